This is an optimization exercise on Yosys and OpenROAD, whose aim is a short achievable clock period and few clock cycles per item, not a production implementation. Where RTL was checked, it was by simulation tests only, not by an equivalence proof against the original. Order is by start time. A run may have started before the one above it ended, and the first run may already hold edits. Some runs may be left out. An edit can pass the tests and still lose a function that they never use. For run 2, only the layout was checked, not whether the RTL still works.

File: design/flow/run.sh
#!/bin/bash
# synth_recipe.tcl (not shown) runs the flow's synth.tcl, then flattens the netlist and writes it again
# the make line also repeats each setting of config.mk as NAME=value (left out here)
make -C /OpenROAD-flow-scripts/flow DESIGN_CONFIG=/design/flow/config.mk WORK_HOME=/design/flow/orfs CLKGATE_MAP_FILE= SYNTH_SCRIPT=/design/flow/synth_recipe.tcl finish
File: design/flow/config.mk
export PLATFORM = sky130hd
export DESIGN_NAME = pcie_app
export DESIGN_NICKNAME = pcie_app
export VERILOG_FILES = /design/flow/design.v
export SDC_FILE = /design/flow/constraint.sdc
export NUM_CORES = 4
export LEC_CHECK = 0
export CAP_MARGIN = 20
export CORE_MARGIN = 2
export CORE_UTILIZATION = 40
export SLEW_MARGIN = 20
File: design/flow/constraint.sdc
create_clock -name core_clock -period 4.0 [get_ports {pcie_core_clk_i}]
set_input_delay 0.8000 -clock core_clock [delete_from_list [all_inputs] [get_ports {pcie_core_clk_i}]]
set_output_delay 0.8000 -clock core_clock [all_outputs]
set_load 0.01 [all_outputs]
File: design/flow/design.v
package pcie_app_pkg;
  localparam int DATA_W      = 64;
  localparam int KEEP_W      = DATA_W / 8;
  localparam int REG_ADDR_W  = 10;
  localparam int USER_ADDR_W = 9;
  localparam logic [31:0] DESIGN_ID = 32'hA5E0_0101;
  localparam logic [7:0] FMT_TYPE_MRD32 = 8'h00;
  localparam logic [7:0] FMT_TYPE_MWR32 = 8'h40;
  localparam logic [7:0] FMT_TYPE_CPLD  = 8'h4A;
  typedef union packed {
    struct packed {
      logic [15:0] rid;
      logic [7:0]  tag;
      logic [3:0]  last_be;
      logic [3:0]  first_be;
      logic [7:0]  fmt_type;
      logic        rsvd0;
      logic [2:0]  tc;
      logic [3:0]  rsvd1;
      logic        td;
      logic        ep;
      logic [1:0]  attr;
      logic [1:0]  rsvd2;
      logic [9:0]  length;
    } hdr;
    struct packed {
      logic [31:0] data;
      logic [29:0] addr;
      logic [1:0]  addr_rsvd;
    } ad;
  } tlp_beat_u;
endpackage
`timescale 1ns/100ps
import pcie_app_pkg::*;
module pcie_rx_engine
(
  input  logic                  pcie_core_clk_i,
  input  logic                  rst_n_i,
  input  logic [DATA_W-1:0]     m_axis_rx_tdata_i,
  input  logic                  m_axis_rx_tlast_i,
  input  logic                  m_axis_rx_tvalid_i,
  output logic                  m_axis_rx_tready_o,
  output logic [REG_ADDR_W-1:0] reg_addr_o,
  output logic [31:0]           reg_wdata_o,
  output logic                  reg_wr_o,
  input  logic                  reg_wr_ack_i,
  output logic                  reg_rd_o,
  input  logic                  reg_rd_ack_i,
  input  logic [31:0]           reg_rdata_i,
  output logic                  req_compl_o,
  input  logic                  compl_done_i,
  output logic [2:0]            req_tc_o,
  output logic [1:0]            req_attr_o,
  output logic [15:0]           req_rid_o,
  output logic [7:0]            req_tag_o,
  output logic [6:0]            req_addr_o,
  output logic [31:0]           cpl_data_o
);
  localparam logic [2:0] ST_IDLE     = 3'd0;
  localparam logic [2:0] ST_HDR      = 3'd1;
  localparam logic [2:0] ST_DISCARD  = 3'd2;
  localparam logic [2:0] ST_WRITE    = 3'd3;
  localparam logic [2:0] ST_READ     = 3'd4;
  localparam logic [2:0] ST_CPL_WAIT = 3'd5;
  logic [2:0] state_q;
  pcie_app_pkg::tlp_beat_u beat;
  logic       beat_ok;
  logic       hdr_supported;
  logic       is_wr_q;
  function automatic logic [31:0] dw_swap(input logic [31:0] dw);
    dw_swap = {dw[7:0], dw[15:8], dw[23:16], dw[31:24]};
  endfunction
  assign beat    = m_axis_rx_tdata_i;
  assign beat_ok = m_axis_rx_tvalid_i && m_axis_rx_tready_o;
  assign hdr_supported = ((beat.hdr.fmt_type == FMT_TYPE_MRD32) ||
                          (beat.hdr.fmt_type == FMT_TYPE_MWR32)) &&
                         (beat.hdr.length == 10'd1);
  assign m_axis_rx_tready_o = (state_q == ST_IDLE) || (state_q == ST_HDR) ||
                              (state_q == ST_DISCARD);
  always_ff @(posedge pcie_core_clk_i or negedge rst_n_i)
  begin
    if (!rst_n_i)
    begin
      state_q     <= ST_IDLE;
      is_wr_q     <= 1'b0;
      reg_wr_o    <= 1'b0;
      reg_rd_o    <= 1'b0;
      req_compl_o <= 1'b0;
    end
    else
    begin
      reg_wr_o <= 1'b0;
      case (state_q)
        ST_IDLE:
          if (beat_ok && !m_axis_rx_tlast_i)
          begin
            if (hdr_supported)
            begin
              state_q <= ST_HDR;
              is_wr_q <= (beat.hdr.fmt_type == FMT_TYPE_MWR32);
            end
            else
              state_q <= ST_DISCARD;
          end
        ST_HDR:
          if (beat_ok)
          begin
            if (is_wr_q)
            begin
              reg_wr_o <= 1'b1;
              state_q  <= ST_IDLE;
            end
            else
            begin
              reg_rd_o <= 1'b1;
              state_q  <= ST_READ;
            end
          end
        ST_DISCARD:
          if (beat_ok && m_axis_rx_tlast_i)
            state_q <= ST_IDLE;
        ST_READ:
          if (reg_rd_ack_i)
          begin
            reg_rd_o    <= 1'b0;
            req_compl_o <= 1'b1;
            state_q     <= ST_CPL_WAIT;
          end
        ST_CPL_WAIT:
          if (compl_done_i)
          begin
            req_compl_o <= 1'b0;
            state_q     <= ST_IDLE;
          end
        default:
          state_q <= ST_IDLE;
      endcase
    end
  end
  always_ff @(posedge pcie_core_clk_i)
  begin
    if (beat_ok && (state_q == ST_IDLE))
    begin
      req_tc_o   <= beat.hdr.tc;
      req_attr_o <= beat.hdr.attr;
      req_rid_o  <= beat.hdr.rid;
      req_tag_o  <= beat.hdr.tag;
    end
    if (beat_ok && (state_q == ST_HDR))
    begin
      reg_addr_o  <= beat.ad.addr[REG_ADDR_W-1:0];
      reg_wdata_o <= dw_swap(beat.ad.data);
      req_addr_o  <= {beat.ad.addr[4:0], 2'b00};
    end
    if ((state_q == ST_READ) && reg_rd_ack_i)
      cpl_data_o <= reg_rdata_i;
  end
endmodule
`timescale 1ns/100ps
import pcie_app_pkg::*;
module pcie_reg_file
#(
  parameter int NUM_REGS = 16
)
(
  input  logic                   pcie_core_clk_i,
  input  logic                   rst_n_i,
  input  logic [REG_ADDR_W-1:0]  reg_addr_i,
  input  logic [31:0]            reg_wdata_i,
  input  logic                   reg_wr_i,
  output logic                   reg_wr_ack_o,
  input  logic                   reg_rd_i,
  output logic                   reg_rd_ack_o,
  output logic [31:0]            reg_rdata_o,
  output logic [USER_ADDR_W-1:0] user_addr_o,
  output logic [31:0]            user_data_o,
  output logic                   user_wr_req_o,
  input  logic [31:0]            user_data_i,
  input  logic                   user_rd_ack_i,
  output logic                   user_rd_req_o
);
  logic [31:0] regs_q [1:NUM_REGS-1];
  logic        sel_id;
  logic        sel_scratch;
  logic        sel_user;
  logic        rd_start;
  logic [31:0] local_rdata;
  assign sel_user    = reg_addr_i[REG_ADDR_W-1];
  assign sel_id      = (reg_addr_i == '0);
  assign sel_scratch = !sel_user && !sel_id && (reg_addr_i < REG_ADDR_W'(NUM_REGS));
  assign rd_start = reg_rd_i && !reg_rd_ack_o && !user_rd_req_o;
  always_comb
  begin
    if (sel_id)
      local_rdata = DESIGN_ID;
    else if (sel_scratch)
      local_rdata = regs_q[reg_addr_i];
    else
      local_rdata = '0;
  end
  always_ff @(posedge pcie_core_clk_i or negedge rst_n_i)
  begin
    if (!rst_n_i)
    begin
      for (int i = 1; i < NUM_REGS; i++)
        regs_q[i] <= '0;
    end
    else if (reg_wr_i && sel_scratch)
      regs_q[reg_addr_i] <= reg_wdata_i;
  end
  always_ff @(posedge pcie_core_clk_i or negedge rst_n_i)
  begin
    if (!rst_n_i)
    begin
      reg_wr_ack_o  <= 1'b0;
      reg_rd_ack_o  <= 1'b0;
      user_wr_req_o <= 1'b0;
      user_rd_req_o <= 1'b0;
    end
    else
    begin
      reg_wr_ack_o  <= reg_wr_i;
      user_wr_req_o <= reg_wr_i && sel_user;
      reg_rd_ack_o  <= (rd_start && !sel_user) || (user_rd_req_o && user_rd_ack_i);
      if (rd_start && sel_user)
        user_rd_req_o <= 1'b1;
      else if (user_rd_ack_i)
        user_rd_req_o <= 1'b0;
    end
  end
  always_ff @(posedge pcie_core_clk_i)
  begin
    if (rd_start && !sel_user)
      reg_rdata_o <= local_rdata;
    else if (user_rd_req_o && user_rd_ack_i)
      reg_rdata_o <= user_data_i;
    if ((reg_wr_i || rd_start) && sel_user)
      user_addr_o <= reg_addr_i[USER_ADDR_W-1:0];
    if (reg_wr_i && sel_user)
      user_data_o <= reg_wdata_i;
  end
endmodule
`timescale 1ns/100ps
import pcie_app_pkg::*;
module pcie_tx_engine
(
  input  logic              pcie_core_clk_i,
  input  logic              rst_n_i,
  input  logic              s_axis_tx_tready_i,
  output logic [DATA_W-1:0] s_axis_tx_tdata_o,
  output logic [KEEP_W-1:0] s_axis_tx_tkeep_o,
  output logic              s_axis_tx_tlast_o,
  output logic              s_axis_tx_tvalid_o,
  input  logic              req_compl_i,
  output logic              compl_done_o,
  input  logic [2:0]        req_tc_i,
  input  logic [1:0]        req_attr_i,
  input  logic [15:0]       req_rid_i,
  input  logic [7:0]        req_tag_i,
  input  logic [6:0]        req_addr_i,
  input  logic [31:0]       cpl_data_i,
  input  logic [15:0]       completer_id_i
);
  localparam logic [1:0] TX_IDLE  = 2'd0;
  localparam logic [1:0] TX_BEAT0 = 2'd1;
  localparam logic [1:0] TX_BEAT1 = 2'd2;
  logic [1:0]  state_q;
  logic [31:0] cpl_dw0;
  logic [31:0] cpl_dw1;
  logic [31:0] cpl_dw2;
  logic        beat_acc;
  function automatic logic [31:0] dw_swap(input logic [31:0] dw);
    dw_swap = {dw[7:0], dw[15:8], dw[23:16], dw[31:24]};
  endfunction
  assign cpl_dw0 = {FMT_TYPE_CPLD, 1'b0, req_tc_i, 4'b0000, 2'b00, req_attr_i, 2'b00, 10'd1};
  assign cpl_dw1 = {completer_id_i, 3'b000, 1'b0, 12'd4};
  assign cpl_dw2 = {req_rid_i, req_tag_i, 1'b0, req_addr_i};
  assign s_axis_tx_tvalid_o = (state_q != TX_IDLE);
  assign s_axis_tx_tlast_o  = (state_q == TX_BEAT1);
  assign s_axis_tx_tkeep_o  = '1;
  assign beat_acc     = s_axis_tx_tvalid_o && s_axis_tx_tready_i;
  assign compl_done_o = beat_acc && s_axis_tx_tlast_o;
  always_ff @(posedge pcie_core_clk_i or negedge rst_n_i)
  begin
    if (!rst_n_i)
      state_q <= TX_IDLE;
    else
    begin
      case (state_q)
        TX_IDLE:
          if (req_compl_i)
            state_q <= TX_BEAT0;
        TX_BEAT0:
          if (s_axis_tx_tready_i)
            state_q <= TX_BEAT1;
        TX_BEAT1:
          if (s_axis_tx_tready_i)
            state_q <= TX_IDLE;
        default:
          state_q <= TX_IDLE;
      endcase
    end
  end
  always_ff @(posedge pcie_core_clk_i)
  begin
    if ((state_q == TX_IDLE) && req_compl_i)
      s_axis_tx_tdata_o <= {cpl_dw1, cpl_dw0};
    else if ((state_q == TX_BEAT0) && s_axis_tx_tready_i)
      s_axis_tx_tdata_o <= {dw_swap(cpl_data_i), cpl_dw2};
  end
endmodule
`timescale 1ns/100ps
import pcie_app_pkg::*;
module pcie_app
#(
  parameter int NUM_REGS = 16
)
(
  input  logic                   pcie_core_clk_i,
  input  logic                   rst_n_i,
  input  logic                   s_axis_tx_tready_i,
  output logic [DATA_W-1:0]      s_axis_tx_tdata_o,
  output logic [KEEP_W-1:0]      s_axis_tx_tkeep_o,
  output logic                   s_axis_tx_tlast_o,
  output logic                   s_axis_tx_tvalid_o,
  input  logic [DATA_W-1:0]      m_axis_rx_tdata_i,
  input  logic                   m_axis_rx_tlast_i,
  input  logic                   m_axis_rx_tvalid_i,
  output logic                   m_axis_rx_tready_o,
  input  logic [7:0]             cfg_bus_number_i,
  input  logic [4:0]             cfg_device_number_i,
  input  logic [2:0]             cfg_function_number_i,
  output logic [31:0]            user_data_o,
  output logic [USER_ADDR_W-1:0] user_addr_o,
  output logic                   user_wr_req_o,
  input  logic [31:0]            user_data_i,
  input  logic                   user_rd_ack_i,
  output logic                   user_rd_req_o
);
  logic [15:0]           completer_id;
  logic [REG_ADDR_W-1:0] reg_addr;
  logic [31:0]           reg_wdata;
  logic                  reg_wr;
  logic                  reg_wr_ack;
  logic                  reg_rd;
  logic                  reg_rd_ack;
  logic [31:0]           reg_rdata;
  logic                  req_compl;
  logic                  compl_done;
  logic [2:0]            req_tc;
  logic [1:0]            req_attr;
  logic [15:0]           req_rid;
  logic [7:0]            req_tag;
  logic [6:0]            req_addr;
  logic [31:0]           cpl_data;
  assign completer_id = {cfg_bus_number_i, cfg_device_number_i, cfg_function_number_i};
  pcie_rx_engine rx_engine0 (
    .pcie_core_clk_i    (pcie_core_clk_i),
    .rst_n_i            (rst_n_i),
    .m_axis_rx_tdata_i  (m_axis_rx_tdata_i),
    .m_axis_rx_tlast_i  (m_axis_rx_tlast_i),
    .m_axis_rx_tvalid_i (m_axis_rx_tvalid_i),
    .m_axis_rx_tready_o (m_axis_rx_tready_o),
    .reg_addr_o         (reg_addr),
    .reg_wdata_o        (reg_wdata),
    .reg_wr_o           (reg_wr),
    .reg_wr_ack_i       (reg_wr_ack),
    .reg_rd_o           (reg_rd),
    .reg_rd_ack_i       (reg_rd_ack),
    .reg_rdata_i        (reg_rdata),
    .req_compl_o        (req_compl),
    .compl_done_i       (compl_done),
    .req_tc_o           (req_tc),
    .req_attr_o         (req_attr),
    .req_rid_o          (req_rid),
    .req_tag_o          (req_tag),
    .req_addr_o         (req_addr),
    .cpl_data_o         (cpl_data)
  );
  pcie_reg_file #(
    .NUM_REGS (NUM_REGS)
  ) reg_file0 (
    .pcie_core_clk_i (pcie_core_clk_i),
    .rst_n_i         (rst_n_i),
    .reg_addr_i      (reg_addr),
    .reg_wdata_i     (reg_wdata),
    .reg_wr_i        (reg_wr),
    .reg_wr_ack_o    (reg_wr_ack),
    .reg_rd_i        (reg_rd),
    .reg_rd_ack_o    (reg_rd_ack),
    .reg_rdata_o     (reg_rdata),
    .user_addr_o     (user_addr_o),
    .user_data_o     (user_data_o),
    .user_wr_req_o   (user_wr_req_o),
    .user_data_i     (user_data_i),
    .user_rd_ack_i   (user_rd_ack_i),
    .user_rd_req_o   (user_rd_req_o)
  );
  pcie_tx_engine tx_engine0 (
    .pcie_core_clk_i    (pcie_core_clk_i),
    .rst_n_i            (rst_n_i),
    .s_axis_tx_tready_i (s_axis_tx_tready_i),
    .s_axis_tx_tdata_o  (s_axis_tx_tdata_o),
    .s_axis_tx_tkeep_o  (s_axis_tx_tkeep_o),
    .s_axis_tx_tlast_o  (s_axis_tx_tlast_o),
    .s_axis_tx_tvalid_o (s_axis_tx_tvalid_o),
    .req_compl_i        (req_compl),
    .compl_done_o       (compl_done),
    .req_tc_i           (req_tc),
    .req_attr_i         (req_attr),
    .req_rid_i          (req_rid),
    .req_tag_i          (req_tag),
    .req_addr_i         (req_addr),
    .cpl_data_i         (cpl_data),
    .completer_id_i     (completer_id)
  );
endmodule
==> impl_metrics.py, run 1 <==
metrics = {
    "drt": {
        "drt_iter0_drc": 1988,
        "via_count": 20400,
        "viasPerCell": 5.87,
        "wl_per_cell_um": 28.7,
        "routed_wl_um": 99700,
        "detail-route-antenna-nets": 0,
        "dr.pass1.iters": 5,
        "drc_errors": 0,
    },
    "setup_path": {
        "crit_fanout": 23,
        "critPathKind": "flip-flop to flip-flop",
        "worst_ep_arrival_time_ns": 3.84,
        "critical_path.top_delay_family": "compound AO/OA/AOI/OAI gates",
        "crit_buf_inv": 2,
        "slowest_stage": "a2111oi_1",
        "end_kind": "flip-flop",
        "cpMostUsedCell": "buf_4",
        "start_kind": "flip-flop",
        "slowest_delay_ns": 0.87,
        "crit_chain": "buf_4, nand2b_1, nor2_1, o2bb2ai_1, a2111oi_1, buf_4, o21ai_0",
        "crit_required_ns": 4.38,
    },
    "sta": {
        "setup_violations": 0,
        "maxSlewHeadroom_pct": 22.1,
        "fin_tns_setup_ns": 0,
        "slew_viol_final": 0,
        "period_share_pct": 86.7,
        "hold_viol": 0,
        "grt_setup_unrepaired": "no",
        "timing.final.crit_period_ns": 3.47,
        "fmax_mhz": 288,
        "setup_slack_ns": 0.534,
        "worst_pin_slew_ns": 1.17,
        "skew_ns": 0.0251,
    },
    "grt": {
        "grt.met3_usage_pct": 4.87,
        "grt_pass1_wl_um": 144000,
        "grt_pass1_vias": 20600,
        "grt_max_degree": 102,
        "gr-total-overflow": 0,
        "busiest_layer": "met2",
        "use_met1_pct": 33.8,
        "grt_use_total_pct": 25.1,
        "antenna_found_initial": 2,
        "grtUsageMet2_pct": 40.0,
    },
    "clock_tree": {
        "clk_pin_slew_ns": 0.06,
        "clk_path_buf_depth": 3,
        "cts_num_sinks": 730,
        "worstSkewPairLatency_ns": 0.64,
        "cts_root_buf": "clkbuf_16",
        "cts_tree": "built",
        "numCtsBuffers": 79,
        "post_cts_buffers": 0,
        "cts_hold_buf": 0,
        "cts_max_level": 3,
        "cts_resized": 0,
    },
    "synthesis": {
        "synth_top_area_cell": "dfrtp_1",
        "synth_common_cells": "492 x dfrtp_1, 487 x mux2_2, 197 x edfxtp_1",
        "yosys.area_share.simple_pct": 4.53,
        "synthAdderAreaFrac_pct": 0,
        "synth_cells": 2136,
        "synth_seq_cells": 730,
        "yosysWarnings": 4,
        "yosysSeqAreaShare_pct": 62.0,
        "synth_compound_area_share_pct": 9.66,
        "syn-cell-area_um2": 30700,
        "synth_cell_types": 72,
        "ys.flop_type": "dfrtp_1",
        "syn_area_per_cell_um2": 14.4,
        "synth_most_common_cell": "dfrtp_1",
        "synth_xor_area_share_pct": 0,
        "synthTopCellsByArea": "dfrtp_1 40%, edfxtp_1 19%, mux2_2 18%, dfxtp_1 2.7%, a22o_1 2.0%",
        "synth_comb_area_leader": "multiplexers",
        "synth_edf_count": 197,
        "synth-async-reset-ratio_pct": 67.4,
        "synth_top_area_share_pct": 40.1,
        "synthMuxAreaShare_pct": 20.6,
    },
    "placement": {
        "gp_congestion": 0.845,
        "dp_slack_ns": 0.604,
        "portBuffers": 218,
        "hpwl_um": 64400,
        "dp_cells": 3323,
    },
    "die": {
        "dieArea_um2": 79100,
        "initial_core_util_pct": 40.5,
        "core_um2": 75900,
        "core.rowCount": 101,
        "die_x_um": 281,
        "ios": 236,
        "die_h_um": 281,
    },
    "outcome": {
        "outcome": "no timing/DRC/antenna violations",
    },
    "cells_and_area": {
        "multi_input_area_um2": 10800,
        "diodes": 0,
        "syn2layout_area_growth_pct": 20.8,
        "fillCellCount": 6534,
        "drive_gt1_share_pct": 32.1,
        "layout.cells.non_filler": 3469,
        "final_nets": 2492,
        "regArea_um2": 19000,
    },
    "run": {
        "drv_cap": 0,
    },
    "min_path": {
        "hold_path.class": "input port to async pin",
    },
}
==> state kept, by name (all words and copies together), names as in the netlist, 8 cells and up <==
register                      cells
rx_engine0.reg_addr_o            10
rx_engine0.reg_wdata_o           32
reg_file0.regs_q                480
rx_engine0.req_tag_o              8
reg_file0.user_addr_o             9
reg_file0.reg_rdata_o            32
tx_engine0.s_axis_tx_tdata_o     62
rx_engine0.cpl_data_o            32
reg_file0.user_data_o            32
rx_engine0.req_rid_o             16
==> logic make-up (layout without fill, tap and decap cells) <==
family,after synthesis,count (layout)
AOI/OAI and AO/OA,391,391
DFF,730,730
other,2,10
muxes,565,565
and+or+nand+nor,248,248
buffers and inverters,200,495
==> metrics by stage <==
| stage | utilization (%) | instance area [um2] | hold WS [ns] |
|---|---|---|---|
| after floorplan | - | 30800 | 0.400 |
| final | 48.9 | 37100 | 0.216 |
| after detailed placement | 45.3 | 34400 | 0.405 |
| after global routing | 48.9 | 37100 | 0.266 |
| after global placement | 45.3 | 34400 | 0.401 |
| after CTS | 48.9 | 37100 | 0.228 |
==> worst paths after layout <==
path	startpoint	end	slack, ns	depth (start not counted)
worst max-delay path	rx_engine0.reg_addr_o[1]	reg_file0.reg_rdata_o[24]	0.53	7
worst max register to register	rx_engine0.reg_addr_o[1]	reg_file0.reg_rdata_o[24]	0.53	7
max in group asynchronous	rst_n_i	reg_file0.regs_q[14][25]	2.72	2
worst min-delay path	rst_n_i	reg_file0.regs_q[9][7]	0.22	1
min in group core_clock	reg_file0.reg_rdata_o[7]	rx_engine0.cpl_data_o[7]	0.41	0
worst min register to register	reg_file0.reg_rdata_o[7]	rx_engine0.cpl_data_o[7]	0.41	0
==> layer usage <==
| layer | wire, um | part of all wire [%] |
|---|---|---|
| met5 | 13 | 0.013 |
| met4 | 3610 | 3.6 |
| met3 | 7800 | 7.8 |
| met2 | 46400 | 47 |
| met1 | 41800 | 42 |
==> cells in the final DEF, fill, tap and decap left out, drive strengths merged, types with 16 or more instances in the layout <==
cell	n
inv	16
clkbuf	111
nor2	37
dfxtp	41
a32oi	27
nor3	16
mux2	513
a22o	70
a22oi	62
edfxtp	197
a21oi	34
o22ai	33
dfrtp	492
nand3	23
clkdlybuf4s50	217
buf	122
mux2i	49
nand2	89
o21ai	44
clkinv	21
a221oi	21
==> cell type report <==
type	count	share of cell area [%]
sequential	730	51.3
multi-input combinational	1214	29.1
timing repair buffer	339	8.77
clock buffer	111	6.00
tap	1030	3.47
clock inverter	35	1.22
inverter	10	0.101
Testbench counts, summed over its fixed seeds: cycles 17,128, requests 3,200.
Power of run 1 is not shown: the default activity estimate is doubtful for this run.
==> inputs of run 2 (changes only) <==
==> design/flow/design.v (replaced) <==
package pcie_app_pkg;
  localparam int DATA_W      = 64;
  localparam int KEEP_W      = DATA_W / 8;
  localparam int REG_ADDR_W  = 10;
  localparam int USER_ADDR_W = 9;
  localparam logic [31:0] DESIGN_ID = 32'hA5E0_0101;
  localparam logic [7:0] FMT_TYPE_MRD32 = 8'h00;
  localparam logic [7:0] FMT_TYPE_MWR32 = 8'h40;
  localparam logic [7:0] FMT_TYPE_CPLD  = 8'h4A;
  typedef union packed {
    struct packed {
      logic [15:0] rid;
      logic [7:0]  tag;
      logic [3:0]  last_be;
      logic [3:0]  first_be;
      logic [7:0]  fmt_type;
      logic        rsvd0;
      logic [2:0]  tc;
      logic [3:0]  rsvd1;
      logic        td;
      logic        ep;
      logic [1:0]  attr;
      logic [1:0]  rsvd2;
      logic [9:0]  length;
    } hdr;
    struct packed {
      logic [31:0] data;
      logic [29:0] addr;
      logic [1:0]  addr_rsvd;
    } ad;
  } tlp_beat_u;
endpackage
`timescale 1ns/100ps
import pcie_app_pkg::*;
module pcie_rx_engine
#(
  parameter int SLOT_W = 3
)
(
  input  logic                  pcie_core_clk_i,
  input  logic                  rst_n_i,
  input  logic [DATA_W-1:0]     m_axis_rx_tdata_i,
  input  logic                  m_axis_rx_tlast_i,
  input  logic                  m_axis_rx_tvalid_i,
  output logic                  m_axis_rx_tready_o,
  input  logic                  space_ok_i,
  output logic                  addr_phase_o,
  output logic                  push_o,
  output logic                  cur_wr_o,
  output logic [REG_ADDR_W-1:0] cur_addr_o,
  output logic [31:0]           cur_data_o,
  output logic [2:0]            hdr_tc_o,
  output logic [1:0]            hdr_attr_o,
  output logic [15:0]           hdr_rid_o,
  output logic [7:0]            hdr_tag_o,
  input  logic [SLOT_W-1:0]     cur_slot_i,
  output logic                  req_valid_o,
  output logic                  req_wr_o,
  output logic                  req_user_o,
  output logic [15:0]           req_sel_o,
  output logic [31:0]           req_data_o,
  output logic [SLOT_W-1:0]     req_slot_o
);
  localparam logic [1:0] ST_HDR     = 2'd0;
  localparam logic [1:0] ST_ADDR    = 2'd1;
  localparam logic [1:0] ST_DISCARD = 2'd2;
  logic [1:0] state_q;
  logic       tready_q;
  logic       beat_ok;
  logic       hdr_supported;
  logic       hdr_wr_q;
  pcie_app_pkg::tlp_beat_u beat;
  function automatic logic [31:0] dw_swap(input logic [31:0] dw);
    dw_swap = {dw[7:0], dw[15:8], dw[23:16], dw[31:24]};
  endfunction
  assign beat    = m_axis_rx_tdata_i;
  assign beat_ok = m_axis_rx_tvalid_i && tready_q;
  assign m_axis_rx_tready_o = tready_q;
  assign hdr_supported = ((beat.hdr.fmt_type == FMT_TYPE_MRD32) ||
                          (beat.hdr.fmt_type == FMT_TYPE_MWR32)) &&
                         (beat.hdr.length == 10'd1);
  assign addr_phase_o = (state_q == ST_ADDR);
  assign push_o       = beat_ok && addr_phase_o;
  assign cur_wr_o     = hdr_wr_q;
  assign cur_addr_o   = beat.ad.addr[REG_ADDR_W-1:0];
  assign cur_data_o   = dw_swap(beat.ad.data);
  always_ff @(posedge pcie_core_clk_i or negedge rst_n_i)
  begin
    if (!rst_n_i)
    begin
      state_q     <= ST_HDR;
      tready_q    <= 1'b1;
      req_valid_o <= 1'b0;
    end
    else
    begin
      tready_q    <= space_ok_i;
      req_valid_o <= push_o;
      if (beat_ok)
      begin
        case (state_q)
          ST_HDR:
            if (!m_axis_rx_tlast_i)
              state_q <= hdr_supported ? ST_ADDR : ST_DISCARD;
          ST_ADDR:
            state_q <= ST_HDR;
          default:
            if (m_axis_rx_tlast_i)
              state_q <= ST_HDR;
        endcase
      end
    end
  end
  always_ff @(posedge pcie_core_clk_i)
  begin
    if (state_q == ST_HDR)
    begin
      hdr_wr_q   <= beat.hdr.fmt_type[6];
      hdr_tc_o   <= beat.hdr.tc;
      hdr_attr_o <= beat.hdr.attr;
      hdr_rid_o  <= beat.hdr.rid;
      hdr_tag_o  <= beat.hdr.tag;
    end
    if (state_q == ST_ADDR)
    begin
      req_wr_o   <= hdr_wr_q;
      req_user_o <= cur_addr_o[REG_ADDR_W-1];
      req_data_o <= cur_data_o;
      req_slot_o <= cur_slot_i;
      for (int i = 0; i < 16; i++)
        req_sel_o[i] <= (cur_addr_o == REG_ADDR_W'(i));
    end
  end
endmodule
`timescale 1ns/100ps
import pcie_app_pkg::*;
module pcie_reg_file
#(
  parameter int NUM_REGS = 16,
  parameter int UQ_AW    = 2,
  parameter int SLOT_W   = 3
)
(
  input  logic                   pcie_core_clk_i,
  input  logic                   rst_n_i,
  input  logic                   addr_phase_i,
  input  logic                   push_i,
  input  logic                   space_i,
  input  logic                   cur_wr_i,
  input  logic [REG_ADDR_W-1:0]  cur_addr_i,
  input  logic [31:0]            cur_data_i,
  input  logic [SLOT_W-1:0]      cur_slot_i,
  input  logic                   req_valid_i,
  input  logic                   req_wr_i,
  input  logic                   req_user_i,
  input  logic [15:0]            req_sel_i,
  input  logic [31:0]            req_data_i,
  output logic [31:0]            local_rdata_o,
  output logic                   uq_space_ok_o,
  output logic                   uret_valid_o,
  output logic [SLOT_W-1:0]      uret_slot_o,
  output logic [31:0]            uret_data_o,
  output logic [USER_ADDR_W-1:0] user_addr_o,
  output logic [31:0]            user_data_o,
  output logic                   user_wr_req_o,
  input  logic [31:0]            user_data_i,
  input  logic                   user_rd_ack_i,
  output logic                   user_rd_req_o
);
  localparam int UQ_DEPTH = 1 << UQ_AW;
  logic [31:0]           regs_q [1:NUM_REGS-1];
  logic [NUM_REGS-1:1]   written_q;
  always_comb
  begin
    local_rdata_o = req_sel_i[0] ? DESIGN_ID : '0;
    for (int i = 1; i < NUM_REGS; i++)
      local_rdata_o = local_rdata_o | (regs_q[i] & {32{req_sel_i[i] && written_q[i]}});
  end
  always_ff @(posedge pcie_core_clk_i or negedge rst_n_i)
  begin
    if (!rst_n_i)
      written_q <= '0;
    else
      for (int i = 1; i < NUM_REGS; i++)
        if (req_valid_i && req_wr_i && req_sel_i[i])
          written_q[i] <= 1'b1;
  end
  always_ff @(posedge pcie_core_clk_i)
  begin
    for (int i = 1; i < NUM_REGS; i++)
      if (req_valid_i && req_wr_i && req_sel_i[i])
        regs_q[i] <= req_data_i;
  end
  logic              uq_rd   [UQ_DEPTH];
  logic [8:0]        uq_addr [UQ_DEPTH];
  logic [31:0]       uq_data [UQ_DEPTH];
  logic [SLOT_W-1:0] uq_slot [UQ_DEPTH];
  logic [UQ_AW-1:0]  uq_wp;
  logic [UQ_AW-1:0]  uq_rp;
  logic [UQ_AW:0]    uq_cnt;
  logic              uq_push;
  logic              uq_pop;
  logic              bus_free;
  logic [SLOT_W-1:0] cur_slot_q;
  assign uq_push  = push_i && cur_addr_i[REG_ADDR_W-1];
  assign bus_free = !user_rd_req_o || user_rd_ack_i;
  assign uq_pop   = bus_free && (uq_cnt != '0);
  assign uq_space_ok_o = (uq_cnt != (UQ_AW+1)'(UQ_DEPTH));
  always_ff @(posedge pcie_core_clk_i)
  begin
    if (addr_phase_i && space_i)
    begin
      uq_rd[uq_wp]   <= !cur_wr_i;
      uq_addr[uq_wp] <= cur_addr_i[8:0];
      uq_data[uq_wp] <= cur_data_i;
      uq_slot[uq_wp] <= cur_slot_i;
    end
  end
  always_ff @(posedge pcie_core_clk_i or negedge rst_n_i)
  begin
    if (!rst_n_i)
    begin
      uq_wp  <= '0;
      uq_rp  <= '0;
      uq_cnt <= '0;
    end
    else
    begin
      if (uq_push)
        uq_wp <= uq_wp + 1'b1;
      if (uq_pop)
        uq_rp <= uq_rp + 1'b1;
      uq_cnt <= uq_cnt + (UQ_AW+1)'(uq_push) - (UQ_AW+1)'(uq_pop);
    end
  end
  assign uret_valid_o = user_rd_req_o && user_rd_ack_i;
  assign uret_slot_o  = cur_slot_q;
  assign uret_data_o  = user_data_i;
  always_ff @(posedge pcie_core_clk_i or negedge rst_n_i)
  begin
    if (!rst_n_i)
    begin
      user_wr_req_o <= 1'b0;
      user_rd_req_o <= 1'b0;
    end
    else if (bus_free)
    begin
      user_wr_req_o <= uq_pop && !uq_rd[uq_rp];
      user_rd_req_o <= uq_pop && uq_rd[uq_rp];
    end
  end
  always_ff @(posedge pcie_core_clk_i)
  begin
    if (uq_pop)
    begin
      user_addr_o <= uq_addr[uq_rp];
      user_data_o <= uq_data[uq_rp];
      cur_slot_q  <= uq_slot[uq_rp];
    end
  end
endmodule
`timescale 1ns/100ps
import pcie_app_pkg::*;
module pcie_tx_engine
#(
  parameter int SLOT_W = 3
)
(
  input  logic              pcie_core_clk_i,
  input  logic              rst_n_i,
  input  logic              s_axis_tx_tready_i,
  output logic [DATA_W-1:0] s_axis_tx_tdata_o,
  output logic [KEEP_W-1:0] s_axis_tx_tkeep_o,
  output logic              s_axis_tx_tlast_o,
  output logic              s_axis_tx_tvalid_o,
  input  logic              addr_phase_i,
  input  logic              space_i,
  input  logic              push_i,
  input  logic [2:0]        req_tc_i,
  input  logic [1:0]        req_attr_i,
  input  logic [15:0]       req_rid_i,
  input  logic [7:0]        req_tag_i,
  input  logic [4:0]        req_addr_i,
  output logic [SLOT_W-1:0] push_slot_o,
  output logic              space_ok_o,
  input  logic              fill_l_i,
  input  logic [SLOT_W-1:0] fill_l_slot_i,
  input  logic [31:0]       fill_l_data_i,
  input  logic              fill_u_i,
  input  logic [SLOT_W-1:0] fill_u_slot_i,
  input  logic [31:0]       fill_u_data_i,
  input  logic [15:0]       completer_id_i
);
  localparam int CQ_DEPTH = 1 << SLOT_W;
  function automatic logic [31:0] dw_swap(input logic [31:0] dw);
    dw_swap = {dw[7:0], dw[15:8], dw[23:16], dw[31:24]};
  endfunction
  logic [2:0]        cq_tc   [CQ_DEPTH];
  logic [1:0]        cq_attr [CQ_DEPTH];
  logic [15:0]       cq_rid  [CQ_DEPTH];
  logic [7:0]        cq_tag  [CQ_DEPTH];
  logic [4:0]        cq_addr [CQ_DEPTH];
  logic [31:0]       cq_val  [CQ_DEPTH];
  logic              cq_rdy  [CQ_DEPTH];
  logic [SLOT_W-1:0] cq_wp;
  logic [SLOT_W-1:0] cq_rp;
  logic [SLOT_W:0]   cq_cnt;
  logic              cq_pop;
  logic [15:0]       cid_q;
  assign push_slot_o = cq_wp;
  assign space_ok_o  = (cq_cnt != (SLOT_W+1)'(CQ_DEPTH));
  always_ff @(posedge pcie_core_clk_i)
  begin
    if (addr_phase_i && space_i)
    begin
      cq_tc[cq_wp]   <= req_tc_i;
      cq_attr[cq_wp] <= req_attr_i;
      cq_rid[cq_wp]  <= req_rid_i;
      cq_tag[cq_wp]  <= req_tag_i;
      cq_addr[cq_wp] <= req_addr_i;
    end
    for (int i = 0; i < CQ_DEPTH; i++)
    begin
      if (addr_phase_i && space_i && (cq_wp == SLOT_W'(i)))
        cq_rdy[i] <= 1'b0;
      else if ((fill_l_i && (fill_l_slot_i == SLOT_W'(i))) ||
               (fill_u_i && (fill_u_slot_i == SLOT_W'(i))))
        cq_rdy[i] <= 1'b1;
      if (fill_l_i && (fill_l_slot_i == SLOT_W'(i)))
        cq_val[i] <= fill_l_data_i;
      else if (fill_u_i && (fill_u_slot_i == SLOT_W'(i)))
        cq_val[i] <= fill_u_data_i;
    end
    cid_q <= completer_id_i;
  end
  always_ff @(posedge pcie_core_clk_i or negedge rst_n_i)
  begin
    if (!rst_n_i)
    begin
      cq_wp  <= '0;
      cq_rp  <= '0;
      cq_cnt <= '0;
    end
    else
    begin
      if (push_i)
        cq_wp <= cq_wp + 1'b1;
      if (cq_pop)
        cq_rp <= cq_rp + 1'b1;
      cq_cnt <= cq_cnt + (SLOT_W+1)'(push_i) - (SLOT_W+1)'(cq_pop);
    end
  end
  logic [63:0] beat0;
  logic [63:0] beat1;
  logic        advance;
  logic        sent0_q;
  logic        head_ok;
  logic        head_rdy;
  assign beat0 = {cid_q, 3'b000, 1'b0, 12'd4,
                  FMT_TYPE_CPLD, 1'b0, cq_tc[cq_rp], 4'b0000, 2'b00, cq_attr[cq_rp], 2'b00, 10'd1};
  assign beat1 = {dw_swap(cq_val[cq_rp]), cq_rid[cq_rp], cq_tag[cq_rp], 1'b0, cq_addr[cq_rp], 2'b00};
  assign s_axis_tx_tkeep_o = '1;
  assign head_ok  = (cq_cnt != '0);
  assign head_rdy = head_ok && cq_rdy[cq_rp];
  assign advance  = s_axis_tx_tready_i || !s_axis_tx_tvalid_o;
  assign cq_pop   = advance && sent0_q && head_rdy;
  always_ff @(posedge pcie_core_clk_i or negedge rst_n_i)
  begin
    if (!rst_n_i)
    begin
      s_axis_tx_tvalid_o <= 1'b0;
      s_axis_tx_tlast_o  <= 1'b0;
      sent0_q            <= 1'b0;
    end
    else if (advance)
    begin
      if (sent0_q)
      begin
        s_axis_tx_tvalid_o <= head_rdy;
        s_axis_tx_tlast_o  <= 1'b1;
        sent0_q            <= !head_rdy;
      end
      else
      begin
        s_axis_tx_tvalid_o <= head_ok;
        s_axis_tx_tlast_o  <= 1'b0;
        sent0_q            <= head_ok;
      end
    end
  end
  always_ff @(posedge pcie_core_clk_i)
  begin
    if (advance)
      s_axis_tx_tdata_o <= sent0_q ? beat1 : beat0;
  end
endmodule
`timescale 1ns/100ps
import pcie_app_pkg::*;
module pcie_app
#(
  parameter int NUM_REGS = 16
)
(
  input  logic                   pcie_core_clk_i,
  input  logic                   rst_n_i,
  input  logic                   s_axis_tx_tready_i,
  output logic [DATA_W-1:0]      s_axis_tx_tdata_o,
  output logic [KEEP_W-1:0]      s_axis_tx_tkeep_o,
  output logic                   s_axis_tx_tlast_o,
  output logic                   s_axis_tx_tvalid_o,
  input  logic [DATA_W-1:0]      m_axis_rx_tdata_i,
  input  logic                   m_axis_rx_tlast_i,
  input  logic                   m_axis_rx_tvalid_i,
  output logic                   m_axis_rx_tready_o,
  input  logic [7:0]             cfg_bus_number_i,
  input  logic [4:0]             cfg_device_number_i,
  input  logic [2:0]             cfg_function_number_i,
  output logic [31:0]            user_data_o,
  output logic [USER_ADDR_W-1:0] user_addr_o,
  output logic                   user_wr_req_o,
  input  logic [31:0]            user_data_i,
  input  logic                   user_rd_ack_i,
  output logic                   user_rd_req_o
);
  localparam int SLOT_W = 3;
  localparam int UQ_AW  = 2;
  logic [15:0]           completer_id;
  logic                  space_ok;
  logic                  cq_space_ok;
  logic                  uq_space_ok;
  logic                  addr_phase;
  logic                  push;
  logic                  cur_wr;
  logic [REG_ADDR_W-1:0] cur_addr;
  logic [31:0]           cur_data;
  logic [2:0]            hdr_tc;
  logic [1:0]            hdr_attr;
  logic [15:0]           hdr_rid;
  logic [7:0]            hdr_tag;
  logic [SLOT_W-1:0]     cur_slot;
  logic                  req_valid;
  logic                  req_wr;
  logic                  req_user;
  logic [15:0]           req_sel;
  logic [31:0]           req_data;
  logic [SLOT_W-1:0]     req_slot;
  logic [31:0]           local_rdata;
  logic                  uret_valid;
  logic [SLOT_W-1:0]     uret_slot;
  logic [31:0]           uret_data;
  assign completer_id = {cfg_bus_number_i, cfg_device_number_i, cfg_function_number_i};
  assign space_ok = cq_space_ok && uq_space_ok;
  pcie_rx_engine #(
    .SLOT_W (SLOT_W)
  ) rx_engine0 (
    .pcie_core_clk_i    (pcie_core_clk_i),
    .rst_n_i            (rst_n_i),
    .m_axis_rx_tdata_i  (m_axis_rx_tdata_i),
    .m_axis_rx_tlast_i  (m_axis_rx_tlast_i),
    .m_axis_rx_tvalid_i (m_axis_rx_tvalid_i),
    .m_axis_rx_tready_o (m_axis_rx_tready_o),
    .space_ok_i         (space_ok),
    .addr_phase_o       (addr_phase),
    .push_o             (push),
    .cur_wr_o           (cur_wr),
    .cur_addr_o         (cur_addr),
    .cur_data_o         (cur_data),
    .hdr_tc_o           (hdr_tc),
    .hdr_attr_o         (hdr_attr),
    .hdr_rid_o          (hdr_rid),
    .hdr_tag_o          (hdr_tag),
    .cur_slot_i         (cur_slot),
    .req_valid_o        (req_valid),
    .req_wr_o           (req_wr),
    .req_user_o         (req_user),
    .req_sel_o          (req_sel),
    .req_data_o         (req_data),
    .req_slot_o         (req_slot)
  );
  pcie_reg_file #(
    .NUM_REGS (NUM_REGS),
    .UQ_AW    (UQ_AW),
    .SLOT_W   (SLOT_W)
  ) reg_file0 (
    .pcie_core_clk_i (pcie_core_clk_i),
    .rst_n_i         (rst_n_i),
    .addr_phase_i    (addr_phase),
    .push_i          (push),
    .space_i         (m_axis_rx_tready_o),
    .cur_wr_i        (cur_wr),
    .cur_addr_i      (cur_addr),
    .cur_data_i      (cur_data),
    .cur_slot_i      (cur_slot),
    .req_valid_i     (req_valid),
    .req_wr_i        (req_wr),
    .req_user_i      (req_user),
    .req_sel_i       (req_sel),
    .req_data_i      (req_data),
    .local_rdata_o   (local_rdata),
    .uq_space_ok_o   (uq_space_ok),
    .uret_valid_o    (uret_valid),
    .uret_slot_o     (uret_slot),
    .uret_data_o     (uret_data),
    .user_addr_o     (user_addr_o),
    .user_data_o     (user_data_o),
    .user_wr_req_o   (user_wr_req_o),
    .user_data_i     (user_data_i),
    .user_rd_ack_i   (user_rd_ack_i),
    .user_rd_req_o   (user_rd_req_o)
  );
  pcie_tx_engine #(
    .SLOT_W (SLOT_W)
  ) tx_engine0 (
    .pcie_core_clk_i    (pcie_core_clk_i),
    .rst_n_i            (rst_n_i),
    .s_axis_tx_tready_i (s_axis_tx_tready_i),
    .s_axis_tx_tdata_o  (s_axis_tx_tdata_o),
    .s_axis_tx_tkeep_o  (s_axis_tx_tkeep_o),
    .s_axis_tx_tlast_o  (s_axis_tx_tlast_o),
    .s_axis_tx_tvalid_o (s_axis_tx_tvalid_o),
    .addr_phase_i       (addr_phase),
    .space_i            (m_axis_rx_tready_o),
    .push_i             (push && !cur_wr),
    .req_tc_i           (hdr_tc),
    .req_attr_i         (hdr_attr),
    .req_rid_i          (hdr_rid),
    .req_tag_i          (hdr_tag),
    .req_addr_i         (cur_addr[4:0]),
    .push_slot_o        (cur_slot),
    .space_ok_o         (cq_space_ok),
    .fill_l_i           (req_valid && !req_wr && !req_user),
    .fill_l_slot_i      (req_slot),
    .fill_l_data_i      (local_rdata),
    .fill_u_i           (uret_valid),
    .fill_u_slot_i      (uret_slot),
    .fill_u_data_i      (uret_data),
    .completer_id_i     (completer_id)
  );
endmodule
--- a/design/flow/config.mk
+++ b/design/flow/config.mk
@@ -6,6 +6,9 @@
 export NUM_CORES = 4
 export LEC_CHECK = 0
+export ABC_CLOCK_PERIOD_IN_PS = 1800
 export CAP_MARGIN = 20
 export CORE_MARGIN = 2
-export CORE_UTILIZATION = 40
+export CORE_UTILIZATION = 50
+export SETUP_SLACK_MARGIN = 2.2
 export SLEW_MARGIN = 20
+export TNS_END_PERCENT = 5
==> impl_metrics.py, run 2 <==
metrics = {
    "clock_tree": {
        "cts_max_level": 4,
        "cts_root_buf": "clkbuf_16",
        "clk_path_buf_depth": 3,
        "worstSkewPairLatency_ns": 0.76,
        "numCtsBuffers": 148,
        "cts_num_sinks": 1442,
        "cts_tree": "built",
        "cts_hold_buf": 0,
        "clk_pin_slew_ns": 0.06,
    },
    "sta": {
        "timing.final.crit_period_ns": 2.87,
        "hold_viol": 0,
        "setup_violations": 0,
        "fmax_mhz": 348,
        "period_share_pct": 71.8,
        "fin_tns_setup_ns": 0,
        "whs_ns": 0.116,
        "grt_setup_unrepaired": "yes",
        "maxSlewHeadroom_pct": 26.0,
        "worst_pin_slew_ns": 1.11,
        "skew_ns": 0.0254,
        "slew_viol_final": 0,
    },
    "outcome": {
        "outcome": "no timing/DRC/antenna violations",
    },
    "die": {
        "core.rowCount": 122,
        "core_um2": 110000,
        "initial_core_util_pct": 50.3,
        "die_x_um": 337,
        "die_h_um": 337,
        "dieArea_um2": 114000,
        "ios": 236,
    },
    "cells_and_area": {
        "final_cell_mix": "1377 x edfxtp_1, 273 x nor2_1, 216 x clkdlybuf4s50_1",
        "syn2layout_area_growth_pct": 22.1,
        "final_nets": 3848,
        "regMostFlops": "reg_file0.regs_q",
        "fillCellCount": 7834,
        "reg_top3": "reg_file0.regs_q (480), tx_engine0.cq_val (256)",
        "final_common_cell": "edfxtp_1",
        "largest_register_ffs": 480,
        "fin_area_um2": 67800,
        "drive_gt1_share_pct": 22.9,
    },
    "placement": {
        "gp_congestion": 0.829,
        "portBuffers": 218,
        "hpwl_um": 86100,
        "place_area_um2": 59900,
    },
    "grt": {
        "grt_pass1_vias": 33200,
        "grt_max_degree": 70,
        "antenna_found_initial": 8,
        "grt_use_total_pct": 28.6,
        "gr-total-overflow": 0,
        "grt_pass1_wl_um": 230000,
    },
    "synthesis": {
        "synth_top_area_share_pct": 74.4,
        "yosysWarnings": 6,
        "synthTopCellsByArea": "edfxtp_1 74%, mux4_2 4.8%, a31oi_1 2.2%, a22oi_1 2.1%, nor2_1 2.0%",
        "synth_common_cells": "1377 x edfxtp_1, 296 x nor2_1, 194 x a31oi_1",
        "synth_cells": 3309,
        "synth_top_area_cell": "edfxtp_1",
        "synth-async-reset-ratio_pct": 2.84,
        "ys.flop_type": "edfxtp_1",
        "yosysSeqAreaShare_pct": 77.1,
        "synth_seq_cells": 1442,
        "synth_most_common_cell": "edfxtp_1",
        "synth_cell_types": 64,
        "syn-cell-area_um2": 55600,
        "synth_edf_count": 1377,
        "syn_area_per_cell_um2": 16.8,
    },
    "run": {
        "drv_cap": 0,
    },
    "drt": {
        "detail-route-antenna-nets": 0,
        "drc_errors": 0,
        "drt_iter0_drc": 4974,
        "via_count": 33800,
        "wl_per_cell_um": 31.1,
        "routed_wl_um": 165000,
        "dr.pass1.iters": 7,
        "viasPerCell": 6.36,
    },
    "setup_path": {
        "worst_ep_arrival_time_ns": 3.48,
        "end_kind": "flip-flop",
        "crit_required_ns": 4.61,
        "crit_fanout": 4,
        "start_kind": "flip-flop",
        "critPathKind": "flip-flop to flip-flop",
    },
    "min_path": {
        "hold_path.class": "input port to async pin",
    },
}
## run 2: cell count changes after synthesis, moves of 74 or more
cell,before,now
mux4_2,3,118
dfrtp_1,492,40
a21oi_1,34,108
nand3_1,17,152
a31oi_1,2,194
nor2_1,36,296
a22oi_1,62,153
mux2_2,487,34
edfxtp_1,197,1377
clkbuf_1,74,171
## run 2: critical path, cell delays in order (launching register included)
cell and delay [ns]:
dfrtp_4 0.50, ha_4 0.18, ha_4 0.16, or4_4 0.51, o22a_4 0.26, a211oi_4 0.27, ha_4 0.25, inv_4 0.05
ha_4 0.12, fa_2 0.42
## run 2: through the flow
stage	std cells	setup WS, ns	utilization (%)
after CTS	5250	1.06	60.6
after detailed placement	4870	0.573	54.3
after floorplan	3317	0.705	-
after global placement	4870	0.572	54.3
final	5316	1.13	61.5
after global routing	5314	1.09	61.5
## run 2: cell families after synthesis
kind of cell | count (synthesis) | synth area share [%]
compound gates | 597 | 7.45
xor+xnor | 9 | 0.142
fa+ha+maj | 26 | 0.613
buf+inv | 296 | 2.27
flops | 1442 | 77.1
mux | 154 | 5.52
other cells | 2 | 0.0135
simple gates | 783 | 6.86
## run 2: cell type report
type | instances | area, um2 | area share, %
Antenna cell | 2 | 5.00 | 0.00738
Clock inverter | 84 | 777 | 1.15
Sequential cell | 1442 | 42900 | 63.2
Multi-Input combinational cell | 1590 | 12400 | 18.3
Clock buffer | 188 | 4040 | 5.96
Timing Repair Buffer | 500 | 5740 | 8.46
Tap cell | 1488 | 1860 | 2.74
Inverter | 22 | 98.8 | 0.146
## run 2: worst paths after layout
path | from | endpoint | slack, ns | cells past startpoint
min | rst_n_i | tx_engine0.s_axis_tx_tvalid_o | 0.12 | 1
max | tx_engine0.cq_rp[0] | tx_engine0.cq_cnt[1] | 1.13 | 9
max in group asynchronous | rst_n_i | reg_file0.written_q[9] | 3.04 | 2
max reg2reg | tx_engine0.cq_rp[0] | tx_engine0.cq_cnt[1] | 1.13 | 9
min in group core_clock | tx_engine0.s_axis_tx_tlast_o | tx_engine0.s_axis_tx_tlast_o | 0.48 | 2
min reg2reg | tx_engine0.s_axis_tx_tlast_o | tx_engine0.s_axis_tx_tlast_o | 0.48 | 2
## run 2: metal layers
| layer | wire length [um] | GRT usage, % |
|---|---|---|
| met4 | 6470 | 11.8 |
| met2 | 79000 | 46.1 |
| met5 | 40 | 0 |
| met1 | 63100 | 38.4 |
| met3 | 16800 | 5.86 |
## run 2: what timing repair did
| action | CTS | global route |
|---|---|---|
| setup buffers | 78 | 44 |
| gates cloned | 30 | 19 |
| endpoints found under the hold margin | 0 | 0 |
| endpoints found under the setup margin | 1723 | 1712 |
| gates resized for setup | 240 | 76 |
| pin swaps | 63 | 23 |
Power of run 2 is not shown: the default activity estimate is doubtful for this run.
==> inputs of run 3 (changes only) <==
--- a/design/flow/design.v
+++ b/design/flow/design.v
@@ -35,5 +35,5 @@
 module pcie_rx_engine
 #(
-  parameter int SLOT_W = 3
+  parameter int CQ_N = 8
 )
 (
@@ -54,20 +54,20 @@
   output logic [15:0]           hdr_rid_o,
   output logic [7:0]            hdr_tag_o,
-  input  logic [SLOT_W-1:0]     cur_slot_i,
-  output logic                  req_valid_o,
-  output logic                  req_wr_o,
-  output logic                  req_user_o,
+  input  logic [CQ_N-1:0]       cur_slot_i,
+  output logic                  req_rd_o,
+  output logic [15:1]           req_we_o,
   output logic [15:0]           req_sel_o,
   output logic [31:0]           req_data_o,
-  output logic [SLOT_W-1:0]     req_slot_o
+  output logic [CQ_N-1:0]       req_slot_o
 );
   localparam logic [1:0] ST_HDR     = 2'd0;
   localparam logic [1:0] ST_ADDR    = 2'd1;
   localparam logic [1:0] ST_DISCARD = 2'd2;
-  logic [1:0] state_q;
-  logic       tready_q;
-  logic       beat_ok;
-  logic       hdr_supported;
-  logic       hdr_wr_q;
+  logic [1:0]  state_q;
+  logic        tready_q;
+  logic        beat_ok;
+  logic        hdr_supported;
+  logic        hdr_wr_q;
+  logic [15:0] sel;
   pcie_app_pkg::tlp_beat_u beat;
   function automatic logic [31:0] dw_swap(input logic [31:0] dw);
@@ -85,16 +85,21 @@
   assign cur_addr_o   = beat.ad.addr[REG_ADDR_W-1:0];
   assign cur_data_o   = dw_swap(beat.ad.data);
+  always_comb
+    for (int i = 0; i < 16; i++)
+      sel[i] = (cur_addr_o == REG_ADDR_W'(i));
   always_ff @(posedge pcie_core_clk_i or negedge rst_n_i)
   begin
     if (!rst_n_i)
     begin
-      state_q     <= ST_HDR;
-      tready_q    <= 1'b1;
-      req_valid_o <= 1'b0;
+      state_q  <= ST_HDR;
+      tready_q <= 1'b1;
+      req_rd_o <= 1'b0;
+      req_we_o <= '0;
     end
     else
     begin
-      tready_q    <= space_ok_i;
-      req_valid_o <= push_o;
+      tready_q <= space_ok_i;
+      req_rd_o <= push_o && !hdr_wr_q && !cur_addr_o[REG_ADDR_W-1];
+      req_we_o <= (push_o && hdr_wr_q) ? sel[15:1] : '0;
       if (beat_ok)
       begin
@@ -124,10 +129,7 @@
     if (state_q == ST_ADDR)
     begin
-      req_wr_o   <= hdr_wr_q;
-      req_user_o <= cur_addr_o[REG_ADDR_W-1];
       req_data_o <= cur_data_o;
       req_slot_o <= cur_slot_i;
-      for (int i = 0; i < 16; i++)
-        req_sel_o[i] <= (cur_addr_o == REG_ADDR_W'(i));
+      req_sel_o  <= sel;
     end
   end
@@ -138,6 +140,6 @@
 #(
   parameter int NUM_REGS = 16,
-  parameter int UQ_AW    = 2,
-  parameter int SLOT_W   = 3
+  parameter int UQ_N     = 4,
+  parameter int CQ_N     = 8
 )
 (
@@ -150,14 +152,11 @@
   input  logic [REG_ADDR_W-1:0]  cur_addr_i,
   input  logic [31:0]            cur_data_i,
-  input  logic [SLOT_W-1:0]      cur_slot_i,
-  input  logic                   req_valid_i,
-  input  logic                   req_wr_i,
-  input  logic                   req_user_i,
+  input  logic [CQ_N-1:0]        cur_slot_i,
+  input  logic [15:1]            req_we_i,
   input  logic [15:0]            req_sel_i,
   input  logic [31:0]            req_data_i,
   output logic [31:0]            local_rdata_o,
   output logic                   uq_space_ok_o,
-  output logic                   uret_valid_o,
-  output logic [SLOT_W-1:0]      uret_slot_o,
+  output logic [CQ_N-1:0]        uret_slot_o,
   output logic [31:0]            uret_data_o,
   output logic [USER_ADDR_W-1:0] user_addr_o,
@@ -168,5 +167,4 @@
   output logic                   user_rd_req_o
 );
-  localparam int UQ_DEPTH = 1 << UQ_AW;
   logic [31:0]           regs_q [1:NUM_REGS-1];
   logic [NUM_REGS-1:1]   written_q;
@@ -182,59 +180,77 @@
       written_q <= '0;
     else
-      for (int i = 1; i < NUM_REGS; i++)
-        if (req_valid_i && req_wr_i && req_sel_i[i])
-          written_q[i] <= 1'b1;
+      written_q <= written_q | req_we_i[NUM_REGS-1:1];
   end
   always_ff @(posedge pcie_core_clk_i)
   begin
     for (int i = 1; i < NUM_REGS; i++)
-      if (req_valid_i && req_wr_i && req_sel_i[i])
+      if (req_we_i[i])
         regs_q[i] <= req_data_i;
   end
-  logic              uq_rd   [UQ_DEPTH];
-  logic [8:0]        uq_addr [UQ_DEPTH];
-  logic [31:0]       uq_data [UQ_DEPTH];
-  logic [SLOT_W-1:0] uq_slot [UQ_DEPTH];
-  logic [UQ_AW-1:0]  uq_wp;
-  logic [UQ_AW-1:0]  uq_rp;
-  logic [UQ_AW:0]    uq_cnt;
+  logic              uq_rd   [UQ_N];
+  logic [8:0]        uq_addr [UQ_N];
+  logic [31:0]       uq_data [UQ_N];
+  logic [CQ_N-1:0]   uq_slot [UQ_N];
+  logic [UQ_N-1:0]   uq_v;
+  logic [UQ_N-1:0]   uq_wp;
+  logic [UQ_N-1:0]   uq_rp;
   logic              uq_push;
   logic              uq_pop;
+  logic              head_ok;
+  logic              head_rd;
+  logic [8:0]        head_addr;
+  logic [31:0]       head_data;
+  logic [CQ_N-1:0]   head_slot;
   logic              bus_free;
-  logic [SLOT_W-1:0] cur_slot_q;
+  logic [CQ_N-1:0]   cur_slot_q;
   assign uq_push  = push_i && cur_addr_i[REG_ADDR_W-1];
+  assign head_ok  = |(uq_v & uq_rp);
   assign bus_free = !user_rd_req_o || user_rd_ack_i;
-  assign uq_pop   = bus_free && (uq_cnt != '0);
-  assign uq_space_ok_o = (uq_cnt != (UQ_AW+1)'(UQ_DEPTH));
-  always_ff @(posedge pcie_core_clk_i)
+  assign uq_pop   = bus_free && head_ok;
+  assign uq_space_ok_o = !(|(uq_v & uq_wp));
+  always_comb
   begin
-    if (addr_phase_i && space_i)
-    begin
-      uq_rd[uq_wp]   <= !cur_wr_i;
-      uq_addr[uq_wp] <= cur_addr_i[8:0];
-      uq_data[uq_wp] <= cur_data_i;
-      uq_slot[uq_wp] <= cur_slot_i;
+    head_rd   = 1'b0;
+    head_addr = '0;
+    head_data = '0;
+    head_slot = '0;
+    for (int i = 0; i < UQ_N; i++)
+    begin
+      head_rd   = head_rd   | (uq_rd[i] & uq_rp[i]);
+      head_addr = head_addr | (uq_addr[i] & {9{uq_rp[i]}});
+      head_data = head_data | (uq_data[i] & {32{uq_rp[i]}});
+      head_slot = head_slot | (uq_slot[i] & {CQ_N{uq_rp[i]}});
     end
   end
+  always_ff @(posedge pcie_core_clk_i)
+  begin
+    for (int i = 0; i < UQ_N; i++)
+      if (addr_phase_i && space_i && uq_wp[i])
+      begin
+        uq_rd[i]   <= !cur_wr_i;
+        uq_addr[i] <= cur_addr_i[8:0];
+        uq_data[i] <= cur_data_i;
+        uq_slot[i] <= cur_slot_i;
+      end
+  end
   always_ff @(posedge pcie_core_clk_i or negedge rst_n_i)
   begin
     if (!rst_n_i)
     begin
-      uq_wp  <= '0;
-      uq_rp  <= '0;
-      uq_cnt <= '0;
+      uq_wp <= UQ_N'(1);
+      uq_rp <= UQ_N'(1);
+      uq_v  <= '0;
     end
     else
     begin
       if (uq_push)
-        uq_wp <= uq_wp + 1'b1;
+        uq_wp <= {uq_wp[UQ_N-2:0], uq_wp[UQ_N-1]};
       if (uq_pop)
-        uq_rp <= uq_rp + 1'b1;
-      uq_cnt <= uq_cnt + (UQ_AW+1)'(uq_push) - (UQ_AW+1)'(uq_pop);
+        uq_rp <= {uq_rp[UQ_N-2:0], uq_rp[UQ_N-1]};
+      uq_v <= (uq_v & ~(uq_rp & {UQ_N{uq_pop}})) | (uq_wp & {UQ_N{uq_push}});
     end
   end
-  assign uret_valid_o = user_rd_req_o && user_rd_ack_i;
-  assign uret_slot_o  = cur_slot_q;
-  assign uret_data_o  = user_data_i;
+  assign uret_slot_o = cur_slot_q & {CQ_N{user_rd_req_o && user_rd_ack_i}};
+  assign uret_data_o = user_data_i;
   always_ff @(posedge pcie_core_clk_i or negedge rst_n_i)
   begin
@@ -246,6 +262,6 @@
     else if (bus_free)
     begin
-      user_wr_req_o <= uq_pop && !uq_rd[uq_rp];
-      user_rd_req_o <= uq_pop && uq_rd[uq_rp];
+      user_wr_req_o <= head_ok && !head_rd;
+      user_rd_req_o <= head_ok && head_rd;
     end
   end
@@ -254,7 +270,7 @@
     if (uq_pop)
     begin
-      user_addr_o <= uq_addr[uq_rp];
-      user_data_o <= uq_data[uq_rp];
-      cur_slot_q  <= uq_slot[uq_rp];
+      user_addr_o <= head_addr;
+      user_data_o <= head_data;
+      cur_slot_q  <= head_slot;
     end
   end
@@ -264,5 +280,5 @@
 module pcie_tx_engine
 #(
-  parameter int SLOT_W = 3
+  parameter int CQ_N = 8
 )
 (
@@ -282,52 +298,47 @@
   input  logic [7:0]        req_tag_i,
   input  logic [4:0]        req_addr_i,
-  output logic [SLOT_W-1:0] push_slot_o,
+  output logic [CQ_N-1:0]   push_slot_o,
   output logic              space_ok_o,
-  input  logic              fill_l_i,
-  input  logic [SLOT_W-1:0] fill_l_slot_i,
+  input  logic [CQ_N-1:0]   fill_l_i,
   input  logic [31:0]       fill_l_data_i,
-  input  logic              fill_u_i,
-  input  logic [SLOT_W-1:0] fill_u_slot_i,
+  input  logic [CQ_N-1:0]   fill_u_i,
   input  logic [31:0]       fill_u_data_i,
   input  logic [15:0]       completer_id_i
 );
-  localparam int CQ_DEPTH = 1 << SLOT_W;
   function automatic logic [31:0] dw_swap(input logic [31:0] dw);
     dw_swap = {dw[7:0], dw[15:8], dw[23:16], dw[31:24]};
   endfunction
-  logic [2:0]        cq_tc   [CQ_DEPTH];
-  logic [1:0]        cq_attr [CQ_DEPTH];
-  logic [15:0]       cq_rid  [CQ_DEPTH];
-  logic [7:0]        cq_tag  [CQ_DEPTH];
-  logic [4:0]        cq_addr [CQ_DEPTH];
-  logic [31:0]       cq_val  [CQ_DEPTH];
-  logic              cq_rdy  [CQ_DEPTH];
-  logic [SLOT_W-1:0] cq_wp;
-  logic [SLOT_W-1:0] cq_rp;
-  logic [SLOT_W:0]   cq_cnt;
+  logic [2:0]        cq_tc   [CQ_N];
+  logic [1:0]        cq_attr [CQ_N];
+  logic [15:0]       cq_rid  [CQ_N];
+  logic [7:0]        cq_tag  [CQ_N];
+  logic [4:0]        cq_addr [CQ_N];
+  logic [31:0]       cq_val  [CQ_N];
+  logic [CQ_N-1:0]   cq_rdy;
+  logic [CQ_N-1:0]   cq_v;
+  logic [CQ_N-1:0]   cq_wp;
+  logic [CQ_N-1:0]   cq_rp;
   logic              cq_pop;
   logic [15:0]       cid_q;
   assign push_slot_o = cq_wp;
-  assign space_ok_o  = (cq_cnt != (SLOT_W+1)'(CQ_DEPTH));
+  assign space_ok_o  = !(|(cq_v & cq_wp));
   always_ff @(posedge pcie_core_clk_i)
   begin
-    if (addr_phase_i && space_i)
+    for (int i = 0; i < CQ_N; i++)
     begin
-      cq_tc[cq_wp]   <= req_tc_i;
-      cq_attr[cq_wp] <= req_attr_i;
-      cq_rid[cq_wp]  <= req_rid_i;
-      cq_tag[cq_wp]  <= req_tag_i;
-      cq_addr[cq_wp] <= req_addr_i;
-    end
-    for (int i = 0; i < CQ_DEPTH; i++)
-    begin
-      if (addr_phase_i && space_i && (cq_wp == SLOT_W'(i)))
-        cq_rdy[i] <= 1'b0;
-      else if ((fill_l_i && (fill_l_slot_i == SLOT_W'(i))) ||
-               (fill_u_i && (fill_u_slot_i == SLOT_W'(i))))
+      if (addr_phase_i && space_i && cq_wp[i])
+      begin
+        cq_tc[i]   <= req_tc_i;
+        cq_attr[i] <= req_attr_i;
+        cq_rid[i]  <= req_rid_i;
+        cq_tag[i]  <= req_tag_i;
+        cq_addr[i] <= req_addr_i;
+        cq_rdy[i]  <= 1'b0;
+      end
+      else if (fill_l_i[i] || fill_u_i[i])
         cq_rdy[i] <= 1'b1;
-      if (fill_l_i && (fill_l_slot_i == SLOT_W'(i)))
+      if (fill_l_i[i])
         cq_val[i] <= fill_l_data_i;
-      else if (fill_u_i && (fill_u_slot_i == SLOT_W'(i)))
+      else if (fill_u_i[i])
         cq_val[i] <= fill_u_data_i;
     end
@@ -338,17 +349,23 @@
     if (!rst_n_i)
     begin
-      cq_wp  <= '0;
-      cq_rp  <= '0;
-      cq_cnt <= '0;
+      cq_wp <= CQ_N'(1);
+      cq_rp <= CQ_N'(1);
+      cq_v  <= '0;
     end
     else
     begin
       if (push_i)
-        cq_wp <= cq_wp + 1'b1;
+        cq_wp <= {cq_wp[CQ_N-2:0], cq_wp[CQ_N-1]};
       if (cq_pop)
-        cq_rp <= cq_rp + 1'b1;
-      cq_cnt <= cq_cnt + (SLOT_W+1)'(push_i) - (SLOT_W+1)'(cq_pop);
+        cq_rp <= {cq_rp[CQ_N-2:0], cq_rp[CQ_N-1]};
+      cq_v <= (cq_v & ~(cq_rp & {CQ_N{cq_pop}})) | (cq_wp & {CQ_N{push_i}});
     end
   end
+  logic [2:0]  h_tc;
+  logic [1:0]  h_attr;
+  logic [15:0] h_rid;
+  logic [7:0]  h_tag;
+  logic [4:0]  h_addr;
+  logic [31:0] h_val;
   logic [63:0] beat0;
   logic [63:0] beat1;
@@ -357,10 +374,28 @@
   logic        head_ok;
   logic        head_rdy;
+  always_comb
+  begin
+    h_tc   = '0;
+    h_attr = '0;
+    h_rid  = '0;
+    h_tag  = '0;
+    h_addr = '0;
+    h_val  = '0;
+    for (int i = 0; i < CQ_N; i++)
+    begin
+      h_tc   = h_tc   | (cq_tc[i]   & {3{cq_rp[i]}});
+      h_attr = h_attr | (cq_attr[i] & {2{cq_rp[i]}});
+      h_rid  = h_rid  | (cq_rid[i]  & {16{cq_rp[i]}});
+      h_tag  = h_tag  | (cq_tag[i]  & {8{cq_rp[i]}});
+      h_addr = h_addr | (cq_addr[i] & {5{cq_rp[i]}});
+      h_val  = h_val  | (cq_val[i]  & {32{cq_rp[i]}});
+    end
+  end
   assign beat0 = {cid_q, 3'b000, 1'b0, 12'd4,
-                  FMT_TYPE_CPLD, 1'b0, cq_tc[cq_rp], 4'b0000, 2'b00, cq_attr[cq_rp], 2'b00, 10'd1};
-  assign beat1 = {dw_swap(cq_val[cq_rp]), cq_rid[cq_rp], cq_tag[cq_rp], 1'b0, cq_addr[cq_rp], 2'b00};
+                  FMT_TYPE_CPLD, 1'b0, h_tc, 4'b0000, 2'b00, h_attr, 2'b00, 10'd1};
+  assign beat1 = {dw_swap(h_val), h_rid, h_tag, 1'b0, h_addr, 2'b00};
   assign s_axis_tx_tkeep_o = '1;
-  assign head_ok  = (cq_cnt != '0);
-  assign head_rdy = head_ok && cq_rdy[cq_rp];
+  assign head_ok  = |(cq_v & cq_rp);
+  assign head_rdy = |(cq_v & cq_rdy & cq_rp);
   assign advance  = s_axis_tx_tready_i || !s_axis_tx_tvalid_o;
   assign cq_pop   = advance && sent0_q && head_rdy;
@@ -370,21 +405,10 @@
     begin
       s_axis_tx_tvalid_o <= 1'b0;
-      s_axis_tx_tlast_o  <= 1'b0;
       sent0_q            <= 1'b0;
     end
     else if (advance)
     begin
-      if (sent0_q)
-      begin
-        s_axis_tx_tvalid_o <= head_rdy;
-        s_axis_tx_tlast_o  <= 1'b1;
-        sent0_q            <= !head_rdy;
-      end
-      else
-      begin
-        s_axis_tx_tvalid_o <= head_ok;
-        s_axis_tx_tlast_o  <= 1'b0;
-        sent0_q            <= head_ok;
-      end
+      s_axis_tx_tvalid_o <= sent0_q ? head_rdy : head_ok;
+      sent0_q            <= sent0_q ? !head_rdy : head_ok;
     end
   end
@@ -392,5 +416,8 @@
   begin
     if (advance)
+    begin
+      s_axis_tx_tlast_o <= sent0_q;
       s_axis_tx_tdata_o <= sent0_q ? beat1 : beat0;
+    end
   end
 endmodule
@@ -423,6 +450,6 @@
   output logic                   user_rd_req_o
 );
-  localparam int SLOT_W = 3;
-  localparam int UQ_AW  = 2;
+  localparam int CQ_N = 8;
+  localparam int UQ_N = 4;
   logic [15:0]           completer_id;
   logic                  space_ok;
@@ -438,19 +465,17 @@
   logic [15:0]           hdr_rid;
   logic [7:0]            hdr_tag;
-  logic [SLOT_W-1:0]     cur_slot;
-  logic                  req_valid;
-  logic                  req_wr;
-  logic                  req_user;
+  logic [CQ_N-1:0]       cur_slot;
+  logic                  req_rd;
+  logic [15:1]           req_we;
   logic [15:0]           req_sel;
   logic [31:0]           req_data;
-  logic [SLOT_W-1:0]     req_slot;
+  logic [CQ_N-1:0]       req_slot;
   logic [31:0]           local_rdata;
-  logic                  uret_valid;
-  logic [SLOT_W-1:0]     uret_slot;
+  logic [CQ_N-1:0]       uret_slot;
   logic [31:0]           uret_data;
   assign completer_id = {cfg_bus_number_i, cfg_device_number_i, cfg_function_number_i};
   assign space_ok = cq_space_ok && uq_space_ok;
   pcie_rx_engine #(
-    .SLOT_W (SLOT_W)
+    .CQ_N (CQ_N)
   ) rx_engine0 (
     .pcie_core_clk_i    (pcie_core_clk_i),
@@ -471,7 +496,6 @@
     .hdr_tag_o          (hdr_tag),
     .cur_slot_i         (cur_slot),
-    .req_valid_o        (req_valid),
-    .req_wr_o           (req_wr),
-    .req_user_o         (req_user),
+    .req_rd_o           (req_rd),
+    .req_we_o           (req_we),
     .req_sel_o          (req_sel),
     .req_data_o         (req_data),
@@ -480,6 +504,6 @@
   pcie_reg_file #(
     .NUM_REGS (NUM_REGS),
-    .UQ_AW    (UQ_AW),
-    .SLOT_W   (SLOT_W)
+    .UQ_N     (UQ_N),
+    .CQ_N     (CQ_N)
   ) reg_file0 (
     .pcie_core_clk_i (pcie_core_clk_i),
@@ -492,12 +516,9 @@
     .cur_data_i      (cur_data),
     .cur_slot_i      (cur_slot),
-    .req_valid_i     (req_valid),
-    .req_wr_i        (req_wr),
-    .req_user_i      (req_user),
+    .req_we_i        (req_we),
     .req_sel_i       (req_sel),
     .req_data_i      (req_data),
     .local_rdata_o   (local_rdata),
     .uq_space_ok_o   (uq_space_ok),
-    .uret_valid_o    (uret_valid),
     .uret_slot_o     (uret_slot),
     .uret_data_o     (uret_data),
@@ -510,5 +531,5 @@
   );
   pcie_tx_engine #(
-    .SLOT_W (SLOT_W)
+    .CQ_N (CQ_N)
   ) tx_engine0 (
     .pcie_core_clk_i    (pcie_core_clk_i),
@@ -529,9 +550,7 @@
     .push_slot_o        (cur_slot),
     .space_ok_o         (cq_space_ok),
-    .fill_l_i           (req_valid && !req_wr && !req_user),
-    .fill_l_slot_i      (req_slot),
+    .fill_l_i           (req_slot & {CQ_N{req_rd}}),
     .fill_l_data_i      (local_rdata),
-    .fill_u_i           (uret_valid),
-    .fill_u_slot_i      (uret_slot),
+    .fill_u_i           (uret_slot),
     .fill_u_data_i      (uret_data),
     .completer_id_i     (completer_id)
--- a/design/flow/config.mk
+++ b/design/flow/config.mk
@@ -10,5 +10,5 @@
 export CORE_MARGIN = 2
 export CORE_UTILIZATION = 50
-export SETUP_SLACK_MARGIN = 2.2
+export SETUP_SLACK_MARGIN = 2.0
 export SLEW_MARGIN = 20
-export TNS_END_PERCENT = 5
+export TNS_END_PERCENT = 10
==> impl_metrics.py, run 3 <==
metrics = {
    "outcome": {
        "outcome": "no timing/DRC/antenna violations",
    },
    "sta": {
        "hold_viol": 0,
        "period_share_pct": 56.0,
        "skew_ns": 0.0320,
        "fmax_mhz": 447,
        "worst_pin_slew_ns": 1.14,
        "timing.final.crit_period_ns": 2.24,
        "setup_violations": 0,
        "fin_tns_setup_ns": 0,
        "grt_setup_unrepaired": "yes",
        "slew_viol_final": 0,
        "maxSlewHeadroom_pct": 23.8,
    },
    "synthesis": {
        "synth_top_area_share_pct": 74.9,
        "yosysWarnings": 14,
        "synth_cells": 3487,
        "synth_cell_types": 58,
        "synth_common_cells": "1406 x edfxtp_1, 386 x a22oi_1, 311 x nor2_1",
        "ys.flop_type": "edfxtp_1",
        "synth_most_common_cell": "edfxtp_1",
        "synth_edf_count": 1406,
        "syn-cell-area_um2": 56300,
        "syn_area_per_cell_um2": 16.2,
        "synth-async-reset-ratio_pct": 4.92,
        "synthTopCellsByArea": "edfxtp_1 75%, a22oi_1 5.1%, dfrtp_1 3.1%, a31oi_1 2.3%, nor2_1 2.1%",
        "synth_top_area_cell": "edfxtp_1",
        "yosysSeqAreaShare_pct": 79.1,
        "synth_seq_cells": 1504,
    },
    "clock_tree": {
        "cts_root_buf": "clkbuf_16",
        "clk_pin_slew_ns": 0.06,
        "numCtsBuffers": 151,
        "clk_path_buf_depth": 3,
        "cts_max_level": 4,
        "cts_tree": "built",
        "worstSkewPairLatency_ns": 0.77,
        "cts_hold_buf": 0,
        "cts_num_sinks": 1504,
    },
    "cells_and_area": {
        "largest_register_ffs": 480,
        "reg_top3": "reg_file0.regs_q (480), tx_engine0.cq_val (256)",
        "final_nets": 3873,
        "final_common_cell": "edfxtp_1",
        "syn2layout_area_growth_pct": 18.0,
        "fin_area_um2": 66500,
        "regMostFlops": "reg_file0.regs_q",
        "final_cell_mix": "1406 x edfxtp_1, 385 x a22oi_1, 310 x nor2_1",
        "drive_gt1_share_pct": 16.0,
    },
    "setup_path": {
        "start_kind": "flip-flop",
        "slowest_delay_ns": 0.44,
        "slowest_stage": "dfrtp_1",
        "crit_required_ns": 3.20,
        "end_kind": "output port",
        "crit_fanout": 2,
        "worst_ep_arrival_time_ns": 1.44,
        "crit_buf_inv": 1,
        "critical_path.top_delay_family": "flip-flops",
        "crit_chain": "clkdlybuf4s15_2",
        "critPathKind": "flip-flop to output port",
    },
    "grt": {
        "antenna_found_initial": 10,
        "grt_pass1_wl_um": 234000,
        "gr-total-overflow": 0,
        "grt_use_total_pct": 28.2,
        "grt_pass1_vias": 33500,
        "grt_max_degree": 65,
    },
    "run": {
        "drv_cap": 0,
    },
    "placement": {
        "portBuffers": 218,
        "place_area_um2": 60100,
        "gp_congestion": 0.835,
        "hpwl_um": 92000,
    },
    "drt": {
        "wl_per_cell_um": 31.1,
        "dr.pass1.iters": 8,
        "detail-route-antenna-nets": 0,
        "drt_iter0_drc": 4727,
        "drc_errors": 0,
        "viasPerCell": 6.42,
        "routed_wl_um": 167000,
        "via_count": 34500,
    },
    "die": {
        "initial_core_util_pct": 50.2,
        "dieArea_um2": 115000,
        "core.rowCount": 123,
        "core_um2": 112000,
        "die_x_um": 340,
        "ios": 236,
        "die_h_um": 340,
    },
    "min_path": {
        "hold_path.class": "input port to async pin",
    },
}
## run 3: cell count changes after synthesis, moves of 25 or more
cell,delta
nor3_1,-25
a221oi_1,+41
buf_1,+33
a22oi_1,+233
mux4_2,-118
a22o_1,+27
dfrtp_1,+29
a41oi_1,+30
edfxtp_1,+29
## run 3: kinds of logic after synthesis
group | Yosys count | synth area share (%)
compound gates | 895 | 11.5
buf+inv | 320 | 2.44
flops | 1504 | 79.1
mux | 13 | 0.258
other cells | 2 | 0.0133
simple gates | 753 | 6.66
## run 3: timing repair
action,CTS,global route
pin swaps,27,15
gates resized for setup,273,78
cloned,6,2
setup endpoints to repair,1175,1023
setup buffers,48,30
## run 3: stage by stage
stage          setup WS, ns  utilization, %  instances  hold slack (ns)
2_1_floorplan          1.65               -       3495            0.471
3_3_place_gp          0.977            53.6       5015            0.484
3_5_place_dp          0.971            53.6       5015            0.486
4_1_cts                1.71            58.7       5344            0.118
5_1_grt                1.70            59.2       5379            0.153
6_report               1.76            59.2       5381            0.119
## run 3: final cells by class
| type | instances | area [um2] |
|---|---|---|
| timing repair buffer | 410 | 4050 |
| tap | 1500 | 1880 |
| multi-input combinational | 1679 | 10900 |
| antenna | 4 | 10.0 |
| clock inverter | 69 | 733 |
| inverter | 9 | 33.8 |
| clock buffer | 206 | 4290 |
| fill | 8265 | 45700 |
| sequential | 1504 | 44600 |
## run 3: worst register-to-register path, cell delays in order (launching register included)
cell	delay, ns
dfrtp_1	0.46
and3b_4	0.57
and2_2	0.51
buf_4	0.36
## run 3: metal layers
| metal | share of wire, % | vias up | GRT usage [%] |
|---|---|---|---|
| met5 | 0.017 | - | 0 |
| met4 | 2.5 | 4 | 8.80 |
| met3 | 9.8 | 308 | 4.41 |
| met2 | 48 | 2121 | 45.7 |
| met1 | 39 | 17600 | 39.5 |
| li1 | - | 14500 | - |
## run 3: final timing paths
check / startpoint / endpoint / slack [ns] / depth (start not counted)
min reg2reg: tx_engine0.cq_rdy[1] / tx_engine0.cq_rdy[1] / 0.50 / 1
max in group asynchronous: rst_n_i / reg_file0.written_q[12] / 3.03 / 2
max reg2reg: rx_engine0.state_q[1] / tx_engine0.cq_tag[6][7] / 1.79 / 3
min in group core_clock: cfg_function_number_i[1] / tx_engine0.cid_q[1] / 0.49 / 1
max: reg_file0.user_wr_req_o / user_wr_req_o / 1.76 / 1
min: rst_n_i / rx_engine0.state_q[0] / 0.12 / 1
Testbench counts for the RTL of run 3, summed over its fixed seeds: cycles 6,429, requests 3,200.
Power of run 3 is not shown: the default activity estimate is doubtful for this run.
==> inputs of run 4 (changes only) <==
--- a/design/flow/design.v
+++ b/design/flow/design.v
@@ -93,5 +93,4 @@
     begin
       state_q  <= ST_HDR;
-      tready_q <= 1'b1;
       req_rd_o <= 1'b0;
       req_we_o <= '0;
@@ -99,5 +98,4 @@
     else
     begin
-      tready_q <= space_ok_i;
       req_rd_o <= push_o && !hdr_wr_q && !cur_addr_o[REG_ADDR_W-1];
       req_we_o <= (push_o && hdr_wr_q) ? sel[15:1] : '0;
@@ -119,4 +117,5 @@
   always_ff @(posedge pcie_core_clk_i)
   begin
+    tready_q <= space_ok_i;
     if (state_q == ST_HDR)
     begin
@@ -146,7 +145,5 @@
   input  logic                   pcie_core_clk_i,
   input  logic                   rst_n_i,
-  input  logic                   addr_phase_i,
   input  logic                   push_i,
-  input  logic                   space_i,
   input  logic                   cur_wr_i,
   input  logic [REG_ADDR_W-1:0]  cur_addr_i,
@@ -226,5 +223,5 @@
   begin
     for (int i = 0; i < UQ_N; i++)
-      if (addr_phase_i && space_i && uq_wp[i])
+      if (uq_wp[i] && !uq_v[i])
       begin
         uq_rd[i]   <= !cur_wr_i;
@@ -290,6 +287,4 @@
   output logic              s_axis_tx_tlast_o,
   output logic              s_axis_tx_tvalid_o,
-  input  logic              addr_phase_i,
-  input  logic              space_i,
   input  logic              push_i,
   input  logic [2:0]        req_tc_i,
@@ -327,5 +322,5 @@
     for (int i = 0; i < CQ_N; i++)
     begin
-      if (addr_phase_i && space_i && cq_wp[i])
+      if (cq_wp[i] && !cq_v[i])
       begin
         cq_tc[i]   <= req_tc_i;
@@ -509,7 +504,5 @@
     .pcie_core_clk_i (pcie_core_clk_i),
     .rst_n_i         (rst_n_i),
-    .addr_phase_i    (addr_phase),
     .push_i          (push),
-    .space_i         (m_axis_rx_tready_o),
     .cur_wr_i        (cur_wr),
     .cur_addr_i      (cur_addr),
@@ -540,6 +533,4 @@
     .s_axis_tx_tlast_o  (s_axis_tx_tlast_o),
     .s_axis_tx_tvalid_o (s_axis_tx_tvalid_o),
-    .addr_phase_i       (addr_phase),
-    .space_i            (m_axis_rx_tready_o),
     .push_i             (push && !cur_wr),
     .req_tc_i           (hdr_tc),
--- a/design/flow/config.mk
+++ b/design/flow/config.mk
@@ -10,5 +10,5 @@
 export CORE_MARGIN = 2
 export CORE_UTILIZATION = 50
-export SETUP_SLACK_MARGIN = 2.0
+export SETUP_SLACK_MARGIN = 2.1
 export SLEW_MARGIN = 20
-export TNS_END_PERCENT = 10
+export TNS_END_PERCENT = 100
==> impl_metrics.py, run 4 <==
metrics = {
    "grt": {
        "grt_use_total_pct": 29.9,
        "grt_pass1_vias": 34400,
        "grt_max_degree": 65,
        "grt_pass1_wl_um": 246000,
        "gr-total-overflow": 0,
        "antenna_found_initial": 11,
    },
    "die": {
        "dieArea_um2": 115000,
        "die_h_um": 339,
        "core_um2": 112000,
        "die_x_um": 339,
        "core.rowCount": 123,
        "initial_core_util_pct": 50.2,
        "ios": 236,
    },
    "clock_tree": {
        "worstSkewPairLatency_ns": 0.77,
        "cts_root_buf": "clkbuf_16",
        "cts_num_sinks": 1504,
        "clk_pin_slew_ns": 0.06,
        "cts_tree": "built",
        "clk_path_buf_depth": 3,
        "cts_max_level": 4,
        "cts_hold_buf": 0,
        "numCtsBuffers": 155,
    },
    "sta": {
        "timing.final.crit_period_ns": 2.23,
        "fmax_mhz": 449,
        "worst_pin_slew_ns": 1.03,
        "maxSlewHeadroom_pct": 31.2,
        "setup_violations": 0,
        "period_share_pct": 55.7,
        "grt_setup_unrepaired": "yes",
        "slew_viol_final": 0,
        "skew_ns": 0.0245,
        "fin_tns_setup_ns": 0,
        "hold_viol": 0,
    },
    "setup_path": {
        "crit_required_ns": 3.20,
        "timing.rr.end": "tx_engine0.cq_val[0][3]",
        "worst_ep_arrival_time_ns": 1.43,
        "critical_path.top_delay_family": "flip-flops",
        "startpoint": "tx_engine0.s_axis_tx_tdata_o[38]",
        "critPathKind": "flip-flop to output port",
        "slowest_stage": "edfxtp_1",
        "crit_chain": "buf_2",
        "timing.rr.start": "rx_engine0.req_sel_o[3]",
        "crit_buf_inv": 1,
        "endpoint": "s_axis_tx_tdata_o[38]",
        "end_kind": "output port",
        "crit_fanout": 1,
        "r2r_slack_ns": 1.85,
        "slowest_delay_ns": 0.47,
        "r2r_cells": 6,
        "start_kind": "flip-flop",
        "cp_num_cells": 1,
    },
    "synthesis": {
        "synth_comb_area_leader": "compound AO/OA/AOI/OAI gates",
        "synth_edf_count": 1406,
        "yosysSeqAreaShare_pct": 79.2,
        "synth_compound_area_share_pct": 11.7,
        "synth_top_area_share_pct": 75.1,
        "syn_area_per_cell_um2": 16.2,
        "synth_top_area_cell": "edfxtp_1",
        "syn-cell-area_um2": 56200,
        "synth_xor_area_share_pct": 0,
        "synth_common_cells": "1406 x edfxtp_1, 389 x a22oi_1, 310 x nor2_1",
        "synth_cell_types": 54,
        "yosys.area_share.simple_pct": 6.38,
        "synth_cells": 3467,
        "synth_most_common_cell": "edfxtp_1",
        "yosysWarnings": 14,
        "ys.flop_type": "edfxtp_1",
        "synthTopCellsByArea": "edfxtp_1 75%, a22oi_1 5.2%, dfrtp_1 3.1%, a31oi_1 2.3%, nor2_1 2.1%",
        "synth-async-reset-ratio_pct": 4.85,
        "synthAdderAreaFrac_pct": 0,
        "synth_seq_cells": 1504,
        "synthMuxAreaShare_pct": 0.258,
    },
    "min_path": {
        "hold_path.class": "input port to async pin",
    },
    "cells_and_area": {
        "final_nets": 3969,
        "final_common_cell": "edfxtp_1",
        "final_cell_mix": "1406 x edfxtp_1, 348 x a22oi_1, 309 x nor2_1",
        "layout.cells.non_filler": 5474,
        "regMostFlops": "reg_file0.regs_q",
        "drive_gt1_share_pct": 26.0,
        "reg_top3": "reg_file0.regs_q (480), tx_engine0.cq_val (256)",
        "fillCellCount": 8027,
        "largest_register_ffs": 480,
        "syn2layout_area_growth_pct": 23.2,
    },
    "drt": {
        "drt_iter0_drc": 5571,
        "via_count": 36000,
        "viasPerCell": 6.57,
        "drc_errors": 0,
        "routed_wl_um": 177000,
        "wl_per_cell_um": 32.3,
        "dr.pass1.iters": 7,
        "detail-route-antenna-nets": 0,
    },
    "placement": {
        "dp_cells": 4966,
        "gp_congestion": 0.840,
        "portBuffers": 218,
        "hpwl_um": 89700,
    },
    "run": {
        "drv_cap": 0,
    },
    "outcome": {
        "outcome": "no timing/DRC/antenna violations",
    },
}
[run 4: final cells by class]
class | count | area [um2] | share of cell area, %
tap | 1500 | 1880 | 2.71
clock buffer | 196 | 4110 | 5.92
clock inverter | 80 | 696 | 1.00
multi-input combinational | 1679 | 13000 | 18.7
inverter | 8 | 31.3 | 0.0451
timing repair buffer | 503 | 4980 | 7.19
antenna | 4 | 10.0 | 0.0144
sequential | 1504 | 44600 | 64.4
[run 4: stage by stage]
stage	instance area [um2]	hold WS (ns)	setup slack [ns]	util, %
2_1_floorplan	56400	0.459	2.10	-
3_3_place_gp	59900	0.480	1.10	53.5
3_5_place_dp	59900	0.475	1.08	53.5
4_1_cts	67100	0.0825	1.75	59.9
5_1_grt	69300	0.117	1.76	61.9
6_report	69300	0.0792	1.77	61.9
[run 4: routing by layer]
metal / share of wire [%] / wire [um] / vias to the layer above / track usage [%]
li1: - / - / 14700 / -
met1: 38 / 66900 / 18500 / 40.9
met2: 47 / 84000 / 2365 / 46.9
met3: 11 / 19000 / 437 / 6.47
met4: 4.0 / 7100 / 8 / 12.3
met5: 0.024 / 42 / - / 0
[run 4: worst min-delay path by stage]
stage	startpoint	depth (start not counted)	slack, ns	to
3_5_place_dp	tx_engine0.cq_rdy[7]	1	0.47	tx_engine0.cq_rdy[7]
6_report	rst_n_i	1	0.08	rx_engine0.state_q[1]
5_1_grt	rst_n_i	1	0.12	rx_engine0.state_q[1]
2_1_floorplan	tx_engine0.cq_rdy[0]	1	0.46	tx_engine0.cq_rdy[0]
3_3_place_gp	tx_engine0.cq_rdy[7]	1	0.48	tx_engine0.cq_rdy[7]
4_1_cts	rst_n_i	1	0.08	rx_engine0.state_q[1]
[run 4: repair_timing]
| item | CTS | global route |
|---|---|---|
| cloned | 28 | 4 |
| gates resized for setup | 760 | 266 |
| pin swaps | 188 | 157 |
| setup buffers | 152 | 43 |
| setup endpoints to repair | 993 | 551 |
[run 4: logic make-up after synthesis]
| kind of cell | after synthesis |
|---|---|
| flops | 1504 |
| compound gates | 901 |
| simple gates | 728 |
| buf+inv | 319 |
| mux | 13 |
| other cells | 2 |
Testbench counts for the RTL of run 4, summed over its fixed seeds: cycles 6,429, requests 3,200.
Power of run 4 is not shown: the default activity estimate is doubtful for this run.
==> inputs of run 5 (changes only) <==
--- a/design/flow/design.v
+++ b/design/flow/design.v
@@ -66,4 +66,5 @@
   logic [1:0]  state_q;
   logic        tready_q;
+  logic        ntready_q;
   logic        beat_ok;
   logic        hdr_supported;
@@ -75,5 +76,5 @@
   endfunction
   assign beat    = m_axis_rx_tdata_i;
-  assign beat_ok = m_axis_rx_tvalid_i && tready_q;
+  assign beat_ok = m_axis_rx_tvalid_i && !ntready_q;
   assign m_axis_rx_tready_o = tready_q;
   assign hdr_supported = ((beat.hdr.fmt_type == FMT_TYPE_MRD32) ||
@@ -117,5 +118,6 @@
   always_ff @(posedge pcie_core_clk_i)
   begin
-    tready_q <= space_ok_i;
+    tready_q  <= space_ok_i;
+    ntready_q <= !space_ok_i;
     if (state_q == ST_HDR)
     begin
@@ -192,29 +194,37 @@
   logic [UQ_N-1:0]   uq_wp;
   logic [UQ_N-1:0]   uq_rp;
+  logic [UQ_N-1:0]   uq_nx;
   logic              uq_push;
   logic              uq_pop;
-  logic              head_ok;
-  logic              head_rd;
-  logic [8:0]        head_addr;
-  logic [31:0]       head_data;
+  logic              rd_wait;
+  logic [UQ_N-1:0]   sel;
+  logic              sel_v;
+  logic              sel_rd;
+  logic [8:0]        sel_addr;
+  logic [31:0]       sel_data;
   logic [CQ_N-1:0]   head_slot;
-  logic              bus_free;
-  logic [CQ_N-1:0]   cur_slot_q;
-  assign uq_push  = push_i && cur_addr_i[REG_ADDR_W-1];
-  assign head_ok  = |(uq_v & uq_rp);
-  assign bus_free = !user_rd_req_o || user_rd_ack_i;
-  assign uq_pop   = bus_free && head_ok;
+  logic              wr_d;
+  logic              rd_d;
+  logic              nwr_q;
+  logic              nrd_q;
+  assign uq_push = push_i && cur_addr_i[REG_ADDR_W-1];
+  assign uq_nx   = {uq_rp[UQ_N-2:0], uq_rp[UQ_N-1]};
+  assign uq_pop  = !nwr_q || (!nrd_q && user_rd_ack_i);
+  assign rd_wait = !nrd_q && !user_rd_ack_i;
+  assign sel     = uq_pop ? uq_nx : uq_rp;
   assign uq_space_ok_o = !(|(uq_v & uq_wp));
   always_comb
   begin
-    head_rd   = 1'b0;
-    head_addr = '0;
-    head_data = '0;
+    sel_v     = 1'b0;
+    sel_rd    = 1'b0;
+    sel_addr  = '0;
+    sel_data  = '0;
     head_slot = '0;
     for (int i = 0; i < UQ_N; i++)
     begin
-      head_rd   = head_rd   | (uq_rd[i] & uq_rp[i]);
-      head_addr = head_addr | (uq_addr[i] & {9{uq_rp[i]}});
-      head_data = head_data | (uq_data[i] & {32{uq_rp[i]}});
+      sel_v     = sel_v     | (uq_v[i] & sel[i]);
+      sel_rd    = sel_rd    | (uq_rd[i] & sel[i]);
+      sel_addr  = sel_addr  | (uq_addr[i] & {9{sel[i]}});
+      sel_data  = sel_data  | (uq_data[i] & {32{sel[i]}});
       head_slot = head_slot | (uq_slot[i] & {CQ_N{uq_rp[i]}});
     end
@@ -244,10 +254,12 @@
         uq_wp <= {uq_wp[UQ_N-2:0], uq_wp[UQ_N-1]};
       if (uq_pop)
-        uq_rp <= {uq_rp[UQ_N-2:0], uq_rp[UQ_N-1]};
+        uq_rp <= uq_nx;
       uq_v <= (uq_v & ~(uq_rp & {UQ_N{uq_pop}})) | (uq_wp & {UQ_N{uq_push}});
     end
   end
-  assign uret_slot_o = cur_slot_q & {CQ_N{user_rd_req_o && user_rd_ack_i}};
+  assign uret_slot_o = head_slot & {CQ_N{!nrd_q && user_rd_ack_i}};
   assign uret_data_o = user_data_i;
+  assign wr_d = !rd_wait && sel_v && !sel_rd;
+  assign rd_d = rd_wait || (sel_v && sel_rd);
   always_ff @(posedge pcie_core_clk_i or negedge rst_n_i)
   begin
@@ -256,19 +268,19 @@
       user_wr_req_o <= 1'b0;
       user_rd_req_o <= 1'b0;
+      nwr_q         <= 1'b1;
+      nrd_q         <= 1'b1;
     end
-    else if (bus_free)
+    else
     begin
-      user_wr_req_o <= head_ok && !head_rd;
-      user_rd_req_o <= head_ok && head_rd;
+      user_wr_req_o <= wr_d;
+      user_rd_req_o <= rd_d;
+      nwr_q         <= !wr_d;
+      nrd_q         <= !rd_d;
     end
   end
   always_ff @(posedge pcie_core_clk_i)
   begin
-    if (uq_pop)
-    begin
-      user_addr_o <= head_addr;
-      user_data_o <= head_data;
-      cur_slot_q  <= head_slot;
-    end
+    user_addr_o <= sel_addr;
+    user_data_o <= sel_data;
   end
 endmodule
@@ -357,42 +369,70 @@
     end
   end
-  logic [2:0]  h_tc;
-  logic [1:0]  h_attr;
-  logic [15:0] h_rid;
-  logic [7:0]  h_tag;
-  logic [4:0]  h_addr;
-  logic [31:0] h_val;
-  logic [63:0] beat0;
-  logic [63:0] beat1;
-  logic        advance;
-  logic        sent0_q;
-  logic        head_ok;
-  logic        head_rdy;
+  logic [CQ_N-1:0] nx;
+  logic [63:0]     beat0;
+  logic [63:0]     beat1;
+  logic [63:0]     beat0_nx;
+  logic            sent0_q;
+  logic            taken;
+  logic            sel_nx;
+  logic            sel_b1;
+  logic            head_rdy;
+  assign nx = {cq_rp[CQ_N-2:0], cq_rp[CQ_N-1]};
+  function automatic logic [63:0] beat0_of(input logic [CQ_N-1:0] oh);
+    logic [2:0] tc;
+    logic [1:0] attr;
+    tc   = '0;
+    attr = '0;
+    for (int i = 0; i < CQ_N; i++)
+    begin
+      tc   = tc   | (cq_tc[i]   & {3{oh[i]}});
+      attr = attr | (cq_attr[i] & {2{oh[i]}});
+    end
+    beat0_of = {cid_q, 3'b000, 1'b0, 12'd4,
+                FMT_TYPE_CPLD, 1'b0, tc, 4'b0000, 2'b00, attr, 2'b00, 10'd1};
+  endfunction
   always_comb
   begin
-    h_tc   = '0;
-    h_attr = '0;
-    h_rid  = '0;
-    h_tag  = '0;
-    h_addr = '0;
-    h_val  = '0;
+    logic [15:0] rid;
+    logic [7:0]  tag;
+    logic [4:0]  addr;
+    logic [31:0] val;
+    rid  = '0;
+    tag  = '0;
+    addr = '0;
+    val  = '0;
     for (int i = 0; i < CQ_N; i++)
     begin
-      h_tc   = h_tc   | (cq_tc[i]   & {3{cq_rp[i]}});
-      h_attr = h_attr | (cq_attr[i] & {2{cq_rp[i]}});
-      h_rid  = h_rid  | (cq_rid[i]  & {16{cq_rp[i]}});
-      h_tag  = h_tag  | (cq_tag[i]  & {8{cq_rp[i]}});
-      h_addr = h_addr | (cq_addr[i] & {5{cq_rp[i]}});
-      h_val  = h_val  | (cq_val[i]  & {32{cq_rp[i]}});
+      rid  = rid  | (cq_rid[i]  & {16{cq_rp[i]}});
+      tag  = tag  | (cq_tag[i]  & {8{cq_rp[i]}});
+      addr = addr | (cq_addr[i] & {5{cq_rp[i]}});
+      val  = val  | (cq_val[i]  & {32{cq_rp[i]}});
     end
+    beat1 = {dw_swap(val), rid, tag, 1'b0, addr, 2'b00};
   end
-  assign beat0 = {cid_q, 3'b000, 1'b0, 12'd4,
-                  FMT_TYPE_CPLD, 1'b0, h_tc, 4'b0000, 2'b00, h_attr, 2'b00, 10'd1};
-  assign beat1 = {dw_swap(h_val), h_rid, h_tag, 1'b0, h_addr, 2'b00};
+  assign beat0    = beat0_of(cq_rp);
+  assign beat0_nx = beat0_of(nx);
   assign s_axis_tx_tkeep_o = '1;
-  assign head_ok  = |(cq_v & cq_rp);
-  assign head_rdy = |(cq_v & cq_rdy & cq_rp);
-  assign advance  = s_axis_tx_tready_i || !s_axis_tx_tvalid_o;
-  assign cq_pop   = advance && sent0_q && head_rdy;
+  logic tvalid;
+  logic tvalid_d;
+  logic ntvalid_q;
+  logic ntlast_q;
+  assign tvalid   = !ntvalid_q;
+  assign head_rdy = |(cq_rdy & cq_rp);
+  assign taken    = tvalid && s_axis_tx_tready_i;
+  assign cq_pop   = taken && !ntlast_q;
+  assign sel_nx   = cq_pop;
+  assign sel_b1   = tvalid ? (s_axis_tx_tready_i || !ntlast_q) : sent0_q;
+  always_comb
+  begin
+    if (tvalid && !s_axis_tx_tready_i)
+      tvalid_d = 1'b1;
+    else if (sel_nx)
+      tvalid_d = |(cq_v & nx);
+    else if (sel_b1)
+      tvalid_d = head_rdy;
+    else
+      tvalid_d = |(cq_v & cq_rp);
+  end
   always_ff @(posedge pcie_core_clk_i or negedge rst_n_i)
   begin
@@ -400,19 +440,19 @@
     begin
       s_axis_tx_tvalid_o <= 1'b0;
+      ntvalid_q          <= 1'b1;
       sent0_q            <= 1'b0;
     end
-    else if (advance)
+    else
     begin
-      s_axis_tx_tvalid_o <= sent0_q ? head_rdy : head_ok;
-      sent0_q            <= sent0_q ? !head_rdy : head_ok;
+      s_axis_tx_tvalid_o <= tvalid_d;
+      ntvalid_q          <= !tvalid_d;
+      sent0_q            <= sel_b1 && !sel_nx && !head_rdy;
     end
   end
   always_ff @(posedge pcie_core_clk_i)
   begin
-    if (advance)
-    begin
-      s_axis_tx_tlast_o <= sent0_q;
-      s_axis_tx_tdata_o <= sent0_q ? beat1 : beat0;
-    end
+    s_axis_tx_tlast_o <= sel_b1 && !sel_nx;
+    ntlast_q          <= !(sel_b1 && !sel_nx);
+    s_axis_tx_tdata_o <= sel_nx ? beat0_nx : (sel_b1 ? beat1 : beat0);
   end
 endmodule
==> impl_metrics.py, run 5 <==
metrics = {
    "drt": {
        "viasPerCell": 6.50,
        "dr.pass1.iters": 7,
        "detail-route-antenna-nets": 0,
        "drt_iter0_drc": 4785,
        "wl_per_cell_um": 32.0,
        "drc_errors": 0,
        "via_count": 34900,
        "routed_wl_um": 172000,
    },
    "sta": {
        "setup_violations": 0,
        "fmax_mhz": 475,
        "worst_pin_slew_ns": 1.11,
        "period_share_pct": 52.7,
        "hold_viol": 0,
        "slew_viol_final": 0,
        "grt_setup_unrepaired": "yes",
        "maxSlewHeadroom_pct": 25.7,
        "fin_tns_setup_ns": 0,
        "timing.final.crit_period_ns": 2.11,
        "skew_ns": 0.0349,
    },
    "grt": {
        "gr-total-overflow": 0,
        "grt_pass1_wl_um": 236000,
        "antenna_found_initial": 15,
        "grt_pass1_vias": 33600,
        "grt_max_degree": 65,
        "grt_use_total_pct": 29.7,
    },
    "die": {
        "initial_core_util_pct": 50.2,
        "core_um2": 108000,
        "ios": 236,
        "die_h_um": 334,
        "dieArea_um2": 112000,
        "core.rowCount": 121,
        "die_x_um": 334,
    },
    "clock_tree": {
        "cts_root_buf": "clkbuf_16",
        "cts_max_level": 4,
        "cts_hold_buf": 0,
        "numCtsBuffers": 155,
        "worstSkewPairLatency_ns": 0.77,
        "cts_num_sinks": 1501,
        "cts_tree": "built",
        "clk_pin_slew_ns": 0.06,
        "clk_path_buf_depth": 3,
    },
    "synthesis": {
        "synth_top_area_cell": "edfxtp_1",
        "synth_seq_cells": 1501,
        "synth_cell_types": 54,
        "synth-async-reset-ratio_pct": 5.06,
        "synth_edf_count": 1294,
        "yosysSeqAreaShare_pct": 79.7,
        "synthTopCellsByArea": "edfxtp_1 71%, a22oi_1 5.9%, dfxtp_1 4.8%, dfrtp_1 3.2%, a21oi_1 2.5%",
        "ys.flop_type": "edfxtp_1",
        "syn_area_per_cell_um2": 16.1,
        "syn-cell-area_um2": 54400,
        "yosysWarnings": 14,
        "synth_most_common_cell": "edfxtp_1",
        "synth_top_area_share_pct": 71.4,
        "synth_common_cells": "1294 x edfxtp_1, 431 x a22oi_1, 334 x nor2_1",
        "synth_cells": 3388,
    },
    "cells_and_area": {
        "final_common_cell": "edfxtp_1",
        "drive_gt1_share_pct": 32.3,
        "syn2layout_area_growth_pct": 27.6,
        "regMostFlops": "reg_file0.regs_q",
        "fillCellCount": 7503,
        "final_cell_mix": "1294 x edfxtp_1, 325 x nor2_1, 293 x a22oi_1",
        "final_nets": 3945,
        "multi_input_area_um2": 12700,
        "reg_top3": "reg_file0.regs_q (480), tx_engine0.cq_val (256)",
        "regArea_um2": 43600,
        "largest_register_ffs": 480,
    },
    "setup_path": {
        "crit_fanout": 1,
        "start_kind": "flip-flop",
        "crit_required_ns": 3.20,
        "crit_buf_inv": 1,
        "end_kind": "output port",
        "slowest_delay_ns": 0.40,
        "critPathKind": "flip-flop to output port",
        "slowest_stage": "dfrtp_1",
        "worst_ep_arrival_time_ns": 1.31,
        "crit_chain": "buf_2",
        "critical_path.top_delay_family": "flip-flops",
    },
    "run": {
        "drv_cap": 0,
    },
    "outcome": {
        "outcome": "no timing/DRC/antenna violations",
    },
    "placement": {
        "hpwl_um": 81500,
        "portBuffers": 218,
        "gp_congestion": 0.784,
    },
    "min_path": {
        "hold_path.class": "input port to async pin",
    },
}
==> run 5: changes by cell type in the layout (fill, tap and decap cells not counted), moves of 42 or more <==
cell / previous run / this run
a31oi_1: 123 / 59
dfxtp_2: 1 / 74
buf_6: 80 / 122
buf_2: 97 / 23
a31oi_4: 77 / 0
nand3_1: 131 / 23
a21oi_2: 62 / 219
a22oi_1: 348 / 293
a22oi_2: 41 / 138
edfxtp_1: 1406 / 1294
a22o_1: 53 / 99
==> run 5: final cells by class <==
cell class,instances,share of cell area (%)
flip-flops and latches,1501,62.7
well taps,1414,2.55
repair buffers,522,9.32
multi-input cells,1641,18.3
inverters,6,0.0396
clock buffers,216,6.34
diodes,11,0.0396
clock inverters,69,0.751
==> run 5: logic make-up after synthesis <==
kind of cell	after synthesis	synth area share [%]
AO/OA/AOI/OAI	984	12.8
AND/OR/NAND/NOR	615	5.17
other	2	0.0138
multiplexers	20	0.407
buffers and inverters	266	1.96
flip-flops	1501	79.7
==> run 5: per-layer routing <==
metal  global-route usage (%)  vias up  part of all wire (%)
met5                        0        -                 0.043
li1                         -    14400                     -
met1                     40.3    18000                    39
met4                     10.6       12                   3.6
met3                     6.39      380                    11
met2                     47.5     2149                    47
==> run 5: final timing paths <==
check                                    startpoint                        end  depth (start not counted)  slack (ns)
min in group core_clock        m_axis_rx_tdata_i[6]   tx_engine0.cq_addr[0][4]                          1        0.44
hold / removal                              rst_n_i      rx_engine0.state_q[0]                          1        0.12
setup / recovery            reg_file0.user_wr_req_o              user_wr_req_o                          1        1.89
setup reg to reg            reg_file0.written_q[14]   tx_engine0.cq_val[3][29]                          9        1.92
max in group asynchronous                   rst_n_i    reg_file0.written_q[12]                          2        3.07
hold reg to reg            reg_file0.uq_data[0][23]  reg_file0.user_data_o[23]                          2        0.45
==> run 5: stage by stage <==
step / instance area, um2 / cells / hold slack [ns] / util, % / setup slack [ns]
floorplan: 55000 / 3396 / 0.430 / - / 1.53
global placement: 58600 / 4857 / 0.443 / 54.0 / 0.849
detailed placement: 58600 / 4857 / 0.445 / 54.0 / 0.794
CTS: 67200 / 5297 / 0.142 / 62.0 / 1.83
global route: 69500 / 5373 / 0.172 / 64.1 / 1.86
finish: 69500 / 5380 / 0.116 / 64.1 / 1.89
==> run 5: what timing repair did <==
| action | in CTS | in global routing |
|---|---|---|
| pin swaps | 204 | 274 |
| setup buffers | 119 | 65 |
| endpoints found under the setup margin | 997 | 746 |
| resized for setup | 934 | 330 |
| gates cloned | 36 | 7 |
==> run 5: worst register-to-register path, cell delays in order (launching register included) <==
cell and delay, ns:
dfrtp_1 0.37, and2_4 0.19, buf_6 0.12, buf_12 0.12, buf_16 0.16, a22oi_2 0.17
nand4_1 0.17, nor3_4 0.24, buf_12 0.18, a21oi_2 0.08
Testbench counts for the RTL of run 5, summed over its fixed seeds: cycles 6,429, requests 3,200.
Power of run 5 is not shown: the default activity estimate is doubtful for this run.
==> inputs of run 6 (changes only) <==
--- a/design/flow/design.v
+++ b/design/flow/design.v
@@ -59,5 +59,6 @@
   output logic [15:0]           req_sel_o,
   output logic [31:0]           req_data_o,
-  output logic [CQ_N-1:0]       req_slot_o
+  output logic [CQ_N-1:0]       req_slot_o,
+  input  logic [15:1]           written_i
 );
   localparam logic [1:0] ST_HDR     = 2'd0;
@@ -132,5 +133,5 @@
       req_data_o <= cur_data_o;
       req_slot_o <= cur_slot_i;
-      req_sel_o  <= sel;
+      req_sel_o  <= sel & {written_i | req_we_o, 1'b1};
     end
   end
@@ -156,4 +157,5 @@
   input  logic [31:0]            req_data_i,
   output logic [31:0]            local_rdata_o,
+  output logic [NUM_REGS-1:1]    written_o,
   output logic                   uq_space_ok_o,
   output logic [CQ_N-1:0]        uret_slot_o,
@@ -168,9 +170,10 @@
   logic [31:0]           regs_q [1:NUM_REGS-1];
   logic [NUM_REGS-1:1]   written_q;
+  assign written_o = written_q;
   always_comb
   begin
     local_rdata_o = req_sel_i[0] ? DESIGN_ID : '0;
     for (int i = 1; i < NUM_REGS; i++)
-      local_rdata_o = local_rdata_o | (regs_q[i] & {32{req_sel_i[i] && written_q[i]}});
+      local_rdata_o = local_rdata_o | (regs_q[i] & {32{req_sel_i[i]}});
   end
   always_ff @(posedge pcie_core_clk_i or negedge rst_n_i)
@@ -507,4 +510,5 @@
   logic [CQ_N-1:0]       req_slot;
   logic [31:0]           local_rdata;
+  logic [15:1]           written;
   logic [CQ_N-1:0]       uret_slot;
   logic [31:0]           uret_data;
@@ -535,5 +539,6 @@
     .req_sel_o          (req_sel),
     .req_data_o         (req_data),
-    .req_slot_o         (req_slot)
+    .req_slot_o         (req_slot),
+    .written_i          (written)
   );
   pcie_reg_file #(
@@ -553,4 +558,5 @@
     .req_data_i      (req_data),
     .local_rdata_o   (local_rdata),
+    .written_o       (written),
     .uq_space_ok_o   (uq_space_ok),
     .uret_slot_o     (uret_slot),
==> impl_metrics.py, run 6 <==
metrics = {
    "clock_tree": {
        "worstSkewPairLatency_ns": 0.76,
        "clk_path_buf_depth": 3,
        "cts_tree": "built",
        "clk_pin_slew_ns": 0.06,
        "cts_num_sinks": 1501,
        "cts_hold_buf": 0,
        "cts_root_buf": "clkbuf_16",
        "cts_max_level": 4,
        "numCtsBuffers": 152,
    },
    "setup_path": {
        "critPathKind": "flip-flop to output port",
        "startpoint": "reg_file0.user_wr_req_o",
        "crit_chain": "buf_6",
        "crit_fanout": 1,
        "endpoint": "user_wr_req_o",
        "start_kind": "flip-flop",
        "timing.rr.start": "rx_engine0.req_sel_o[6]",
        "slowest_stage": "dfrtp_1",
        "crit_buf_inv": 1,
        "crit_required_ns": 3.20,
        "r2r_cells": 9,
        "end_kind": "output port",
        "slowest_delay_ns": 0.41,
        "worst_ep_arrival_time_ns": 1.29,
        "critical_path.top_delay_family": "flip-flops",
        "r2r_slack_ns": 1.98,
        "cp_num_cells": 1,
        "timing.rr.end": "tx_engine0.cq_val[1][13]",
    },
    "synthesis": {
        "synth_cell_types": 46,
        "yosysSeqAreaShare_pct": 80.0,
        "synth_cells": 3355,
        "synth_common_cells": "1294 x edfxtp_1, 411 x a22oi_1, 347 x nor2_1",
        "ys.flop_type": "edfxtp_1",
        "synth_edf_count": 1294,
        "synth_top_area_share_pct": 71.6,
        "synthTopCellsByArea": "edfxtp_1 72%, a22oi_1 5.7%, dfxtp_1 4.8%, dfrtp_1 3.2%, a21oi_1 2.5%",
        "syn_area_per_cell_um2": 16.2,
        "synth-async-reset-ratio_pct": 5.06,
        "synth_top_area_cell": "edfxtp_1",
        "yosysWarnings": 14,
        "syn-cell-area_um2": 54300,
        "synth_most_common_cell": "edfxtp_1",
        "synth_seq_cells": 1501,
    },
    "sta": {
        "period_share_pct": 52.2,
        "hold_viol": 0,
        "worst_pin_slew_ns": 1.00,
        "grt_setup_unrepaired": "yes",
        "timing.final.crit_period_ns": 2.09,
        "setup_violations": 0,
        "fmax_mhz": 479,
        "slew_viol_final": 0,
        "fin_tns_setup_ns": 0,
        "maxSlewHeadroom_pct": 33.0,
        "skew_ns": 0.0234,
    },
    "drt": {
        "drc_errors": 0,
        "wl_per_cell_um": 30.9,
        "viasPerCell": 6.40,
        "routed_wl_um": 163000,
        "via_count": 33800,
        "detail-route-antenna-nets": 0,
        "drt_iter0_drc": 3914,
        "dr.pass1.iters": 7,
    },
    "die": {
        "ios": 236,
        "initial_core_util_pct": 50.5,
        "core_um2": 107000,
        "die_h_um": 333,
        "dieArea_um2": 111000,
        "core.rowCount": 120,
        "die_x_um": 333,
    },
    "cells_and_area": {
        "largest_register_ffs": 480,
        "regMostFlops": "reg_file0.regs_q",
        "fin_util_pct": 63.2,
        "reg_top3": "reg_file0.regs_q (480), tx_engine0.cq_val (256)",
        "final_cell_mix": "1294 x edfxtp_1, 378 x a22oi_1, 311 x nor2_1",
        "drive_gt1_share_pct": 28.5,
        "final_nets": 3877,
        "final_common_cell": "edfxtp_1",
        "diodes": 0,
        "syn2layout_area_growth_pct": 25.0,
    },
    "min_path": {
        "hold_path.class": "input port to async pin",
    },
    "grt": {
        "gr-total-overflow": 0,
        "antenna_found_initial": 4,
        "grt_use_total_pct": 28.3,
        "grt_max_degree": 65,
        "grt_pass1_vias": 32800,
        "grt_pass1_wl_um": 226000,
    },
    "outcome": {
        "outcome": "no timing/DRC/antenna violations",
    },
    "placement": {
        "portBuffers": 218,
        "gp_congestion": 0.783,
        "hpwl_um": 82300,
    },
    "run": {
        "drv_cap": 0,
    },
}
[run 6: cell types whose count changed in the layout (fill, tap and decap cells not counted), sizes merged, moves of 11 or more]
cell,previous run,this run
buf,401,354
diode,11,0
nor3b,1,13
a22oi,431,411
and2,31,14
nand3,27,38
[run 6: kinds of logic after synthesis]
| logic type | after synthesis | share of synthesized area, % |
|---|---|---|
| buf+inv | 248 | 1.84 |
| flops | 1501 | 80.0 |
| other cells | 2 | 0.0138 |
| mux | 20 | 0.422 |
| simple gates | 600 | 4.92 |
| compound gates | 984 | 12.8 |
[run 6: stage by stage]
| step | std cells | setup slack, ns | hold WS [ns] | instance area [um2] |
|---|---|---|---|---|
| finish | 5285 | 1.91 | 0.148 | 67900 |
| global route | 5285 | 1.87 | 0.173 | 67900 |
| CTS | 5223 | 1.86 | 0.144 | 65800 |
| detailed placement | 4836 | 0.776 | 0.430 | 58500 |
| global placement | 4836 | 0.856 | 0.430 | 58500 |
| floorplan | 3363 | 1.54 | 0.418 | 54700 |
[run 6: cell type report]
| cell class | instances | area, um2 |
|---|---|---|
| fillers | 7535 | 39500 |
| clock inverters | 72 | 702 |
| flip-flops and latches | 1501 | 43600 |
| clock buffers | 205 | 4230 |
| well taps | 1403 | 1760 |
| multi-input cells | 1622 | 12100 |
| inverters | 5 | 23.8 |
| repair buffers | 477 | 5530 |
[run 6: worst min-delay path by stage]
| stage | startpoint | end | slack, ns | cells past startpoint |
|---|---|---|---|---|
| floorplan | reg_file0.written_q[11] | reg_file0.written_q[11] | 0.42 | 1 |
| global placement | reg_file0.written_q[15] | reg_file0.written_q[15] | 0.43 | 1 |
| detailed placement | reg_file0.written_q[5] | reg_file0.written_q[5] | 0.43 | 1 |
| CTS | rst_n_i | rx_engine0.state_q[1] | 0.14 | 1 |
| global route | rst_n_i | rx_engine0.state_q[1] | 0.17 | 1 |
| finish | rst_n_i | rx_engine0.state_q[1] | 0.15 | 1 |
[run 6: per-layer routing]
layer  track usage (%)  wire, um  up-vias
met4              9.06      5370        6
met3              5.76     15500      286
li1                  -         -    14200
met5                 0        42        -
met1              38.9     65000    17500
met2              45.5     77300     1807
[run 6: timing repair]
item	in CTS	in global routing
endpoints found under the setup margin	927	627
pin swaps	129	267
gates resized for setup	833	310
gates cloned	12	16
setup buffers	98	46
endpoints found under the hold margin	0	0
Testbench counts for the RTL of run 6, summed over its fixed seeds: cycles 6,429, requests 3,200.
Power of run 6 is not shown: the default activity estimate is doubtful for this run.
==> inputs of run 7 (changes only) <==
--- a/design/flow/design.v
+++ b/design/flow/design.v
@@ -58,4 +58,5 @@
   output logic [15:1]           req_we_o,
   output logic [15:0]           req_sel_o,
+  output logic [15:0]           req_nsel_o,
   output logic [31:0]           req_data_o,
   output logic [CQ_N-1:0]       req_slot_o,
@@ -134,4 +135,5 @@
       req_slot_o <= cur_slot_i;
       req_sel_o  <= sel & {written_i | req_we_o, 1'b1};
+      req_nsel_o <= ~(sel & {written_i | req_we_o, 1'b1});
     end
   end
@@ -155,4 +157,5 @@
   input  logic [15:1]            req_we_i,
   input  logic [15:0]            req_sel_i,
+  input  logic [15:0]            req_nsel_i,
   input  logic [31:0]            req_data_i,
   output logic [31:0]            local_rdata_o,
@@ -173,7 +176,11 @@
   always_comb
   begin
-    local_rdata_o = req_sel_i[0] ? DESIGN_ID : '0;
+    local_rdata_o[15:0]  = req_sel_i[0] ? DESIGN_ID[15:0] : '0;
+    local_rdata_o[31:16] = !req_nsel_i[0] ? DESIGN_ID[31:16] : '0;
     for (int i = 1; i < NUM_REGS; i++)
-      local_rdata_o = local_rdata_o | (regs_q[i] & {32{req_sel_i[i]}});
+    begin
+      local_rdata_o[15:0]  = local_rdata_o[15:0]  | (regs_q[i][15:0]  & {16{req_sel_i[i]}});
+      local_rdata_o[31:16] = local_rdata_o[31:16] | (regs_q[i][31:16] & {16{!req_nsel_i[i]}});
+    end
   end
   always_ff @(posedge pcie_core_clk_i or negedge rst_n_i)
@@ -507,4 +514,5 @@
   logic [15:1]           req_we;
   logic [15:0]           req_sel;
+  logic [15:0]           req_nsel;
   logic [31:0]           req_data;
   logic [CQ_N-1:0]       req_slot;
@@ -538,4 +546,5 @@
     .req_we_o           (req_we),
     .req_sel_o          (req_sel),
+    .req_nsel_o         (req_nsel),
     .req_data_o         (req_data),
     .req_slot_o         (req_slot),
@@ -556,4 +565,5 @@
     .req_we_i        (req_we),
     .req_sel_i       (req_sel),
+    .req_nsel_i      (req_nsel),
     .req_data_i      (req_data),
     .local_rdata_o   (local_rdata),
==> impl_metrics.py, run 7 <==
metrics = {
    "outcome": {
        "outcome": "no timing/DRC/antenna violations",
    },
    "setup_path": {
        "slowest_stage": "dfrtp_1",
        "crit_required_ns": 3.20,
        "start_kind": "flip-flop",
        "critPathKind": "flip-flop to output port",
        "end_kind": "output port",
        "cp_num_cells": 1,
        "crit_buf_inv": 1,
        "critical_path.top_delay_family": "flip-flops",
        "crit_chain": "buf_2",
        "worst_ep_arrival_time_ns": 1.35,
        "slowest_delay_ns": 0.43,
        "crit_fanout": 1,
        "r2r_cells": 6,
    },
    "synthesis": {
        "synth_common_cells": "1310 x edfxtp_1, 342 x a22oi_1, 333 x nor2_1",
        "synthTopCellsByArea": "edfxtp_1 72%, dfxtp_1 4.8%, a22oi_1 4.7%, dfrtp_1 3.1%, a22o_1 2.5%",
        "syn_area_per_cell_um2": 16.1,
        "synth_top_area_share_pct": 71.5,
        "synth_top_area_cell": "edfxtp_1",
        "yosysSeqAreaShare_pct": 79.8,
        "syn-cell-area_um2": 55000,
        "yosysWarnings": 14,
        "ys.flop_type": "edfxtp_1",
        "synth_edf_count": 1310,
        "synth-async-reset-ratio_pct": 5.01,
        "synth_cells": 3407,
        "synth_cell_types": 49,
        "synth_seq_cells": 1517,
        "synth_most_common_cell": "edfxtp_1",
    },
    "drt": {
        "dr.pass1.iters": 6,
        "routed_wl_um": 167000,
        "drt_iter0_drc": 4530,
        "drc_errors": 0,
        "wl_per_cell_um": 31.3,
        "viasPerCell": 6.40,
        "via_count": 34200,
        "detail-route-antenna-nets": 0,
    },
    "clock_tree": {
        "cts_num_sinks": 1517,
        "cts_max_level": 4,
        "cts_root_buf": "clkbuf_16",
        "clk_pin_slew_ns": 0.06,
        "worstSkewPairLatency_ns": 0.77,
        "cts_tree": "built",
        "clk_path_buf_depth": 3,
        "numCtsBuffers": 151,
    },
    "grt": {
        "grt_max_degree": 65,
        "grt_pass1_vias": 33500,
        "antenna_found_initial": 12,
        "grt_pass1_wl_um": 233000,
        "gr-total-overflow": 0,
        "grt_use_total_pct": 29.0,
    },
    "sta": {
        "period_share_pct": 53.7,
        "setup_violations": 0,
        "slew_viol_final": 0,
        "setup_slack_ns": 1.85,
        "skew_ns": 0.0236,
        "fmax_mhz": 465,
        "fin_tns_setup_ns": 0,
        "hold_viol": 0,
        "grt_setup_unrepaired": "yes",
        "worst_pin_slew_ns": 1.06,
        "timing.final.crit_period_ns": 2.15,
        "maxSlewHeadroom_pct": 28.9,
    },
    "placement": {
        "hpwl_um": 87700,
        "dp_cells": 4878,
        "gp_congestion": 0.800,
        "portBuffers": 218,
        "dp_slack_ns": 0.596,
    },
    "die": {
        "core.rowCount": 121,
        "dieArea_um2": 113000,
        "core_um2": 109000,
        "die_x_um": 336,
        "initial_core_util_pct": 50.4,
        "die_h_um": 336,
        "ios": 236,
    },
    "min_path": {
        "hold_path.class": "input port to async pin",
    },
    "cells_and_area": {
        "final_nets": 3920,
        "regArea_um2": 44100,
        "syn2layout_area_growth_pct": 23.2,
        "reg_top3": "reg_file0.regs_q (480), tx_engine0.cq_val (256)",
        "final_cell_mix": "1310 x edfxtp_1, 322 x a22oi_1, 314 x nor2_1",
        "largest_register_ffs": 480,
        "final_common_cell": "edfxtp_1",
        "layout.cells.non_filler": 5345,
        "fillCellCount": 7713,
        "drive_gt1_share_pct": 27.1,
        "multi_input_area_um2": 11600,
        "regMostFlops": "reg_file0.regs_q",
    },
    "run": {
        "drv_cap": 0,
    },
}
-- run 7: cell count changes in the layout (fill, tap and decap cells not counted), sizes merged, moves of 16 or more --
cell      change
a221oi       +20
and4         +16
clkbuf       -18
edfxtp       +16
a22oi        -69
a22o         +49
clkinvlp     +20
inv          +33
-- run 7: worst paths after layout --
path	startpoint	endpoint	slack, ns
worst max-delay path	reg_file0.user_wr_req_o	user_wr_req_o	1.85
worst min-delay path	rst_n_i	tx_engine0.s_axis_tx_tvalid_o	0.05
worst max register to register	rx_engine0.req_nsel_o[3]	tx_engine0.cq_val[3][17]	1.88
worst min register to register	reg_file0.written_q[13]	reg_file0.written_q[13]	0.44
max in group asynchronous	rst_n_i	rx_engine0.req_we_o[2]	3.05
min in group core_clock	reg_file0.written_q[13]	reg_file0.written_q[13]	0.44
-- run 7: cell type report --
type,count,share of cell area [%]
sequential,1517,65.0
multi-input combinational,1608,17.2
timing repair buffer,477,7.71
clock buffer,189,5.95
tap,1414,2.61
clock inverter,89,1.17
inverter,47,0.351
antenna,4,0.0148
-- run 7: kinds of logic after synthesis --
kind of cell	after synthesis	share of synthesized area, %
compound gates	984	12.8
buf+inv	301	2.20
flops	1517	79.8
mux	20	0.416
other cells	2	0.0137
simple gates	583	4.77
-- run 7: per-stage QoR --
step	hold WS, ns	area, um2	utilization, %
after floorplan	0.406	55400	-
after global placement	0.423	59000	54.1
after detailed placement	0.428	59000	54.1
after CTS	0.0306	66200	60.8
after global routing	0.0724	67800	62.2
final	0.0483	67800	62.2
-- run 7: metal layers --
layer | track usage, % | part of all wire, %
met2 | 46.5 | 48
met3 | 6.55 | 10
met4 | 10.2 | 3.1
met1 | 39.3 | 39
met5 | 0 | 0.046
-- run 7: what timing repair did --
action                                   CTS  global route
pin swaps                                102           167
gates resized for setup                  881           195
setup buffers                            109            57
cloned                                     8            11
endpoints found under the setup margin  1060           737
hold buffers                               0             0
Testbench counts for the RTL of run 7, summed over its fixed seeds: cycles 6,429, requests 3,200.
Power of run 7 is not shown: the default activity estimate is doubtful for this run.
==> inputs of run 8 (changes only) <==
--- a/design/flow/config.mk
+++ b/design/flow/config.mk
@@ -9,5 +9,5 @@
 export CAP_MARGIN = 20
 export CORE_MARGIN = 2
-export CORE_UTILIZATION = 50
+export CORE_UTILIZATION = 65
 export SETUP_SLACK_MARGIN = 2.1
 export SLEW_MARGIN = 20
==> impl_metrics.py, run 8 <==
metrics = {
    "cells_and_area": {
        "final_cell_mix": "1310 x edfxtp_1, 317 x a22oi_1, 312 x nor2_1",
        "reg_top3": "reg_file0.regs_q (480), tx_engine0.cq_val (256)",
        "final_common_cell": "edfxtp_1",
        "final_nets": 3929,
        "fillCellCount": 4279,
        "regMostFlops": "reg_file0.regs_q",
        "fin_util_pct": 80.8,
        "drive_gt1_share_pct": 27.1,
        "syn2layout_area_growth_pct": 23.0,
        "largest_register_ffs": 480,
    },
    "grt": {
        "gr-total-overflow": 0,
        "grtUsageMet2_pct": 59.4,
        "use_met1_pct": 52.1,
        "grt.met3_usage_pct": 10.3,
        "busiest_layer": "met2",
        "antenna_found_initial": 15,
        "grt_max_degree": 65,
        "grt_use_total_pct": 38.6,
        "grt_pass1_wl_um": 236000,
        "grt_pass1_vias": 34400,
    },
    "setup_path": {
        "crit_chain": "clkinvlp_4, buf_4, buf_6, buf_6, buf_6, a221oi_2, and4_4, a21oi_2",
        "start_kind": "flip-flop",
        "crit_required_ns": 4.46,
        "worst_ep_arrival_time_ns": 2.64,
        "cpMostUsedCell": "buf_6",
        "critical_path.top_delay_family": "buffers and inverters",
        "crit_buf_inv": 5,
        "slowest_stage": "and4_4",
        "critPathKind": "flip-flop to flip-flop",
        "slowest_delay_ns": 0.41,
        "end_kind": "flip-flop",
        "crit_fanout": 8,
    },
    "clock_tree": {
        "worstSkewPairLatency_ns": 0.75,
        "clk_path_buf_depth": 3,
        "numCtsBuffers": 147,
        "cts_tree": "built",
        "cts_num_sinks": 1517,
        "cts_max_level": 4,
        "clk_pin_slew_ns": 0.06,
        "cts_hold_buf": 0,
        "cts_root_buf": "clkbuf_16",
    },
    "placement": {
        "hpwl_um": 87500,
        "dp_slack_ns": 0.709,
        "portBuffers": 218,
        "gp_congestion": 0.825,
    },
    "die": {
        "core_um2": 83700,
        "die_x_um": 295,
        "dieArea_um2": 86900,
        "die_h_um": 295,
        "core.rowCount": 106,
        "ios": 236,
        "initial_core_util_pct": 65.7,
    },
    "synthesis": {
        "syn_area_per_cell_um2": 16.1,
        "ys.flop_type": "edfxtp_1",
        "synth_top_area_cell": "edfxtp_1",
        "synthTopCellsByArea": "edfxtp_1 72%, dfxtp_1 4.8%, a22oi_1 4.7%, dfrtp_1 3.1%, a22o_1 2.5%",
        "synth_common_cells": "1310 x edfxtp_1, 342 x a22oi_1, 333 x nor2_1",
        "synth_edf_count": 1310,
        "synth-async-reset-ratio_pct": 5.01,
        "synth_most_common_cell": "edfxtp_1",
        "synth_cell_types": 49,
        "yosysWarnings": 14,
        "synth_cells": 3407,
        "syn-cell-area_um2": 55000,
        "synth_top_area_share_pct": 71.5,
        "yosysSeqAreaShare_pct": 79.8,
        "synth_seq_cells": 1517,
    },
    "drt": {
        "viasPerCell": 6.97,
        "via_count": 35400,
        "wl_per_cell_um": 33.6,
        "routed_wl_um": 171000,
        "detail-route-antenna-nets": 0,
        "drt_iter0_drc": 5428,
        "dr.pass1.iters": 6,
        "drc_errors": 0,
    },
    "sta": {
        "skew_ns": 0.0225,
        "hold_viol": 0,
        "maxSlewHeadroom_pct": 25.3,
        "grt_setup_unrepaired": "yes",
        "slew_viol_final": 0,
        "period_share_pct": 54.3,
        "fin_tns_setup_ns": 0,
        "setup_violations": 0,
        "timing.final.crit_period_ns": 2.17,
        "worst_pin_slew_ns": 1.12,
        "fmax_mhz": 460,
        "setup_slack_ns": 1.83,
    },
    "run": {
        "drv_cap": 0,
    },
    "outcome": {
        "outcome": "no timing/DRC/antenna violations",
    },
    "min_path": {
        "hold_path.class": "input port to async pin",
    },
}
run 8: cell counts after synthesis:
Identical to the previous run, type by type.
run 8: final timing paths:
| check | startpoint | end | slack [ns] | depth (start not counted) |
|---|---|---|---|---|
| max | rx_engine0.req_nsel_o[3] | tx_engine0.cq_val[1][31] | 1.83 | 8 |
| min | rst_n_i | tx_engine0.s_axis_tx_tvalid_o | 0.14 | 1 |
| max reg2reg | rx_engine0.req_nsel_o[3] | tx_engine0.cq_val[1][31] | 1.83 | 8 |
| min reg2reg | reg_file0.written_q[13] | reg_file0.written_q[13] | 0.45 | 2 |
| max in group asynchronous | rst_n_i | reg_file0.nrd_q | 2.95 | 2 |
| min in group core_clock | reg_file0.written_q[13] | reg_file0.written_q[13] | 0.45 | 2 |
run 8: final cells by class:
class	count	area [um2]	share of cell area (%)
well taps	1134	1420	2.10
flip-flops and latches	1517	44000	65.1
diodes	13	32.5	0.0481
inverters	47	234	0.346
multi-input cells	1611	11600	17.2
repair buffers	487	5400	7.99
clock inverters	64	614	0.908
clock buffers	208	4240	6.26
run 8: timing repair:
item,4_1_cts,5_1_grt
pin swaps,69,160
gates resized for setup,854,203
setup buffers,125,61
setup endpoints to repair,1050,671
gates cloned,13,7
run 8: layer usage:
layer	vias up	routed length, um
met3	538	22800
met5	-	55
met2	2751	79100
met4	10	8540
li1	14300	-
met1	17800	60100
run 8: cell families (layout without fill, tap and decap cells):
kind of cell    count (synthesis)  in the layout  share of synthesized area (%)
buf+inv                       301            806                           2.20
compound gates                984            984                           12.8
flops                        1517           1517                           79.8
other cells                     2             23                         0.0137
mux                            20             24                          0.416
simple gates                  583            593                           4.77
run 8: per-stage QoR:
stage                     hold WS [ns]  cells  cell area (um2)
after global placement           0.419   4590            58700
after global routing             0.190   5071            67600
after detailed placement         0.422   4590            58700
final                            0.142   5081            67600
after CTS                        0.144   5000            66000
after floorplan                  0.406   3415            55400
Power of run 8 is not shown: the default activity estimate is doubtful for this run.
==> inputs of run 9 (changes only) <==
--- a/design/flow/design.v
+++ b/design/flow/design.v
@@ -58,5 +58,4 @@
   output logic [15:1]           req_we_o,
   output logic [15:0]           req_sel_o,
-  output logic [15:0]           req_nsel_o,
   output logic [31:0]           req_data_o,
   output logic [CQ_N-1:0]       req_slot_o,
@@ -135,5 +134,4 @@
       req_slot_o <= cur_slot_i;
       req_sel_o  <= sel & {written_i | req_we_o, 1'b1};
-      req_nsel_o <= ~(sel & {written_i | req_we_o, 1'b1});
     end
   end
@@ -157,7 +155,9 @@
   input  logic [15:1]            req_we_i,
   input  logic [15:0]            req_sel_i,
-  input  logic [15:0]            req_nsel_i,
   input  logic [31:0]            req_data_i,
-  output logic [31:0]            local_rdata_o,
+  input  logic                   req_rd_i,
+  input  logic [CQ_N-1:0]        req_slot_i,
+  output logic [CQ_N-1:0]        lfill_o,
+  output logic [31:0]            ldata_o,
   output logic [NUM_REGS-1:1]    written_o,
   output logic                   uq_space_ok_o,
@@ -174,17 +174,23 @@
   logic [NUM_REGS-1:1]   written_q;
   assign written_o = written_q;
+  logic [31:0] local_rdata;
   always_comb
   begin
-    local_rdata_o[15:0]  = req_sel_i[0] ? DESIGN_ID[15:0] : '0;
-    local_rdata_o[31:16] = !req_nsel_i[0] ? DESIGN_ID[31:16] : '0;
+    local_rdata = req_sel_i[0] ? DESIGN_ID : '0;
     for (int i = 1; i < NUM_REGS; i++)
-    begin
-      local_rdata_o[15:0]  = local_rdata_o[15:0]  | (regs_q[i][15:0]  & {16{req_sel_i[i]}});
-      local_rdata_o[31:16] = local_rdata_o[31:16] | (regs_q[i][31:16] & {16{!req_nsel_i[i]}});
-    end
+      local_rdata = local_rdata | (regs_q[i] & {32{req_sel_i[i]}});
   end
   always_ff @(posedge pcie_core_clk_i or negedge rst_n_i)
   begin
     if (!rst_n_i)
+      lfill_o <= '0;
+    else
+      lfill_o <= req_slot_i & {CQ_N{req_rd_i}};
+  end
+  always_ff @(posedge pcie_core_clk_i)
+    ldata_o <= local_rdata;
+  always_ff @(posedge pcie_core_clk_i or negedge rst_n_i)
+  begin
+    if (!rst_n_i)
       written_q <= '0;
     else
@@ -208,10 +214,10 @@
   logic              uq_pop;
   logic              rd_wait;
-  logic [UQ_N-1:0]   sel;
   logic              sel_v;
   logic              sel_rd;
   logic [8:0]        sel_addr;
   logic [31:0]       sel_data;
-  logic [CQ_N-1:0]   head_slot;
+  logic [CQ_N-1:0]   sel_slot;
+  logic [CQ_N-1:0]   head_slot_q;
   logic              wr_d;
   logic              rd_d;
@@ -222,21 +228,40 @@
   assign uq_pop  = !nwr_q || (!nrd_q && user_rd_ack_i);
   assign rd_wait = !nrd_q && !user_rd_ack_i;
-  assign sel     = uq_pop ? uq_nx : uq_rp;
   assign uq_space_ok_o = !(|(uq_v & uq_wp));
   always_comb
   begin
-    sel_v     = 1'b0;
-    sel_rd    = 1'b0;
-    sel_addr  = '0;
-    sel_data  = '0;
-    head_slot = '0;
+    logic        h_v,    n_v;
+    logic        h_rd,   n_rd;
+    logic [8:0]  h_addr, n_addr;
+    logic [31:0] h_data, n_data;
+    logic [CQ_N-1:0] h_slot, n_slot;
+    h_v    = 1'b0;
+    h_rd   = 1'b0;
+    h_addr = '0;
+    h_data = '0;
+    n_v    = 1'b0;
+    n_rd   = 1'b0;
+    n_addr = '0;
+    n_data = '0;
+    h_slot = '0;
+    n_slot = '0;
     for (int i = 0; i < UQ_N; i++)
     begin
-      sel_v     = sel_v     | (uq_v[i] & sel[i]);
-      sel_rd    = sel_rd    | (uq_rd[i] & sel[i]);
-      sel_addr  = sel_addr  | (uq_addr[i] & {9{sel[i]}});
-      sel_data  = sel_data  | (uq_data[i] & {32{sel[i]}});
-      head_slot = head_slot | (uq_slot[i] & {CQ_N{uq_rp[i]}});
-    end
+      h_v       = h_v    | (uq_v[i] & uq_rp[i]);
+      h_rd      = h_rd   | (uq_rd[i] & uq_rp[i]);
+      h_addr    = h_addr | (uq_addr[i] & {9{uq_rp[i]}});
+      h_data    = h_data | (uq_data[i] & {32{uq_rp[i]}});
+      n_v       = n_v    | (uq_v[i] & uq_nx[i]);
+      n_rd      = n_rd   | (uq_rd[i] & uq_nx[i]);
+      n_addr    = n_addr | (uq_addr[i] & {9{uq_nx[i]}});
+      n_data    = n_data | (uq_data[i] & {32{uq_nx[i]}});
+      h_slot    = h_slot | (uq_slot[i] & {CQ_N{uq_rp[i]}});
+      n_slot    = n_slot | (uq_slot[i] & {CQ_N{uq_nx[i]}});
+    end
+    sel_v    = uq_pop ? n_v    : h_v;
+    sel_rd   = uq_pop ? n_rd   : h_rd;
+    sel_addr = uq_pop ? n_addr : h_addr;
+    sel_data = uq_pop ? n_data : h_data;
+    sel_slot = uq_pop ? n_slot : h_slot;
   end
   always_ff @(posedge pcie_core_clk_i)
@@ -268,5 +293,5 @@
     end
   end
-  assign uret_slot_o = head_slot & {CQ_N{!nrd_q && user_rd_ack_i}};
+  assign uret_slot_o = head_slot_q & {CQ_N{!nrd_q && user_rd_ack_i}};
   assign uret_data_o = user_data_i;
   assign wr_d = !rd_wait && sel_v && !sel_rd;
@@ -293,4 +318,5 @@
     user_addr_o <= sel_addr;
     user_data_o <= sel_data;
+    head_slot_q <= sel_slot;
   end
 endmodule
@@ -434,4 +460,10 @@
   assign sel_nx   = cq_pop;
   assign sel_b1   = tvalid ? (s_axis_tx_tready_i || !ntlast_q) : sent0_q;
+  logic [63:0] data_rdy;
+  logic [63:0] data_wait;
+  logic [63:0] data_idle;
+  assign data_idle = sent0_q ? beat1 : beat0;
+  assign data_rdy  = tvalid ? (!ntlast_q ? beat0_nx : beat1) : data_idle;
+  assign data_wait = tvalid ? (!ntlast_q ? beat1 : beat0) : data_idle;
   always_comb
   begin
@@ -464,5 +496,5 @@
     s_axis_tx_tlast_o <= sel_b1 && !sel_nx;
     ntlast_q          <= !(sel_b1 && !sel_nx);
-    s_axis_tx_tdata_o <= sel_nx ? beat0_nx : (sel_b1 ? beat1 : beat0);
+    s_axis_tx_tdata_o <= s_axis_tx_tready_i ? data_rdy : data_wait;
   end
 endmodule
@@ -514,8 +546,8 @@
   logic [15:1]           req_we;
   logic [15:0]           req_sel;
-  logic [15:0]           req_nsel;
   logic [31:0]           req_data;
   logic [CQ_N-1:0]       req_slot;
-  logic [31:0]           local_rdata;
+  logic [CQ_N-1:0]       lfill;
+  logic [31:0]           ldata;
   logic [15:1]           written;
   logic [CQ_N-1:0]       uret_slot;
@@ -546,5 +578,4 @@
     .req_we_o           (req_we),
     .req_sel_o          (req_sel),
-    .req_nsel_o         (req_nsel),
     .req_data_o         (req_data),
     .req_slot_o         (req_slot),
@@ -565,7 +596,9 @@
     .req_we_i        (req_we),
     .req_sel_i       (req_sel),
-    .req_nsel_i      (req_nsel),
     .req_data_i      (req_data),
-    .local_rdata_o   (local_rdata),
+    .req_rd_i        (req_rd),
+    .req_slot_i      (req_slot),
+    .lfill_o         (lfill),
+    .ldata_o         (ldata),
     .written_o       (written),
     .uq_space_ok_o   (uq_space_ok),
@@ -597,6 +630,6 @@
     .push_slot_o        (cur_slot),
     .space_ok_o         (cq_space_ok),
-    .fill_l_i           (req_slot & {CQ_N{req_rd}}),
-    .fill_l_data_i      (local_rdata),
+    .fill_l_i           (lfill),
+    .fill_l_data_i      (ldata),
     .fill_u_i           (uret_slot),
     .fill_u_data_i      (uret_data),
--- a/design/flow/config.mk
+++ b/design/flow/config.mk
@@ -9,5 +9,5 @@
 export CAP_MARGIN = 20
 export CORE_MARGIN = 2
-export CORE_UTILIZATION = 65
+export CORE_UTILIZATION = 50
 export SETUP_SLACK_MARGIN = 2.1
 export SLEW_MARGIN = 20
==> impl_metrics.py, run 9 <==
metrics = {
    "outcome": {
        "outcome": "no timing/DRC/antenna violations",
    },
    "drt": {
        "dr.pass1.iters": 6,
        "routed_wl_um": 170000,
        "drt_iter0_drc": 4250,
        "detail-route-antenna-nets": 0,
        "drc_errors": 0,
        "viasPerCell": 6.52,
        "via_count": 34100,
        "wl_per_cell_um": 32.5,
    },
    "clock_tree": {
        "cts_root_buf": "clkbuf_16",
        "cts_max_level": 4,
        "cts_hold_buf": 0,
        "clk_path_buf_depth": 3,
        "worstSkewPairLatency_ns": 0.76,
        "cts_tree": "built",
        "cts_num_sinks": 1549,
        "clk_pin_slew_ns": 0.06,
        "numCtsBuffers": 158,
    },
    "cells_and_area": {
        "final_cell_mix": "1294 x edfxtp_1, 480 x a22oi_1, 268 x mux2_2",
        "regMostFlops": "reg_file0.regs_q",
        "reg_top3": "reg_file0.regs_q (480), tx_engine0.cq_val (256)",
        "final_common_cell": "edfxtp_1",
        "final_nets": 3712,
        "drive_gt1_share_pct": 26.0,
        "syn2layout_area_growth_pct": 19.2,
        "fillCellCount": 8157,
        "largest_register_ffs": 480,
    },
    "synthesis": {
        "yosysSeqAreaShare_pct": 77.9,
        "synth_seq_cells": 1549,
        "syn-cell-area_um2": 57000,
        "yosys.area_share.simple_pct": 3.05,
        "syn_area_per_cell_um2": 17.6,
        "synthMuxAreaShare_pct": 5.30,
        "synth_comb_area_leader": "compound AO/OA/AOI/OAI gates",
        "synthTopCellsByArea": "edfxtp_1 68%, a22oi_1 6.3%, dfxtp_1 6.0%, mux2_2 5.3%, dfrtp_1 3.4%",
        "synth-async-reset-ratio_pct": 5.42,
        "yosysWarnings": 14,
        "synth_top_area_share_pct": 68.2,
        "synth_common_cells": "1294 x edfxtp_1, 480 x a22oi_1, 268 x mux2_2",
        "synth_compound_area_share_pct": 12.1,
        "synth_top_area_cell": "edfxtp_1",
        "synth_xor_area_share_pct": 0,
        "synth_edf_count": 1294,
        "synth_most_common_cell": "edfxtp_1",
        "synthAdderAreaFrac_pct": 0,
        "ys.flop_type": "edfxtp_1",
        "synth_cell_types": 50,
        "synth_cells": 3235,
    },
    "setup_path": {
        "end_kind": "output port",
        "start_kind": "flip-flop",
        "crit_fanout": 1,
        "crit_required_ns": 3.20,
        "critPathKind": "flip-flop to output port",
        "crit_buf_inv": 1,
        "r2r_cells": 5,
        "slowest_delay_ns": 0.43,
        "critical_path.top_delay_family": "flip-flops",
        "slowest_stage": "dfrtp_1",
        "cp_num_cells": 1,
        "crit_chain": "buf_6",
        "worst_ep_arrival_time_ns": 1.32,
    },
    "sta": {
        "grt_setup_unrepaired": "yes",
        "worst_pin_slew_ns": 0.917,
        "timing.final.crit_period_ns": 2.12,
        "hold_viol": 0,
        "fin_tns_setup_ns": 0,
        "maxSlewHeadroom_pct": 38.9,
        "fmax_mhz": 471,
        "setup_violations": 0,
        "slew_viol_final": 0,
        "period_share_pct": 53.1,
        "skew_ns": 0.0213,
    },
    "die": {
        "dieArea_um2": 117000,
        "core.rowCount": 123,
        "die_h_um": 342,
        "core_um2": 113000,
        "initial_core_util_pct": 50.5,
        "ios": 236,
        "die_x_um": 342,
    },
    "placement": {
        "portBuffers": 218,
        "gp_congestion": 0.795,
        "hpwl_um": 86900,
    },
    "grt": {
        "grt_use_total_pct": 28.8,
        "grt_pass1_wl_um": 241000,
        "antenna_found_initial": 18,
        "grt_pass1_vias": 34000,
        "gr-total-overflow": 0,
        "grt_max_degree": 64,
    },
    "min_path": {
        "hold_path.class": "input port to async pin",
    },
    "run": {
        "drv_cap": 0,
    },
}
## run 9: path summary, 6_finish.rpt
check,startpoint,to,slack (ns)
max,tx_engine0.s_axis_tx_tvalid_o,s_axis_tx_tvalid_o,1.88
min,rst_n_i,tx_engine0.s_axis_tx_tvalid_o,0.14
max reg2reg,rx_engine0.req_sel_o[9],reg_file0.ldata_o[14],2.08
min reg2reg,reg_file0.written_q[4],reg_file0.written_q[4],0.44
max in group asynchronous,rst_n_i,reg_file0.nwr_q,2.94
min in group core_clock,reg_file0.written_q[4],reg_file0.written_q[4],0.44
## run 9: stage by stage
step	util (%)	cells	instance area (um2)	hold slack, ns	setup WS [ns]
after floorplan	-	3243	57200	0.419	2.10
after global placement	54.1	4826	61100	0.430	0.956
after detailed placement	54.2	4827	61100	0.430	0.820
after CTS	59.6	5190	67200	0.140	1.83
after global routing	60.2	5222	67900	0.193	1.85
final	60.2	5229	67900	0.141	1.88
## run 9: kinds of logic (layout without fill, tap and decap cells)
kind of cell / Yosys count / in the layout
AO/OA/AOI/OAI: 890 / 898
flip-flops: 1549 / 1549
AND/OR/NAND/NOR: 303 / 308
buffers and inverters: 223 / 688
multiplexers: 268 / 268
other: 2 / 18
## run 9: worst register-to-register path: cells and delay by family, from the launching register on
kind | cells | cell delay [ns]
and+or+nand+nor | 2 | 0.55
DFF | 1 | 0.42
buffers and inverters | 2 | 0.42
AOI/OAI and AO/OA | 1 | 0.27
## run 9: what timing repair did
action / in CTS / in global routing
endpoints found under the hold margin: 0 / 0
setup buffers: 63 / 31
gates cloned: 13 / 0
pin swaps: 12 / 12
resized for setup: 622 / 72
setup endpoints to repair: 790 / 454
## run 9: cell type report
cell class              instances  area [um2]  share of cell area (%)
clock inverters                68         628                   0.924
multi-input cells            1484       12200                    17.9
inverters                       3        11.3                  0.0166
flip-flops and latches       1549       44600                    65.6
repair buffers                398        4250                    6.26
diodes                          8        20.0                  0.0295
well taps                    1500        1880                    2.76
clock buffers                 219        4410                    6.49
## run 9: routing by layer
layer  routed length (um)  track usage (%)
met1                67000             39.4
met2                82600             47.2
met3                15800             5.54
met4                 4190             8.84
met5                   75                0
Testbench counts for the RTL of run 9, summed over its fixed seeds: cycles 6,432, requests 3,200.
Power of run 9 is not shown: the default activity estimate is doubtful for this run.
==> inputs of run 10 (changes only) <==
--- a/design/flow/design.v
+++ b/design/flow/design.v
@@ -293,6 +293,13 @@
     end
   end
-  assign uret_slot_o = head_slot_q & {CQ_N{!nrd_q && user_rd_ack_i}};
-  assign uret_data_o = user_data_i;
+  always_ff @(posedge pcie_core_clk_i or negedge rst_n_i)
+  begin
+    if (!rst_n_i)
+      uret_slot_o <= '0;
+    else
+      uret_slot_o <= head_slot_q & {CQ_N{!nrd_q && user_rd_ack_i}};
+  end
+  always_ff @(posedge pcie_core_clk_i)
+    uret_data_o <= user_data_i;
   assign wr_d = !rd_wait && sel_v && !sel_rd;
   assign rd_d = rd_wait || (sel_v && sel_rd);
==> design/flow/flow/run.sh (new file) <==
#!/bin/bash
# Layout flow: the standard flow (standard.sh, all steps), with two changes:
#  - after detailed placement, each output port's buffer is moved to the core
#    edge next to its pin and the flip-flop that drives it next to the buffer
#    (pull_outputs.tcl, run by ORFS's POST_DETAIL_PLACE_TCL hook), then the
#    placement is legalized again;
#  - clock tree synthesis clusters sinks in smaller groups (CTS_ARGS), for a
#    shorter clock tree; the clock still reaches every register through
#    buffers, with the same tree for all of them.
# Synthesis, floorplan, power grid, routing and the rest are the standard ones.
set -o pipefail
here=$(pwd)
export POST_DETAIL_PLACE_TCL="$here/flow/pull_outputs.tcl"
export CTS_ARGS="-sink_clustering_enable -repair_clock_nets -sink_clustering_size 20 -sink_clustering_max_diameter 60 -clustering_exponent 2"
bash standard.sh finish > "$here/standard_flow.log" 2>&1
rc=$?
tail -n 40 "$here/standard_flow.log"
exit $rc
==> design/flow/flow/pull_outputs.tcl (new file) <==
# Move each flip-flop that drives an output port's buffer next to that buffer,
# then legalize. Runs after detailed placement.
set block [ord::get_db_block]
set moved 0
set core [$block getCoreArea]
set cx0 [$core xMin]
set cy0 [$core yMin]
set cx1 [$core xMax]
set cy1 [$core yMax]
foreach bt [$block getBTerms] {
  if {[$bt getIoType] != "OUTPUT"} { continue }
  set net [$bt getNet]
  if {$net == "NULL"} { continue }
  set buf ""
  foreach it [$net getITerms] { if {[$it isOutputSignal]} { set buf [$it getInst] } }
  if {$buf == ""} { continue }
  set ff ""
  foreach it [$buf getITerms] {
    if {![$it isInputSignal]} { continue }
    set n2 [$it getNet]
    if {$n2 == "NULL"} { continue }
    foreach it2 [$n2 getITerms] { if {[$it2 isOutputSignal]} { set ff [$it2 getInst] } }
  }
  if {$ff == ""} { continue }
  if {![string match "*df*" [[$ff getMaster] getName]]} { continue }
  # only flip-flops whose output goes to this buffer alone
  set q ""
  foreach it [$ff getITerms] { if {[$it isOutputSignal]} { set q [$it getNet] } }
  if {$q == "" || [llength [$q getITerms]] != 2} { continue }
  # the buffer goes to the core's edge next to the pin, the flip-flop next to it
  set pb [$bt getBBox]
  set px [expr {([$pb xMin] + [$pb xMax]) / 2}]
  set py [expr {([$pb yMin] + [$pb yMax]) / 2}]
  set bx [expr {min(max($px, $cx0), $cx1 - [[$buf getMaster] getWidth])}]
  set by [expr {min(max($py, $cy0), $cy1 - [[$buf getMaster] getHeight])}]
  $buf setLocation $bx $by
  $ff setLocation $bx $by
  incr moved
}
puts "pull_outputs: moved $moved output buffers to their pins and flip-flops next to them"
set_placement_padding -global \
  -left $::env(CELL_PAD_IN_SITES_DETAIL_PLACEMENT) \
  -right $::env(CELL_PAD_IN_SITES_DETAIL_PLACEMENT)
detailed_placement
optimize_mirroring
utl::info FLW 12 "Placement violations [check_placement -verbose]."
estimate_parasitics -placement
==> design/flow/standard.sh (new file) <==
#!/bin/bash
# synth_recipe.tcl (not shown) runs the flow's synth.tcl, then flattens the netlist and writes it again
# the make line also repeats each setting of config.mk as NAME=value (left out here)
make -C /OpenROAD-flow-scripts/flow DESIGN_CONFIG=/design/flow/config.mk WORK_HOME=/design/flow/orfs CLKGATE_MAP_FILE= SYNTH_SCRIPT=/design/flow/synth_recipe.tcl "${@:-finish}"
removed: design/flow/run.sh
==> impl_metrics.py, run 10 <==
metrics = {
    "cells_and_area": {
        "drive_gt1_share_pct": 26.6,
        "final_common_cell": "edfxtp_1",
        "regMostFlops": "reg_file0.regs_q",
        "fin_area_um2": 68300,
        "largest_register_ffs": 480,
        "reg_top3": "reg_file0.regs_q (480), tx_engine0.cq_val (256)",
        "final_cell_mix": "1294 x edfxtp_1, 548 x a22oi_1, 275 x mux2_2",
        "fillCellCount": 8248,
        "final_nets": 3750,
        "syn2layout_area_growth_pct": 17.7,
    },
    "placement": {
        "gp_congestion": 0.776,
        "portBuffers": 218,
        "dp_slack_ns": 0.671,
        "hpwl_um": 90000,
        "place_area_um2": 62100,
    },
    "die": {
        "ios": 236,
        "die_x_um": 345,
        "dieArea_um2": 119000,
        "core.rowCount": 124,
        "core_um2": 115000,
        "die_h_um": 345,
        "initial_core_util_pct": 50.6,
    },
    "setup_path": {
        "critical_path.top_delay_family": "flip-flops",
        "timing.rr.start": "rx_engine0.req_sel_o[15]",
        "timing.rr.end": "reg_file0.ldata_o[21]",
        "crit_buf_inv": 1,
        "critPathKind": "flip-flop to output port",
        "slowest_stage": "dfrtp_1",
        "end_kind": "output port",
        "slowest_delay_ns": 0.40,
        "crit_required_ns": 3.20,
        "crit_fanout": 1,
        "crit_chain": "buf_6",
        "start_kind": "flip-flop",
        "r2r_slack_ns": 2.08,
        "r2r_cells": 5,
        "worst_ep_arrival_time_ns": 1.28,
    },
    "synthesis": {
        "synth-async-reset-ratio_pct": 5.79,
        "yosysWarnings": 14,
        "synth_edf_count": 1294,
        "synth_most_common_cell": "edfxtp_1",
        "synth_top_area_share_pct": 67.0,
        "synth_top_area_cell": "edfxtp_1",
        "yosysSeqAreaShare_pct": 78.0,
        "synth_common_cells": "1294 x edfxtp_1, 551 x a22oi_1, 275 x mux2_2",
        "syn-cell-area_um2": 58000,
        "syn_area_per_cell_um2": 17.6,
        "synthTopCellsByArea": "edfxtp_1 67%, a22oi_1 7.1%, dfxtp_1 7.0%, mux2_2 5.3%, dfrtp_1 3.7%",
        "synth_cell_types": 56,
        "synth_seq_cells": 1589,
        "synth_cells": 3290,
        "ys.flop_type": "edfxtp_1",
    },
    "grt": {
        "grt_pass1_vias": 34200,
        "grt_use_total_pct": 28.3,
        "gr-total-overflow": 0,
        "grt_max_degree": 57,
        "grt_pass1_wl_um": 240000,
        "antenna_found_initial": 22,
    },
    "drt": {
        "wl_per_cell_um": 32.9,
        "drc_errors": 0,
        "dr.pass1.iters": 8,
        "detail-route-antenna-nets": 0,
        "viasPerCell": 6.53,
        "routed_wl_um": 172000,
        "drt_iter0_drc": 4387,
        "via_count": 34300,
    },
    "clock_tree": {
        "clk_pin_slew_ns": 0.08,
        "cts_num_sinks": 1589,
        "cts_hold_buf": 0,
        "worstSkewPairLatency_ns": 0.77,
        "numCtsBuffers": 130,
        "cts_max_level": 4,
        "cts_root_buf": "clkbuf_16",
        "clk_path_buf_depth": 3,
        "cts_tree": "built",
    },
    "outcome": {
        "outcome": "no timing/DRC/antenna violations",
    },
    "sta": {
        "fin_tns_setup_ns": 0,
        "timing.final.crit_period_ns": 2.08,
        "skew_ns": 0.0366,
        "setup_slack_ns": 1.92,
        "slew_viol_final": 0,
        "hold_viol": 0,
        "whs_ns": 0.0612,
        "grt_setup_unrepaired": "yes",
        "worst_pin_slew_ns": 1.02,
        "fmax_mhz": 481,
        "maxSlewHeadroom_pct": 31.9,
        "period_share_pct": 52.0,
        "setup_violations": 0,
    },
    "run": {
        "drv_cap": 0,
    },
    "min_path": {
        "hold_path.class": "input port to async pin",
    },
}
-- run 10: changes by cell type after synthesis, sizes merged, moves of 22 or more --
| cell | before | now |
|---|---|---|
| a221oi | 113 | 78 |
| a22o | 126 | 91 |
| clkbuf | 162 | 139 |
| dfxtp | 171 | 203 |
| buf | 58 | 80 |
| a22oi | 480 | 551 |
-- run 10: repair_timing --
action                     4_1_cts  5_1_grt
pin swaps                        8       15
gates resized for setup        566      152
cloned                           5        9
setup buffers                   50       44
setup endpoints to repair      487      241
-- run 10: kinds of logic (layout without fill, tap and decap cells) --
| logic type | count (synthesis) | in the layout | share of synthesized area [%] |
|---|---|---|---|
| flip-flops | 1589 | 1589 | 78.0 |
| AO/OA/AOI/OAI | 855 | 855 | 11.3 |
| AND/OR/NAND/NOR | 337 | 340 | 3.43 |
| multiplexers | 285 | 285 | 5.60 |
| buffers and inverters | 222 | 655 | 1.67 |
| other | 2 | 12 | 0.0129 |
-- run 10: cell type report --
cell class / instances / area, um2 / area share [%]
clock buffer: 149 / 3410 / 4.99
inverter: 3 / 13.8 / 0.0202
tap: 1512 / 1890 / 2.77
sequential: 1589 / 45400 / 66.5
antenna: 2 / 5.00 / 0.00733
timing repair buffer: 418 / 4460 / 6.53
clock inverter: 85 / 916 / 1.34
multi-input combinational: 1490 / 12200 / 17.9
-- run 10: worst max path at each step --
stage                                       start                               end  slack [ns]  depth (start not counted)
after detailed placement     m_axis_rx_tdata_i[6]           rx_engine0.req_sel_o[4]        0.67                          5
after CTS                 reg_file0.user_rd_req_o                     user_rd_req_o        1.88                          1
after global placement       m_axis_rx_tdata_i[6]           rx_engine0.req_sel_o[4]        0.74                          5
after floorplan                s_axis_tx_tready_i  tx_engine0.s_axis_tx_tdata_o[13]        2.08                          6
final                     reg_file0.user_rd_req_o                     user_rd_req_o        1.92                          1
after global routing      reg_file0.user_rd_req_o                     user_rd_req_o        1.87                          1
-- run 10: stage by stage --
step / instances / util, %
finish: 5248 / 59.5
global route: 5247 / 59.5
CTS: 5193 / 58.5
detailed placement: 4904 / 54.2
global placement: 4903 / 54.2
floorplan: 3298 / -
-- run 10: layer usage --
layer  wire length (um)  share of wire (%)  GRT usage, %
met4               4370                2.5          8.54
met3              16600                9.6          5.49
met5                 57              0.033             0
met2              81600                 47          45.0
met1              69900                 41          39.8
Testbench counts for the RTL of run 10, summed over its fixed seeds: cycles 6,436, requests 3,200.
Power of run 10 is not shown: the default activity estimate is doubtful for this run.
==> inputs of run 11 (changes only) <==
--- a/design/flow/flow/pull_outputs.tcl
+++ b/design/flow/flow/pull_outputs.tcl
@@ -1,6 +1,8 @@
-# Move each flip-flop that drives an output port's buffer next to that buffer,
-# then legalize. Runs after detailed placement.
+# Move each output port's buffer and the flip-flop that drives it to the core
+# edge next to the pin, legalize, then put the buffer right next to the
+# flip-flop and legalize again. Runs after detailed placement.
 set block [ord::get_db_block]
 set moved 0
+set pairs {}
 set core [$block getCoreArea]
 set cx0 [$core xMin]
@@ -36,4 +38,5 @@
   $buf setLocation $bx $by
   $ff setLocation $bx $by
+  lappend pairs [list $ff $buf]
   incr moved
 }
@@ -43,4 +46,17 @@
   -right $::env(CELL_PAD_IN_SITES_DETAIL_PLACEMENT)
 detailed_placement
+# then each buffer goes right next to its flip-flop, where legalizing left it
+foreach p $pairs {
+  lassign $p ff buf
+  set fl [$ff getLocation]
+  set fw [[$ff getMaster] getWidth]
+  set bw [[$buf getMaster] getWidth]
+  if {[lindex $fl 0] + $fw + $bw <= $cx1} {
+    $buf setLocation [expr {[lindex $fl 0] + $fw}] [lindex $fl 1]
+  } else {
+    $buf setLocation [expr {[lindex $fl 0] - $bw}] [lindex $fl 1]
+  }
+}
+detailed_placement
 optimize_mirroring
 utl::info FLW 12 "Placement violations [check_placement -verbose]."
==> impl_metrics.py, run 11 <==
metrics = {
    "setup_path": {
        "cp_num_cells": 1,
        "crit_chain": "buf_2",
        "worst_ep_arrival_time_ns": 1.22,
        "end_kind": "output port",
        "critical_path.top_delay_family": "flip-flops",
        "r2r_slack_ns": 2.08,
        "endpoint": "user_rd_req_o",
        "slowest_delay_ns": 0.36,
        "crit_buf_inv": 1,
        "r2r_cells": 5,
        "slowest_stage": "dfrtp_1",
        "critPathKind": "flip-flop to output port",
        "crit_fanout": 1,
        "timing.rr.end": "reg_file0.ldata_o[3]",
        "startpoint": "reg_file0.user_rd_req_o",
        "start_kind": "flip-flop",
        "timing.rr.start": "rx_engine0.req_sel_o[3]",
        "crit_required_ns": 3.20,
    },
    "cells_and_area": {
        "regMostFlops": "reg_file0.regs_q",
        "fin_area_um2": 68000,
        "final_common_cell": "edfxtp_1",
        "fin_util_pct": 59.3,
        "final_nets": 3745,
        "final_cell_mix": "1294 x edfxtp_1, 548 x a22oi_1, 275 x mux2_2",
        "drive_gt1_share_pct": 25.8,
        "largest_register_ffs": 480,
        "syn2layout_area_growth_pct": 17.2,
        "reg_top3": "reg_file0.regs_q (480), tx_engine0.cq_val (256)",
    },
    "sta": {
        "skew_ns": 0.0333,
        "fin_tns_setup_ns": 0,
        "setup_violations": 0,
        "hold_viol": 0,
        "setup_slack_ns": 1.98,
        "grt_setup_unrepaired": "yes",
        "timing.final.crit_period_ns": 2.02,
        "worst_pin_slew_ns": 1.05,
        "slew_viol_final": 0,
        "maxSlewHeadroom_pct": 29.9,
        "period_share_pct": 50.6,
        "fmax_mhz": 494,
    },
    "drt": {
        "viasPerCell": 6.50,
        "drc_errors": 0,
        "drt_iter0_drc": 4258,
        "dr.pass1.iters": 6,
        "via_count": 34100,
        "detail-route-antenna-nets": 0,
        "routed_wl_um": 173000,
        "wl_per_cell_um": 33.0,
    },
    "synthesis": {
        "synth_edf_count": 1294,
        "yosysSeqAreaShare_pct": 78.0,
        "synthTopCellsByArea": "edfxtp_1 67%, a22oi_1 7.1%, dfxtp_1 7.0%, mux2_2 5.3%, dfrtp_1 3.7%",
        "synth_top_area_share_pct": 67.0,
        "yosys.area_share.simple_pct": 3.43,
        "synth_top_area_cell": "edfxtp_1",
        "syn_area_per_cell_um2": 17.6,
        "syn-cell-area_um2": 58000,
        "synthAdderAreaFrac_pct": 0,
        "synth_cells": 3290,
        "synth-async-reset-ratio_pct": 5.79,
        "synth_compound_area_share_pct": 11.3,
        "synth_xor_area_share_pct": 0,
        "ys.flop_type": "edfxtp_1",
        "synth_cell_types": 56,
        "synthMuxAreaShare_pct": 5.60,
        "synth_most_common_cell": "edfxtp_1",
        "synth_comb_area_leader": "compound AO/OA/AOI/OAI gates",
        "synth_seq_cells": 1589,
        "yosysWarnings": 14,
        "synth_common_cells": "1294 x edfxtp_1, 551 x a22oi_1, 275 x mux2_2",
    },
    "die": {
        "initial_core_util_pct": 50.6,
        "ios": 236,
        "core_um2": 115000,
        "die_x_um": 345,
        "die_h_um": 345,
        "dieArea_um2": 119000,
        "core.rowCount": 124,
    },
    "grt": {
        "antenna_found_initial": 23,
        "grt_pass1_vias": 34000,
        "gr-total-overflow": 0,
        "grt_max_degree": 57,
        "grt_pass1_wl_um": 239000,
        "grt_use_total_pct": 28.1,
    },
    "clock_tree": {
        "worstSkewPairLatency_ns": 0.73,
        "cts_tree": "built",
        "cts_max_level": 3,
        "clk_path_buf_depth": 3,
        "cts_num_sinks": 1589,
        "clk_pin_slew_ns": 0.08,
        "cts_hold_buf": 0,
        "numCtsBuffers": 120,
        "cts_root_buf": "clkbuf_16",
    },
    "placement": {
        "place_area_um2": 62100,
        "portBuffers": 218,
        "hpwl_um": 90600,
        "dp_slack_ns": 0.671,
        "gp_congestion": 0.776,
    },
    "min_path": {
        "hold_path.class": "input port to async pin",
    },
    "outcome": {
        "outcome": "no timing/DRC/antenna violations",
    },
    "run": {
        "drv_cap": 0,
    },
}
==> run 11: changes by cell type in the layout (fill, tap and decap cells not counted), moves of 5 or more <==
cell       previous run  this run
buf_2                25        60
buf_6                96        61
clkbuf_16           142       137
clkinv_1              5         0
dfxtp_1             121       156
dfxtp_2              82        47
inv_8                 6        12
==> run 11: worst min path at each step <==
stage / from / slack [ns] / end / cells past startpoint
5_1_grt: rst_n_i / 0.09 / tx_engine0.s_axis_tx_tvalid_o / 1
3_3_place_gp: reg_file0.written_q[7] / 0.43 / reg_file0.written_q[7] / 1
3_5_place_dp: reg_file0.written_q[5] / 0.43 / reg_file0.written_q[5] / 1
2_1_floorplan: reg_file0.head_slot_q[0] / 0.41 / reg_file0.uret_slot_o[0] / 1
6_report: rst_n_i / 0.08 / tx_engine0.s_axis_tx_tvalid_o / 1
4_1_cts: rst_n_i / 0.06 / reg_file0.user_rd_req_o / 1
==> run 11: layer usage <==
layer  routed length, um  vias up  track usage [%]
met5                  52        -                0
met4                4700        8             8.01
met2               81900     1858             45.0
met1               69600    17700             39.9
met3               16800      269             4.82
li1                    -    14200                -
==> run 11: through the flow <==
step	instances	hold slack [ns]
floorplan	3298	0.413
global placement	4903	0.431
detailed placement	4904	0.433
CTS	5183	0.0567
global route	5243	0.0938
finish	5245	0.0777
==> run 11: area by class of cell <==
class / count / area (um2)
Fill cell: 8254 / 46700
Sequential cell: 1589 / 45300
Multi-Input combinational cell: 1490 / 12200
Timing Repair Buffer: 423 / 4330
Clock buffer: 146 / 3270
Tap cell: 1512 / 1890
Clock inverter: 80 / 966
Inverter: 3 / 16.3
Antenna cell: 2 / 5.00
==> run 11: logic make-up (layout without fill, tap and decap cells) <==
group / count (synthesis) / after routing
AOI/OAI and AO/OA: 855 / 855
buffers and inverters: 222 / 652
and+or+nand+nor: 337 / 340
other: 2 / 12
muxes: 285 / 285
DFF: 1589 / 1589
==> run 11: what timing repair did <==
item,in CTS,in global routing
cloned,5,11
gates resized for setup,531,124
setup endpoints to repair,485,231
pin swaps,7,16
setup buffers,48,49
Power of run 11 is not shown: the default activity estimate is doubtful for this run.
==> inputs of run 12 (changes only) <==
--- a/design/flow/config.mk
+++ b/design/flow/config.mk
@@ -9,5 +9,5 @@
 export CAP_MARGIN = 20
 export CORE_MARGIN = 2
-export CORE_UTILIZATION = 50
+export CORE_UTILIZATION = 60
 export SETUP_SLACK_MARGIN = 2.1
 export SLEW_MARGIN = 20
==> impl_metrics.py, run 12 <==
metrics = {
    "synthesis": {
        "syn_area_per_cell_um2": 17.6,
        "syn-cell-area_um2": 58000,
        "synthTopCellsByArea": "edfxtp_1 67%, a22oi_1 7.1%, dfxtp_1 7.0%, mux2_2 5.3%, dfrtp_1 3.7%",
        "synth_seq_cells": 1589,
        "synth_edf_count": 1294,
        "ys.flop_type": "edfxtp_1",
        "synth_most_common_cell": "edfxtp_1",
        "synth_cell_types": 56,
        "synth_top_area_share_pct": 67.0,
        "synth_cells": 3290,
        "yosysWarnings": 14,
        "synth-async-reset-ratio_pct": 5.79,
        "synth_common_cells": "1294 x edfxtp_1, 551 x a22oi_1, 275 x mux2_2",
        "synth_top_area_cell": "edfxtp_1",
        "yosysSeqAreaShare_pct": 78.0,
    },
    "sta": {
        "timing.final.crit_period_ns": 2.02,
        "fmax_mhz": 495,
        "worst_pin_slew_ns": 1.12,
        "setup_violations": 0,
        "grt_setup_unrepaired": "yes",
        "fin_tns_setup_ns": 0,
        "hold_viol": 0,
        "maxSlewHeadroom_pct": 25.3,
        "slew_viol_final": 0,
        "period_share_pct": 50.6,
        "skew_ns": 0.0272,
    },
    "setup_path": {
        "crit_chain": "buf_2",
        "slowest_stage": "dfrtp_1",
        "worst_ep_arrival_time_ns": 1.22,
        "crit_required_ns": 3.20,
        "crit_fanout": 1,
        "end_kind": "output port",
        "critPathKind": "flip-flop to output port",
        "startpoint": "reg_file0.user_wr_req_o",
        "timing.rr.start": "rx_engine0.req_sel_o[6]",
        "crit_buf_inv": 1,
        "critical_path.top_delay_family": "flip-flops",
        "slowest_delay_ns": 0.36,
        "start_kind": "flip-flop",
    },
    "outcome": {
        "outcome": "no timing/DRC/antenna violations",
    },
    "grt": {
        "antenna_found_initial": 12,
        "grt_pass1_wl_um": 235000,
        "grt_use_total_pct": 33.3,
        "gr-total-overflow": 0,
        "grt_pass1_vias": 33500,
        "grt_max_degree": 77,
    },
    "clock_tree": {
        "clk_path_buf_depth": 3,
        "worstSkewPairLatency_ns": 0.74,
        "numCtsBuffers": 114,
        "clk_pin_slew_ns": 0.08,
        "cts_root_buf": "clkbuf_16",
        "cts_tree": "built",
        "cts_max_level": 3,
        "cts_num_sinks": 1589,
    },
    "cells_and_area": {
        "reg_top3": "reg_file0.regs_q (480), tx_engine0.cq_val (256)",
        "final_nets": 3727,
        "largest_register_ffs": 480,
        "fin_area_um2": 67100,
        "regMostFlops": "reg_file0.regs_q",
        "final_cell_mix": "1294 x edfxtp_1, 546 x a22oi_1, 275 x mux2_2",
        "syn2layout_area_growth_pct": 15.6,
        "final_common_cell": "edfxtp_1",
        "fillCellCount": 6130,
        "drive_gt1_share_pct": 25.3,
    },
    "drt": {
        "dr.pass1.iters": 8,
        "viasPerCell": 6.90,
        "detail-route-antenna-nets": 0,
        "drt_iter0_drc": 5303,
        "via_count": 34400,
        "wl_per_cell_um": 33.9,
        "routed_wl_um": 169000,
        "drc_errors": 0,
    },
    "die": {
        "dieArea_um2": 99200,
        "die_x_um": 315,
        "core_um2": 96300,
        "die_h_um": 315,
        "initial_core_util_pct": 60.3,
        "core.rowCount": 114,
        "ios": 236,
    },
    "placement": {
        "gp_congestion": 0.782,
        "hpwl_um": 89600,
        "place_area_um2": 61800,
        "portBuffers": 218,
    },
    "min_path": {
        "holdCritStartpoint": "reg_file0.written_q[4]",
        "hold_path.class": "flip-flop to flip-flop",
    },
    "run": {
        "drv_cap": 0,
    },
}
[run 12: area by class of cell]
| type | instances | area (um2) | area share (%) |
|---|---|---|---|
| flip-flops and latches | 1589 | 45300 | 67.6 |
| multi-input cells | 1493 | 12300 | 18.3 |
| repair buffers | 408 | 3990 | 5.95 |
| clock buffers | 137 | 3010 | 4.49 |
| well taps | 1276 | 1600 | 2.38 |
| clock inverters | 75 | 861 | 1.28 |
| inverters | 3 | 13.8 | 0.0205 |
| diodes | 2 | 5.00 | 0.00746 |
[run 12: path summary, 6_finish.rpt]
kind	to	slack [ns]	cells after the start
hold / removal	reg_file0.written_q[4]	0.45	1
min in group asynchronous	tx_engine0.cq_rp[4]	0.52	2
hold reg to reg	reg_file0.written_q[4]	0.45	1
max in group asynchronous	rx_engine0.req_we_o[8]	2.64	3
setup reg to reg	reg_file0.ldata_o[18]	2.00	4
setup / recovery	user_wr_req_o	1.98	1
[run 12: cell families after synthesis]
| kind of cell | synth area share, % |
|---|---|
| buf+inv | 1.67 |
| simple gates | 3.43 |
| other cells | 0.0129 |
| flops | 78.0 |
| compound gates | 11.3 |
| mux | 5.60 |
[run 12: stage by stage]
step,util (%),instances,hold slack [ns],setup slack [ns]
2_1_floorplan,-,3298,0.413,2.08
3_3_place_gp,64.2,4671,0.430,0.896
3_5_place_dp,64.2,4671,0.430,0.832
4_1_cts,68.9,4944,0.448,1.95
5_1_grt,69.7,4981,0.441,1.94
6_report,69.7,4983,0.450,1.98
[run 12: routing by layer]
metal,wire (um),global-route usage (%),up-vias
met5,47,0,-
met4,6140,12.0,8
met3,18400,7.77,321
met2,80100,52.4,2135
met1,64100,45.9,17700
li1,-,-,14200
[run 12: repair_timing]
action | CTS | global route
hold buffers | 1 | 0
setup buffers | 53 | 31
resized for setup | 550 | 93
setup endpoints to repair | 531 | 304
gates cloned | 7 | 6
pin swaps | 10 | 20
endpoints found under the hold margin | 11 | 0
Power of run 12 is not shown: the default activity estimate is doubtful for this run.
==> inputs of run 13 (changes only) <==
--- a/design/flow/design.v
+++ b/design/flow/design.v
@@ -57,5 +57,5 @@
   output logic                  req_rd_o,
   output logic [15:1]           req_we_o,
-  output logic [15:0]           req_sel_o,
+  output logic [3:0][15:0]      req_sel_o,
   output logic [31:0]           req_data_o,
   output logic [CQ_N-1:0]       req_slot_o,
@@ -72,4 +72,7 @@
   logic        hdr_wr_q;
   logic [15:0] sel;
+  logic [15:0] sel_b;
+  logic [15:0] sel_c;
+  logic [15:0] sel_d;
   pcie_app_pkg::tlp_beat_u beat;
   function automatic logic [31:0] dw_swap(input logic [31:0] dw);
@@ -89,5 +92,10 @@
   always_comb
     for (int i = 0; i < 16; i++)
-      sel[i] = (cur_addr_o == REG_ADDR_W'(i));
+    begin
+      sel[i]   = (cur_addr_o == REG_ADDR_W'(i));
+      sel_b[i] = (cur_addr_o[3:0] == 4'(i)) && (cur_addr_o[9:4] == '0);
+      sel_c[i] = (cur_addr_o[1:0] == 2'(i)) && (cur_addr_o[9:2] == 8'(i >> 2));
+      sel_d[i] = !(|(cur_addr_o ^ REG_ADDR_W'(i)));
+    end
   always_ff @(posedge pcie_core_clk_i or negedge rst_n_i)
   begin
@@ -133,5 +141,8 @@
       req_data_o <= cur_data_o;
       req_slot_o <= cur_slot_i;
-      req_sel_o  <= sel & {written_i | req_we_o, 1'b1};
+      req_sel_o[0] <= sel   & {written_i | req_we_o, 1'b1};
+      req_sel_o[1] <= sel_b & {written_i | req_we_o, 1'b1};
+      req_sel_o[2] <= sel_c & {written_i | req_we_o, 1'b1};
+      req_sel_o[3] <= sel_d & {written_i | req_we_o, 1'b1};
     end
   end
@@ -154,5 +165,5 @@
   input  logic [CQ_N-1:0]        cur_slot_i,
   input  logic [15:1]            req_we_i,
-  input  logic [15:0]            req_sel_i,
+  input  logic [3:0][15:0]       req_sel_i,
   input  logic [31:0]            req_data_i,
   input  logic                   req_rd_i,
@@ -177,7 +188,10 @@
   always_comb
   begin
-    local_rdata = req_sel_i[0] ? DESIGN_ID : '0;
-    for (int i = 1; i < NUM_REGS; i++)
-      local_rdata = local_rdata | (regs_q[i] & {32{req_sel_i[i]}});
+    for (int q = 0; q < 4; q++)
+    begin
+      local_rdata[q*8 +: 8] = req_sel_i[q][0] ? DESIGN_ID[q*8 +: 8] : '0;
+      for (int i = 1; i < NUM_REGS; i++)
+        local_rdata[q*8 +: 8] = local_rdata[q*8 +: 8] | (regs_q[i][q*8 +: 8] & {8{req_sel_i[q][i]}});
+    end
   end
   always_ff @(posedge pcie_core_clk_i or negedge rst_n_i)
@@ -552,5 +566,5 @@
   logic                  req_rd;
   logic [15:1]           req_we;
-  logic [15:0]           req_sel;
+  logic [3:0][15:0]      req_sel;
   logic [31:0]           req_data;
   logic [CQ_N-1:0]       req_slot;
--- a/design/flow/config.mk
+++ b/design/flow/config.mk
@@ -9,5 +9,5 @@
 export CAP_MARGIN = 20
 export CORE_MARGIN = 2
-export CORE_UTILIZATION = 60
+export CORE_UTILIZATION = 50
 export SETUP_SLACK_MARGIN = 2.1
 export SLEW_MARGIN = 20
==> impl_metrics.py, run 13 <==
metrics = {
    "outcome": {
        "outcome": "no timing/DRC/antenna violations",
    },
    "drt": {
        "viasPerCell": 6.56,
        "drc_errors": 0,
        "drt_iter0_drc": 4834,
        "detail-route-antenna-nets": 0,
        "via_count": 35100,
        "routed_wl_um": 176000,
        "dr.pass1.iters": 6,
        "wl_per_cell_um": 32.9,
    },
    "die": {
        "initial_core_util_pct": 50.4,
        "dieArea_um2": 122000,
        "core_um2": 118000,
        "core.rowCount": 126,
        "die_x_um": 349,
        "ios": 236,
        "die_h_um": 349,
    },
    "synthesis": {
        "synthMuxAreaShare_pct": 5.06,
        "synth_most_common_cell": "edfxtp_1",
        "synth_common_cells": "1340 x edfxtp_1, 480 x a22oi_1, 268 x mux2_2",
        "synthTopCellsByArea": "edfxtp_1 67%, dfxtp_1 6.8%, a22oi_1 6.0%, mux2_2 5.1%, dfrtp_1 3.6%",
        "yosysSeqAreaShare_pct": 78.1,
        "synth_comb_area_leader": "compound AO/OA/AOI/OAI gates",
        "synth_seq_cells": 1635,
        "synth_top_area_share_pct": 67.5,
        "synth_cells": 3407,
        "synth_edf_count": 1340,
        "yosysWarnings": 14,
        "synthAdderAreaFrac_pct": 0,
        "syn-cell-area_um2": 59600,
        "yosys.area_share.simple_pct": 3.74,
        "synth_top_area_cell": "edfxtp_1",
        "ys.flop_type": "edfxtp_1",
        "synth-async-reset-ratio_pct": 5.63,
        "synth_cell_types": 53,
        "syn_area_per_cell_um2": 17.5,
        "synth_compound_area_share_pct": 11.4,
        "synth_xor_area_share_pct": 0,
    },
    "grt": {
        "gr-total-overflow": 0,
        "grt_pass1_vias": 34500,
        "grt_pass1_wl_um": 247000,
        "antenna_found_initial": 21,
        "grt_max_degree": 76,
        "grt_use_total_pct": 28.2,
    },
    "sta": {
        "slew_viol_final": 0,
        "timing.final.crit_period_ns": 2.05,
        "grt_setup_unrepaired": "yes",
        "skew_ns": 0.0324,
        "period_share_pct": 51.3,
        "maxSlewHeadroom_pct": 34.0,
        "fmax_mhz": 487,
        "setup_violations": 0,
        "hold_viol": 0,
        "worst_pin_slew_ns": 0.990,
        "fin_tns_setup_ns": 0,
    },
    "setup_path": {
        "r2r_cells": 4,
        "critPathKind": "flip-flop to output port",
        "crit_chain": "buf_6",
        "timing.rr.end": "tx_engine0.s_axis_tx_tvalid_o",
        "crit_buf_inv": 1,
        "slowest_delay_ns": 0.38,
        "critical_path.top_delay_family": "flip-flops",
        "crit_required_ns": 3.20,
        "worst_ep_arrival_time_ns": 1.25,
        "end_kind": "output port",
        "crit_fanout": 1,
        "r2r_slack_ns": 2.04,
        "slowest_stage": "dfrtp_1",
        "start_kind": "flip-flop",
        "timing.rr.start": "tx_engine0.cq_rp[1]",
        "cp_num_cells": 1,
    },
    "cells_and_area": {
        "final_common_cell": "edfxtp_1",
        "regMostFlops": "reg_file0.regs_q",
        "final_cell_mix": "1340 x edfxtp_1, 475 x a22oi_1, 268 x mux2_2",
        "syn2layout_area_growth_pct": 16.8,
        "largest_register_ffs": 480,
        "reg_top3": "reg_file0.regs_q (480), tx_engine0.cq_val (256)",
        "final_nets": 3833,
        "drive_gt1_share_pct": 26.3,
    },
    "clock_tree": {
        "worstSkewPairLatency_ns": 0.77,
        "numCtsBuffers": 118,
        "cts_hold_buf": 0,
        "cts_root_buf": "clkbuf_16",
        "cts_num_sinks": 1635,
        "cts_max_level": 3,
        "clk_pin_slew_ns": 0.07,
        "cts_tree": "built",
        "clk_path_buf_depth": 3,
    },
    "min_path": {
        "hold_path.class": "input port to async pin",
    },
    "run": {
        "drv_cap": 0,
    },
    "placement": {
        "hpwl_um": 95700,
        "gp_congestion": 0.802,
        "portBuffers": 218,
    },
}
## run 13: cell count changes in the layout (fill, tap and decap cells not counted), sizes merged, moves of 14 or more
cell / change
a22oi: -71
nor2: +27
edfxtp: +46
buf: +14
a31oi: +16
a22o: +35
mux2: -16
nor3b: +37
a221oi: +35
nand4: -17
## run 13: kinds of logic (layout without fill, tap and decap cells)
| group | count (synthesis) | after routing |
|---|---|---|
| AND/OR/NAND/NOR | 381 | 385 |
| multiplexers | 268 | 268 |
| flip-flops | 1635 | 1635 |
| other | 2 | 14 |
| buffers and inverters | 247 | 646 |
| AO/OA/AOI/OAI | 874 | 874 |
## run 13: area by class of cell
cell class	count	area (um2)
Sequential cell	1635	46700
Tap cell	1536	1920
Fill cell	8657	48500
Clock buffer	135	3090
Multi-Input combinational cell	1537	12800
Timing Repair Buffer	420	4190
Clock inverter	88	896
Inverter	3	11.3
Antenna cell	4	10.0
## run 13: worst reg2reg max path, cell delays in order, from the launching register on
cell and delay (ns):
dfrtp_4 0.57, a22o_1 0.24, a221oi_4 0.30, a311oi_2 0.18, a2111o_1 0.50
## run 13: worst max-delay path by stage
stage                                       start                       end  slack (ns)
CTS                       reg_file0.user_rd_req_o             user_rd_req_o        1.90
detailed placement           m_axis_rx_tdata_i[7]  rx_engine0.req_sel_o[20]        0.85
global route        tx_engine0.s_axis_tx_tvalid_o        s_axis_tx_tvalid_o        1.90
finish              tx_engine0.s_axis_tx_tvalid_o        s_axis_tx_tvalid_o        1.95
global placement             m_axis_rx_tdata_i[6]  rx_engine0.req_sel_o[20]        0.88
floorplan                   rx_engine0.state_q[0]  rx_engine0.req_data_o[0]        1.61
## run 13: per-stage QoR
stage               worst slack [ns]  hold slack [ns]  util (%)  instances  area, um2
finish                          1.95            0.139      58.9       5358      69700
detailed placement             0.848            0.437      54.0       5018      63900
floorplan                       1.61            0.413         -       3415      60000
CTS                             1.90            0.134      58.2       5315      68900
global placement               0.885            0.436      54.0       5018      63900
global route                    1.90            0.166      58.9       5354      69700
## run 13: timing repair
action,in CTS,in global routing
gates resized for setup,573,121
cloned,6,5
pin swaps,5,15
setup endpoints to repair,598,206
setup buffers,68,34
## run 13: routing by layer
layer	vias to the layer above	part of all wire [%]	GRT usage [%]
met2	1852	48	45.7
li1	14600	-	-
met5	-	0.031	0
met1	18300	41	40.1
met4	8	2.5	7.09
met3	298	8.8	4.66
Testbench counts for the RTL of run 13, summed over its fixed seeds: cycles 6,436, requests 3,200.
Power of run 13 is not shown: the default activity estimate is doubtful for this run.

-- static timing again, ports no longer ideal --
In the flow no input, the clock included, has a driving cell. The finished layouts below were timed again as built, in two steps.
Step 1: set_driving_cell puts a clkbuf_16 on pcie_core_clk_i and a buf_2 on each other input, an assumption about the parent block.
Step 2 also shifts input and output timing later by t, the mid clock arrival at the registers, as if the neighbouring blocks saw the same clock.
Three values: no drivers, after step 1, after step 2; two values: the first two.
run | shift t [ns] | setup slack, ns | clock arrival spread, ns | worst register clock-pin slew, ns | pins driven straight from the clock port
run 1 | 0.700 | 0.534 / 0.534 / 0.534 | 0.034 / 0.033 | 0.07 / 0.07 | 1
run 2 | 0.823 | 1.128 / 1.128 / 0.696 | 0.034 / 0.034 | 0.06 / 0.06 | 1
run 3 | 0.828 | 1.760 / 1.680 / 1.021 | 0.039 / 0.040 | 0.07 / 0.07 | 1
run 4 | 0.833 | 1.774 / 1.694 / 1.342 | 0.029 / 0.029 | 0.07 / 0.07 | 1
run 5 | 0.827 | 1.893 / 1.818 / 1.391 | 0.035 / 0.035 | 0.06 / 0.06 | 1
run 6 | 0.814 | 1.912 / 1.842 / 1.297 | 0.026 / 0.027 | 0.07 / 0.07 | 1
run 7 | 0.826 | 1.851 / 1.780 / 1.389 | 0.027 / 0.027 | 0.07 / 0.07 | 1
run 8 | 0.811 | 1.826 / 1.787 / 1.405 | 0.023 / 0.023 | 0.07 / 0.07 | 1
run 9 | 0.837 | 1.878 / 1.795 / 1.302 | 0.022 / 0.022 | 0.06 / 0.06 | 1
run 10 | 0.830 | 1.921 / 1.843 / 1.355 | 0.037 / 0.037 | 0.08 / 0.08 | 1
run 11 | 0.798 | 1.975 / 1.898 / 1.313 | 0.044 / 0.043 | 0.09 / 0.09 | 1
run 12 | 0.795 | 1.978 / 1.905 / 1.343 | 0.032 / 0.032 | 0.09 / 0.09 | 1
run 13 | 0.837 | 1.948 / 1.863 / 1.342 | 0.038 / 0.039 | 0.09 / 0.09 | 1
After both steps every run listed still meets setup and hold. For run 3, which loses most, drivers alone change the setup slack by -0.080 ns; drivers and shift together by -0.739 ns.
